Background: an optimization exercise with open tools, aiming at small area, a short achievable clock period and few clock cycles per item. Do not read the settings as production practice.
In this exercise RTL edits were held to simulation tests only and were not proved equivalent to the original.
Order is by start time. A run may have started before the one above it ended, and the first run may already hold edits.
Some runs may be left out. An edit can pass the tests and still lose a function that they never use.
Power and IR drop assume default switching activity.

## flow/run.sh

```bash
#!/bin/bash
# synth_recipe.tcl (not shown) runs the flow's synth.tcl, then flattens the netlist and writes it again
# the make line also repeats each setting of config.mk as NAME=value (left out here)
make -C /OpenROAD-flow-scripts/flow DESIGN_CONFIG=/design/flow/config.mk WORK_HOME=/design/flow/orfs CLKGATE_MAP_FILE= SYNTH_SCRIPT=/design/flow/synth_recipe.tcl finish
```

## flow/config.mk

```make
export PLATFORM = sky130hd
export DESIGN_NAME = deque_top
export DESIGN_NICKNAME = deque_top
export VERILOG_FILES = /design/flow/design.v
export SDC_FILE = /design/flow/constraint.sdc
export NUM_CORES = 4
export LEC_CHECK = 0
export CAP_MARGIN = 20
export CORE_MARGIN = 2
export CORE_UTILIZATION = 40
export SLEW_MARGIN = 20
```

## flow/constraint.sdc

```tcl
create_clock -name core_clock -period 5.0 [get_ports {clk}]
set_input_delay 1.0000 -clock core_clock [delete_from_list [all_inputs] [get_ports {clk}]]
set_output_delay 1.0000 -clock core_clock [all_outputs]
set_load 0.01 [all_outputs]
```

## flow/design.v

```verilog
`timescale 1ns / 1ps
package cdq_pkg;
	localparam int DATA_W = 32;
	localparam int CMD_W  = 3;
	localparam int STAT_W = 2;
	localparam int OCC_W  = 5;
	localparam logic [CMD_W-1:0] CMD_PUSH_FRONT = 3'd0;
	localparam logic [CMD_W-1:0] CMD_PUSH_REAR  = 3'd1;
	localparam logic [CMD_W-1:0] CMD_POP_FRONT  = 3'd2;
	localparam logic [CMD_W-1:0] CMD_POP_REAR   = 3'd3;
	localparam logic [CMD_W-1:0] CMD_QUERY      = 3'd4;
	localparam logic [STAT_W-1:0] ST_DONE  = 2'd0;
	localparam logic [STAT_W-1:0] ST_FULL  = 2'd1;
	localparam logic [STAT_W-1:0] ST_EMPTY = 2'd2;
	typedef struct packed {
		logic [CMD_W-1:0]         cmd;
		logic signed [DATA_W-1:0] push_value;
	} cdq_req_t;
	typedef struct packed {
		logic [STAT_W-1:0]        status;
		logic signed [DATA_W-1:0] popped_value;
		logic signed [DATA_W-1:0] front_value;
		logic signed [DATA_W-1:0] rear_value;
		logic [OCC_W-1:0]         occupancy;
		logic                     is_empty;
		logic                     is_full;
	} cdq_rsp_t;
	typedef enum logic {
		CDQ_IDLE,
		CDQ_POP
	} cdq_state_t;
endpackage
`timescale 1ns / 1ps
module cdq_ram #(
	parameter int DEPTH = 16,
	parameter int AW    = 4
) (
	input  logic              clk,
	input  logic              we,
	input  logic [AW-1:0]     waddr,
	input  logic [cdq_pkg::DATA_W-1:0] wdata,
	input  logic              re,
	input  logic [AW-1:0]     raddr,
	output logic [cdq_pkg::DATA_W-1:0] rdata
);
	logic [cdq_pkg::DATA_W-1:0] mem [DEPTH];
	logic [cdq_pkg::DATA_W-1:0] rdata_q;
	always_ff @(posedge clk) begin
		if (we) begin
			mem[waddr] <= wdata;
		end
	end
	always_ff @(posedge clk) begin
		if (re) begin
			rdata_q <= mem[raddr];
		end
	end
	assign rdata = rdata_q;
endmodule
`timescale 1ns / 1ps
module cdq_ctrl #(
	parameter int DEPTH = 16,
	parameter int AW    = 4
) (
	input  logic              clk,
	input  logic              arst_n,
	input  logic              req_valid,
	output logic              req_ready,
	input  cdq_pkg::cdq_req_t          req,
	output logic              res_valid,
	input  logic              res_ready,
	output cdq_pkg::cdq_rsp_t          res,
	output logic              we,
	output logic [AW-1:0]     waddr,
	output logic [cdq_pkg::DATA_W-1:0] wdata,
	output logic              re,
	output logic [AW-1:0]     raddr,
	input  logic [cdq_pkg::DATA_W-1:0] rdata
);
	localparam int CW = $clog2(DEPTH + 1);
	localparam logic [AW-1:0] LAST_IDX = AW'(DEPTH - 1);
	localparam logic [CW-1:0] FULL_CNT = CW'(DEPTH);
	cdq_pkg::cdq_state_t state_q, state_d;
	logic [AW-1:0] head_q, head_d, tail_q, tail_d;
	logic [CW-1:0] count_q, count_d;
	logic signed [cdq_pkg::DATA_W-1:0] front_q, front_d, rear_q, rear_d;
	logic signed [cdq_pkg::DATA_W-1:0] popped_q, popped_d, popped_w;
	logic pop_front_q, pop_front_d;
	logic [cdq_pkg::STAT_W-1:0] status_w;
	logic [AW-1:0] head_next, head_prev, tail_next, tail_prev;
	logic is_full_now, is_empty_now, is_push;
	assign head_next = (head_q == LAST_IDX) ? '0 : head_q + 1'b1;
	assign head_prev = (head_q == '0) ? LAST_IDX : head_q - 1'b1;
	assign tail_next = (tail_q == LAST_IDX) ? '0 : tail_q + 1'b1;
	assign tail_prev = (tail_q == '0) ? LAST_IDX : tail_q - 1'b1;
	assign is_full_now  = (count_q == FULL_CNT);
	assign is_empty_now = (count_q == '0);
	assign is_push      = (req.cmd == cdq_pkg::CMD_PUSH_FRONT);
	assign req_ready = (state_q == cdq_pkg::CDQ_IDLE) && res_ready;
	always_ff @(posedge clk or negedge arst_n) begin
		if (!arst_n) begin
			state_q <= cdq_pkg::CDQ_IDLE;
			head_q  <= '0;
			tail_q  <= '0;
			count_q <= '0;
		end else begin
			state_q <= state_d;
			head_q  <= head_d;
			tail_q  <= tail_d;
			count_q <= count_d;
		end
	end
	always_ff @(posedge clk) begin
		front_q     <= front_d;
		rear_q      <= rear_d;
		popped_q    <= popped_d;
		pop_front_q <= pop_front_d;
	end
	always_comb begin
		state_d     = state_q;
		head_d      = head_q;
		tail_d      = tail_q;
		count_d     = count_q;
		front_d     = front_q;
		rear_d      = rear_q;
		popped_d    = popped_q;
		pop_front_d = pop_front_q;
		popped_w    = '0;
		status_w    = cdq_pkg::ST_DONE;
		res_valid   = 1'b0;
		we          = 1'b0;
		waddr       = head_q;
		wdata       = $unsigned(req.push_value);
		re          = 1'b0;
		raddr       = head_next;
		case (state_q)
			cdq_pkg::CDQ_IDLE: begin
				if (req_valid && req_ready) begin
					res_valid = 1'b1;
					case (req.cmd)
						cdq_pkg::CMD_PUSH_FRONT, cdq_pkg::CMD_PUSH_REAR: begin
							if (is_full_now) begin
								status_w = cdq_pkg::ST_FULL;
							end else if (is_empty_now) begin
								head_d  = '0;
								tail_d  = '0;
								we      = 1'b1;
								waddr   = '0;
								front_d = req.push_value;
								rear_d  = req.push_value;
								count_d = count_q + 1'b1;
							end else if (is_push) begin
								head_d  = head_prev;
								we      = 1'b1;
								waddr   = head_prev;
								front_d = req.push_value;
								count_d = count_q + 1'b1;
							end else begin
								tail_d  = tail_next;
								we      = 1'b1;
								waddr   = tail_next;
								rear_d  = req.push_value;
								count_d = count_q + 1'b1;
							end
						end
						cdq_pkg::CMD_POP_FRONT, cdq_pkg::CMD_POP_REAR: begin
							if (is_empty_now) begin
								status_w = cdq_pkg::ST_EMPTY;
							end else if (count_q == CW'(1)) begin
								popped_w = (req.cmd == cdq_pkg::CMD_POP_FRONT) ? front_q : rear_q;
								count_d  = '0;
							end else begin
								res_valid   = 1'b0;
								re          = 1'b1;
								count_d     = count_q - 1'b1;
								state_d     = cdq_pkg::CDQ_POP;
								pop_front_d = (req.cmd == cdq_pkg::CMD_POP_FRONT);
								if (req.cmd == cdq_pkg::CMD_POP_FRONT) begin
									popped_d = front_q;
									head_d   = head_next;
									raddr    = head_next;
								end else begin
									popped_d = rear_q;
									tail_d   = tail_prev;
									raddr    = tail_prev;
								end
							end
						end
						default: begin
							status_w = cdq_pkg::ST_DONE;
						end
					endcase
				end
			end
			cdq_pkg::CDQ_POP: begin
				res_valid = 1'b1;
				popped_w  = popped_q;
				if (pop_front_q) begin
					front_d = $signed(rdata);
				end else begin
					rear_d = $signed(rdata);
				end
				if (res_ready) begin
					state_d = cdq_pkg::CDQ_IDLE;
				end
			end
			default: begin
				state_d = cdq_pkg::CDQ_IDLE;
			end
		endcase
	end
	always_comb begin
		res.status       = status_w;
		res.popped_value = popped_w;
		res.front_value  = (count_d == '0) ? '0 : front_d;
		res.rear_value   = (count_d == '0) ? '0 : rear_d;
		res.occupancy    = cdq_pkg::OCC_W'(count_d);
		res.is_empty     = (count_d == '0);
		res.is_full      = (count_d == FULL_CNT);
	end
endmodule
`timescale 1ns / 1ps
module circular_deque #(
	parameter int DEPTH = 16
) (
	input  logic     clk,
	input  logic     arst_n,
	input  logic     req_valid,
	output logic     req_ready,
	input  cdq_pkg::cdq_req_t req,
	output logic     rsp_valid,
	input  logic     rsp_ready,
	output cdq_pkg::cdq_rsp_t rsp
);
	localparam int AW = $clog2(DEPTH);
	logic              res_valid, res_ready;
	cdq_pkg::cdq_rsp_t          res;
	logic              we, re;
	logic [AW-1:0]     waddr, raddr;
	logic [cdq_pkg::DATA_W-1:0] wdata, rdata;
	logic              out_valid_q;
	cdq_pkg::cdq_rsp_t          out_q;
	cdq_ctrl #(
		.DEPTH (DEPTH),
		.AW    (AW)
	) u_ctrl (
		.clk       (clk),
		.arst_n    (arst_n),
		.req_valid (req_valid),
		.req_ready (req_ready),
		.req       (req),
		.res_valid (res_valid),
		.res_ready (res_ready),
		.res       (res),
		.we        (we),
		.waddr     (waddr),
		.wdata     (wdata),
		.re        (re),
		.raddr     (raddr),
		.rdata     (rdata)
	);
	cdq_ram #(
		.DEPTH (DEPTH),
		.AW    (AW)
	) u_ram (
		.clk   (clk),
		.we    (we),
		.waddr (waddr),
		.wdata (wdata),
		.re    (re),
		.raddr (raddr),
		.rdata (rdata)
	);
	assign res_ready = !out_valid_q || rsp_ready;
	always_ff @(posedge clk or negedge arst_n) begin
		if (!arst_n) begin
			out_valid_q <= 1'b0;
		end else if (res_ready) begin
			out_valid_q <= res_valid;
		end
	end
	always_ff @(posedge clk) begin
		if (res_valid && res_ready) begin
			out_q <= res;
		end
	end
	assign rsp_valid = out_valid_q;
	assign rsp       = out_q;
endmodule
`timescale 1ns / 1ps
module deque_top (
	input  logic        clk,
	input  logic        arst_n,
	input  logic        req_valid,
	output logic        req_ready,
	input  logic [2:0]  req_cmd,
	input  logic [31:0] req_value,
	output logic        rsp_valid,
	input  logic        rsp_ready,
	output logic [1:0]  rsp_status,
	output logic [31:0] rsp_popped,
	output logic [31:0] rsp_front,
	output logic [31:0] rsp_rear,
	output logic [4:0]  rsp_occupancy,
	output logic        rsp_empty,
	output logic        rsp_full
);
	cdq_pkg::cdq_req_t req;
	cdq_pkg::cdq_rsp_t rsp;
	assign req.cmd        = req_cmd;
	assign req.push_value = req_value;
	circular_deque #(
		.DEPTH (16)
	) u_deque (
		.clk       (clk),
		.arst_n    (arst_n),
		.req_valid (req_valid),
		.req_ready (req_ready),
		.req       (req),
		.rsp_valid (rsp_valid),
		.rsp_ready (rsp_ready),
		.rsp       (rsp)
	);
	assign rsp_status    = rsp.status;
	assign rsp_popped    = rsp.popped_value;
	assign rsp_front     = rsp.front_value;
	assign rsp_rear      = rsp.rear_value;
	assign rsp_occupancy = rsp.occupancy;
	assign rsp_empty     = rsp.is_empty;
	assign rsp_full      = rsp.is_full;
endmodule
```

==> metrics.cfg, run 1 <==
[critical_path]
critPathRequiredTime_ns=5.37
rrSetupSlack_ns=1.19
path_max_fanout=36
crit_buf_inv=2
criticalPathCategory=input port to flop
cp_slowest_cell=or4b_1
reg2reg_depth=10
cp.depth=9
cp-start-kind=input port
r2r-start=u_deque.u_ctrl.tail_q[0]
endpoint_kind=flop
worstReg2RegEnd=u_deque.u_ram.rdata_q[4]
cp_slowest_stage_delay_ns=0.64
worstPathArrival_ns=4.24
cpLargestDelayFamily=simple AND/OR/NAND/NOR gates
path_cells=clkdlybuf4s50_1 -> nor2b_1 -> or4b_1 -> nor2_4 -> a31oi_4 -> buf_12 -> o21ai_0 -> o22ai_1 -> a221o_1

[timing]
hold_viol_final=0
timing.final.ws_setup_ns=1.13
slew_viol_final=0
fin_crit_ns=3.87
skew_ns=0.0369
period_share=0.773
rsz0062_at_grt=no
setup_viol=0
timing.setup.tns_ns=0
tightest_slew_ns=1.13
slew_headroom=0.247
hold_slack_ns=0.537
fmax_mhz=259

[cells_and_area]
finalInstanceArea_um2=42400
n_fill_cell=8068
multi_input_area_um2=13400
antennaDiodeCount=0
seqCellArea_um2=22100
syn_to_final_growth_pct=16.0
layoutNonFillerInstCount=4459
drive_above_1_share=0.0956
nets=3267

[pwr]
p_sw_frac=0.408
seqPwrFrac=0.322
power.internal_mw=15.8
p_sw_mw=10.9
peakVddDrop_mv=0.612
power_density_nw_per_um2=631
pwr-share-comb=0.451
p_clk_frac=0.227
p_leak_nw=13.7

[global_routing]
grt_pass1_wl_mm=161
grt_max_degree=173
grt_pass1_vias=25638
overflow=0
antenna_found_initial=9
track_usage=0.223

[logic_synthesis]
synth_top_area_frac=0.560
synth.most_common_cell=edfxtp_1
syn-num-nets=3224
synthTopCellsByArea=edfxtp_1 56%, mux2i_1 5.3%, nand2_1 3.8%
synth.avg_cell_area_um2=11.5
synth-seq-cells=761
ys_warn_count=3
ys_types=68
synthTopCellsByCount=682 x edfxtp_1, 372 x nand2_1, 222 x clkbuf_1
synth_top_flop_cell=edfxtp_1
yosysSeqAreaShare=0.605
async_reset_ff_frac=0.0197
synth_top_cell_by_area=edfxtp_1
synth_cells=3177
synth_area_um2=36600
synth_edf_count=682

[worst_hold_path]
hold_start=u_deque.u_ctrl.popped_q[31]
hold-path-cell-count=1
holdPathEnd=u_deque.out_q[102]
hp-class=flop to flop

[placement]
hpwl_mm=62.0
dpl_worst_slack_ns=0.524
numPortBuffers=145
gp_congestion=0.832
dpl.cell_count=4312
detailed_place.area_um2=39700

[floorplan]
fp.coreArea_um2=90300
die_w_um=306
num_io_pins=146
initial_core_util=0.405
die_height_um=306
die_area_um2=93900
core.rowCount=110

[clocking]
ctsLongestPathBuffers=3
hold_buffers=0
ctsHtreeMaxLevel=3
cts.reportedPaths.clkPinSlew_ns=0.06
cts_resized=0
cts.sinks=761
cts_tree=built
clk_latency_ns=0.66
ctsRootBufferMaster=clkbuf_16
cts_inserted_buffers=81
post-cts-setup-buffers=0

[routing]
drt_iter0_drc=3102
ant_nets=0
drc_errors=0
firstDrtPassIters=6
routed_wl_mm=107
vias=27153
viasPerCell=6.09
wl_per_cell_um=24.1

[status]
status=no timing/DRC/antenna violations

[flow_run]
drv_cap=0

worst max-delay path by stage:
stage / start / end / slack (ns)
finish: rsp_ready / u_deque.u_ram.rdata_q[11] / 1.13
global route: u_deque.u_ctrl.tail_q[0] / u_deque.u_ram.rdata_q[3] / 1.0
CTS: rsp_ready / u_deque.u_ram.rdata_q[11] / 1.17
detailed placement: rsp_ready / u_deque.u_ram.rdata_q[29] / 0.52
global placement: rsp_ready / u_deque.u_ram.mem[13][8] / 0.52
floorplan: req_cmd[1] / u_deque.out_q[0] / 0.28
logic make-up after synthesis:
group / count (synthesis) / synth area share
and+or+nand+nor: 977 / 0.131
AOI/OAI and AO/OA: 859 / 0.158
DFF: 761 / 0.605
buffers and inverters: 339 / 0.0384
muxes: 229 / 0.0638
adders and majority gates: 8 / 0.00274
xor gates and xnor gates: 4 / 0.000958
layout by cell type (no fill, tap or decap), drive strengths merged, types with 10 or more instances in the layout:
cell           Yosys  layout
nand4b            63      63
o21ai            211     211
a22o              33      33
a221o             31      31
dfrtp             15      15
a32oi             62      62
nor2b             71      71
inv               46      50
o221ai            96      96
edfxtp           682     682
o211ai            97      97
clkbuf           222     101
nand2            372     372
a21oi            156     156
mux2              34      34
nor3              10      10
a31oi             75      75
buf               71     108
mux2i            195     195
a2111oi           32      32
nand3            195     195
clkdlybuf4s50      0     145
o22ai             33      33
dfxtp             64      64
clkinv             0      32
nand2b           100     100
nor2             145     145
power by group through the flow:
stage          Sequential, mW  Clock [mW]  Combinational [mW]
2_1_floorplan            8.67           0                7.92
3_3_place_gp             8.73           0                11.8
3_5_place_dp             8.74           0                11.9
4_1_cts                  8.62        6.16                12.0
5_1_grt                  8.71        6.40                13.2
6_report                 8.63        6.07                12.1
flip-flops by register name, summed over array words and instances, names as in the netlist:
name / cells
u_deque.u_ram.mem: 512
u_deque.out_q: 105
u_deque.u_ctrl.front_q: 32
u_deque.u_ctrl.popped_q: 32
u_deque.u_ctrl.rear_q: 32
u_deque.u_ram.rdata_q: 32
u_deque.u_ctrl.count_q: 5
u_deque.u_ctrl.head_q: 4
u_deque.u_ctrl.tail_q: 4
u_deque.out_valid_q: 1
u_deque.u_ctrl.pop_front_q: 1
u_deque.u_ctrl.state_q: 1
worst register-to-register path, cell delays in order, from the launching register on:
cell and delay (ns):
dfrtp_1 0.51, inv_1 0.18, ha_4 0.21, or3b_2 0.47, and2_4 0.49, buf_4 0.45, a2111oi_0 0.43, a31oi_1 0.09
o221ai_1 0.20, nand2_1 0.14, a221o_1 0.37
metrics by stage:
stage          utilization  power (mW)
6_report             0.470        26.8
5_1_grt              0.470        28.3
4_1_cts              0.470        26.8
3_5_place_dp         0.440        20.7
3_3_place_gp         0.440        20.5
2_1_floorplan            -        16.6
routing by layer:
layer | wire length [um] | global-route usage | share of wire
met2 | 48600 | 0.353 | 0.45
met3 | 9730 | 0.0388 | 0.091
met5 | 13 | 0 | 0.00012
met4 | 3590 | 0.0790 | 0.033
met1 | 45500 | 0.310 | 0.42
area by class of cell:
class	instances	share of cell area
repair buffers	253	0.0614
inverters	46	0.00407
well taps	1176	0.0347
multi-input cells	2077	0.315
clock buffers	101	0.0512
clock inverters	45	0.0119
flip-flops and latches	761	0.522
Testbench counts, summed over its fixed seeds: cycles 63,194, commands 48,000.
==> run 2: changes to the inputs <==
==> flow/design.v (replaced) <==
`timescale 1ns / 1ps
package cdq_pkg;
	localparam int DATA_W = 32;
	localparam int CMD_W  = 3;
	localparam int STAT_W = 2;
	localparam int OCC_W  = 5;
	localparam logic [CMD_W-1:0] CMD_PUSH_FRONT = 3'd0;
	localparam logic [CMD_W-1:0] CMD_PUSH_REAR  = 3'd1;
	localparam logic [CMD_W-1:0] CMD_POP_FRONT  = 3'd2;
	localparam logic [CMD_W-1:0] CMD_POP_REAR   = 3'd3;
	localparam logic [CMD_W-1:0] CMD_QUERY      = 3'd4;
	localparam logic [STAT_W-1:0] ST_DONE  = 2'd0;
	localparam logic [STAT_W-1:0] ST_FULL  = 2'd1;
	localparam logic [STAT_W-1:0] ST_EMPTY = 2'd2;
	typedef struct packed {
		logic [CMD_W-1:0]         cmd;
		logic signed [DATA_W-1:0] push_value;
	} cdq_req_t;
	typedef struct packed {
		logic [STAT_W-1:0]        status;
		logic signed [DATA_W-1:0] popped_value;
		logic signed [DATA_W-1:0] front_value;
		logic signed [DATA_W-1:0] rear_value;
		logic [OCC_W-1:0]         occupancy;
		logic                     is_empty;
		logic                     is_full;
	} cdq_rsp_t;
	typedef enum logic {
		CDQ_IDLE,
		CDQ_POP
	} cdq_state_t;
endpackage
`timescale 1ns / 1ps
module deque_top (
	input  logic        clk,
	input  logic        arst_n,
	input  logic        req_valid,
	output logic        req_ready,
	input  logic [2:0]  req_cmd,
	input  logic [31:0] req_value,
	output logic        rsp_valid,
	input  logic        rsp_ready,
	output logic [1:0]  rsp_status,
	output logic [31:0] rsp_popped,
	output logic [31:0] rsp_front,
	output logic [31:0] rsp_rear,
	output logic [4:0]  rsp_occupancy,
	output logic        rsp_empty,
	output logic        rsp_full
);
	localparam int RN = 14;    
	localparam int DW = 32;
	logic [4:0]    cnt_q;
	logic [3:0]    rp_h_q, rp_t_q;      
	logic [DW-1:0] ring_q [RN];
	logic [DW-1:0] front_q, rear_q;
	logic          rsp_valid_q;
	logic [1:0]    status_q;
	logic [DW-1:0] popped_q;
	logic take;
	assign req_ready = !rsp_valid_q || rsp_ready;
	assign take      = req_valid && req_ready;
	logic is_push, is_pop, at_rear;
	assign is_push = (req_cmd[2:1] == 2'b00);
	assign is_pop  = (req_cmd[2:1] == 2'b01);
	assign at_rear = req_cmd[0];
	logic n0, n1, n2, ge2, ge3, full;
	assign n0   = (cnt_q == 5'd0);
	assign n1   = (cnt_q == 5'd1);
	assign n2   = (cnt_q == 5'd2);
	assign full = cnt_q[4];
	assign ge2  = !n0 && !n1;
	assign ge3  = ge2 && !n2;
	logic [3:0] h_prev, h_next, t_prev, t_next;
	assign h_prev = (rp_h_q == 4'd0)        ? 4'(RN - 1) : rp_h_q - 4'd1;
	assign h_next = (rp_h_q == 4'(RN - 1))  ? 4'd0       : rp_h_q + 4'd1;
	assign t_prev = (rp_t_q == 4'd0)        ? 4'(RN - 1) : rp_t_q - 4'd1;
	assign t_next = (rp_t_q == 4'(RN - 1))  ? 4'd0       : rp_t_q + 4'd1;
	logic [DW-1:0] rd_h, rd_t;
	always_comb begin
		rd_h = '0;
		rd_t = '0;
		for (int i = 0; i < RN; i++) begin
			rd_h = rd_h | (ring_q[i] & {DW{rp_h_q == 4'(i)}});
			rd_t = rd_t | (ring_q[i] & {DW{rp_t_q == 4'(i)}});
		end
	end
	logic          push_ok, pop_ok, ring_push;
	logic          front_ld, rear_ld;
	logic [DW-1:0] front_d, rear_d, popped_d;
	logic [1:0]    status_d;
	logic [4:0]    cnt_d;
	assign push_ok   = is_push && !full;
	assign pop_ok    = is_pop && !n0;
	assign ring_push = push_ok && ge2;
	always_comb begin
		front_ld = 1'b0;
		front_d  = '0;
		rear_ld  = 1'b0;
		rear_d   = '0;
		if (n0 && !is_push) begin
			front_ld = 1'b1;
			rear_ld  = 1'b1;
		end
		if (push_ok && (!at_rear || n0)) begin
			front_ld = 1'b1;
			front_d  = req_value;
		end
		if (push_ok && (at_rear || n0)) begin
			rear_ld = 1'b1;
			rear_d  = req_value;
		end
		if (pop_ok && n1) begin
			front_ld = 1'b1;
			rear_ld  = 1'b1;
		end
		if (pop_ok && !at_rear && !n1) begin
			front_ld = 1'b1;
			front_d  = n2 ? rear_q : rd_h;
		end
		if (pop_ok && at_rear && !n1) begin
			rear_ld = 1'b1;
			rear_d  = n2 ? front_q : rd_t;
		end
		popped_d = '0;
		if (pop_ok)
			popped_d = at_rear ? rear_q : front_q;
		status_d = 2'd0;
		if (is_push && full)
			status_d = 2'd1;
		if (is_pop && n0)
			status_d = 2'd2;
		cnt_d = cnt_q;
		if (push_ok)
			cnt_d = cnt_q + 5'd1;
		if (pop_ok)
			cnt_d = cnt_q - 5'd1;
	end
	always_ff @(posedge clk or negedge arst_n) begin
		if (!arst_n) begin
			cnt_q       <= '0;
			rp_h_q      <= 4'd0;
			rp_t_q      <= 4'(RN - 1);
			rsp_valid_q <= 1'b0;
		end else begin
			if (take) begin
				cnt_q <= cnt_d;
				if (ring_push && !at_rear)
					rp_h_q <= h_prev;
				if (pop_ok && !at_rear && ge3)
					rp_h_q <= h_next;
				if (ring_push && at_rear)
					rp_t_q <= t_next;
				if (pop_ok && at_rear && ge3)
					rp_t_q <= t_prev;
			end
			if (req_ready)
				rsp_valid_q <= take;
		end
	end
	always_ff @(posedge clk) begin
		if (take && front_ld)
			front_q <= front_d;
		if (take && rear_ld)
			rear_q <= rear_d;
		if (take) begin
			popped_q <= popped_d;
			status_q <= status_d;
		end
	end
	logic [DW-1:0] wdata;
	assign wdata = at_rear ? rear_q : front_q;
	for (genvar i = 0; i < RN; i++) begin : g_ring
		always_ff @(posedge clk) begin
			if (take && ring_push &&
			    (at_rear ? (t_next == 4'(i)) : (h_prev == 4'(i))))
				ring_q[i] <= wdata;
		end
	end
	assign rsp_valid     = rsp_valid_q;
	assign rsp_status    = status_q;
	assign rsp_popped    = popped_q;
	assign rsp_front     = front_q;
	assign rsp_rear      = rear_q;
	assign rsp_occupancy = cnt_q;
	assign rsp_empty     = n0;
	assign rsp_full      = full;
endmodule
==> metrics.cfg, run 2 <==
[clocking]
cts.reportedPaths.clkPinSlew_ns=0.06  ; about the same
cts.sinks=560  ; was 761
ctsRootBufferMaster=clkbuf_16  ; unchanged
cts_resized=0  ; unchanged
cts_tree=built  ; unchanged
hold_buffers=0  ; unchanged
ctsHtreeMaxLevel=2  ; was 3
post-cts-setup-buffers=0  ; unchanged
clk_latency_ns=0.64  ; was 0.66 ns
cts_inserted_buffers=58  ; was 81
ctsLongestPathBuffers=3  ; unchanged

[logic_synthesis]
syn-num-nets=2025  ; was 3224
synth_comb_area_leader=compound AO/OA/AOI/OAI gates  ; unchanged
synth-seq-cells=560  ; was 761
synth.most_common_cell=edfxtp_1  ; unchanged
synthXorXnorAreaFrac=0.00262  ; was 0.000958
synthTopCellsByArea=edfxtp_1 61%, mux2i_1 7.1%, a22oi_1 4.1%  ; was edfxtp_1 56%, mux2i_1 5.3%, nand2_1 3.8%
synth_cells=1982  ; was 3177
synth_edf_count=546  ; was 682
synthTopCellsByCount=546 x edfxtp_1, 189 x mux2i_1, 145 x a22oi_1  ; was 682 x edfxtp_1, 372 x nand2_1, 222 x clkbuf_1
yosys.area_share.adder=0.00187  ; was 0.00274
synth_area_um2=26700  ; was 36600 um2
synth_top_area_frac=0.613  ; was 0.560
yosysSeqAreaShare=0.626  ; was 0.605
ys_types=80  ; was 68
synth.avg_cell_area_um2=13.5  ; was 11.5 um2
synthMuxAreaShare=0.114  ; was 0.0638
ys_warn_count=2  ; was 3
synth_top_cell_by_area=edfxtp_1  ; unchanged
synth_top_flop_cell=edfxtp_1  ; unchanged
yosys.area_share.simple=0.0705  ; was 0.131
synth_compound_area_frac=0.156  ; was 0.158
async_reset_ff_frac=0.0250  ; was 0.0197

[cells_and_area]
drive_above_1_share=0.152  ; was 0.0956
layoutNonFillerInstCount=3031  ; was 4459
final_common_cell=edfxtp_1  ; unchanged
finalInstanceArea_um2=31700  ; was 42400 um2
top_register=ring_q  ; was u_deque.u_ram.mem
antennaDiodeCount=0  ; unchanged
n_fill_cell=5685  ; was 8068
nets=2162  ; was 3267
layout_common_cells=546 x edfxtp_1, 189 x mux2i_1, 145 x a22oi_1, 144 x clkdlybuf4s50_1, 129 x o21ai_0  ; was 682 x edfxtp_1, 371 x nand2_1, 195 x nand3_1, 195 x o21ai_0, 194 x mux2i_1
syn_to_final_growth_pct=18.5  ; was 16.0%
largest_register_ffs=448  ; was 512
postLayoutCoreUtil=0.480  ; was 0.470

[global_routing]
antenna_found_initial=3  ; was 9
grt_max_degree=78  ; was 173
grt_pass1_wl_mm=148  ; was 161 mm
track_usage=0.296  ; was 0.223
overflow=0  ; unchanged
grt_pass1_vias=20295  ; was 25.6k

[critical_path]
cp-start-kind=flop  ; was input port
path_max_fanout=7  ; was 36
path_cells=inv_1 -> ha_1 -> nor4b_2 -> clkdlybuf4s50_1  ; was clkdlybuf4s50_1 -> nor2b_1 -> or4b_1 -> nor2_4 -> a31oi_4 -> buf_12 -> o21ai_0 -> o22ai_1 -> a221o_1
endpoint_kind=primary output  ; was flop
r2r-start=rp_t_q[1]  ; was u_deque.u_ctrl.tail_q[0]
criticalPathCategory=flop to primary output  ; was input port to flop
cp_slowest_cell=nor4b_2  ; was or4b_1
crit_buf_inv=2  ; unchanged
critPathRequiredTime_ns=4.00  ; was 5.37 ns
cpLargestDelayFamily=buffers and inverters  ; was simple AND/OR/NAND/NOR gates
cp_slowest_stage_delay_ns=0.68  ; was 0.64 ns
worstPathArrival_ns=2.90  ; was 4.24 ns
crit_path_start=cnt_q[0]  ; was rsp_ready
cp.depth=4  ; was 9
reg2reg_depth=7  ; was 10

[placement]
gp_congestion=0.932  ; was 0.832
hpwl_mm=65.8  ; was 62.0 mm
detailed_place.area_um2=29600  ; was 39700 um2
dpl.cell_count=2922  ; was 4312
numPortBuffers=145  ; unchanged
dpl_worst_slack_ns=0.866  ; was 0.524 ns

[routing]
viasPerCell=6.85  ; was 6.09
wl_per_cell_um=34.7  ; was 24.1 um
routed_wl_mm=105  ; was 107 mm
drc_errors=0  ; unchanged
firstDrtPassIters=6  ; unchanged
drt_iter0_drc=3416  ; was 3102
vias=20759  ; was 27.2k
ant_nets=0  ; unchanged

[timing]
slew_headroom=0.178  ; was 0.247
fin_crit_ns=3.90  ; was 3.87 ns
timing.setup.tns_ns=0  ; unchanged
setup_viol=0  ; unchanged
hold_viol_final=0  ; unchanged
hold_slack_ns=0.620  ; was 0.537 ns
timing.final.ws_setup_ns=1.10  ; was 1.13 ns
skew_ns=0.0259  ; was 0.0369 ns
tightest_slew_ns=1.23  ; was 1.13 ns
slew_viol_final=0  ; unchanged
period_share=0.779  ; was 0.773
rsz0062_at_grt=no  ; unchanged
fmax_mhz=257  ; was 259 MHz

[worst_hold_path]
hold-path-cell-count=2  ; was 1
hold_start=rsp_valid_q  ; was u_deque.u_ctrl.popped_q[31]
hp-class=flop to flop  ; unchanged

[status]
status=no timing/DRC/antenna violations  ; unchanged

[pwr]
peakVddDrop_mv=0.266  ; was 0.612 mV
power_mw=15.1  ; was 26.8 mW
power_density_nw_per_um2=477  ; was 631 nW/um2
p_leak_nw=10.6  ; was 13.7 nW

[floorplan]
core.rowCount=94  ; was 110
initial_core_util=0.405  ; about the same
die_w_um=263  ; was 306 um
fp.coreArea_um2=66000  ; was 90300 um2
die_area_um2=68900  ; was 93900 um2
num_io_pins=146  ; unchanged
die_height_um=263  ; was 306 um

[flow_run]
drv_cap=0  ; unchanged

## run 2: logic make-up after synthesis
group / Yosys count
mux: 271
fa+ha+maj: 4
compound gates: 602
buf+inv: 183
simple gates: 354
xor+xnor: 8
flops: 560
## run 2: final cells by class
class                   instances  area (um2)  share of cell area
flip-flops and latches        560       16800               0.529
multi-input cells            1239        9470               0.299
repair buffers                244        2290              0.0724
clock buffers                  75        1560              0.0491
well taps                     864        1080              0.0341
clock inverters                33         455              0.0144
inverters                      16        60.1             0.00190
## run 2: tightest hold or removal path, delay by kind of cell (launching register included)
family           cells  cell delay [ns]
flip-flops           1             0.34
AND/OR/NAND/NOR      2             0.24
## run 2: worst paths after layout
path                                 endpoint  slack, ns
worst max register to register  ring_q[5][25]       1.29
worst min register to register    rsp_valid_q       0.62
worst min-delay path              rsp_valid_q       0.62
worst max-delay path                rsp_empty       1.10
max in group asynchronous           rp_t_q[1]       3.62
min in group asynchronous           rp_h_q[0]       0.81
## run 2: where the power goes
group | total (mW) | leakage (nW) | switching (mW) | internal, mW
registers | 5.65 | 5.11 | 0.410 | 5.24
clock network | 4.61 | 0.960 | 1.89 | 2.72
logic | 4.85 | 4.53 | 3.15 | 1.70
## run 2: routing by layer
metal | up-vias | global-route usage | part of all wire
met3 | 344 | 0.0814 | 0.13
met5 | - | 0 | 0.00028
met1 | 10364 | 0.403 | 0.38
li1 | 8320 | - | -
met2 | 1727 | 0.438 | 0.43
met4 | 4 | 0.142 | 0.052
Testbench counts for the RTL of run 2, summed over its fixed seeds: cycles 48,008, commands 48,000.
==> run 3: changes to the inputs <==
--- a/flow/design.v
+++ b/flow/design.v
@@ -57,13 +57,35 @@
 	logic          rsp_valid_q;
 	logic [1:0]    status_q;
 	logic [DW-1:0] popped_q;
-	logic take;
-	assign req_ready = !rsp_valid_q || rsp_ready;
-	assign take      = req_valid && req_ready;
+	logic          skid_v_q;
+	logic [2:0]    skid_cmd_q;
+	logic [DW-1:0] skid_val_q;
+	logic          slot_free, take;
+	logic [2:0]    cmd;
+	logic [DW-1:0] value;
+	assign req_ready = !skid_v_q;
+	assign slot_free = !rsp_valid_q || rsp_ready;
+	assign take      = (skid_v_q || req_valid) && slot_free;
+	assign cmd       = skid_v_q ? skid_cmd_q : req_cmd;
+	assign value     = skid_v_q ? skid_val_q : req_value;
+	always_ff @(posedge clk or negedge arst_n) begin
+		if (!arst_n)
+			skid_v_q <= 1'b0;
+		else if (skid_v_q)
+			skid_v_q <= !slot_free;
+		else
+			skid_v_q <= req_valid && !slot_free;
+	end
+	always_ff @(posedge clk) begin
+		if (!skid_v_q) begin
+			skid_cmd_q <= req_cmd;
+			skid_val_q <= req_value;
+		end
+	end
 	logic is_push, is_pop, at_rear;
-	assign is_push = (req_cmd[2:1] == 2'b00);
-	assign is_pop  = (req_cmd[2:1] == 2'b01);
-	assign at_rear = req_cmd[0];
+	assign is_push = (cmd[2:1] == 2'b00);
+	assign is_pop  = (cmd[2:1] == 2'b01);
+	assign at_rear = cmd[0];
 	logic n0, n1, n2, ge2, ge3, full;
 	assign n0   = (cnt_q == 5'd0);
 	assign n1   = (cnt_q == 5'd1);
@@ -104,11 +126,11 @@
 		end
 		if (push_ok && (!at_rear || n0)) begin
 			front_ld = 1'b1;
-			front_d  = req_value;
+			front_d  = value;
 		end
 		if (push_ok && (at_rear || n0)) begin
 			rear_ld = 1'b1;
-			rear_d  = req_value;
+			rear_d  = value;
 		end
 		if (pop_ok && n1) begin
 			front_ld = 1'b1;
@@ -154,7 +176,7 @@
 				if (pop_ok && at_rear && ge3)
 					rp_t_q <= t_prev;
 			end
-			if (req_ready)
+			if (slot_free)
 				rsp_valid_q <= take;
 		end
 	end
==> metrics.cfg, run 3 <==
[status]
status=no timing/DRC/antenna violations  ; unchanged

[critical_path]
criticalPathCategory=flop to flop  ; was flop to primary output
cp_slowest_stage_delay_ns=0.85  ; was 0.68 ns
path_cells=buf_4 -> and2_1 -> buf_4 -> nand2_1 -> o32ai_1 -> a2111oi_0 -> buf_4 -> o22ai_1  ; was inv_1 -> ha_1 -> nor4b_2 -> clkdlybuf4s50_1
path_max_fanout=26  ; was 7
crit_path_frequent_cell=buf_4
reg2reg_depth=8  ; was 7
endpoint_kind=flop  ; was primary output
r2r-start=rp_h_q[1]  ; was rp_t_q[1]
critPathRequiredTime_ns=5.37  ; was 4.00 ns
cp_slowest_cell=a2111oi_0  ; was nor4b_2
worstReg2RegEnd=front_q[28]  ; was ring_q[5][25]
worstPathArrival_ns=4.30  ; was 2.90 ns
rrSetupSlack_ns=1.07  ; was 1.29 ns
crit_buf_inv=3  ; was 2
cpLargestDelayFamily=compound AO/OA/AOI/OAI gates  ; was buffers and inverters
cp-start-kind=flop  ; unchanged

[clocking]
ctsLongestPathBuffers=3  ; unchanged
hold_buffers=0  ; unchanged
cts_tree=built  ; unchanged
post-cts-setup-buffers=0  ; unchanged
clk_latency_ns=0.66  ; was 0.64 ns
cts_resized=0  ; unchanged
ctsRootBufferMaster=clkbuf_16  ; unchanged
cts.reportedPaths.clkPinSlew_ns=0.07  ; was 0.06 ns
cts.sinks=596  ; was 560
cts_inserted_buffers=61  ; was 58
ctsHtreeMaxLevel=2  ; unchanged

[timing]
setup_viol=0  ; unchanged
timing.final.ws_setup_ns=1.07  ; was 1.10 ns
fin_crit_ns=3.93  ; was 3.90 ns
rsz0062_at_grt=no  ; unchanged
slew_headroom=0.134  ; was 0.178
tightest_slew_ns=1.29  ; was 1.23 ns
period_share=0.786  ; was 0.779
timing.setup.tns_ns=0  ; unchanged
skew_ns=0.0340  ; was 0.0259 ns
fmax_mhz=254  ; was 257 MHz
hold_viol_final=0  ; unchanged
slew_viol_final=0  ; unchanged

[logic_synthesis]
synth.avg_cell_area_um2=12.7  ; was 13.5 um2
async_reset_ff_frac=0.0252  ; was 0.0250
synth_top_cell_by_area=edfxtp_1  ; unchanged
synthTopCellsByCount=546 x edfxtp_1, 170 x mux2i_1, 158 x nand2_1  ; was 546 x edfxtp_1, 189 x mux2i_1, 145 x a22oi_1
ys_warn_count=2  ; unchanged
synth_top_area_frac=0.583  ; was 0.613
ys_types=85  ; was 80
synth_top_flop_cell=edfxtp_1  ; unchanged
yosysSeqAreaShare=0.621  ; was 0.626
synthTopCellsByArea=edfxtp_1 58%, mux2i_1 6.1%, a22oi_1 3.8%  ; was edfxtp_1 61%, mux2i_1 7.1%, a22oi_1 4.1%
synth_edf_count=546  ; unchanged
synth-seq-cells=596  ; was 560
syn-num-nets=2250  ; was 2025
synth_cells=2207  ; was 1982
synth_area_um2=28100  ; was 26700 um2
synth.most_common_cell=edfxtp_1  ; unchanged

[worst_hold_path]
hp-class=flop to flop  ; unchanged
hold-path-cell-count=2  ; unchanged
hold_start=skid_val_q[20]  ; was rsp_valid_q
holdPathEnd=skid_val_q[20]  ; was rsp_valid_q

[routing]
firstDrtPassIters=10  ; was 6
drc_errors=0  ; unchanged
routed_wl_mm=131  ; was 105 mm
viasPerCell=6.98  ; was 6.85
drt_iter0_drc=4953  ; was 3416
vias=23650  ; was 20.8k
ant_nets=0  ; unchanged
wl_per_cell_um=38.7  ; was 34.7 um

[cells_and_area]
largest_register_ffs=448  ; unchanged
syn_to_final_growth_pct=19.8  ; was 18.5%
nets=2434  ; was 2162
final_common_cell=edfxtp_1  ; unchanged
postLayoutCoreUtil=0.483  ; was 0.480
top_register=ring_q  ; unchanged
drive_above_1_share=0.158  ; was 0.152
layout_common_cells=546 x edfxtp_1, 170 x mux2i_1, 157 x nand2_1, 150 x buf_4, 145 x clkdlybuf4s50_1  ; was 546 x edfxtp_1, 189 x mux2i_1, 145 x a22oi_1, 144 x clkdlybuf4s50_1, 129 x o21ai_0

[floorplan]
die_w_um=269  ; was 263 um
die_area_um2=72400  ; was 68900 um2
initial_core_util=0.403  ; was 0.405
core.rowCount=97  ; was 94
die_height_um=269  ; was 263 um
fp.coreArea_um2=69800  ; was 66000 um2
num_io_pins=146  ; unchanged

[placement]
dpl_worst_slack_ns=0.936  ; was 0.866 ns
numPortBuffers=145  ; unchanged
hpwl_mm=87.0  ; was 65.8 mm
gp_congestion=0.997  ; was 0.932

[global_routing]
overflow=0  ; unchanged
grt_max_degree=60  ; was 78
grt_pass1_vias=22197  ; was 20.3k
track_usage=0.350  ; was 0.296
grt_pass1_wl_mm=180  ; was 148 mm
antenna_found_initial=10  ; was 3

[pwr]
power_density_nw_per_um2=605  ; was 477 nW/um2
p_leak_nw=11.1  ; was 10.6 nW
peakVddDrop_mv=0.343  ; was 0.266 mV

[flow_run]
drv_cap=0  ; unchanged

run 3: cell types whose count changed after synthesis, sizes merged, moves of 20 or more:
cell,before,now
nand2,85,158
a221oi,6,26
nand3,12,43
a21oi,31,80
inv,15,43
and2,38,13
dfxtp,0,35
run 3: final cells by class:
class | count | area (um2)
fillers | 6069 | 36100
flip-flops and latches | 596 | 17500
multi-input cells | 1384 | 9970
repair buffers | 301 | 2700
clock buffers | 78 | 1690
well taps | 940 | 1180
clock inverters | 37 | 452
inverters | 47 | 176
diodes | 7 | 17.5
run 3: tightest hold or removal path: cells and delay by family, from the launching register on:
family / cells / cell delay [ns]
buf+inv: 1 / 0.06
mux: 1 / 0.10
flops: 1 / 0.30
run 3: where the power goes:
group          switching [mW]  internal [mW]  total (mW)
Sequential              0.620           5.87        6.49
Clock                    2.05           2.90        4.96
Combinational            6.17           2.77        8.94
Total                    8.85           11.5        20.4
run 3: through the flow:
| step | cells | hold slack [ns] | total power, mW | instance area [um2] |
|---|---|---|---|---|
| finish | 3390 | 0.490 | 20.4 | 33700 |
| global route | 3387 | 0.527 | 20.5 | 33700 |
| CTS | 3383 | 0.497 | 19.7 | 33700 |
| detailed placement | 3268 | 0.483 | 14.8 | 31500 |
| global placement | 3268 | 0.479 | 14.8 | 31500 |
| floorplan | 2207 | 0.443 | 10.1 | 28100 |
run 3: worst max path at each step:
stage,cells past startpoint,endpoint,from,slack (ns)
2_1_floorplan,4,ring_q[0][0],req_cmd[0],0.36
3_3_place_gp,7,ring_q[8][9],req_cmd[1],0.92
3_5_place_dp,7,ring_q[8][6],req_cmd[1],0.94
4_1_cts,4,rsp_empty,cnt_q[1],1.18
5_1_grt,6,ring_q[3][25],rp_t_q[0],1.09
6_report,8,front_q[28],rp_h_q[1],1.07
run 3: metal layers:
layer | GRT usage | wire length, um | up-vias
li1 | - | - | 9228
met1 | 0.474 | 49800 | 11739
met2 | 0.482 | 52800 | 2192
met3 | 0.125 | 19400 | 487
met4 | 0.207 | 9160 | 4
met5 | 0 | 24 | -
run 3: kinds of logic after synthesis:
kind of cell | synth area share
AOI/OAI and AO/OA | 0.173
DFF | 0.621
and+or+nand+nor | 0.0822
buffers and inverters | 0.0337
muxes | 0.0861
xor gates and xnor gates | 0.00187
adders and majority gates | 0.00178
Testbench counts for the RTL of run 3, summed over its fixed seeds: cycles 48,008, commands 48,000.
==> run 4: changes to the inputs <==
==> flow/design.v (replaced) <==
`timescale 1ns / 1ps
package cdq_pkg;
	localparam int DATA_W = 32;
	localparam int CMD_W  = 3;
	localparam int STAT_W = 2;
	localparam int OCC_W  = 5;
	localparam logic [CMD_W-1:0] CMD_PUSH_FRONT = 3'd0;
	localparam logic [CMD_W-1:0] CMD_PUSH_REAR  = 3'd1;
	localparam logic [CMD_W-1:0] CMD_POP_FRONT  = 3'd2;
	localparam logic [CMD_W-1:0] CMD_POP_REAR   = 3'd3;
	localparam logic [CMD_W-1:0] CMD_QUERY      = 3'd4;
	localparam logic [STAT_W-1:0] ST_DONE  = 2'd0;
	localparam logic [STAT_W-1:0] ST_FULL  = 2'd1;
	localparam logic [STAT_W-1:0] ST_EMPTY = 2'd2;
	typedef struct packed {
		logic [CMD_W-1:0]         cmd;
		logic signed [DATA_W-1:0] push_value;
	} cdq_req_t;
	typedef struct packed {
		logic [STAT_W-1:0]        status;
		logic signed [DATA_W-1:0] popped_value;
		logic signed [DATA_W-1:0] front_value;
		logic signed [DATA_W-1:0] rear_value;
		logic [OCC_W-1:0]         occupancy;
		logic                     is_empty;
		logic                     is_full;
	} cdq_rsp_t;
	typedef enum logic {
		CDQ_IDLE,
		CDQ_POP
	} cdq_state_t;
endpackage
`timescale 1ns / 1ps
module deque_top (
	input  logic        clk,
	input  logic        arst_n,
	input  logic        req_valid,
	output logic        req_ready,
	input  logic [2:0]  req_cmd,
	input  logic [31:0] req_value,
	output logic        rsp_valid,
	input  logic        rsp_ready,
	output logic [1:0]  rsp_status,
	output logic [31:0] rsp_popped,
	output logic [31:0] rsp_front,
	output logic [31:0] rsp_rear,
	output logic [4:0]  rsp_occupancy,
	output logic        rsp_empty,
	output logic        rsp_full
);
	localparam int RN = 14;    
	localparam int DW = 32;
	logic [4:0]    cnt_q;
	logic          empty_q;
	logic [3:0]    rp_h_q, rp_t_q;      
	logic [DW-1:0] ring_q [RN];
	logic [DW-1:0] front_q, rear_q;
	logic          rsp_valid_q;
	logic [1:0]    status_q;
	logic [DW-1:0] popped_q;
	logic          skid_v_q;
	logic [2:0]    skid_cmd_q;
	logic [DW-1:0] skid_val_q;
	logic          slot_free, run;
	logic [2:0]    cmd;
	logic [DW-1:0] value;
	assign req_ready = !skid_v_q;
	assign slot_free = !rsp_valid_q || rsp_ready;
	assign run       = (skid_v_q || req_valid) && slot_free;
	assign cmd       = skid_v_q ? skid_cmd_q : req_cmd;
	assign value     = skid_v_q ? skid_val_q : req_value;
	always_ff @(posedge clk or negedge arst_n) begin
		if (!arst_n)
			skid_v_q <= 1'b0;
		else if (skid_v_q)
			skid_v_q <= !slot_free;
		else
			skid_v_q <= req_valid && !slot_free;
	end
	always_ff @(posedge clk) begin
		if (!skid_v_q) begin
			skid_cmd_q <= req_cmd;
			skid_val_q <= req_value;
		end
	end
	logic is_push, is_pop, at_rear;
	assign is_push = (cmd[2:1] == 2'b00);
	assign is_pop  = (cmd[2:1] == 2'b01);
	assign at_rear = cmd[0];
	logic n1, n2, ge2, full;
	assign n1   = (cnt_q == 5'd1);
	assign n2   = (cnt_q == 5'd2);
	assign full = cnt_q[4];
	assign ge2  = !empty_q && !n1;
	logic push_ok, pop_ok, ring_push, ring_pop;
	assign push_ok   = is_push && !full;
	assign pop_ok    = is_pop && !empty_q;
	assign ring_push = push_ok && ge2;
	assign ring_pop  = pop_ok && ge2 && !n2;
	logic [3:0] h_prev, h_next, t_prev, t_next;
	assign h_prev = (rp_h_q == 4'd0)       ? 4'(RN - 1) : rp_h_q - 4'd1;
	assign h_next = (rp_h_q == 4'(RN - 1)) ? 4'd0       : rp_h_q + 4'd1;
	assign t_prev = (rp_t_q == 4'd0)       ? 4'(RN - 1) : rp_t_q - 4'd1;
	assign t_next = (rp_t_q == 4'(RN - 1)) ? 4'd0       : rp_t_q + 4'd1;
	logic [DW-1:0] near_w, far_w;
	assign near_w = at_rear ? rear_q : front_q;
	assign far_w  = at_rear ? front_q : rear_q;
	logic [DW-1:0] pop_w;
	logic [3:0]    raddr;
	assign raddr = at_rear ? rp_t_q : rp_h_q;
	always_comb begin
		pop_w = far_w & {DW{n2}};
		for (int i = 0; i < RN; i++)
			pop_w = pop_w | (ring_q[i] & {DW{!n2 && raddr == 4'(i)}});
	end
	logic [DW-1:0] end_d;
	always_comb begin
		if (is_push)
			end_d = value;
		else if (pop_ok && ge2)
			end_d = pop_w;
		else
			end_d = '0;
	end
	logic front_ld, rear_ld;
	assign front_ld = empty_q || (push_ok && !at_rear) || (pop_ok && (!at_rear || n1));
	assign rear_ld  = empty_q || (push_ok && at_rear)  || (pop_ok && (at_rear || n1));
	logic [4:0] cnt_d;
	always_comb begin
		cnt_d = cnt_q;
		if (push_ok)
			cnt_d = cnt_q + 5'd1;
		if (pop_ok)
			cnt_d = cnt_q - 5'd1;
	end
	always_ff @(posedge clk or negedge arst_n) begin
		if (!arst_n) begin
			cnt_q       <= '0;
			empty_q     <= 1'b1;
			rp_h_q      <= 4'd0;
			rp_t_q      <= 4'(RN - 1);
			rsp_valid_q <= 1'b0;
		end else begin
			if (run) begin
				cnt_q   <= cnt_d;
				empty_q <= (cnt_d == 5'd0);
				if (ring_push && !at_rear)
					rp_h_q <= h_prev;
				if (ring_pop && !at_rear)
					rp_h_q <= h_next;
				if (ring_push && at_rear)
					rp_t_q <= t_next;
				if (ring_pop && at_rear)
					rp_t_q <= t_prev;
			end
			if (slot_free)
				rsp_valid_q <= run;
		end
	end
	always_ff @(posedge clk) begin
		if (run && front_ld)
			front_q <= end_d;
		if (run && rear_ld)
			rear_q <= end_d;
		if (run) begin
			popped_q <= near_w & {DW{pop_ok}};
			status_q <= {is_pop && empty_q, is_push && full};
		end
	end
	logic [3:0] waddr;
	assign waddr = at_rear ? t_next : h_prev;
	for (genvar i = 0; i < RN; i++) begin : g_ring
		always_ff @(posedge clk) begin
			if (run && ring_push && waddr == 4'(i))
				ring_q[i] <= near_w;
		end
	end
	assign rsp_valid     = rsp_valid_q;
	assign rsp_status    = status_q;
	assign rsp_popped    = popped_q;
	assign rsp_front     = front_q;
	assign rsp_rear      = rear_q;
	assign rsp_occupancy = cnt_q;
	assign rsp_empty     = empty_q;
	assign rsp_full      = full;
endmodule
--- a/flow/config.mk
+++ b/flow/config.mk
@@ -7,5 +7,7 @@
 export LEC_CHECK = 0
 export CAP_MARGIN = 20
 export CORE_MARGIN = 2
-export CORE_UTILIZATION = 40
+export CORE_UTILIZATION = 55
+export SETUP_SLACK_MARGIN = 2.8
 export SLEW_MARGIN = 20
+export TNS_END_PERCENT = 0
==> metrics.cfg, run 4 <==
[timing]
period_share=0.565  ; was 0.786
tightest_slew_ns=0.858  ; was 1.29 ns
fmax_mhz=354  ; was 254 MHz
slew_viol_final=0  ; unchanged
timing.setup.tns_ns=0  ; unchanged
hold_viol_final=0  ; unchanged
fin_crit_ns=2.82  ; was 3.93 ns
timing.final.ws_setup_ns=2.18  ; was 1.07 ns
slew_headroom=0.426  ; was 0.134
rsz0062_at_grt=yes  ; was no
setup_viol=0  ; unchanged
hold_slack_ns=0.472  ; was 0.490 ns
skew_ns=0.0276  ; was 0.0340 ns

[placement]
gp_congestion=0.804  ; was 0.997
hpwl_mm=38.9  ; was 87.0 mm
numPortBuffers=145  ; unchanged
dpl_worst_slack_ns=0.839  ; was 0.936 ns

[clocking]
cts.reportedPaths.clkPinSlew_ns=0.06  ; was 0.07 ns
clk_latency_ns=0.64  ; was 0.66 ns
ctsLongestPathBuffers=3  ; unchanged
cts.sinks=597  ; was 596
cts_inserted_buffers=60  ; was 61
ctsRootBufferMaster=clkbuf_16  ; unchanged
ctsHtreeMaxLevel=2  ; unchanged
cts_tree=built  ; unchanged

[logic_synthesis]
yosysSeqAreaShare=0.733  ; was 0.621
synthTopCellsByCount=546 x edfxtp_1, 216 x nand2_1, 98 x a22oi_1  ; was 546 x edfxtp_1, 170 x mux2i_1, 158 x nand2_1
ys_types=77  ; was 85
synthTopCellsByArea=edfxtp_1 69%, nand2_1 3.4%, a22oi_1 3.1%  ; was edfxtp_1 58%, mux2i_1 6.1%, a22oi_1 3.8%
syn-num-nets=1643  ; was 2250
synth_top_cell_by_area=edfxtp_1  ; unchanged
synth_cells=1600  ; was 2207
ys_warn_count=2  ; unchanged
synth_edf_count=546  ; unchanged
synth.avg_cell_area_um2=14.9  ; was 12.7 um2
synth_top_area_frac=0.686  ; was 0.583
synth.most_common_cell=edfxtp_1  ; unchanged
synth_top_flop_cell=edfxtp_1  ; unchanged
synth_area_um2=23900  ; was 28100 um2
synth-seq-cells=597  ; was 596
async_reset_ff_frac=0.0268  ; was 0.0252

[global_routing]
grt_max_degree=36  ; was 60
overflow=0  ; unchanged
grt_pass1_wl_mm=104  ; was 180 mm
grt_pass1_vias=15508  ; was 22.2k
antenna_found_initial=0  ; was 10
track_usage=0.325  ; was 0.350

[cells_and_area]
top_register=ring_q  ; unchanged
largest_register_ffs=448  ; unchanged
antennaDiodeCount=0  ; was 7
syn_to_final_growth_pct=23.7  ; was 19.8%
drive_above_1_share=0.188  ; was 0.158
layout_common_cells=546 x edfxtp_1, 209 x nand2_1, 140 x clkdlybuf4s50_1, 93 x a22oi_1, 66 x a21oi_1  ; was 546 x edfxtp_1, 170 x mux2i_1, 157 x nand2_1, 150 x buf_4, 145 x clkdlybuf4s50_1
final_common_cell=edfxtp_1  ; unchanged
nets=1868  ; was 2434

[pwr]
p_sw_frac=0.300  ; was 0.434
power.internal_mw=9.57  ; was 11.5 mW
seqPwrFrac=0.441  ; was 0.318
power_density_nw_per_um2=463  ; was 605 nW/um2
peakVddDrop_mv=0.345  ; was 0.343 mV
power_mw=13.7  ; was 20.4 mW
p_sw_mw=4.10  ; was 8.85 mW
pwr-share-comb=0.238  ; was 0.439
p_clk_frac=0.321  ; was 0.243
p_leak_nw=9.94  ; was 11.1 nW

[critical_path]
worstPathArrival_ns=3.19  ; was 4.30 ns
reg2reg_depth=12  ; was 8
critPathRequiredTime_ns=5.36  ; was 5.37 ns
path_max_fanout=11  ; was 26
criticalPathCategory=input port to flop  ; was flop to flop
cp-start-kind=input port  ; was flop
endpoint_kind=flop  ; unchanged

[floorplan]
die_w_um=212  ; was 269 um
num_io_pins=146  ; unchanged
initial_core_util=0.556  ; was 0.403
die_height_um=212  ; was 269 um
fp.coreArea_um2=43000  ; was 69800 um2
core.rowCount=76  ; was 97
die_area_um2=45100  ; was 72400 um2

[worst_hold_path]
hp-class=flop to flop  ; unchanged
hold-path-cell-count=1  ; was 2

[routing]
viasPerCell=6.55  ; was 6.98
drc_errors=0  ; unchanged
drt_iter0_drc=2089  ; was 4953
ant_nets=0  ; unchanged
vias=16113  ; was 23.7k
routed_wl_mm=73.2  ; was 131 mm
firstDrtPassIters=6  ; was 10
wl_per_cell_um=29.7  ; was 38.7 um

[status]
status=no timing/DRC/antenna violations  ; unchanged

[flow_run]
drv_cap=0  ; unchanged

run 4: cell count changes after synthesis, moves of 23 or more:
| cell | previous run | this run |
|---|---|---|
| nor2b_1 | 30 | 5 |
| clkbuf_1 | 104 | 52 |
| mux2i_1 | 170 | 36 |
| o21ai_0 | 110 | 36 |
| nand3_1 | 43 | 20 |
| a22oi_1 | 144 | 98 |
| inv_1 | 42 | 12 |
| a222oi_1 | 3 | 26 |
| nor2_1 | 71 | 47 |
| o22ai_1 | 121 | 26 |
| nand2_1 | 158 | 216 |
| o32ai_1 | 23 | 0 |
run 4: worst max-delay path: stages:
cell	delay, ns
dlygate4sd2_1	0.25
mux2i_4	0.17
buf_12	0.18
buf_4	0.13
buf_4	0.12
inv_4	0.07
mux2i_2	0.18
and2_4	0.18
buf_6	0.14
a222oi_1	0.39
a31o_2	0.25
o211ai_1	0.11
run 4: worst paths after layout:
path	endpoint	slack [ns]	startpoint
min in group asynchronous	cnt_q[0]	0.85	arst_n
worst max-delay path	rear_q[23]	2.18	req_cmd[0]
worst min register to register	skid_val_q[8]	0.47	skid_val_q[8]
max in group asynchronous	rp_h_q[1]	3.55	arst_n
worst min-delay path	skid_val_q[8]	0.47	skid_val_q[8]
worst max register to register	rear_q[23]	2.22	skid_v_q
run 4: timing repair:
item / in CTS / in global routing
pin swaps: 23 / 16
setup endpoints to repair: 1187 / 1175
hold buffers: 0 / 0
resized for setup: 142 / 24
cloned: 11 / 1
endpoints found under the hold margin: 0 / 0
setup buffers: 38 / 14
run 4: cells by family after synthesis:
logic type      after synthesis  synth area share
xor+xnor                      8           0.00293
fa+ha+maj                     4           0.00210
flops                       597             0.733
simple gates                370            0.0708
compound gates              413             0.126
buf+inv                     116            0.0220
mux                          92            0.0438
run 4: per-layer routing:
layer	share of wire	track usage	wire, um	up-vias
li1	-	-	-	6839
met1	0.41	0.468	29800	8239
met2	0.46	0.510	34000	894
met3	0.096	0.0518	7040	141
met4	0.032	0.110	2350	0
met5	0	0	0	-
run 4: final cells by class:
type                    instances  area [um2]
clock buffers                  83        1660
repair inverters                2        15.0
clock inverters                29         248
well taps                     585         732
multi-input cells             892        6410
fillers                      3014       13400
repair buffers                259        2900
flip-flops and latches        597       17500
inverters                      13        65.1
run 4: power groups by stage:
stage | Clock (mW) | Combinational (mW) | Sequential [mW]
6_report | 4.38 | 3.26 | 6.02
5_1_grt | 4.61 | 3.44 | 6.04
4_1_cts | 4.43 | 3.12 | 6.01
3_5_place_dp | 0 | 2.71 | 6.11
3_3_place_gp | 0 | 2.67 | 6.11
2_1_floorplan | 0 | 1.78 | 5.98
run 4: metrics by stage:
stage	std cells	utilization	cell area, um2
floorplan	1600	-	24000
global placement	2284	0.612	26300
detailed placement	2284	0.612	26300
CTS	2445	0.682	29300
global route	2460	0.688	29500
finish	2460	0.688	29500
Testbench counts for the RTL of run 4, summed over its fixed seeds: cycles 48,008, commands 48,000.
==> run 5: changes to the inputs <==
--- a/flow/design.v
+++ b/flow/design.v
@@ -106,12 +106,16 @@
 	assign near_w = at_rear ? rear_q : front_q;
 	assign far_w  = at_rear ? front_q : rear_q;
 	logic [DW-1:0] pop_w;
-	logic [3:0]    raddr;
-	assign raddr = at_rear ? rp_t_q : rp_h_q;
+	logic [RN-1:0] h_oh, t_oh, rsel;
 	always_comb begin
+		for (int i = 0; i < RN; i++) begin
+			h_oh[i] = !n2 && (rp_h_q == 4'(i));
+			t_oh[i] = !n2 && (rp_t_q == 4'(i));
+		end
+		rsel  = at_rear ? t_oh : h_oh;
 		pop_w = far_w & {DW{n2}};
 		for (int i = 0; i < RN; i++)
-			pop_w = pop_w | (ring_q[i] & {DW{!n2 && raddr == 4'(i)}});
+			pop_w = pop_w | (ring_q[i] & {DW{rsel[i]}});
 	end
 	logic [DW-1:0] end_d;
 	always_comb begin
==> metrics.cfg, run 5 <==
[critical_path]
criticalPathCategory=input port to flop  ; unchanged
r2r-start=skid_v_q  ; unchanged
crit_path_start=req_cmd[0]  ; unchanged
critPathRequiredTime_ns=5.36  ; about the same
worstPathArrival_ns=3.28  ; was 3.19 ns
path_max_fanout=22  ; was 11
endpoint_kind=flop  ; unchanged
cp-start-kind=input port  ; unchanged
rrSetupSlack_ns=2.10  ; was 2.22 ns

[routing]
firstDrtPassIters=6  ; unchanged
ant_nets=0  ; unchanged
drc_errors=0  ; unchanged
wl_per_cell_um=30.0  ; was 29.7 um
drt_iter0_drc=1975  ; was 2089
vias=15961  ; was 16.1k
viasPerCell=6.54  ; was 6.55
routed_wl_mm=73.1  ; was 73.2 mm

[clocking]
cts_tree=built  ; unchanged
ctsRootBufferMaster=clkbuf_16  ; unchanged
cts_inserted_buffers=59  ; was 60
ctsLongestPathBuffers=3  ; unchanged
cts.reportedPaths.clkPinSlew_ns=0.06  ; about the same
ctsHtreeMaxLevel=2  ; unchanged
cts.sinks=597  ; unchanged
clk_latency_ns=0.62  ; was 0.64 ns

[worst_hold_path]
hold_start=skid_val_q[25]  ; was skid_val_q[8]
hp-class=flop to flop  ; unchanged

[logic_synthesis]
synth_cells=1612  ; was 1600
synth.avg_cell_area_um2=14.7  ; was 14.9 um2
yosysSeqAreaShare=0.738  ; was 0.733
syn-num-nets=1655  ; was 1643
synthTopCellsByCount=546 x edfxtp_1, 249 x nand2_1, 87 x a21oi_1  ; was 546 x edfxtp_1, 216 x nand2_1, 98 x a22oi_1
ys_warn_count=2  ; unchanged
synth_top_area_frac=0.692  ; was 0.686
async_reset_ff_frac=0.0268  ; unchanged
synth_edf_count=546  ; unchanged
synth_area_um2=23700  ; was 23900 um2
synth-seq-cells=597  ; unchanged
synthXorXnorAreaFrac=0.00333  ; was 0.00293
synth.most_common_cell=edfxtp_1  ; unchanged
synth_compound_area_frac=0.119  ; was 0.126
yosys.area_share.simple=0.0765  ; was 0.0708
ys_types=71  ; was 77
synth_comb_area_leader=compound AO/OA/AOI/OAI gates  ; unchanged
synthMuxAreaShare=0.0376  ; was 0.0438
synthTopCellsByArea=edfxtp_1 69%, nand2_1 3.9%, dfxtp_1 3.0%  ; was edfxtp_1 69%, nand2_1 3.4%, a22oi_1 3.1%
synth_top_cell_by_area=edfxtp_1  ; unchanged
synth_top_flop_cell=edfxtp_1  ; unchanged
yosys.area_share.adder=0.00211  ; was 0.00210

[cells_and_area]
top_register=ring_q  ; unchanged
layoutNonFillerInstCount=2442  ; was 2460
postLayoutCoreUtil=0.687  ; was 0.688
final_common_cell=edfxtp_1  ; unchanged
largest_register_ffs=448  ; unchanged
nets=1889  ; was 1868
syn_to_final_growth_pct=24.0  ; was 23.7%
layout_common_cells=546 x edfxtp_1, 242 x nand2_1, 143 x clkdlybuf4s50_1, 83 x a21oi_1, 80 x a22oi_1  ; was 546 x edfxtp_1, 209 x nand2_1, 140 x clkdlybuf4s50_1, 93 x a22oi_1, 66 x a21oi_1
drive_above_1_share=0.181  ; was 0.188
antennaDiodeCount=0  ; unchanged
finalInstanceArea_um2=29400  ; was 29500 um2

[timing]
timing.setup.tns_ns=0  ; unchanged
slew_viol_final=0  ; unchanged
fmax_mhz=343  ; was 354 MHz
hold_viol_final=0  ; unchanged
slew_headroom=0.511  ; was 0.426
timing.final.ws_setup_ns=2.09  ; was 2.18 ns
setup_viol=0  ; unchanged
skew_ns=0.0109  ; was 0.0276 ns
tightest_slew_ns=0.732  ; was 0.858 ns
rsz0062_at_grt=yes  ; unchanged
period_share=0.583  ; was 0.565
fin_crit_ns=2.91  ; was 2.82 ns
hold_slack_ns=0.475  ; was 0.472 ns

[global_routing]
track_usage=0.328  ; was 0.325
grt_pass1_vias=15419  ; was 15.5k
grt_max_degree=40  ; was 36
antenna_found_initial=0  ; unchanged
grt_pass1_wl_mm=104  ; about the same
overflow=0  ; unchanged

[floorplan]
die_area_um2=44800  ; was 45100 um2
fp.coreArea_um2=42800  ; was 43000 um2
core.rowCount=76  ; unchanged
die_height_um=212  ; about the same
num_io_pins=146  ; unchanged
initial_core_util=0.554  ; was 0.556
die_w_um=212  ; about the same

[placement]
dpl_worst_slack_ns=0.749  ; was 0.839 ns
hpwl_mm=41.2  ; was 38.9 mm
dpl.cell_count=2265  ; was 2284
gp_congestion=0.814  ; was 0.804
detailed_place.area_um2=26300  ; about the same
numPortBuffers=145  ; unchanged

[pwr]
power_density_nw_per_um2=481  ; was 463 nW/um2
power_mw=14.2  ; was 13.7 mW
peakVddDrop_mv=0.455  ; was 0.345 mV
p_leak_nw=10.0  ; was 9.94 nW

[flow_run]
drv_cap=0  ; unchanged

[status]
status=no timing/DRC/antenna violations  ; unchanged

## run 5: cell types whose count changed after synthesis, moves of 13 or more
| cell | previous run | this run |
|---|---|---|
| o31a_1 | 0 | 13 |
| inv_1 | 12 | 30 |
| mux2_2 | 45 | 26 |
| a221oi_1 | 15 | 33 |
| nand2_1 | 216 | 249 |
| a21oi_1 | 71 | 87 |
| buf_2 | 34 | 21 |
| a22oi_1 | 98 | 81 |
| mux2i_1 | 36 | 51 |
## run 5: path summary, 6_finish.rpt
check | end | cells after the start
max | rear_q[3] | 11
min | skid_val_q[25] | 1
max reg2reg | rear_q[3] | 11
min reg2reg | skid_val_q[25] | 1
max in group asynchronous | skid_v_q | 1
min in group asynchronous | cnt_q[4] | 1
## run 5: cells by family after synthesis
family	after synthesis
flip-flops	597
AND/OR/NAND/NOR	396
AO/OA/AOI/OAI	393
buffers and inverters	131
multiplexers	82
XOR/XNOR	9
adder cells (fa/ha/maj)	4
## run 5: timing repair
| action | in CTS | in global routing |
|---|---|---|
| setup buffers | 54 | 4 |
| hold buffers | 0 | 0 |
| pin swaps | 28 | 6 |
| endpoints found under the setup margin | 1201 | 1183 |
| gates cloned | 7 | 1 |
| resized for setup | 92 | 35 |
## run 5: power by group
group,internal [mW],switching [mW]
sequential,5.92,0.301
clock,2.55,1.86
combinational,1.41,2.11
## run 5: layout make-up
cell class	instances	area [um2]
Tap cell	546	683
Sequential cell	597	17500
Multi-Input combinational cell	885	6230
Timing Repair inverter	1	6.26
Clock buffer	74	1580
Inverter	31	128
Timing Repair Buffer	271	2900
Clock inverter	37	343
Fill cell	2947	13400
## run 5: layer usage
metal  global-route usage  part of all wire
met5                    0                 0
met4                0.108             0.030
met3               0.0503             0.090
met2                0.544              0.49
met1                0.449              0.39
## run 5: critical path, stage by stage
cell	delay, ns
dlygate4sd2_1	0.26
mux2i_4	0.24
inv_6	0.09
buf_4	0.17
mux2_2	0.28
nor2_2	0.04
buf_4	0.28
buf_4	0.27
a22oi_1	0.21
nand2_1	0.11
o31a_1	0.31
Testbench counts for the RTL of run 5, summed over its fixed seeds: cycles 48,008, commands 48,000.
==> run 6: changes to the inputs <==
--- a/flow/design.v
+++ b/flow/design.v
@@ -105,17 +105,15 @@
 	logic [DW-1:0] near_w, far_w;
 	assign near_w = at_rear ? rear_q : front_q;
 	assign far_w  = at_rear ? front_q : rear_q;
-	logic [DW-1:0] pop_w;
-	logic [RN-1:0] h_oh, t_oh, rsel;
+	logic [DW-1:0] pop_w, rd_h, rd_t;
 	always_comb begin
+		rd_h = '0;
+		rd_t = '0;
 		for (int i = 0; i < RN; i++) begin
-			h_oh[i] = !n2 && (rp_h_q == 4'(i));
-			t_oh[i] = !n2 && (rp_t_q == 4'(i));
+			rd_h = rd_h | (ring_q[i] & {DW{rp_h_q == 4'(i)}});
+			rd_t = rd_t | (ring_q[i] & {DW{rp_t_q == 4'(i)}});
 		end
-		rsel  = at_rear ? t_oh : h_oh;
-		pop_w = far_w & {DW{n2}};
-		for (int i = 0; i < RN; i++)
-			pop_w = pop_w | (ring_q[i] & {DW{rsel[i]}});
+		pop_w = n2 ? far_w : (at_rear ? rd_t : rd_h);
 	end
 	logic [DW-1:0] end_d;
 	always_comb begin
==> metrics.cfg, run 6 <==
[logic_synthesis]
synth-seq-cells=597  ; unchanged
synthTopCellsByCount=546 x edfxtp_1, 184 x a22oi_1, 172 x nand2_1  ; was 546 x edfxtp_1, 249 x nand2_1, 87 x a21oi_1
synth_top_flop_cell=edfxtp_1  ; unchanged
async_reset_ff_frac=0.0268  ; unchanged
synth_area_um2=28000  ; was 23700 um2
ys_warn_count=2  ; unchanged
synth_top_cell_by_area=edfxtp_1  ; unchanged
synth.most_common_cell=edfxtp_1  ; unchanged
synthTopCellsByArea=edfxtp_1 59%, a22oi_1 4.9%, mux2_2 3.9%  ; was edfxtp_1 69%, nand2_1 3.9%, dfxtp_1 3.0%
synth_edf_count=546  ; unchanged
syn-num-nets=2176  ; was 1655
synth.avg_cell_area_um2=13.1  ; was 14.7 um2
synth_cells=2133  ; was 1612
synth_top_area_frac=0.586  ; was 0.692
yosysSeqAreaShare=0.626  ; was 0.738
ys_types=86  ; was 71

[cells_and_area]
seqCellArea_um2=17500  ; about the same
top_register=ring_q  ; unchanged
final_common_cell=edfxtp_1  ; unchanged
multi_input_area_um2=10500  ; was 6230 um2
syn_to_final_growth_pct=28.7  ; was 24.0%
layoutNonFillerInstCount=3202  ; was 2442
drive_above_1_share=0.275  ; was 0.181
postLayoutCoreUtil=0.717  ; was 0.687
layout_common_cells=546 x edfxtp_1, 206 x buf_4, 184 x a22oi_1, 165 x nand2_1, 137 x clkdlybuf4s50_1  ; was 546 x edfxtp_1, 242 x nand2_1, 143 x clkdlybuf4s50_1, 83 x a21oi_1, 80 x a22oi_1
largest_register_ffs=448  ; unchanged
n_fill_cell=3316  ; was 2947
nets=2517  ; was 1889

[worst_hold_path]
hp-class=flop to flop  ; unchanged

[placement]
numPortBuffers=145  ; unchanged
gp_congestion=1.04  ; was 0.814
dpl.cell_count=2895  ; was 2265
hpwl_mm=78.3  ; was 41.2 mm

[clocking]
clk_latency_ns=0.70  ; was 0.62 ns
cts_tree=built  ; unchanged
hold_buffers=0  ; unchanged
ctsLongestPathBuffers=3  ; unchanged
cts.reportedPaths.clkPinSlew_ns=0.06  ; about the same
ctsHtreeMaxLevel=2  ; unchanged
ctsRootBufferMaster=clkbuf_16  ; unchanged
cts_inserted_buffers=60  ; was 59
cts.sinks=597  ; unchanged

[critical_path]
cpLargestDelayFamily=compound AO/OA/AOI/OAI gates  ; was buffers and inverters
worstPathArrival_ns=3.42  ; was 3.28 ns
rrSetupSlack_ns=2.09  ; was 2.10 ns
critPathRequiredTime_ns=5.50  ; was 5.36 ns
cp_slowest_cell=and3_1  ; was o31a_1
criticalPathCategory=flop to flop  ; was input port to flop
cp_slowest_stage_delay_ns=0.65  ; was 0.31 ns
path_max_fanout=36  ; was 22
endpoint_kind=flop  ; unchanged
cp-start-kind=flop  ; was input port
crit_buf_inv=1  ; was 5
path_cells=buf_12 -> and3_1 -> a22oi_1 -> o22ai_1 -> o21ai_0 -> o21ai_1  ; was dlygate4sd2_1 -> mux2i_4 -> inv_6 -> buf_4 -> mux2_2 -> nor2_2 -> buf_4 -> buf_4 -> a22oi_1 -> nand2_1 -> o31a_1

[routing]
viasPerCell=7.97  ; was 6.54
vias=25512  ; was 16.0k
ant_nets=0  ; unchanged
wl_per_cell_um=41.6  ; was 30.0 um
drc_errors=0  ; unchanged
firstDrtPassIters=14  ; was 6
drt_iter0_drc=5886  ; was 1975
routed_wl_mm=133  ; was 73.1 mm

[floorplan]
num_io_pins=146  ; unchanged
die_area_um2=52700  ; was 44800 um2
die_w_um=230  ; was 212 um
die_height_um=230  ; was 212 um
core.rowCount=82  ; was 76
fp.coreArea_um2=50200  ; was 42800 um2
initial_core_util=0.558  ; was 0.554

[timing]
tightest_slew_ns=1.11  ; was 0.732 ns
period_share=0.583  ; about the same
hold_slack_ns=0.474  ; was 0.475 ns
fin_crit_ns=2.91  ; about the same
timing.setup.tns_ns=0  ; unchanged
rsz0062_at_grt=yes  ; unchanged
setup_viol=0  ; unchanged
slew_headroom=0.260  ; was 0.511
slew_viol_final=0  ; unchanged
skew_ns=0.0470  ; was 0.0109 ns
fmax_mhz=343  ; about the same
hold_viol_final=0  ; unchanged

[global_routing]
track_usage=0.491  ; was 0.328
antenna_found_initial=11  ; was 0
grt_pass1_vias=23146  ; was 15.4k
overflow=0  ; unchanged
grt_pass1_wl_mm=180  ; was 104 mm
grt_max_degree=78  ; was 40

[flow_run]
drv_cap=0  ; unchanged

[pwr]
power_density_nw_per_um2=494  ; was 481 nW/um2
peakVddDrop_mv=0.352  ; was 0.455 mV
p_leak_nw=12.7  ; was 10.0 nW

[status]
status=no timing/DRC/antenna violations  ; unchanged

==> run 6: layout make-up <==
| class | count | area share |
|---|---|---|
| diodes | 7 | 0.000487 |
| clock buffers | 70 | 0.0448 |
| clock inverters | 41 | 0.0109 |
| inverters | 14 | 0.00177 |
| multi-input cells | 1344 | 0.292 |
| flip-flops and latches | 597 | 0.487 |
| well taps | 672 | 0.0234 |
| repair buffers | 457 | 0.139 |
==> run 6: power by group <==
part / switching, mW / total, mW / internal, mW
Clock: 2.03 / 4.69 / 2.66
Sequential: 0.198 / 5.94 / 5.74
Combinational: 4.67 / 7.15 / 2.48
Total: 6.89 / 17.8 / 10.9
==> run 6: final timing paths <==
path,start,endpoint,depth (start not counted)
setup / recovery,rp_h_q[3],rear_q[18],6
hold / removal,skid_val_q[23],skid_val_q[23],1
setup reg to reg,rp_h_q[3],rear_q[18],6
hold reg to reg,skid_val_q[23],skid_val_q[23],1
max in group asynchronous,arst_n,rp_t_q[1],1
min in group asynchronous,arst_n,rsp_valid_q,1
==> run 6: logic make-up after synthesis <==
kind of cell | after synthesis | synth area share
simple gates | 458 | 0.0861
fa+ha+maj | 4 | 0.00179
flops | 597 | 0.626
mux | 203 | 0.0787
buf+inv | 192 | 0.0305
compound gates | 674 | 0.176
xor+xnor | 5 | 0.00157
==> run 6: per-layer routing <==
layer	global-route usage	vias to the layer above	part of all wire
met5	0.0230	-	0.0033
met4	0.321	20	0.096
met3	0.282	962	0.20
met2	0.652	3070	0.38
met1	0.604	12076	0.32
li1	-	9384	-
==> run 6: stage by stage <==
| step | worst slack, ns | instance area [um2] | power [mW] |
|---|---|---|---|
| 2_1_floorplan | 1.86 | 28100 | 8.67 |
| 3_3_place_gp | 0.973 | 30900 | 11.1 |
| 3_5_place_dp | 0.978 | 30900 | 11.1 |
| 4_1_cts | 2.33 | 35200 | 16.6 |
| 5_1_grt | 2.19 | 36000 | 17.7 |
| 6_report | 2.09 | 36000 | 17.8 |
==> run 6: what timing repair did <==
| item | in CTS | in global routing |
|---|---|---|
| setup buffers | 121 | 52 |
| pin swaps | 42 | 22 |
| gates resized for setup | 203 | 61 |
| cloned | 13 | 3 |
| endpoints found under the setup margin | 1211 | 1172 |
Testbench counts for the RTL of run 6, summed over its fixed seeds: cycles 48,008, commands 48,000.
==> run 7: changes to the inputs <==
--- a/flow/design.v
+++ b/flow/design.v
@@ -102,10 +102,9 @@
 	assign h_next = (rp_h_q == 4'(RN - 1)) ? 4'd0       : rp_h_q + 4'd1;
 	assign t_prev = (rp_t_q == 4'd0)       ? 4'(RN - 1) : rp_t_q - 4'd1;
 	assign t_next = (rp_t_q == 4'(RN - 1)) ? 4'd0       : rp_t_q + 4'd1;
-	logic [DW-1:0] near_w, far_w;
+	logic [DW-1:0] near_w;
 	assign near_w = at_rear ? rear_q : front_q;
-	assign far_w  = at_rear ? front_q : rear_q;
-	logic [DW-1:0] pop_w, rd_h, rd_t;
+	logic [DW-1:0] rd_h, rd_t, pop_f, pop_r;
 	always_comb begin
 		rd_h = '0;
 		rd_t = '0;
@@ -113,17 +112,12 @@
 			rd_h = rd_h | (ring_q[i] & {DW{rp_h_q == 4'(i)}});
 			rd_t = rd_t | (ring_q[i] & {DW{rp_t_q == 4'(i)}});
 		end
-		pop_w = n2 ? far_w : (at_rear ? rd_t : rd_h);
+		pop_f = !ge2 ? '0 : n2 ? rear_q  : rd_h;
+		pop_r = !ge2 ? '0 : n2 ? front_q : rd_t;
 	end
-	logic [DW-1:0] end_d;
-	always_comb begin
-		if (is_push)
-			end_d = value;
-		else if (pop_ok && ge2)
-			end_d = pop_w;
-		else
-			end_d = '0;
-	end
+	logic [DW-1:0] front_d, rear_d;
+	assign front_d = is_push ? value : pop_f;
+	assign rear_d  = is_push ? value : pop_r;
 	logic front_ld, rear_ld;
 	assign front_ld = empty_q || (push_ok && !at_rear) || (pop_ok && (!at_rear || n1));
 	assign rear_ld  = empty_q || (push_ok && at_rear)  || (pop_ok && (at_rear || n1));
@@ -161,9 +155,9 @@
 	end
 	always_ff @(posedge clk) begin
 		if (run && front_ld)
-			front_q <= end_d;
+			front_q <= front_d;
 		if (run && rear_ld)
-			rear_q <= end_d;
+			rear_q <= rear_d;
 		if (run) begin
 			popped_q <= near_w & {DW{pop_ok}};
 			status_q <= {is_pop && empty_q, is_push && full};
--- a/flow/config.mk
+++ b/flow/config.mk
@@ -5,6 +5,7 @@
 export SDC_FILE = /design/flow/constraint.sdc
 export NUM_CORES = 4
 export LEC_CHECK = 0
+export ABC_AREA = 1
 export CAP_MARGIN = 20
 export CORE_MARGIN = 2
 export CORE_UTILIZATION = 55
==> metrics.cfg, run 7 <==
[status]
status=no timing/DRC/antenna violations  ; unchanged

[timing]
period_share=0.508  ; was 0.583
fin_crit_ns=2.54  ; was 2.91 ns
tightest_slew_ns=0.951  ; was 1.11 ns
timing.setup.tns_ns=0  ; unchanged
hold_slack_ns=0.450  ; was 0.474 ns
hold_viol_final=0  ; unchanged
slew_viol_final=0  ; unchanged
skew_ns=0.0130  ; was 0.0470 ns
timing.final.ws_setup_ns=2.46  ; was 2.09 ns
fmax_mhz=394  ; was 343 MHz
setup_viol=0  ; unchanged
rsz0062_at_grt=yes  ; unchanged
slew_headroom=0.362  ; was 0.260

[flow_run]
drv_cap=0  ; unchanged

[cells_and_area]
largest_register_ffs=448  ; unchanged
layout_common_cells=1271 x nand2_1, 546 x edfxtp_1, 183 x nand4_1, 171 x nor2_1, 119 x buf_4  ; was 546 x edfxtp_1, 206 x buf_4, 184 x a22oi_1, 165 x nand2_1, 137 x clkdlybuf4s50_1
drive_above_1_share=0.135  ; was 0.275
seqCellArea_um2=17500  ; about the same
antennaDiodeCount=0  ; was 7
nets=3109  ; was 2517
n_fill_cell=3645  ; was 3316
syn_to_final_growth_pct=23.0  ; was 28.7%
multi_input_area_um2=8990  ; was 10500 um2
finalInstanceArea_um2=33200  ; was 36000 um2
top_register=ring_q  ; unchanged
final_common_cell=nand2_1  ; was edfxtp_1

[critical_path]
cpLargestDelayFamily=flip-flops  ; was compound AO/OA/AOI/OAI gates
worstPathArrival_ns=1.54  ; was 3.42 ns
path_cells=inv_12 -> buf_12 -> buf_12 -> buf_6  ; was buf_12 -> and3_1 -> a22oi_1 -> o22ai_1 -> o21ai_0 -> o21ai_1
cp_slowest_cell=dfrtp_4  ; was and3_1
endpoint_kind=primary output  ; was flop
cp-start-kind=flop  ; unchanged
cp_slowest_stage_delay_ns=0.54  ; was 0.65 ns
path_max_fanout=3  ; was 36
criticalPathCategory=flop to primary output  ; was flop to flop
critPathRequiredTime_ns=4.00  ; was 5.50 ns
crit_buf_inv=4  ; was 1
crit_path_frequent_cell=buf_12

[placement]
numPortBuffers=145  ; unchanged
detailed_place.area_um2=29500  ; was 30900 um2
hpwl_mm=50.3  ; was 78.3 mm
dpl_worst_slack_ns=1.02  ; was 0.978 ns
gp_congestion=0.856  ; was 1.04

[routing]
vias=22806  ; was 25.5k
drc_errors=0  ; unchanged
viasPerCell=6.11  ; was 7.97
ant_nets=0  ; unchanged
routed_wl_mm=94.5  ; was 133 mm
drt_iter0_drc=3022  ; was 5886
wl_per_cell_um=25.3  ; was 41.6 um
firstDrtPassIters=6  ; was 14

[logic_synthesis]
synthTopCellsByArea=edfxtp_1 61%, nand2_1 18%, nand4_1 4.2%  ; was edfxtp_1 59%, a22oi_1 4.9%, mux2_2 3.9%
async_reset_ff_frac=0.0268  ; unchanged
synth.most_common_cell=nand2_1  ; was edfxtp_1
synth_top_area_frac=0.607  ; was 0.586
synth_top_cell_by_area=edfxtp_1  ; unchanged
synth_edf_count=546  ; unchanged
synth.avg_cell_area_um2=9.65  ; was 13.1 um2
syn-num-nets=2841  ; was 2176
synth_top_flop_cell=edfxtp_1  ; unchanged
ys_types=37  ; was 86
ys_warn_count=2  ; unchanged
synthTopCellsByCount=1286 x nand2_1, 546 x edfxtp_1, 198 x nor2_1  ; was 546 x edfxtp_1, 184 x a22oi_1, 172 x nand2_1
yosysSeqAreaShare=0.648  ; was 0.626
synth_cells=2798  ; was 2133
synth_area_um2=27000  ; was 28000 um2
synth-seq-cells=597  ; unchanged

[worst_hold_path]
hp-class=flop to flop  ; unchanged

[floorplan]
die_w_um=226  ; was 230 um
initial_core_util=0.555  ; was 0.558
fp.coreArea_um2=48600  ; was 50200 um2
die_area_um2=50900  ; was 52700 um2
die_height_um=226  ; was 230 um
num_io_pins=146  ; unchanged
core.rowCount=81  ; was 82

[global_routing]
grt_max_degree=40  ; was 78
grt_pass1_vias=21736  ; was 23.1k
track_usage=0.370  ; was 0.491
overflow=0  ; unchanged
antenna_found_initial=1  ; was 11
grt_pass1_wl_mm=136  ; was 180 mm

[clocking]
cts_inserted_buffers=61  ; was 60
clk_latency_ns=0.63  ; was 0.70 ns
cts.reportedPaths.clkPinSlew_ns=0.06  ; about the same
cts.sinks=597  ; unchanged
ctsLongestPathBuffers=3  ; unchanged
ctsHtreeMaxLevel=2  ; unchanged
hold_buffers=0  ; unchanged
ctsRootBufferMaster=clkbuf_16  ; unchanged
cts_tree=built  ; unchanged

[pwr]
power.internal_mw=10.6  ; was 10.9 mW
seqPwrFrac=0.373  ; was 0.334
power_mw=16.9  ; was 17.8 mW
p_sw_frac=0.372  ; was 0.388
p_leak_nw=12.9  ; was 12.7 nW
p_clk_frac=0.269  ; was 0.264
pwr-share-comb=0.358  ; was 0.402
power_density_nw_per_um2=510  ; was 494 nW/um2
peakVddDrop_mv=0.360  ; was 0.352 mV
p_sw_mw=6.30  ; was 6.89 mW

run 7: cell types whose count changed after synthesis, moves of 34 or more:
cell	previous run	this run
nand4_1	8	183
a21oi_1	101	36
nand3_1	30	91
a22oi_1	184	0
nand2_1	172	1286
nor2_1	56	198
inv_1	12	93
mux2i_1	102	0
mux2_2	97	0
a32oi_1	34	0
clkbuf_1	72	20
o22ai_1	52	1
run 7: worst paths after layout:
check                              start            end  slack, ns  cells after the start
max in group asynchronous         arst_n       skid_v_q       3.58                      1
hold reg to reg            skid_val_q[4]  skid_val_q[4]       0.45                      2
setup reg to reg                skid_v_q  ring_q[3][27]       2.46                     14
setup / recovery                skid_v_q      req_ready       2.46                      4
min in group asynchronous         arst_n       cnt_q[3]       0.83                      1
hold / removal             skid_val_q[4]  skid_val_q[4]       0.45                      2
run 7: final cells by class:
cell class	instances	area share
flip-flops and latches	597	0.528
inverters	108	0.0132
repair buffers	328	0.105
repair inverters	2	0.000528
well taps	622	0.0234
multi-input cells	1968	0.271
clock buffers	69	0.0481
clock inverters	41	0.0118
run 7: cells by family after synthesis:
group | Yosys count | synth area share
buffers and inverters | 236 | 0.0387
AND/OR/NAND/NOR | 1799 | 0.277
AO/OA/AOI/OAI | 157 | 0.0329
XOR/XNOR | 5 | 0.00162
flip-flops | 597 | 0.648
adder cells (fa/ha/maj) | 4 | 0.00185
run 7: worst register-to-register path, stage by stage, from the launching register on:
cell and delay (ns):
dfrtp_4 0.54, buf_16 0.16, or2_4 0.25, nand2_8 0.10, inv_16 0.05, buf_8 0.13
nand2_4 0.07, o21ai_4 0.09, inv_2 0.09, nand3_4 0.11, buf_6 0.14, nor2_4 0.10
buf_12 0.14, buf_6 0.10, buf_12 0.15
run 7: per-layer routing:
| metal | GRT usage | up-vias | part of all wire |
|---|---|---|---|
| li1 | - | 10004 | - |
| met1 | 0.490 | 11000 | 0.37 |
| met2 | 0.579 | 1516 | 0.45 |
| met3 | 0.0874 | 284 | 0.13 |
| met4 | 0.179 | 2 | 0.049 |
| met5 | 0 | - | 0.00012 |
run 7: metrics by stage:
stage	utilization	cells
global placement	0.607	3510
CTS	0.679	3723
floorplan	-	2798
finish	0.682	3735
global route	0.682	3735
detailed placement	0.607	3510
run 7: timing repair:
action	in CTS	in global routing
pin swaps	24	8
gates resized for setup	231	13
gates cloned	16	3
setup buffers	87	9
endpoints found under the setup margin	1142	1039
run 7: power groups by stage:
| stage | clock network (mW) | registers [mW] | logic (mW) |
|---|---|---|---|
| floorplan | 0 | 6.45 | 3.39 |
| global placement | 0 | 6.42 | 5.40 |
| detailed placement | 0 | 6.42 | 5.51 |
| CTS | 4.60 | 6.30 | 5.85 |
| global route | 4.78 | 6.34 | 6.55 |
| finish | 4.56 | 6.31 | 6.07 |
Testbench counts for the RTL of run 7, summed over its fixed seeds: cycles 48,008, commands 48,000.
==> run 8: changes to the inputs <==
--- a/flow/design.v
+++ b/flow/design.v
@@ -163,11 +163,19 @@
 			status_q <= {is_pop && empty_q, is_push && full};
 		end
 	end
-	logic [3:0] waddr;
-	assign waddr = at_rear ? t_next : h_prev;
+	logic          room;
+	logic [RN-1:0] wsel_h, wsel_t, we;
+	assign room = ge2 && !full;
+	always_comb begin
+		for (int i = 0; i < RN; i++) begin
+			wsel_h[i] = room && (h_prev == 4'(i));
+			wsel_t[i] = room && (t_next == 4'(i));
+			we[i]     = run && is_push && (at_rear ? wsel_t[i] : wsel_h[i]);
+		end
+	end
 	for (genvar i = 0; i < RN; i++) begin : g_ring
 		always_ff @(posedge clk) begin
-			if (run && ring_push && waddr == 4'(i))
+			if (we[i])
 				ring_q[i] <= near_w;
 		end
 	end
--- a/flow/config.mk
+++ b/flow/config.mk
@@ -9,6 +9,6 @@
 export CAP_MARGIN = 20
 export CORE_MARGIN = 2
 export CORE_UTILIZATION = 55
-export SETUP_SLACK_MARGIN = 2.8
+export SETUP_SLACK_MARGIN = 2.6
 export SLEW_MARGIN = 20
 export TNS_END_PERCENT = 0
==> metrics.cfg, run 8 <==
[global_routing]
met1_usage=0.496  ; was 0.490
overflow=0  ; unchanged
grt_max_degree=52  ; was 40
track_usage=0.360  ; was 0.370
met2_usage=0.559  ; was 0.579
busiest_layer=met2  ; unchanged
antenna_found_initial=0  ; was 1
grtUsageMet3=0.0700  ; was 0.0874
grt_pass1_wl_mm=132  ; was 136 mm
grt_pass1_vias=21133  ; was 21.7k

[critical_path]
criticalPathCategory=flop to primary output  ; unchanged
cp-start-kind=flop  ; unchanged
path_cells=clkdlybuf4s50_1  ; was inv_12 -> buf_12 -> buf_12 -> buf_6
cp_slowest_cell=clkdlybuf4s50_1  ; was dfrtp_4
path_max_fanout=7  ; was 3
cpLargestDelayFamily=buffers and inverters  ; was flip-flops
worstPathArrival_ns=1.71  ; was 1.54 ns
crit_buf_inv=1  ; was 4
critPathRequiredTime_ns=4.00  ; about the same
endpoint_kind=primary output  ; unchanged
cp_slowest_stage_delay_ns=0.60  ; was 0.54 ns

[logic_synthesis]
ys_warn_count=2  ; unchanged
yosysSeqAreaShare=0.644  ; was 0.648
synth_edf_count=546  ; unchanged
synth-seq-cells=597  ; unchanged
synth_cells=2828  ; was 2798
synthTopCellsByArea=edfxtp_1 60%, nand2_1 17%, nand4_1 3.4%  ; was edfxtp_1 61%, nand2_1 18%, nand4_1 4.2%
synth_top_cell_by_area=edfxtp_1  ; unchanged
synth.avg_cell_area_um2=9.61  ; was 9.65 um2
ys_types=36  ; was 37
syn-num-nets=2871  ; was 2841
synth_top_flop_cell=edfxtp_1  ; unchanged
synthTopCellsByCount=1238 x nand2_1, 546 x edfxtp_1, 202 x nor2_1  ; was 1286 x nand2_1, 546 x edfxtp_1, 198 x nor2_1
async_reset_ff_frac=0.0268  ; unchanged
synth.most_common_cell=nand2_1  ; unchanged
synth_area_um2=27200  ; was 27000 um2
synth_top_area_frac=0.603  ; was 0.607

[placement]
dpl_worst_slack_ns=1.20  ; was 1.02 ns
hpwl_mm=51.5  ; was 50.3 mm
numPortBuffers=145  ; unchanged
dpl.cell_count=3575  ; was 3510
gp_congestion=0.882  ; was 0.856

[timing]
period_share=0.542  ; was 0.508
slew_headroom=0.293  ; was 0.362
fmax_mhz=369  ; was 394 MHz
tightest_slew_ns=1.05  ; was 0.951 ns
hold_slack_ns=0.458  ; was 0.450 ns
skew_ns=0.0327  ; was 0.0130 ns
setup_viol=0  ; unchanged
hold_viol_final=0  ; unchanged
timing.setup.tns_ns=0  ; unchanged
rsz0062_at_grt=yes  ; unchanged
fin_crit_ns=2.71  ; was 2.54 ns
timing.final.ws_setup_ns=2.29  ; was 2.46 ns
slew_viol_final=0  ; unchanged

[cells_and_area]
syn_to_final_growth_pct=17.8  ; was 23.0%
seqCellArea_um2=17500  ; about the same
largest_register_ffs=448  ; unchanged
layout_common_cells=1224 x nand2_1, 546 x edfxtp_1, 183 x nor2_1, 146 x nand4_1, 144 x clkdlybuf4s50_1  ; was 1271 x nand2_1, 546 x edfxtp_1, 183 x nand4_1, 171 x nor2_1, 119 x buf_4
nets=3035  ; was 3109
layoutNonFillerInstCount=3709  ; was 3735
final_common_cell=nand2_1  ; unchanged
drive_above_1_share=0.0999  ; was 0.135
top_register=ring_q  ; unchanged
n_fill_cell=3871  ; was 3645
multi_input_area_um2=8890  ; was 8990 um2

[clocking]
clk_latency_ns=0.65  ; was 0.63 ns
cts.sinks=597  ; unchanged
cts_tree=built  ; unchanged
hold_buffers=0  ; unchanged
ctsLongestPathBuffers=3  ; unchanged
cts.reportedPaths.clkPinSlew_ns=0.06  ; about the same
cts_inserted_buffers=61  ; unchanged
ctsRootBufferMaster=clkbuf_16  ; unchanged
ctsHtreeMaxLevel=2  ; unchanged

[floorplan]
core.rowCount=81  ; unchanged
die_height_um=226  ; about the same
die_w_um=226  ; about the same
fp.coreArea_um2=48800  ; was 48600 um2
num_io_pins=146  ; unchanged
die_area_um2=51200  ; was 50900 um2
initial_core_util=0.557  ; was 0.555

[routing]
wl_per_cell_um=24.7  ; was 25.3 um
vias=22117  ; was 22.8k
drc_errors=0  ; unchanged
viasPerCell=5.96  ; was 6.11
drt_iter0_drc=3044  ; was 3022
routed_wl_mm=91.8  ; was 94.5 mm
firstDrtPassIters=5  ; was 6
ant_nets=0  ; unchanged

[worst_hold_path]
hp-class=flop to flop  ; unchanged

[pwr]
power_density_nw_per_um2=498  ; was 510 nW/um2
peakVddDrop_mv=0.327  ; was 0.360 mV
p_leak_nw=12.4  ; was 12.9 nW

[status]
status=no timing/DRC/antenna violations  ; unchanged

[flow_run]
drv_cap=0  ; unchanged

==> run 8: changes by cell type after synthesis, moves of 5 or more <==
cell / before / now
o21ai_0: 60 / 55
buf_2: 99 / 88
a21oi_1: 36 / 58
nand2_1: 1286 / 1238
o21ai_1: 24 / 41
nand2_2: 7 / 17
nand4_1: 183 / 146
nor2_4: 1 / 6
nor3_1: 2 / 20
inv_1: 93 / 126
a22o_1: 0 / 6
==> run 8: path summary, 6_finish.rpt <==
path,start,slack (ns),cells past startpoint,end
hold / removal,skid_cmd_q[2],0.46,2,skid_cmd_q[2]
setup / recovery,cnt_q[0],2.29,1,rsp_occupancy[0]
max in group asynchronous,arst_n,3.65,1,skid_v_q
setup reg to reg,rp_h_q[3],2.34,10,front_q[31]
min in group asynchronous,arst_n,0.83,1,rp_h_q[1]
hold reg to reg,skid_cmd_q[2],0.46,2,skid_cmd_q[2]
==> run 8: repair_timing <==
item	CTS	global route
pin swaps	5	0
setup buffers	15	0
resized for setup	19	25
setup endpoints to repair	1182	1126
endpoints found under the hold margin	0	0
==> run 8: per-stage QoR <==
| step | power [mW] | cell area (um2) | utilization |
|---|---|---|---|
| final | 16.0 | 32000 | 0.655 |
| after CTS | 15.8 | 31900 | 0.652 |
| after detailed placement | 11.3 | 29700 | 0.607 |
| after global routing | 16.6 | 32000 | 0.655 |
| after global placement | 11.2 | 29700 | 0.607 |
| after floorplan | 9.45 | 27500 | - |
==> run 8: power by group <==
group	internal [mW]	switching, mW
Sequential	5.94	0.166
Combinational	1.63	3.71
Clock	2.57	1.95
Total	10.1	5.83
==> run 8: per-layer routing <==
metal	vias to the layer above	part of all wire
met5	-	0
met4	0	0.044
met3	279	0.12
met2	1468	0.45
met1	10538	0.39
li1	9832	-
==> run 8: cell families (layout without fill, tap and decap cells) <==
group                    Yosys count  after routing  synth area share
buffers and inverters            266            482            0.0431
flip-flops                       597            597             0.644
XOR/XNOR                           7              7           0.00225
other                              0              1                 0
AO/OA/AOI/OAI                    204            204            0.0424
adder cells (fa/ha/maj)            4              4           0.00184
AND/OR/NAND/NOR                 1750           1750             0.267
==> run 8: area by class of cell <==
class | count | share of cell area
Sequential cell | 597 | 0.547
Inverter | 139 | 0.0169
Clock inverter | 41 | 0.0111
Clock buffer | 74 | 0.0508
Antenna cell | 1 | 0.0000782
Timing Repair Buffer | 228 | 0.0709
Multi-Input combinational cell | 1965 | 0.278
Tap cell | 664 | 0.0259
Testbench counts for the RTL of run 8, summed over its fixed seeds: cycles 48,008, commands 48,000.
==> run 9: changes to the inputs <==
--- a/flow/design.v
+++ b/flow/design.v
@@ -58,31 +58,14 @@
 	logic          rsp_valid_q;
 	logic [1:0]    status_q;
 	logic [DW-1:0] popped_q;
-	logic          skid_v_q;
-	logic [2:0]    skid_cmd_q;
-	logic [DW-1:0] skid_val_q;
 	logic          slot_free, run;
 	logic [2:0]    cmd;
 	logic [DW-1:0] value;
-	assign req_ready = !skid_v_q;
 	assign slot_free = !rsp_valid_q || rsp_ready;
-	assign run       = (skid_v_q || req_valid) && slot_free;
-	assign cmd       = skid_v_q ? skid_cmd_q : req_cmd;
-	assign value     = skid_v_q ? skid_val_q : req_value;
-	always_ff @(posedge clk or negedge arst_n) begin
-		if (!arst_n)
-			skid_v_q <= 1'b0;
-		else if (skid_v_q)
-			skid_v_q <= !slot_free;
-		else
-			skid_v_q <= req_valid && !slot_free;
-	end
-	always_ff @(posedge clk) begin
-		if (!skid_v_q) begin
-			skid_cmd_q <= req_cmd;
-			skid_val_q <= req_value;
-		end
-	end
+	assign req_ready = slot_free;
+	assign run       = req_valid && slot_free;
+	assign cmd       = req_cmd;
+	assign value     = req_value;
 	logic is_push, is_pop, at_rear;
 	assign is_push = (cmd[2:1] == 2'b00);
 	assign is_pop  = (cmd[2:1] == 2'b01);
@@ -102,22 +85,30 @@
 	assign h_next = (rp_h_q == 4'(RN - 1)) ? 4'd0       : rp_h_q + 4'd1;
 	assign t_prev = (rp_t_q == 4'd0)       ? 4'(RN - 1) : rp_t_q - 4'd1;
 	assign t_next = (rp_t_q == 4'(RN - 1)) ? 4'd0       : rp_t_q + 4'd1;
-	logic [DW-1:0] near_w;
+	logic [DW-1:0] near_w, far_w;
 	assign near_w = at_rear ? rear_q : front_q;
-	logic [DW-1:0] rd_h, rd_t, pop_f, pop_r;
+	assign far_w  = at_rear ? front_q : rear_q;
+	logic [DW-1:0] pop_w;
+	logic [RN-1:0] h_oh, t_oh, rsel;
 	always_comb begin
-		rd_h = '0;
-		rd_t = '0;
 		for (int i = 0; i < RN; i++) begin
-			rd_h = rd_h | (ring_q[i] & {DW{rp_h_q == 4'(i)}});
-			rd_t = rd_t | (ring_q[i] & {DW{rp_t_q == 4'(i)}});
+			h_oh[i] = !n2 && (rp_h_q == 4'(i));
+			t_oh[i] = !n2 && (rp_t_q == 4'(i));
 		end
-		pop_f = !ge2 ? '0 : n2 ? rear_q  : rd_h;
-		pop_r = !ge2 ? '0 : n2 ? front_q : rd_t;
+		rsel  = at_rear ? t_oh : h_oh;
+		pop_w = far_w & {DW{n2}};
+		for (int i = 0; i < RN; i++)
+			pop_w = pop_w | (ring_q[i] & {DW{rsel[i]}});
 	end
-	logic [DW-1:0] front_d, rear_d;
-	assign front_d = is_push ? value : pop_f;
-	assign rear_d  = is_push ? value : pop_r;
+	logic [DW-1:0] end_d;
+	always_comb begin
+		if (is_push)
+			end_d = value;
+		else if (pop_ok && ge2)
+			end_d = pop_w;
+		else
+			end_d = '0;
+	end
 	logic front_ld, rear_ld;
 	assign front_ld = empty_q || (push_ok && !at_rear) || (pop_ok && (!at_rear || n1));
 	assign rear_ld  = empty_q || (push_ok && at_rear)  || (pop_ok && (at_rear || n1));
@@ -155,27 +146,19 @@
 	end
 	always_ff @(posedge clk) begin
 		if (run && front_ld)
-			front_q <= front_d;
+			front_q <= end_d;
 		if (run && rear_ld)
-			rear_q <= rear_d;
+			rear_q <= end_d;
 		if (run) begin
 			popped_q <= near_w & {DW{pop_ok}};
 			status_q <= {is_pop && empty_q, is_push && full};
 		end
 	end
-	logic          room;
-	logic [RN-1:0] wsel_h, wsel_t, we;
-	assign room = ge2 && !full;
-	always_comb begin
-		for (int i = 0; i < RN; i++) begin
-			wsel_h[i] = room && (h_prev == 4'(i));
-			wsel_t[i] = room && (t_next == 4'(i));
-			we[i]     = run && is_push && (at_rear ? wsel_t[i] : wsel_h[i]);
-		end
-	end
+	logic [3:0] waddr;
+	assign waddr = at_rear ? t_next : h_prev;
 	for (genvar i = 0; i < RN; i++) begin : g_ring
 		always_ff @(posedge clk) begin
-			if (we[i])
+			if (run && ring_push && waddr == 4'(i))
 				ring_q[i] <= near_w;
 		end
 	end
==> flow/config.mk (replaced) <==
export PLATFORM = sky130hd
export DESIGN_NAME = deque_top
export DESIGN_NICKNAME = deque_top
export VERILOG_FILES = /design/flow/design.v
export SDC_FILE = /design/flow/constraint.sdc
export NUM_CORES = 4
export LEC_CHECK = 0
export CAP_MARGIN = 20
export CORE_MARGIN = 2
export CORE_UTILIZATION = 45
export SETUP_SLACK_MARGIN = 2.5
export SLEW_MARGIN = 20
export TNS_END_PERCENT = 0
==> metrics.cfg, run 9 <==
[status]
status=no timing/DRC/antenna violations  ; unchanged

[timing]
rsz0062_at_grt=yes  ; unchanged
tightest_slew_ns=0.787  ; was 1.05 ns
skew_ns=0.0245  ; was 0.0327 ns
timing.final.ws_setup_ns=2.27  ; was 2.29 ns
slew_headroom=0.474  ; was 0.293
period_share=0.546  ; was 0.542
setup_viol=0  ; unchanged
timing.setup.tns_ns=0  ; unchanged
hold_slack_ns=0.558  ; was 0.458 ns
fin_crit_ns=2.73  ; was 2.71 ns
fmax_mhz=366  ; was 369 MHz
hold_viol_final=0  ; unchanged
slew_viol_final=0  ; unchanged

[logic_synthesis]
synth_top_flop_cell=edfxtp_1  ; unchanged
synth.avg_cell_area_um2=14.7  ; was 9.61 um2
synth.most_common_cell=edfxtp_1  ; was nand2_1
synthTopCellsByCount=546 x edfxtp_1, 101 x a21oi_1, 96 x o21ai_0  ; was 1238 x nand2_1, 546 x edfxtp_1, 202 x nor2_1
yosysSeqAreaShare=0.691  ; was 0.644
async_reset_ff_frac=0.0267  ; was 0.0268
synth_area_um2=24300  ; was 27200 um2
syn-num-nets=1697  ; was 2871
synthTopCellsByArea=edfxtp_1 68%, mux2_2 3.0%, a21oi_1 2.1%  ; was edfxtp_1 60%, nand2_1 17%, nand4_1 3.4%
synth_cells=1654  ; was 2828
ys_warn_count=2  ; unchanged
synth-seq-cells=561  ; was 597
synth_edf_count=546  ; unchanged
ys_types=75  ; was 36
synth_top_cell_by_area=edfxtp_1  ; unchanged
synth_top_area_frac=0.676  ; was 0.603

[cells_and_area]
nets=1914  ; was 3035
drive_above_1_share=0.265  ; was 0.0999
n_fill_cell=4158  ; was 3871
finalInstanceArea_um2=30900  ; was 32000 um2
syn_to_final_growth_pct=27.2  ; was 17.8%
layoutNonFillerInstCount=2614  ; was 3709
postLayoutCoreUtil=0.576  ; was 0.655
largest_register_ffs=448  ; unchanged
top_register=ring_q  ; unchanged
multi_input_area_um2=7810  ; was 8890 um2
seqCellArea_um2=16800  ; was 17500 um2
final_common_cell=edfxtp_1  ; was nand2_1
layout_common_cells=546 x edfxtp_1, 139 x clkdlybuf4s50_1, 96 x o21ai_0, 84 x a21oi_1, 79 x buf_4  ; was 1224 x nand2_1, 546 x edfxtp_1, 183 x nor2_1, 146 x nand4_1, 144 x clkdlybuf4s50_1

[worst_hold_path]
hp-class=flop to flop  ; unchanged
hold_start=rp_h_q[2]  ; was skid_cmd_q[2]

[placement]
gp_congestion=0.801  ; was 0.882
dpl_worst_slack_ns=0.761  ; was 1.20 ns
numPortBuffers=145  ; unchanged
hpwl_mm=40.8  ; was 51.5 mm
detailed_place.area_um2=26700  ; was 29700 um2
dpl.cell_count=2415  ; was 3575

[critical_path]
r2r-start=cnt_q[3]  ; was rp_h_q[3]
critPathRequiredTime_ns=5.37  ; was 4.00 ns
cp_slowest_stage_delay_ns=0.62  ; was 0.60 ns
endpoint_kind=flop  ; was primary output
path_cells=buf_12 -> or4b_4 -> buf_4 -> buf_8 -> a32o_2 -> a2111oi_4 -> a21oi_2  ; was clkdlybuf4s50_1
crit_path_start=cnt_q[3]  ; was cnt_q[0]
cp_slowest_cell=or4b_4  ; was clkdlybuf4s50_1
worstPathArrival_ns=3.10  ; was 1.71 ns
criticalPathCategory=flop to flop  ; was flop to primary output
cp-start-kind=flop  ; unchanged
path_max_fanout=35  ; was 7

[pwr]
power_mw=14.2  ; was 16.0 mW
peakVddDrop_mv=0.292  ; was 0.327 mV
power_density_nw_per_um2=459  ; was 498 nW/um2
p_leak_nw=10.1  ; was 12.4 nW

[floorplan]
fp.coreArea_um2=53600  ; was 48800 um2
die_w_um=236  ; was 226 um
die_height_um=236  ; was 226 um
initial_core_util=0.453  ; was 0.557
num_io_pins=146  ; unchanged
die_area_um2=55800  ; was 51200 um2
core.rowCount=85  ; was 81

[routing]
routed_wl_mm=75.6  ; was 91.8 mm
vias=16758  ; was 22.1k
drc_errors=0  ; unchanged
drt_iter0_drc=2036  ; was 3044
firstDrtPassIters=7  ; was 5
ant_nets=0  ; unchanged
wl_per_cell_um=28.9  ; was 24.7 um
viasPerCell=6.41  ; was 5.96

[global_routing]
overflow=0  ; unchanged
antenna_found_initial=0  ; unchanged
grt_pass1_vias=16249  ; was 21.1k
track_usage=0.262  ; was 0.360
grt_pass1_wl_mm=108  ; was 132 mm
grt_max_degree=59  ; was 52

[clocking]
cts_tree=built  ; unchanged
clk_latency_ns=0.64  ; was 0.65 ns
ctsLongestPathBuffers=3  ; unchanged
cts.sinks=561  ; was 597
hold_buffers=0  ; unchanged
cts_inserted_buffers=58  ; was 61
ctsHtreeMaxLevel=2  ; unchanged
cts.reportedPaths.clkPinSlew_ns=0.06  ; about the same
ctsRootBufferMaster=clkbuf_16  ; unchanged

[flow_run]
drv_cap=0  ; unchanged

-- run 9: cell types whose count changed after synthesis, moves of 57 or more --
cell      delta
nor2_1     -176
clkbuf_1    +57
inv_1       -66
nand3_1     -86
mux2_2      +65
nand4_1    -145
nand2_1   -1161
-- run 9: area by class of cell --
type / count / area share
Tap cell: 696 / 0.0282
Multi-Input combinational cell: 902 / 0.253
Clock buffer: 72 / 0.0501
Sequential cell: 561 / 0.544
Antenna cell: 1 / 0.0000811
Timing Repair Buffer: 288 / 0.105
Inverter: 60 / 0.00746
Clock inverter: 34 / 0.0120
-- run 9: worst paths after layout --
path / end / slack [ns] / cells past startpoint
setup / recovery: front_q[14] / 2.27 / 7
hold / removal: rp_h_q[2] / 0.56 / 1
min in group asynchronous: cnt_q[2] / 0.83 / 1
hold reg to reg: rp_h_q[2] / 0.56 / 1
setup reg to reg: front_q[14] / 2.27 / 7
max in group asynchronous: cnt_q[3] / 3.60 / 1
-- run 9: per-layer routing --
metal,vias up,global-route usage,wire length (um)
met5,-,0,0
met2,844,0.423,35800
met1,8636,0.363,31000
li1,7151,-,-
met4,0,0.0773,2040
met3,127,0.0492,6740
-- run 9: worst max-delay path: cells and delay by family, from the launching register on --
family	cells	cell delay, ns
and+or+nand+nor	1	0.62
AOI/OAI and AO/OA	3	0.77
buffers and inverters	3	0.54
DFF	1	0.51
-- run 9: timing repair --
action                                  in CTS  in global routing
setup buffers                               51                 24
resized for setup                          144                 92
pin swaps                                   32                 31
cloned                                      13                  4
endpoints found under the hold margin        0                  0
endpoints found under the setup margin     725                703
-- run 9: cell families (layout without fill, tap and decap cells) --
group           Yosys count  count (layout)  synth area share
flops                   561             561             0.691
compound gates          521             524             0.159
simple gates            278             285            0.0712
buf+inv                 201             454            0.0371
mux                      81              81            0.0368
xor+xnor                  8               8           0.00289
fa+ha+maj                 4               4           0.00206
other cells               0               1                 0
-- run 9: power by group --
group          internal, mW  total (mW)  switching, mW
Clock                  2.55        4.37           1.82
Sequential             5.33        5.55          0.216
Combinational          1.73        4.26           2.52
Testbench counts for the RTL of run 9, summed over its fixed seeds: cycles 48,008, commands 48,000.
==> run 10: changes to the inputs <==
==> flow/flow/run.sh (new file) <==
#!/bin/bash
# Layout flow: the standard ORFS flow, with plain buf_2 cells as the
# port buffers instead of the delay cells buffer_ports picks by itself.
set -euo pipefail
cd "$(dirname "$0")/.."
export BUFFER_PORTS_ARGS="-buffer_cell sky130_fd_sc_hd__buf_2"
bash standard.sh finish > flow_standard.log 2>&1
==> flow/standard.sh (new file) <==
#!/bin/bash
# synth_recipe.tcl (not shown) runs the flow's synth.tcl, then flattens the netlist and writes it again
# the make line also repeats each setting of config.mk as NAME=value (left out here)
make -C /OpenROAD-flow-scripts/flow DESIGN_CONFIG=/design/flow/config.mk WORK_HOME=/design/flow/orfs CLKGATE_MAP_FILE= SYNTH_SCRIPT=/design/flow/synth_recipe.tcl "${@:-finish}"
removed: flow/run.sh
==> metrics.cfg, run 10 <==
[routing]
drc_errors=0  ; unchanged
drt_iter0_drc=1904  ; was 2036
firstDrtPassIters=7  ; unchanged
wl_per_cell_um=29.2  ; was 28.9 um
ant_nets=0  ; unchanged
routed_wl_mm=75.8  ; was 75.6 mm
viasPerCell=6.42  ; was 6.41
vias=16675  ; was 16.8k

[placement]
numPortBuffers=145  ; unchanged
dpl_worst_slack_ns=1.02  ; was 0.761 ns
hpwl_mm=40.8  ; about the same
gp_congestion=0.817  ; was 0.801

[worst_hold_path]
hp-class=input port to asynchronous set/reset pin  ; was flop to flop

[timing]
fin_crit_ns=2.76  ; was 2.73 ns
timing.final.ws_setup_ns=2.24  ; was 2.27 ns
timing.setup.tns_ns=0  ; unchanged
hold_viol_final=0  ; unchanged
slew_viol_final=0  ; unchanged
period_share=0.552  ; was 0.546
hold_slack_ns=0.279  ; was 0.558 ns
slew_headroom=0.429  ; was 0.474
tightest_slew_ns=0.855  ; was 0.787 ns
fmax_mhz=363  ; was 366 MHz
skew_ns=0.0238  ; was 0.0245 ns
setup_viol=0  ; unchanged
rsz0062_at_grt=yes  ; unchanged

[clocking]
ctsLongestPathBuffers=3  ; unchanged
cts_inserted_buffers=58  ; unchanged
cts.sinks=561  ; unchanged
clk_latency_ns=0.63  ; was 0.64 ns
cts.reportedPaths.clkPinSlew_ns=0.07  ; was 0.06 ns
ctsRootBufferMaster=clkbuf_16  ; unchanged
cts_tree=built  ; unchanged
ctsHtreeMaxLevel=2  ; unchanged

[critical_path]
rrSetupSlack_ns=2.24  ; was 2.27 ns
cp_slowest_cell=or4b_4  ; unchanged
crit_path_start=cnt_q[0]  ; was cnt_q[3]
worstPathArrival_ns=3.11  ; was 3.10 ns
cp-start-kind=flop  ; unchanged
criticalPathCategory=flop to flop  ; unchanged
crit_buf_inv=3  ; unchanged
reg2reg_depth=8  ; was 7
path_max_fanout=22  ; was 35
endpoint_kind=flop  ; unchanged
cpLargestDelayFamily=compound AO/OA/AOI/OAI gates  ; unchanged
path_cells=inv_2 -> ha_4 -> or4b_4 -> buf_12 -> buf_16 -> a32o_1 -> a2111oi_4 -> a21oi_2  ; was buf_12 -> or4b_4 -> buf_4 -> buf_8 -> a32o_2 -> a2111oi_4 -> a21oi_2
cp.depth=8  ; was 7
cp_slowest_stage_delay_ns=0.57  ; was 0.62 ns
r2r-start=cnt_q[0]  ; was cnt_q[3]
worstReg2RegEnd=front_q[10]  ; was front_q[14]
crit_end=front_q[10]  ; was front_q[14]
critPathRequiredTime_ns=5.35  ; was 5.37 ns

[logic_synthesis]
synth_cells=1654  ; unchanged
synth_edf_count=546  ; unchanged
synthTopCellsByCount=546 x edfxtp_1, 101 x a21oi_1, 96 x o21ai_0  ; unchanged
synth_top_area_frac=0.676  ; unchanged
synth_top_flop_cell=edfxtp_1  ; unchanged
synth_area_um2=24300  ; unchanged
ys_types=75  ; unchanged
yosysSeqAreaShare=0.691  ; unchanged
syn-num-nets=1697  ; unchanged
ys_warn_count=2  ; unchanged
async_reset_ff_frac=0.0267  ; unchanged
synth-seq-cells=561  ; unchanged
synthTopCellsByArea=edfxtp_1 68%, mux2_2 3.0%, a21oi_1 2.1%  ; unchanged
synth.avg_cell_area_um2=14.7  ; unchanged
synth.most_common_cell=edfxtp_1  ; unchanged
synth_top_cell_by_area=edfxtp_1  ; unchanged

[floorplan]
core.rowCount=85  ; unchanged
initial_core_util=0.453  ; unchanged
num_io_pins=146  ; unchanged
fp.coreArea_um2=53600  ; unchanged
die_area_um2=55800  ; unchanged
die_height_um=236  ; unchanged
die_w_um=236  ; unchanged

[global_routing]
antenna_found_initial=2  ; was 0
track_usage=0.269  ; was 0.262
overflow=0  ; unchanged
grt_max_degree=67  ; was 59
grt_pass1_wl_mm=110  ; was 108 mm
grt_pass1_vias=16386  ; was 16.2k

[cells_and_area]
layout_common_cells=546 x edfxtp_1, 144 x buf_2, 94 x o21ai_0, 73 x a21oi_1, 73 x nand2_1  ; was 546 x edfxtp_1, 139 x clkdlybuf4s50_1, 96 x o21ai_0, 84 x a21oi_1, 79 x buf_4
final_common_cell=edfxtp_1  ; unchanged
antennaDiodeCount=0  ; was 1
syn_to_final_growth_pct=23.2  ; was 27.2%
drive_above_1_share=0.336  ; was 0.265
largest_register_ffs=448  ; unchanged
nets=1901  ; was 1914
top_register=ring_q  ; unchanged

[pwr]
power_density_nw_per_um2=467  ; was 459 nW/um2
peakVddDrop_mv=0.306  ; was 0.292 mV
p_leak_nw=9.95  ; was 10.1 nW
power_mw=14.0  ; was 14.2 mW

[flow_run]
drv_cap=0  ; unchanged

[status]
status=no timing/DRC/antenna violations  ; unchanged

## run 10: cell families after synthesis
family / count (synthesis) / synth area share
AO/OA/AOI/OAI: 521 / 0.159
XOR/XNOR: 8 / 0.00289
adder cells (fa/ha/maj): 4 / 0.00206
buffers and inverters: 201 / 0.0371
flip-flops: 561 / 0.691
multiplexers: 81 / 0.0368
AND/OR/NAND/NOR: 278 / 0.0712
## run 10: layout make-up
cell class,instances,area (um2)
clock buffer,72,1530
clock inverter,32,267
fill,4285,23700
inverter,60,228
multi-input combinational,902,7850
sequential,561,16800
tap,696,871
timing repair buffer,275,2330
## run 10: report_power, final
group | internal (mW) | total [mW] | switching (mW)
clock network | 2.36 | 4.17 | 1.81
logic | 1.65 | 4.21 | 2.56
registers | 5.33 | 5.58 | 0.247
## run 10: worst min path at each step
stage / cells after the start / from / end / slack (ns)
2_1_floorplan: 2 / ring_q[13][30] / front_q[30] / 0.61
3_3_place_gp: 1 / cnt_q[0] / cnt_q[0] / 0.65
3_5_place_dp: 2 / rsp_valid_q / rsp_valid_q / 0.65
4_1_cts: 1 / arst_n / cnt_q[2] / 0.27
5_1_grt: 1 / arst_n / cnt_q[2] / 0.31
6_report: 1 / arst_n / cnt_q[3] / 0.28
## run 10: layer usage
metal  share of wire  GRT usage
met3           0.091     0.0472
met5         0.00017          0
met4           0.036      0.105
met1            0.41      0.371
met2            0.47      0.427
## run 10: metrics by stage
stage          instance area (um2)  utilization  std cells
2_1_floorplan                24500            -       1654
3_3_place_gp                 26000        0.485       2416
3_5_place_dp                 26000        0.485       2416
4_1_cts                      29800        0.556       2594
5_1_grt                      29900        0.558       2598
6_report                     29900        0.558       2598
## run 10: timing repair
item,CTS,global route
setup buffers,57,4
endpoints found under the setup margin,606,592
hold buffers,0,0
cloned,17,0
resized for setup,219,14
endpoints found under the hold margin,0,0
pin swaps,55,3
## run 10: worst register-to-register path, cell delays in order (launching register included)
cell and delay, ns:
dfrtp_2 0.42, inv_2 0.08, ha_4 0.18, or4b_4 0.57
buf_12 0.20, buf_16 0.18, a32o_1 0.29, a2111oi_4 0.46
a21oi_2 0.12
==> run 11: changes to the inputs <==
--- a/flow/config.mk
+++ b/flow/config.mk
@@ -8,6 +8,7 @@
 export CAP_MARGIN = 20
 export CORE_MARGIN = 2
 export CORE_UTILIZATION = 45
+export CTS_BUF_LIST = sky130_fd_sc_hd__clkbuf_8
 export SETUP_SLACK_MARGIN = 2.5
 export SLEW_MARGIN = 20
 export TNS_END_PERCENT = 0
==> metrics.cfg, run 11 <==
[status]
status=no timing/DRC/antenna violations  ; unchanged

[cells_and_area]
syn_to_final_growth_pct=20.6  ; was 23.2%
postLayoutCoreUtil=0.546  ; was 0.558
top_register=ring_q  ; unchanged
nets=1919  ; was 1901
layout_common_cells=546 x edfxtp_1, 144 x buf_2, 95 x clkbuf_8, 94 x o21ai_0, 87 x a21oi_1  ; was 546 x edfxtp_1, 144 x buf_2, 94 x o21ai_0, 73 x a21oi_1, 73 x nand2_1
final_common_cell=edfxtp_1  ; unchanged
largest_register_ffs=448  ; unchanged
drive_above_1_share=0.312  ; was 0.336

[logic_synthesis]
synthTopCellsByArea=edfxtp_1 68%, mux2_2 3.0%, a21oi_1 2.1%  ; unchanged
async_reset_ff_frac=0.0267  ; unchanged
yosysSeqAreaShare=0.691  ; unchanged
ys_warn_count=2  ; unchanged
synth_edf_count=546  ; unchanged
synth.most_common_cell=edfxtp_1  ; unchanged
synth_top_area_frac=0.676  ; unchanged
synth_top_cell_by_area=edfxtp_1  ; unchanged
synthTopCellsByCount=546 x edfxtp_1, 101 x a21oi_1, 96 x o21ai_0  ; unchanged
synth_area_um2=24300  ; unchanged
synth.avg_cell_area_um2=14.7  ; unchanged
synth_cells=1654  ; unchanged
synth_top_flop_cell=edfxtp_1  ; unchanged
ys_types=75  ; unchanged
syn-num-nets=1697  ; unchanged
synth-seq-cells=561  ; unchanged

[timing]
rsz0062_at_grt=yes  ; unchanged
hold_slack_ns=0.247  ; was 0.279 ns
fmax_mhz=362  ; was 363 MHz
tightest_slew_ns=0.893  ; was 0.855 ns
skew_ns=0.0256  ; was 0.0238 ns
period_share=0.553  ; was 0.552
timing.setup.tns_ns=0  ; unchanged
setup_viol=0  ; unchanged
slew_viol_final=0  ; unchanged
fin_crit_ns=2.76  ; about the same
timing.final.ws_setup_ns=2.24  ; about the same
slew_headroom=0.403  ; was 0.429
hold_viol_final=0  ; unchanged

[critical_path]
path_max_fanout=57  ; was 22
endpoint_kind=flop  ; unchanged
worstPathArrival_ns=3.09  ; was 3.11 ns
criticalPathCategory=input port to flop  ; was flop to flop
critPathRequiredTime_ns=5.33  ; was 5.35 ns
cp-start-kind=input port  ; was flop

[routing]
firstDrtPassIters=6  ; was 7
drc_errors=0  ; unchanged
wl_per_cell_um=28.5  ; was 29.2 um
vias=16806  ; was 16.7k
ant_nets=0  ; unchanged
viasPerCell=6.36  ; was 6.42
drt_iter0_drc=1753  ; was 1904
routed_wl_mm=75.3  ; was 75.8 mm

[floorplan]
fp.coreArea_um2=53600  ; unchanged
die_area_um2=55800  ; unchanged
die_w_um=236  ; unchanged
num_io_pins=146  ; unchanged
die_height_um=236  ; unchanged
core.rowCount=85  ; unchanged
initial_core_util=0.453  ; unchanged

[placement]
gp_congestion=0.817  ; unchanged
numPortBuffers=145  ; unchanged
hpwl_mm=40.8  ; unchanged
dpl_worst_slack_ns=1.02  ; unchanged

[clocking]
ctsHtreeMaxLevel=3  ; was 2
clk_latency_ns=0.66  ; was 0.63 ns
cts.sinks=561  ; unchanged
ctsRootBufferMaster=clkbuf_8  ; was clkbuf_16
hold_buffers=0  ; unchanged
cts.reportedPaths.clkPinSlew_ns=0.07  ; about the same
ctsLongestPathBuffers=3  ; unchanged
cts_tree=built  ; unchanged
cts_inserted_buffers=92  ; was 58

[pwr]
peakVddDrop_mv=0.214  ; was 0.306 mV
power_density_nw_per_um2=453  ; was 467 nW/um2
p_leak_nw=9.85  ; was 9.95 nW
power_mw=13.3  ; was 14.0 mW

[global_routing]
track_usage=0.269  ; about the same
grt_pass1_vias=16676  ; was 16.4k
grt_pass1_wl_mm=110  ; about the same
overflow=0  ; unchanged
antenna_found_initial=1  ; was 2
grt_max_degree=67  ; unchanged

[flow_run]
drv_cap=0  ; unchanged

[worst_hold_path]
hp-class=input port to asynchronous set/reset pin  ; unchanged

[run 11: cell counts after synthesis]
Identical to the previous run, type by type.
[run 11: per-stage QoR]
| stage | instances | area, um2 |
|---|---|---|
| 2_1_floorplan | 1654 | 24500 |
| 3_3_place_gp | 2416 | 26000 |
| 3_5_place_dp | 2416 | 26000 |
| 4_1_cts | 2640 | 29200 |
| 5_1_grt | 2641 | 29300 |
| 6_report | 2641 | 29300 |
[run 11: logic make-up after synthesis]
family          after synthesis  synth area share
compound gates              521             0.159
xor+xnor                      8           0.00289
fa+ha+maj                     4           0.00206
buf+inv                     201            0.0371
flops                       561             0.691
mux                          81            0.0368
simple gates                278            0.0712
[run 11: repair_timing]
action / in CTS / in global routing
cloned: 14 / 0
setup endpoints to repair: 607 / 593
setup buffers: 48 / 0
resized for setup: 171 / 1
pin swaps: 30 / 0
[run 11: area by class of cell]
type	instances	area, um2
timing repair buffer	259	2070
fill	4411	24300
sequential	561	16800
tap	696	871
inverter	60	228
antenna	1	2.50
clock inverter	67	363
clock buffer	95	1310
multi-input combinational	902	7600
[run 11: final timing paths]
check	from	to	slack, ns	cells past startpoint
max	req_cmd[0]	ring_q[1][14]	2.24	7
min	arst_n	rp_h_q[0]	0.25	1
max reg2reg	rp_t_q[0]	ring_q[4][12]	2.24	5
min reg2reg	cnt_q[0]	cnt_q[0]	0.64	2
max in group asynchronous	arst_n	rp_t_q[3]	4.43	1
min in group core_clock	req_valid	rsp_valid_q	0.61	2
[run 11: layer usage]
metal  vias to the layer above  track usage  share of wire
met5                         -            0              0
met4                         0        0.107          0.031
met3                       156       0.0531          0.087
met2                       883        0.423           0.46
met1                      8599        0.369           0.42
li1                       7168            -              -
[run 11: power by group]
group,leakage (nW),switching (mW),internal (mW)
logic,3.80,2.42,1.50
registers,5.12,0.274,5.33
clock network,0.939,1.82,1.91
total,9.85,4.52,8.75
[run 11: critical path: stages]
cell and delay, ns:
buf_16 0.28, buf_12 0.28, mux2i_2 0.32, nor4b_4 0.34, nand2_2 0.23, nor3_4 0.28
buf_8 0.26
==> run 12: changes to the inputs <==
--- a/flow/config.mk
+++ b/flow/config.mk
@@ -9,6 +9,6 @@
 export CORE_MARGIN = 2
 export CORE_UTILIZATION = 45
 export CTS_BUF_LIST = sky130_fd_sc_hd__clkbuf_8
-export SETUP_SLACK_MARGIN = 2.5
+export SETUP_SLACK_MARGIN = 2.2
 export SLEW_MARGIN = 20
 export TNS_END_PERCENT = 0
==> metrics.cfg, run 12 <==
[status]
status=no timing/DRC/antenna violations  ; unchanged

[critical_path]
cp-start-kind=flop  ; was input port
criticalPathCategory=flop to flop  ; was input port to flop
cp_slowest_cell=or4b_4  ; was nor4b_4
path_cells=or4b_4 -> o211ai_4 -> buf_4 -> o221ai_1 -> a2111oi_4 -> a21oi_1  ; was buf_16 -> buf_12 -> mux2i_2 -> nor4b_4 -> nand2_2 -> nor3_4 -> buf_8
path_max_fanout=15  ; was 57
crit_buf_inv=1  ; was 3
endpoint_kind=flop  ; unchanged
cpLargestDelayFamily=compound AO/OA/AOI/OAI gates  ; was simple AND/OR/NAND/NOR gates
cp_slowest_stage_delay_ns=0.77  ; was 0.34 ns
worstPathArrival_ns=3.36  ; was 3.09 ns
critPathRequiredTime_ns=5.37  ; was 5.33 ns

[timing]
fmax_mhz=335  ; was 362 MHz
slew_viol_final=0  ; unchanged
setup_viol=0  ; unchanged
hold_slack_ns=0.245  ; was 0.247 ns
fin_crit_ns=2.98  ; was 2.76 ns
skew_ns=0.0278  ; was 0.0256 ns
timing.final.ws_setup_ns=2.02  ; was 2.24 ns
slew_headroom=0.317  ; was 0.403
rsz0062_at_grt=yes  ; unchanged
timing.setup.tns_ns=0  ; unchanged
tightest_slew_ns=1.02  ; was 0.893 ns
period_share=0.597  ; was 0.553
hold_viol_final=0  ; unchanged

[cells_and_area]
top_register=ring_q  ; unchanged
largest_register_ffs=448  ; unchanged
final_common_cell=edfxtp_1  ; unchanged
drive_above_1_share=0.286  ; was 0.312
layout_common_cells=546 x edfxtp_1, 144 x buf_2, 99 x a21oi_1, 96 x o21ai_0, 95 x clkbuf_8  ; was 546 x edfxtp_1, 144 x buf_2, 95 x clkbuf_8, 94 x o21ai_0, 87 x a21oi_1
nets=1889  ; was 1919
syn_to_final_growth_pct=16.6  ; was 20.6%

[placement]
hpwl_mm=40.8  ; unchanged
numPortBuffers=145  ; unchanged
dpl_worst_slack_ns=1.02  ; unchanged
gp_congestion=0.817  ; unchanged

[floorplan]
die_w_um=236  ; unchanged
core.rowCount=85  ; unchanged
die_height_um=236  ; unchanged
die_area_um2=55800  ; unchanged
fp.coreArea_um2=53600  ; unchanged
num_io_pins=146  ; unchanged
initial_core_util=0.453  ; unchanged

[global_routing]
overflow=0  ; unchanged
grt_pass1_vias=16303  ; was 16.7k
grt_pass1_wl_mm=106  ; was 110 mm
grt_max_degree=67  ; unchanged
antenna_found_initial=1  ; unchanged
track_usage=0.258  ; was 0.269

[clocking]
cts.sinks=561  ; unchanged
hold_buffers=0  ; unchanged
ctsRootBufferMaster=clkbuf_8  ; unchanged
cts_tree=built  ; unchanged
ctsHtreeMaxLevel=3  ; unchanged
cts_inserted_buffers=92  ; unchanged
ctsLongestPathBuffers=3  ; unchanged
clk_latency_ns=0.66  ; about the same
cts.reportedPaths.clkPinSlew_ns=0.07  ; about the same

[logic_synthesis]
ys_types=75  ; unchanged
yosys.area_share.adder=0.00206  ; unchanged
synthTopCellsByArea=edfxtp_1 68%, mux2_2 3.0%, a21oi_1 2.1%  ; unchanged
synth_area_um2=24300  ; unchanged
synthMuxAreaShare=0.0368  ; unchanged
syn-num-nets=1697  ; unchanged
ys_warn_count=2  ; unchanged
synth_top_area_frac=0.676  ; unchanged
synth-seq-cells=561  ; unchanged
synth.most_common_cell=edfxtp_1  ; unchanged
yosysSeqAreaShare=0.691  ; unchanged
synthTopCellsByCount=546 x edfxtp_1, 101 x a21oi_1, 96 x o21ai_0  ; unchanged
synth_compound_area_frac=0.159  ; unchanged
synth.avg_cell_area_um2=14.7  ; unchanged
synth_top_cell_by_area=edfxtp_1  ; unchanged
synth_top_flop_cell=edfxtp_1  ; unchanged
async_reset_ff_frac=0.0267  ; unchanged
yosys.area_share.simple=0.0712  ; unchanged
synthXorXnorAreaFrac=0.00289  ; unchanged
synth_cells=1654  ; unchanged
synth_comb_area_leader=compound AO/OA/AOI/OAI gates  ; unchanged
synth_edf_count=546  ; unchanged

[routing]
wl_per_cell_um=27.8  ; was 28.5 um
drt_iter0_drc=1831  ; was 1753
vias=16443  ; was 16.8k
routed_wl_mm=72.7  ; was 75.3 mm
firstDrtPassIters=5  ; was 6
viasPerCell=6.30  ; was 6.36
ant_nets=0  ; unchanged
drc_errors=0  ; unchanged

[pwr]
power_mw=12.7  ; was 13.3 mW
peakVddDrop_mv=0.228  ; was 0.214 mV
power_density_nw_per_um2=450  ; was 453 nW/um2
p_leak_nw=9.53  ; was 9.85 nW

[worst_hold_path]
hp-class=input port to asynchronous set/reset pin  ; unchanged

[flow_run]
drv_cap=0  ; unchanged

==> run 12: cell counts after synthesis <==
No cell type changed its count.
==> run 12: kinds of logic after synthesis <==
logic type / after synthesis
DFF: 561
AOI/OAI and AO/OA: 521
and+or+nand+nor: 278
buffers and inverters: 201
muxes: 81
xor gates and xnor gates: 8
adders and majority gates: 4
==> run 12: final cells by class <==
cell class | count | area (um2)
fillers | 4528 | 25300
flip-flops and latches | 561 | 16800
diodes | 2 | 5.00
well taps | 696 | 871
repair buffers | 233 | 1590
multi-input cells | 898 | 7160
clock inverters | 67 | 363
clock buffers | 95 | 1310
inverters | 60 | 225
==> run 12: final timing paths <==
path	start	end	slack, ns	cells after the start
setup / recovery	cnt_q[2]	front_q[10]	2.02	6
hold / removal	arst_n	rp_h_q[2]	0.24	1
setup reg to reg	cnt_q[2]	front_q[10]	2.02	6
hold reg to reg	cnt_q[0]	cnt_q[0]	0.58	1
max in group asynchronous	arst_n	rp_t_q[2]	4.43	1
min in group core_clock	cnt_q[0]	cnt_q[0]	0.58	1
==> run 12: worst register-to-register path, cell delays in order, from the launching register on <==
cell,delay (ns)
dfrtp_1,0.66
or4b_4,0.78
o211ai_4,0.23
buf_4,0.22
o221ai_1,0.17
a2111oi_4,0.48
a21oi_1,0.16
==> run 12: timing repair <==
action	CTS	global route
setup buffers	21	3
resized for setup	45	12
cloned	8	0
endpoints found under the setup margin	574	576
pin swaps	6	1
==> run 12: layer usage <==
layer,vias up,global-route usage,routed length (um)
met1,8368,0.366,31100
met4,0,0.0951,2030
met5,-,0,0
met3,141,0.0407,5730
met2,836,0.405,33800
li1,7098,-,-
==> run 12: power by group <==
part / switching (mW) / internal, mW / leakage, nW
clock network: 1.81 / 1.91 / 0.939
logic: 2.20 / 1.20 / 3.47
registers: 0.281 / 5.32 / 5.12
total: 4.30 / 8.44 / 9.53
==> run 12: per-stage QoR <==
stage / cells / instance area (um2) / utilization
2_1_floorplan: 1654 / 24500 / -
3_3_place_gp: 2416 / 26000 / 0.485
3_5_place_dp: 2416 / 26000 / 0.485
4_1_cts: 2607 / 28200 / 0.526
5_1_grt: 2611 / 28300 / 0.528
6_report: 2612 / 28300 / 0.528
==> run 13: changes to the inputs <==
--- a/flow/design.v
+++ b/flow/design.v
@@ -51,7 +51,7 @@
 	localparam int RN = 14;    
 	localparam int DW = 32;
 	logic [4:0]    cnt_q;
-	logic          empty_q;
+	logic          empty_q, n1_q, n2_q;    
 	logic [3:0]    rp_h_q, rp_t_q;      
 	logic [DW-1:0] ring_q [RN];
 	logic [DW-1:0] front_q, rear_q;
@@ -70,9 +70,10 @@
 	assign is_push = (cmd[2:1] == 2'b00);
 	assign is_pop  = (cmd[2:1] == 2'b01);
 	assign at_rear = cmd[0];
-	logic n1, n2, ge2, full;
-	assign n1   = (cnt_q == 5'd1);
-	assign n2   = (cnt_q == 5'd2);
+	logic n1, n2, n3, ge2, full;
+	assign n1   = n1_q;
+	assign n2   = n2_q;
+	assign n3   = (cnt_q == 5'd3);
 	assign full = cnt_q[4];
 	assign ge2  = !empty_q && !n1;
 	logic push_ok, pop_ok, ring_push, ring_pop;
@@ -124,13 +125,17 @@
 		if (!arst_n) begin
 			cnt_q       <= '0;
 			empty_q     <= 1'b1;
+			n1_q        <= 1'b0;
+			n2_q        <= 1'b0;
 			rp_h_q      <= 4'd0;
 			rp_t_q      <= 4'(RN - 1);
 			rsp_valid_q <= 1'b0;
 		end else begin
 			if (run) begin
 				cnt_q   <= cnt_d;
-				empty_q <= (cnt_d == 5'd0);
+				empty_q <= (n1 && pop_ok) || (empty_q && !push_ok);
+				n1_q    <= (empty_q && push_ok) || (n2 && pop_ok) || (n1 && !push_ok && !pop_ok);
+				n2_q    <= (n1 && push_ok) || (n3 && pop_ok) || (n2 && !push_ok && !pop_ok);
 				if (ring_push && !at_rear)
 					rp_h_q <= h_prev;
 				if (ring_pop && !at_rear)
@@ -154,11 +159,19 @@
 			status_q <= {is_pop && empty_q, is_push && full};
 		end
 	end
-	logic [3:0] waddr;
-	assign waddr = at_rear ? t_next : h_prev;
+	logic          room;
+	logic [RN-1:0] wsel_h, wsel_t, we;
+	assign room = ge2 && !full;
+	always_comb begin
+		for (int i = 0; i < RN; i++) begin
+			wsel_h[i] = room && (h_prev == 4'(i));
+			wsel_t[i] = room && (t_next == 4'(i));
+			we[i]     = run && is_push && (at_rear ? wsel_t[i] : wsel_h[i]);
+		end
+	end
 	for (genvar i = 0; i < RN; i++) begin : g_ring
 		always_ff @(posedge clk) begin
-			if (run && ring_push && waddr == 4'(i))
+			if (we[i])
 				ring_q[i] <= near_w;
 		end
 	end
--- a/flow/config.mk
+++ b/flow/config.mk
@@ -8,7 +8,6 @@
 export CAP_MARGIN = 20
 export CORE_MARGIN = 2
 export CORE_UTILIZATION = 45
-export CTS_BUF_LIST = sky130_fd_sc_hd__clkbuf_8
-export SETUP_SLACK_MARGIN = 2.2
+export SETUP_SLACK_MARGIN = 2.5
 export SLEW_MARGIN = 20
 export TNS_END_PERCENT = 0
==> metrics.cfg, run 13 <==
[routing]
drt_iter0_drc=1476  ; was 1831
ant_nets=0  ; unchanged
viasPerCell=6.14  ; was 6.30
wl_per_cell_um=27.3  ; was 27.8 um
firstDrtPassIters=5  ; unchanged
routed_wl_mm=62.9  ; was 72.7 mm
drc_errors=0  ; unchanged
vias=14154  ; was 16.4k

[timing]
rsz0062_at_grt=yes  ; unchanged
hold_slack_ns=0.312  ; was 0.245 ns
fmax_mhz=371  ; was 335 MHz
tightest_slew_ns=0.959  ; was 1.02 ns
hold_viol_final=0  ; unchanged
timing.setup.tns_ns=0  ; unchanged
slew_viol_final=0  ; unchanged
period_share=0.540  ; was 0.597
fin_crit_ns=2.70  ; was 2.98 ns
skew_ns=0.0180  ; was 0.0278 ns
slew_headroom=0.359  ; was 0.317
setup_viol=0  ; unchanged

[pwr]
power.internal_mw=9.28  ; was 8.44 mW
seqPwrFrac=0.434  ; was 0.440
p_sw_mw=4.31  ; was 4.30 mW
p_clk_frac=0.301  ; was 0.293
p_sw_frac=0.317  ; was 0.337
peakVddDrop_mv=0.280  ; was 0.228 mV
pwr-share-comb=0.264  ; was 0.267
p_leak_nw=9.10  ; was 9.53 nW
power_density_nw_per_um2=499  ; was 450 nW/um2

[cells_and_area]
finalInstanceArea_um2=27200  ; was 28300 um2
largest_register_ffs=448  ; unchanged
drive_above_1_share=0.297  ; was 0.286
top_register=ring_q  ; unchanged
nets=1628  ; was 1889
antennaDiodeCount=0  ; was 2
final_common_cell=edfxtp_1  ; unchanged
layout_common_cells=546 x edfxtp_1, 144 x buf_2, 93 x mux2_2, 89 x a22oi_1  ; was 546 x edfxtp_1, 144 x buf_2, 99 x a21oi_1, 96 x o21ai_0, 95 x clkbuf_8
syn_to_final_growth_pct=19.2  ; was 16.6%
n_fill_cell=3999  ; was 4528

[logic_synthesis]
synth.most_common_cell=edfxtp_1  ; unchanged
async_reset_ff_frac=0.0302  ; was 0.0267
synthTopCellsByCount=546 x edfxtp_1, 94 x mux2_2, 90 x a22oi_1  ; was 546 x edfxtp_1, 101 x a21oi_1, 96 x o21ai_0
synth_top_cell_by_area=edfxtp_1  ; unchanged
yosysSeqAreaShare=0.737  ; was 0.691
synth_edf_count=546  ; unchanged
synth-seq-cells=563  ; was 561
synthTopCellsByArea=edfxtp_1 72%, mux2_2 4.6%, a22oi_1 3.0%  ; was edfxtp_1 68%, mux2_2 3.0%, a21oi_1 2.1%
synth_area_um2=22800  ; was 24300 um2
synth_top_area_frac=0.718  ; was 0.676
synth_top_flop_cell=edfxtp_1  ; unchanged
ys_warn_count=2  ; unchanged
syn-num-nets=1435  ; was 1697
synth_cells=1392  ; was 1654
ys_types=77  ; was 75
synth.avg_cell_area_um2=16.4  ; was 14.7 um2

[global_routing]
overflow=0  ; unchanged
track_usage=0.233  ; was 0.258
grt_pass1_vias=13822  ; was 16.3k
grt_max_degree=46  ; was 67
grt_pass1_wl_mm=90.9  ; was 106 mm
antenna_found_initial=0  ; was 1

[flow_run]
drv_cap=0  ; unchanged

[placement]
hpwl_mm=35.5  ; was 40.8 mm
numPortBuffers=145  ; unchanged
gp_congestion=0.789  ; was 0.817
detailed_place.area_um2=24700  ; was 26000 um2

[critical_path]
endpoint_kind=flop  ; unchanged
cp-start-kind=input port  ; was flop
critPathRequiredTime_ns=5.30  ; was 5.37 ns
path_max_fanout=15  ; unchanged
criticalPathCategory=input port to flop  ; was flop to flop
rrSetupSlack_ns=2.34  ; was 2.02 ns
worstPathArrival_ns=3.00  ; was 3.36 ns

[floorplan]
num_io_pins=146  ; unchanged
fp.coreArea_um2=50200  ; was 53600 um2
initial_core_util=0.455  ; was 0.453
die_height_um=229  ; was 236 um
core.rowCount=82  ; was 85
die_w_um=229  ; was 236 um
die_area_um2=52600  ; was 55800 um2

[clocking]
clk_latency_ns=0.61  ; was 0.66 ns
cts_tree=built  ; unchanged
cts.sinks=563  ; was 561
ctsHtreeMaxLevel=2  ; was 3
ctsRootBufferMaster=clkbuf_16  ; was clkbuf_8
hold_buffers=0  ; unchanged
ctsLongestPathBuffers=3  ; unchanged
cts.reportedPaths.clkPinSlew_ns=0.06  ; was 0.07 ns
cts_inserted_buffers=56  ; was 92

[status]
status=no timing/DRC/antenna violations  ; unchanged

[worst_hold_path]
hp-class=input port to asynchronous set/reset pin  ; unchanged

-- run 13: cell types whose count changed after synthesis, moves of 31 or more --
cell	change
and2_1	-32
a21oi_1	-61
a222oi_1	+52
nand3_1	+56
a22oi_1	+53
o21ai_0	-83
inv_1	-51
nand2_1	-34
a31oi_1	-34
nor2b_1	+31
-- run 13: kinds of logic after synthesis --
family / share of synthesized area
compound gates: 0.130
mux: 0.0542
simple gates: 0.0513
xor+xnor: 0.00345
flops: 0.737
fa+ha+maj: 0.00252
buf+inv: 0.0216
-- run 13: repair_timing --
item	CTS	global route
resized for setup	14	52
gates cloned	0	4
setup buffers	9	20
pin swaps	5	10
endpoints found under the setup margin	580	583
-- run 13: critical path, stage by stage --
cell,delay (ns)
buf_2,0.14
or2_2,0.29
or4_4,0.47
or4_4,0.51
nor3_4,0.24
buf_12,0.15
buf_12,0.17
-- run 13: metal layers --
layer / share of wire / vias up / GRT usage
met5: 0 / - / 0
met4: 0.019 / 0 / 0.0696
met3: 0.076 / 75 / 0.0415
met2: 0.47 / 591 / 0.375
met1: 0.43 / 7328 / 0.325
li1: - / 6160 / -
-- run 13: path summary, 6_finish.rpt --
| kind | end | cells past startpoint | start |
|---|---|---|---|
| worst max-delay path | ring_q[2][14] | 7 | req_cmd[2] |
| worst min-delay path | cnt_q[3] | 1 | arst_n |
| worst max register to register | ring_q[2][14] | 7 | rp_h_q[3] |
| worst min register to register | rsp_valid_q | 2 | rsp_valid_q |
| max in group asynchronous | rp_t_q[2] | 1 | arst_n |
| min in group core_clock | rsp_valid_q | 2 | rsp_valid_q |
-- run 13: metrics by stage --
| stage | setup WS (ns) | util | instances | power (mW) |
|---|---|---|---|---|
| 6_report | 2.30 | 0.543 | 2304 | 13.6 |
| 5_1_grt | 2.27 | 0.543 | 2304 | 14.1 |
| 4_1_cts | 2.04 | 0.532 | 2279 | 13.4 |
| 3_5_place_dp | 0.970 | 0.493 | 2165 | 9.27 |
| 3_3_place_gp | 0.998 | 0.493 | 2164 | 9.23 |
| 2_1_floorplan | 1.46 | - | 1392 | 8.01 |
-- run 13: power groups by stage --
stage	registers (mW)	logic, mW	clock network [mW]
finish	5.90	3.59	4.10
global route	5.93	3.84	4.34
CTS	5.88	3.37	4.16
detailed placement	5.98	3.28	0
global placement	5.98	3.25	0
floorplan	5.90	2.11	0
-- run 13: cell type report --
| type | instances | area (um2) | area share |
|---|---|---|---|
| clock buffers | 69 | 1450 | 0.0533 |
| clock inverters | 36 | 329 | 0.0121 |
| inverters | 10 | 37.5 | 0.00138 |
| multi-input cells | 715 | 5870 | 0.216 |
| flip-flops and latches | 563 | 16800 | 0.618 |
| well taps | 672 | 841 | 0.0309 |
| repair buffers | 239 | 1870 | 0.0685 |
Testbench counts for the RTL of run 13, summed over its fixed seeds: cycles 48,008, commands 48,000.
==> run 14: changes to the inputs <==
--- a/flow/config.mk
+++ b/flow/config.mk
@@ -8,6 +8,7 @@
 export CAP_MARGIN = 20
 export CORE_MARGIN = 2
 export CORE_UTILIZATION = 45
+export CTS_BUF_LIST = sky130_fd_sc_hd__clkbuf_8
 export SETUP_SLACK_MARGIN = 2.5
 export SLEW_MARGIN = 20
 export TNS_END_PERCENT = 0
==> metrics.cfg, run 14 <==
[routing]
drc_errors=0  ; unchanged
ant_nets=0  ; unchanged
firstDrtPassIters=8  ; was 5
vias=14237  ; about the same
routed_wl_mm=63.0  ; was 62.9 mm
drt_iter0_drc=1409  ; was 1476
viasPerCell=6.01  ; was 6.14
wl_per_cell_um=26.6  ; was 27.3 um

[logic_synthesis]
synthTopCellsByCount=546 x edfxtp_1, 94 x mux2_2, 90 x a22oi_1  ; unchanged
synth.avg_cell_area_um2=16.4  ; unchanged
async_reset_ff_frac=0.0302  ; unchanged
synth_edf_count=546  ; unchanged
synth_cells=1392  ; unchanged
ys_types=77  ; unchanged
synth_area_um2=22800  ; unchanged
synth_top_cell_by_area=edfxtp_1  ; unchanged
synth.most_common_cell=edfxtp_1  ; unchanged
synth_top_area_frac=0.718  ; unchanged
yosysSeqAreaShare=0.737  ; unchanged
synth_top_flop_cell=edfxtp_1  ; unchanged
ys_warn_count=2  ; unchanged
synth-seq-cells=563  ; unchanged
synthTopCellsByArea=edfxtp_1 72%, mux2_2 4.6%, a22oi_1 3.0%  ; unchanged
syn-num-nets=1435  ; unchanged

[timing]
period_share=0.529  ; was 0.540
tightest_slew_ns=0.944  ; was 0.959 ns
skew_ns=0.0360  ; was 0.0180 ns
hold_slack_ns=0.253  ; was 0.312 ns
fmax_mhz=378  ; was 371 MHz
timing.setup.tns_ns=0  ; unchanged
hold_viol_final=0  ; unchanged
fin_crit_ns=2.64  ; was 2.70 ns
timing.final.ws_setup_ns=2.36  ; was 2.30 ns
rsz0062_at_grt=yes  ; unchanged
slew_viol_final=0  ; unchanged
slew_headroom=0.369  ; was 0.359
setup_viol=0  ; unchanged

[floorplan]
initial_core_util=0.455  ; unchanged
fp.coreArea_um2=50200  ; unchanged
die_height_um=229  ; unchanged
core.rowCount=82  ; unchanged
num_io_pins=146  ; unchanged
die_w_um=229  ; unchanged
die_area_um2=52600  ; unchanged

[cells_and_area]
syn_to_final_growth_pct=18.7  ; was 19.2%
largest_register_ffs=448  ; unchanged
drive_above_1_share=0.307  ; was 0.297
layoutNonFillerInstCount=2367  ; was 2304
layout_common_cells=546 x edfxtp_1, 144 x buf_2, 93 x mux2_2, 92 x clkbuf_8, 89 x a22oi_1  ; was 546 x edfxtp_1, 144 x buf_2, 93 x mux2_2, 89 x a22oi_1
top_register=ring_q  ; unchanged
nets=1665  ; was 1628
postLayoutCoreUtil=0.541  ; was 0.543
final_common_cell=edfxtp_1  ; unchanged
finalInstanceArea_um2=27100  ; was 27200 um2

[clocking]
ctsRootBufferMaster=clkbuf_8  ; was clkbuf_16
cts.sinks=563  ; unchanged
ctsHtreeMaxLevel=3  ; was 2
ctsLongestPathBuffers=3  ; unchanged
cts_tree=built  ; unchanged
clk_latency_ns=0.68  ; was 0.61 ns
hold_buffers=0  ; unchanged
cts_inserted_buffers=90  ; was 56
cts.reportedPaths.clkPinSlew_ns=0.06  ; about the same

[global_routing]
track_usage=0.236  ; was 0.233
overflow=0  ; unchanged
grt_pass1_wl_mm=91.8  ; was 90.9 mm
antenna_found_initial=1  ; was 0
grt_max_degree=46  ; unchanged
grt_pass1_vias=14192  ; was 13.8k

[critical_path]
worstPathArrival_ns=3.00  ; about the same
critPathRequiredTime_ns=5.35  ; was 5.30 ns
criticalPathCategory=input port to flop  ; unchanged
r2r-start=rp_h_q[1]  ; was rp_h_q[3]
crit_path_start=req_cmd[2]  ; unchanged
endpoint_kind=flop  ; unchanged
cp-start-kind=input port  ; unchanged
path_max_fanout=15  ; unchanged

[pwr]
peakVddDrop_mv=0.274  ; was 0.280 mV
power_mw=13.2  ; was 13.6 mW
power_density_nw_per_um2=486  ; was 499 nW/um2
p_leak_nw=9.18  ; was 9.10 nW

[placement]
numPortBuffers=145  ; unchanged
gp_congestion=0.789  ; unchanged
dpl.cell_count=2165  ; unchanged
hpwl_mm=35.5  ; unchanged
dpl_worst_slack_ns=0.970  ; unchanged
detailed_place.area_um2=24700  ; unchanged

[status]
status=no timing/DRC/antenna violations  ; unchanged

[worst_hold_path]
hp-class=input port to asynchronous set/reset pin  ; unchanged

[flow_run]
drv_cap=0  ; unchanged

-- run 14: metal layers --
metal  part of all wire  track usage  up-vias  routed length (um)
li1                   -            -     6258                   -
met1               0.43        0.327     7230               26800
met2               0.46        0.369      648               29300
met3              0.081       0.0444      101                5130
met4              0.028       0.0925        0                1790
met5                  0            0        -                   0
-- run 14: power breakdown --
part | internal, mW | total (mW) | switching, mW
Clock | 1.87 | 3.66 | 1.79
Combinational | 1.34 | 3.62 | 2.28
Sequential | 5.63 | 5.89 | 0.258
Total | 8.85 | 13.2 | 4.33
-- run 14: cell type report --
type / instances / area (um2)
sequential: 563 / 16800
tap: 672 / 841
fill: 4029 / 23000
inverter: 10 / 37.5
multi-input combinational: 715 / 5870
clock inverter: 72 / 388
timing repair buffer: 242 / 1880
clock buffer: 92 / 1270
antenna: 1 / 2.50
-- run 14: worst max-delay path, stage by stage --
cell and delay, ns:
buf_2 0.14, or2_2 0.29, or4_4 0.47, or4_4 0.51, nor3_4 0.25, buf_12 0.16
buf_12 0.17
-- run 14: cell families (layout without fill, tap and decap cells) --
| logic type | Yosys count | count (layout) | share of synthesized area |
|---|---|---|---|
| other | 0 | 1 | 0 |
| muxes | 108 | 108 | 0.0542 |
| AOI/OAI and AO/OA | 371 | 371 | 0.130 |
| xor gates and xnor gates | 9 | 9 | 0.00345 |
| buffers and inverters | 114 | 416 | 0.0216 |
| DFF | 563 | 563 | 0.737 |
| adders and majority gates | 4 | 4 | 0.00252 |
| and+or+nand+nor | 223 | 223 | 0.0513 |
-- run 14: timing repair --
| action | in CTS | in global routing |
|---|---|---|
| setup endpoints to repair | 580 | 565 |
| setup buffers | 9 | 23 |
| pin swaps | 5 | 10 |
| cloned | 0 | 4 |
| gates resized for setup | 15 | 53 |
-- run 14: final timing paths --
check | end | slack [ns] | cells past startpoint
worst max-delay path | ring_q[2][14] | 2.36 | 7
worst min-delay path | rp_h_q[3] | 0.25 | 1
worst max register to register | ring_q[2][14] | 2.40 | 7
worst min register to register | rsp_valid_q | 0.54 | 2
max in group asynchronous | rp_h_q[0] | 4.41 | 1
min in group core_clock | rsp_valid_q | 0.54 | 2
==> run 15: changes to the inputs <==
--- a/flow/config.mk
+++ b/flow/config.mk
@@ -9,6 +9,6 @@
 export CORE_MARGIN = 2
 export CORE_UTILIZATION = 45
 export CTS_BUF_LIST = sky130_fd_sc_hd__clkbuf_8
-export SETUP_SLACK_MARGIN = 2.5
+export SETUP_SLACK_MARGIN = 2.7
 export SLEW_MARGIN = 20
 export TNS_END_PERCENT = 0
==> metrics.cfg, run 15 <==
[critical_path]
cp-start-kind=flop  ; was input port
criticalPathCategory=flop to flop  ; was input port to flop
cp_slowest_stage_delay_ns=0.67  ; was 0.51 ns
cpLargestDelayFamily=buffers and inverters  ; was simple AND/OR/NAND/NOR gates
path_cells=buf_4 -> clkinvlp_4 -> o21ai_1 -> nand3_2 -> nor3_4 -> buf_4  ; was buf_2 -> or2_2 -> or4_4 -> or4_4 -> nor3_4 -> buf_12 -> buf_12
cp_slowest_cell=dfstp_4  ; was or4_4
crit_buf_inv=3  ; unchanged
path_max_fanout=14  ; was 15
crit_path_frequent_cell=buf_4
worstPathArrival_ns=2.95  ; was 3.00 ns
critPathRequiredTime_ns=5.33  ; was 5.35 ns
endpoint_kind=flop  ; unchanged

[logic_synthesis]
ys_types=77  ; unchanged
async_reset_ff_frac=0.0302  ; unchanged
yosysSeqAreaShare=0.737  ; unchanged
synth_comb_area_leader=compound AO/OA/AOI/OAI gates  ; unchanged
synth_top_flop_cell=edfxtp_1  ; unchanged
synthXorXnorAreaFrac=0.00345  ; unchanged
yosys.area_share.adder=0.00252  ; unchanged
synthTopCellsByArea=edfxtp_1 72%, mux2_2 4.6%, a22oi_1 3.0%  ; unchanged
synthTopCellsByCount=546 x edfxtp_1, 94 x mux2_2, 90 x a22oi_1  ; unchanged
synth.most_common_cell=edfxtp_1  ; unchanged
synthMuxAreaShare=0.0542  ; unchanged
synth_area_um2=22800  ; unchanged
synth_compound_area_frac=0.130  ; unchanged
synth_cells=1392  ; unchanged
ys_warn_count=2  ; unchanged
synth.avg_cell_area_um2=16.4  ; unchanged
yosys.area_share.simple=0.0513  ; unchanged
synth_top_area_frac=0.718  ; unchanged
synth-seq-cells=563  ; unchanged
synth_top_cell_by_area=edfxtp_1  ; unchanged
synth_edf_count=546  ; unchanged
syn-num-nets=1435  ; unchanged

[floorplan]
fp.coreArea_um2=50200  ; unchanged
die_w_um=229  ; unchanged
num_io_pins=146  ; unchanged
die_area_um2=52600  ; unchanged
die_height_um=229  ; unchanged
core.rowCount=82  ; unchanged
initial_core_util=0.455  ; unchanged

[cells_and_area]
layoutNonFillerInstCount=2379  ; was 2367
finalInstanceArea_um2=27400  ; was 27100 um2
final_common_cell=edfxtp_1  ; unchanged
top_register=ring_q  ; unchanged
syn_to_final_growth_pct=20.1  ; was 18.7%
multi_input_area_um2=5960  ; was 5870 um2
n_fill_cell=3999  ; was 4029
nets=1677  ; was 1665
drive_above_1_share=0.315  ; was 0.307
seqCellArea_um2=16900  ; was 16800 um2
layout_common_cells=546 x edfxtp_1, 144 x buf_2, 93 x mux2_2, 92 x clkbuf_8, 89 x a22oi_1  ; unchanged
largest_register_ffs=448  ; unchanged

[clocking]
cts.reportedPaths.clkPinSlew_ns=0.06  ; about the same
hold_buffers=0  ; unchanged
ctsRootBufferMaster=clkbuf_8  ; unchanged
ctsHtreeMaxLevel=3  ; unchanged
cts.sinks=563  ; unchanged
ctsLongestPathBuffers=3  ; unchanged
clk_latency_ns=0.67  ; was 0.68 ns
cts_tree=built  ; unchanged
cts_inserted_buffers=90  ; unchanged

[routing]
drt-met1-wl_mm=27.6  ; was 26.8 mm
drc_errors=0  ; unchanged
drt_iter0_drc=1590  ; was 1409
wl_per_cell_um=27.0  ; was 26.6 um
ant_nets=0  ; unchanged
viasPerCell=6.05  ; was 6.01
firstDrtPassIters=6  ; was 8
met2WireLength_mm=30.2  ; was 29.3 mm
route.met3.wl_mm=4.71  ; was 5.13 mm
vias=14399  ; was 14.2k
highest_layer=met4  ; unchanged
routed_wl_mm=64.3  ; was 63.0 mm

[pwr]
peakVddDrop_mv=0.283  ; was 0.274 mV
power_density_nw_per_um2=489  ; was 486 nW/um2
p_leak_nw=9.30  ; was 9.18 nW
power_mw=13.4  ; was 13.2 mW

[global_routing]
grt_pass1_vias=14446  ; was 14.2k
grt_pass1_wl_mm=94.5  ; was 91.8 mm
overflow=0  ; unchanged
antenna_found_initial=1  ; unchanged
track_usage=0.244  ; was 0.236
grt_max_degree=39  ; was 46

[placement]
hpwl_mm=35.5  ; unchanged
gp_congestion=0.789  ; unchanged
dpl.cell_count=2165  ; unchanged
numPortBuffers=145  ; unchanged
detailed_place.area_um2=24700  ; unchanged

[timing]
fin_crit_ns=2.62  ; was 2.64 ns
hold_slack_ns=0.261  ; was 0.253 ns
slew_headroom=0.370  ; was 0.369
hold_viol_final=0  ; unchanged
skew_ns=0.0266  ; was 0.0360 ns
fmax_mhz=381  ; was 378 MHz
period_share=0.525  ; was 0.529
setup_viol=0  ; unchanged
slew_viol_final=0  ; unchanged
tightest_slew_ns=0.942  ; was 0.944 ns
rsz0062_at_grt=yes  ; unchanged
timing.setup.tns_ns=0  ; unchanged

[flow_run]
drv_cap=0  ; unchanged

[worst_hold_path]
hp-class=input port to asynchronous set/reset pin  ; unchanged

[status]
status=no timing/DRC/antenna violations  ; unchanged

-- run 15: path summary, 6_finish.rpt --
check | endpoint | cells after the start | from | slack (ns)
max in group asynchronous | rp_h_q[0] | 1 | arst_n | 4.41
min in group core_clock | rsp_valid_q | 2 | rsp_valid_q | 0.54
hold / removal | rp_h_q[3] | 1 | arst_n | 0.26
hold reg to reg | rsp_valid_q | 2 | rsp_valid_q | 0.54
setup reg to reg | ring_q[4][2] | 6 | rp_t_q[0] | 2.38
setup / recovery | ring_q[4][2] | 6 | rp_t_q[0] | 2.38
-- run 15: power by group --
part	switching, mW	leakage (nW)	internal [mW]	total (mW)
Combinational	2.37	3.17	1.48	3.85
Sequential	0.268	5.18	5.64	5.91
Clock	1.79	0.943	1.87	3.66
-- run 15: layout make-up --
class                   count  share of cell area
multi-input cells         716               0.217
diodes                      1           0.0000912
clock buffers              92              0.0462
well taps                 672              0.0306
inverters                  10             0.00151
repair buffers            253              0.0761
clock inverters            72              0.0141
flip-flops and latches    563               0.614
-- run 15: cell families (layout without fill, tap and decap cells) --
family / after synthesis / in the layout
mux: 108 / 108
xor+xnor: 9 / 9
buf+inv: 114 / 427
simple gates: 223 / 223
flops: 563 / 563
fa+ha+maj: 4 / 4
compound gates: 371 / 372
other cells: 0 / 1
-- run 15: repair_timing --
item | in CTS | in global routing
cloned | 5 | 2
setup buffers | 28 | 14
setup endpoints to repair | 600 | 599
hold endpoints to repair | 0 | 0
resized for setup | 76 | 29
pin swaps | 12 | 17
-- run 15: through the flow --
step,worst slack [ns],util
3_3_place_gp,0.998,0.493
3_5_place_dp,0.970,0.493
5_1_grt,2.37,0.547
2_1_floorplan,1.46,-
6_report,2.38,0.547
4_1_cts,2.41,0.541
-- run 15: layer usage --
metal | up-vias | global-route usage
met5 | - | 0
met4 | 0 | 0.0919
met3 | 109 | 0.0474
met2 | 613 | 0.382
met1 | 7390 | 0.339
li1 | 6287 | -
-- run 15: worst reg2reg max path: stages, from the launching register on --
cell and delay, ns:
dfstp_4 0.67, buf_4 0.20, clkinvlp_4 0.23, o21ai_1 0.35
nand3_2 0.26, nor3_4 0.23, buf_4 0.33
==> run 16: changes to the inputs <==
--- a/flow/design.v
+++ b/flow/design.v
@@ -159,15 +159,10 @@
 			status_q <= {is_pop && empty_q, is_push && full};
 		end
 	end
-	logic          room;
-	logic [RN-1:0] wsel_h, wsel_t, we;
-	assign room = ge2 && !full;
+	logic [RN-1:0] we;
 	always_comb begin
-		for (int i = 0; i < RN; i++) begin
-			wsel_h[i] = room && (h_prev == 4'(i));
-			wsel_t[i] = room && (t_next == 4'(i));
-			we[i]     = run && is_push && (at_rear ? wsel_t[i] : wsel_h[i]);
-		end
+		for (int i = 0; i < RN; i++)
+			we[i] = !full && (h_prev == 4'(i) || t_next == 4'(i));
 	end
 	for (genvar i = 0; i < RN; i++) begin : g_ring
 		always_ff @(posedge clk) begin
--- a/flow/config.mk
+++ b/flow/config.mk
@@ -8,7 +8,6 @@
 export CAP_MARGIN = 20
 export CORE_MARGIN = 2
 export CORE_UTILIZATION = 45
-export CTS_BUF_LIST = sky130_fd_sc_hd__clkbuf_8
-export SETUP_SLACK_MARGIN = 2.7
+export SETUP_SLACK_MARGIN = 2.5
 export SLEW_MARGIN = 20
 export TNS_END_PERCENT = 0
==> metrics.cfg, run 16 <==
[status]
status=no timing/DRC/antenna violations  ; unchanged

[global_routing]
overflow=0  ; unchanged
grt_max_degree=65  ; was 39
grt_pass1_wl_mm=88.4  ; was 94.5 mm
antenna_found_initial=0  ; was 1
track_usage=0.234  ; was 0.244
grt_pass1_vias=13396  ; was 14.4k

[placement]
numPortBuffers=145  ; unchanged
detailed_place.area_um2=23900  ; was 24700 um2
hpwl_mm=34.1  ; was 35.5 mm
gp_congestion=0.786  ; was 0.789

[critical_path]
crit_buf_inv=1  ; was 3
r2r-start=rp_t_q[0]  ; unchanged
worstReg2RegEnd=ring_q[12][29]  ; was ring_q[4][2]
cp_slowest_cell=or2_4  ; was dfstp_4
critPathRequiredTime_ns=5.32  ; was 5.33 ns
path_cells=buf_6 -> and3b_1 -> or2_4 -> a22o_1 -> a221oi_1 -> a31oi_1  ; was buf_4 -> clkinvlp_4 -> o21ai_1 -> nand3_2 -> nor3_4 -> buf_4
cpLargestDelayFamily=compound AO/OA/AOI/OAI gates  ; was buffers and inverters
crit_path_start=req_cmd[0]  ; was rp_t_q[0]
worstPathArrival_ns=3.19  ; was 2.95 ns
cp_slowest_stage_delay_ns=0.54  ; was 0.67 ns
cp-start-kind=input port  ; was flop
endpoint_kind=flop  ; unchanged
rrSetupSlack_ns=2.14  ; was 2.38 ns
crit_end=front_q[6]  ; was ring_q[4][2]
reg2reg_depth=5  ; was 6
path_max_fanout=64  ; was 14
cp.depth=6  ; unchanged
criticalPathCategory=input port to flop  ; was flop to flop

[logic_synthesis]
ys_warn_count=2  ; unchanged
synth_compound_area_frac=0.142  ; was 0.130
async_reset_ff_frac=0.0302  ; unchanged
yosys.area_share.adder=0.00257  ; was 0.00252
synth-seq-cells=563  ; unchanged
yosysSeqAreaShare=0.752  ; was 0.737
synth_edf_count=546  ; unchanged
synthMuxAreaShare=0.0373  ; was 0.0542
synth_area_um2=22400  ; was 22800 um2
synth_comb_area_leader=compound AO/OA/AOI/OAI gates  ; unchanged
synth_top_cell_by_area=edfxtp_1  ; unchanged
synth_top_area_frac=0.733  ; was 0.718
synthTopCellsByArea=edfxtp_1 73%, a222oi_1 4.2%, mux2_2 3.4%  ; was edfxtp_1 72%, mux2_2 4.6%, a22oi_1 3.0%
synth.avg_cell_area_um2=17.3  ; was 16.4 um2
synth_top_flop_cell=edfxtp_1  ; unchanged
syn-num-nets=1335  ; was 1435
synthXorXnorAreaFrac=0.00274  ; was 0.00345
ys_types=71  ; was 77
synth_cells=1292  ; was 1392
synth.most_common_cell=edfxtp_1  ; unchanged
yosys.area_share.simple=0.0410  ; was 0.0513
synthTopCellsByCount=546 x edfxtp_1, 93 x a222oi_1, 68 x mux2_2  ; was 546 x edfxtp_1, 94 x mux2_2, 90 x a22oi_1

[cells_and_area]
multi_input_area_um2=5250  ; was 5960 um2
top_register=ring_q  ; unchanged
nets=1491  ; was 1677
antennaDiodeCount=0  ; was 1
final_common_cell=edfxtp_1  ; unchanged
finalInstanceArea_um2=25900  ; was 27400 um2
largest_register_ffs=448  ; unchanged
layout_common_cells=546 x edfxtp_1, 144 x buf_2, 93 x a222oi_1, 67 x mux2_2, 64 x a22o_1  ; was 546 x edfxtp_1, 144 x buf_2, 93 x mux2_2, 92 x clkbuf_8, 89 x a22oi_1
syn_to_final_growth_pct=15.7  ; was 20.1%
n_fill_cell=4026  ; was 3999
drive_above_1_share=0.262  ; was 0.315
seqCellArea_um2=16800  ; was 16900 um2

[timing]
tightest_slew_ns=1.07  ; was 0.942 ns
timing.setup.tns_ns=0  ; unchanged
hold_viol_final=0  ; unchanged
setup_viol=0  ; unchanged
rsz0062_at_grt=yes  ; unchanged
skew_ns=0.0261  ; was 0.0266 ns
fmax_mhz=349  ; was 381 MHz
fin_crit_ns=2.87  ; was 2.62 ns
hold_slack_ns=0.348  ; was 0.261 ns
slew_headroom=0.286  ; was 0.370
slew_viol_final=0  ; unchanged
period_share=0.573  ; was 0.525

[routing]
drc_errors=0  ; unchanged
viasPerCell=6.26  ; was 6.05
drt_iter0_drc=1671  ; was 1590
ant_nets=0  ; unchanged
routed_wl_mm=59.7  ; was 64.3 mm
wl_per_cell_um=27.7  ; was 27.0 um
vias=13504  ; was 14.4k
firstDrtPassIters=10  ; was 6

[pwr]
p_sw_mw=3.63  ; was 4.43 mW
power_mw=12.5  ; was 13.4 mW
power.internal_mw=8.89  ; was 8.99 mW
seqPwrFrac=0.466  ; was 0.441
pwr-share-comb=0.204  ; was 0.287
peakVddDrop_mv=0.270  ; was 0.283 mV
p_clk_frac=0.330  ; was 0.273
p_sw_frac=0.290  ; was 0.330
p_leak_nw=8.43  ; was 9.30 nW
power_density_nw_per_um2=484  ; was 489 nW/um2

[clocking]
cts_inserted_buffers=57  ; was 90
clk_latency_ns=0.61  ; was 0.67 ns
cts.reportedPaths.clkPinSlew_ns=0.06  ; about the same
hold_buffers=0  ; unchanged
ctsLongestPathBuffers=3  ; unchanged
ctsHtreeMaxLevel=2  ; was 3
ctsRootBufferMaster=clkbuf_16  ; was clkbuf_8
cts_tree=built  ; unchanged
cts.sinks=563  ; unchanged

[floorplan]
die_area_um2=51500  ; was 52600 um2
initial_core_util=0.456  ; was 0.455
core.rowCount=81  ; was 82
fp.coreArea_um2=49100  ; was 50200 um2
die_w_um=227  ; was 229 um
num_io_pins=146  ; unchanged
die_height_um=227  ; was 229 um

[worst_hold_path]
hp-class=input port to asynchronous set/reset pin  ; unchanged

[flow_run]
drv_cap=0  ; unchanged

[run 16: changes by cell type in the layout (fill, tap and decap cells not counted), sizes merged, moves of 29 or more]
cell    delta
a222oi    +34
a31oi     +30
and2      +34
buf       -57
nand3     -59
a22o      +58
inv       -31
a21o      -30
a22oi     -49
o211ai    -29
[run 16: how the worst min path moves through the flow]
| stage | endpoint | cells after the start | from | slack (ns) |
|---|---|---|---|---|
| after floorplan | cnt_q[0] | 1 | cnt_q[0] | 0.54 |
| after global placement | cnt_q[0] | 1 | cnt_q[0] | 0.52 |
| after detailed placement | cnt_q[0] | 1 | cnt_q[0] | 0.53 |
| after CTS | rsp_valid_q | 1 | arst_n | 0.33 |
| after global routing | rsp_valid_q | 1 | arst_n | 0.36 |
| final | rsp_valid_q | 1 | arst_n | 0.35 |
[run 16: metal layers]
metal	track usage	vias to the layer above	part of all wire
met3	0.0350	105	0.072
met5	0	-	0
li1	-	5796	-
met2	0.382	610	0.48
met4	0.0711	0	0.024
met1	0.326	6993	0.43
[run 16: cell type report]
class / instances / area share
flip-flops and latches: 563 / 0.650
multi-input cells: 628 / 0.203
clock buffers: 71 / 0.0583
repair buffers: 191 / 0.0443
well taps: 664 / 0.0321
clock inverters: 34 / 0.0114
inverters: 7 / 0.00116
[run 16: cells by family (layout without fill, tap and decap cells)]
| logic type | after synthesis | in the layout |
|---|---|---|
| DFF | 563 | 563 |
| buffers and inverters | 102 | 303 |
| AOI/OAI and AO/OA | 384 | 384 |
| and+or+nand+nor | 157 | 158 |
| xor gates and xnor gates | 7 | 7 |
| adders and majority gates | 4 | 4 |
| muxes | 75 | 75 |
[run 16: worst reg2reg max path: cells and delay by family, from the launching register on]
kind	cells	cell delay, ns
DFF	1	0.73
buffers and inverters	2	0.66
and+or+nand+nor	2	0.50
AOI/OAI and AO/OA	1	0.60
[run 16: stage by stage]
step / instances / utilization / worst slack (ns)
after global routing: 2158 / 0.528 / 2.04
final: 2158 / 0.528 / 2.13
after CTS: 2157 / 0.527 / 2.18
after global placement: 2044 / 0.488 / 1.24
after detailed placement: 2044 / 0.488 / 1.15
after floorplan: 1292 / - / 2.07
[run 16: what timing repair did]
action | in CTS | in global routing
resized for setup | 16 | 1
setup buffers | 7 | 1
pin swaps | 2 | 1
gates cloned | 1 | 0
setup endpoints to repair | 348 | 235
[run 16: power by group through the flow]
stage	logic, mW	clock network (mW)	registers (mW)
2_1_floorplan	1.69	0	5.81
3_3_place_gp	2.46	0	5.91
3_5_place_dp	2.49	0	5.92
4_1_cts	2.56	4.20	5.83
5_1_grt	2.76	4.37	5.86
6_report	2.56	4.13	5.83
Testbench counts for the RTL of run 16, summed over its fixed seeds: cycles 48,008, commands 48,000.
==> run 17: changes to the inputs <==
--- a/flow/config.mk
+++ b/flow/config.mk
@@ -8,6 +8,7 @@
 export CAP_MARGIN = 20
 export CORE_MARGIN = 2
 export CORE_UTILIZATION = 45
+export CTS_BUF_LIST = sky130_fd_sc_hd__clkbuf_8
 export SETUP_SLACK_MARGIN = 2.5
 export SLEW_MARGIN = 20
-export TNS_END_PERCENT = 0
+export TNS_END_PERCENT = 10
==> metrics.cfg, run 17 <==
[cells_and_area]
largest_register_ffs=448  ; unchanged
n_fill_cell=4035  ; was 4026
nets=1536  ; was 1491
final_common_cell=edfxtp_1  ; unchanged
layout_common_cells=546 x edfxtp_1, 144 x buf_2, 93 x a222oi_1, 90 x clkbuf_8, 66 x mux2_2  ; was 546 x edfxtp_1, 144 x buf_2, 93 x a222oi_1, 67 x mux2_2, 64 x a22o_1
syn_to_final_growth_pct=15.3  ; was 15.7%
top_register=ring_q  ; unchanged
layoutNonFillerInstCount=2224  ; was 2158
postLayoutCoreUtil=0.526  ; was 0.528
finalInstanceArea_um2=25800  ; was 25900 um2
drive_above_1_share=0.284  ; was 0.262

[logic_synthesis]
synth.most_common_cell=edfxtp_1  ; unchanged
ys_types=71  ; unchanged
synth-seq-cells=563  ; unchanged
synth_top_flop_cell=edfxtp_1  ; unchanged
synth_area_um2=22400  ; unchanged
synth_edf_count=546  ; unchanged
ys_warn_count=2  ; unchanged
async_reset_ff_frac=0.0302  ; unchanged
synth_top_area_frac=0.733  ; unchanged
synth_top_cell_by_area=edfxtp_1  ; unchanged
synthTopCellsByArea=edfxtp_1 73%, a222oi_1 4.2%, mux2_2 3.4%  ; unchanged
syn-num-nets=1335  ; unchanged
synth.avg_cell_area_um2=17.3  ; unchanged
synthTopCellsByCount=546 x edfxtp_1, 93 x a222oi_1, 68 x mux2_2  ; unchanged
yosysSeqAreaShare=0.752  ; unchanged
synth_cells=1292  ; unchanged

[clocking]
cts.reportedPaths.clkPinSlew_ns=0.07  ; was 0.06 ns
ctsHtreeMaxLevel=3  ; was 2
cts_tree=built  ; unchanged
ctsRootBufferMaster=clkbuf_8  ; was clkbuf_16
cts_inserted_buffers=88  ; was 57
clk_latency_ns=0.67  ; was 0.61 ns
ctsLongestPathBuffers=3  ; unchanged
hold_buffers=0  ; unchanged
cts.sinks=563  ; unchanged

[routing]
routed_wl_mm=62.4  ; was 59.7 mm
viasPerCell=6.20  ; was 6.26
wl_per_cell_um=28.1  ; was 27.7 um
drt_iter0_drc=1685  ; was 1671
vias=13791  ; was 13.5k
firstDrtPassIters=7  ; was 10
ant_nets=0  ; unchanged
drc_errors=0  ; unchanged

[placement]
numPortBuffers=145  ; unchanged
dpl.cell_count=2047  ; was 2044
gp_congestion=0.811  ; was 0.786
hpwl_mm=33.9  ; was 34.1 mm
detailed_place.area_um2=24000  ; was 23900 um2
dpl_worst_slack_ns=1.07  ; was 1.15 ns

[global_routing]
grt_max_degree=53  ; was 65
track_usage=0.240  ; was 0.234
antenna_found_initial=0  ; unchanged
overflow=0  ; unchanged
grt_pass1_vias=13483  ; was 13.4k
grt_pass1_wl_mm=89.2  ; was 88.4 mm

[critical_path]
cp-start-kind=flop  ; was input port
r2r-start=rp_h_q[2]  ; was rp_t_q[0]
reg2reg_depth=4  ; was 5
worstPathArrival_ns=3.06  ; was 3.19 ns
criticalPathCategory=flop to flop  ; was input port to flop
endpoint_kind=flop  ; unchanged
critPathRequiredTime_ns=5.33  ; was 5.32 ns
path_max_fanout=21  ; was 64
worstReg2RegEnd=ring_q[5][17]  ; was ring_q[12][29]
rrSetupSlack_ns=2.27  ; was 2.14 ns

[timing]
hold_viol_final=0  ; unchanged
rsz0062_at_grt=yes  ; unchanged
timing.setup.tns_ns=0  ; unchanged
fmax_mhz=367  ; was 349 MHz
slew_headroom=0.309  ; was 0.286
skew_ns=0.0240  ; was 0.0261 ns
period_share=0.545  ; was 0.573
fin_crit_ns=2.73  ; was 2.87 ns
timing.final.ws_setup_ns=2.27  ; was 2.13 ns
slew_viol_final=0  ; unchanged
setup_viol=0  ; unchanged
hold_slack_ns=0.268  ; was 0.348 ns
tightest_slew_ns=1.04  ; was 1.07 ns

[pwr]
peakVddDrop_mv=0.220  ; was 0.270 mV
power_mw=12.1  ; was 12.5 mW
p_leak_nw=8.52  ; was 8.43 nW
power_density_nw_per_um2=467  ; was 484 nW/um2

[floorplan]
core.rowCount=81  ; unchanged
fp.coreArea_um2=49100  ; unchanged
initial_core_util=0.456  ; unchanged
die_area_um2=51500  ; unchanged
die_height_um=227  ; unchanged
num_io_pins=146  ; unchanged
die_w_um=227  ; unchanged

[flow_run]
drv_cap=0  ; unchanged

[status]
status=no timing/DRC/antenna violations  ; unchanged

[worst_hold_path]
hp-class=input port to asynchronous set/reset pin  ; unchanged

==> run 17: cell type report <==
cell class,instances,area [um2],area share
antenna,1,2.50,0.0000969
clock buffer,90,1240,0.0480
clock inverter,66,303,0.0117
inverter,7,33.8,0.00131
multi-input combinational,633,5370,0.208
sequential,563,16800,0.652
tap,664,831,0.0322
timing repair buffer,200,1200,0.0466
==> run 17: routing by layer <==
layer,track usage,vias to the layer above,part of all wire
met2,0.378,779,0.46
met5,0,-,0
li1,-,5893,-
met3,0.0509,96,0.098
met1,0.333,7023,0.41
met4,0.0837,0,0.025
==> run 17: cell families (layout without fill, tap and decap cells) <==
family | Yosys count | in the layout | share of synthesized area
other cells | 0 | 1 | 0
buf+inv | 102 | 363 | 0.0228
compound gates | 384 | 384 | 0.142
simple gates | 157 | 162 | 0.0410
flops | 563 | 563 | 0.752
mux | 75 | 76 | 0.0373
xor+xnor | 7 | 7 | 0.00274
fa+ha+maj | 4 | 4 | 0.00257
==> run 17: what timing repair did <==
| item | CTS | global route |
|---|---|---|
| setup endpoints to repair | 321 | 224 |
| gates resized for setup | 34 | 0 |
| setup buffers | 6 | 8 |
| pin swaps | 4 | 2 |
| hold endpoints to repair | 0 | 0 |
| gates cloned | 5 | 1 |
==> run 17: report_power, final <==
| part | switching, mW | total, mW | internal, mW |
|---|---|---|---|
| registers | 0.216 | 5.80 | 5.59 |
| clock network | 1.76 | 3.48 | 1.72 |
| logic | 1.80 | 2.76 | 0.963 |
| total | 3.78 | 12.1 | 8.27 |
==> run 17: worst max-delay path by stage <==
| stage | startpoint | endpoint | slack [ns] | depth (start not counted) |
|---|---|---|---|---|
| 5_1_grt | rp_t_q[0] | rear_q[29] | 2.20 | 6 |
| 6_report | rp_h_q[2] | ring_q[5][17] | 2.27 | 4 |
| 3_5_place_dp | req_cmd[0] | rear_q[13] | 1.07 | 8 |
| 2_1_floorplan | rp_h_q[0] | ring_q[2][0] | 2.07 | 4 |
| 4_1_cts | rp_t_q[0] | ring_q[1][17] | 2.27 | 4 |
| 3_3_place_gp | req_cmd[2] | front_q[29] | 1.17 | 9 |
==> run 17: critical path: stages (launching register included) <==
cell and delay (ns):
dfrtp_2 0.59, nor2b_2 0.45, a22oi_1 0.19, nor2_4 0.75, buf_4 0.39
==> run 18: changes to the inputs <==
--- a/flow/config.mk
+++ b/flow/config.mk
@@ -11,4 +11,4 @@
 export CTS_BUF_LIST = sky130_fd_sc_hd__clkbuf_8
 export SETUP_SLACK_MARGIN = 2.5
 export SLEW_MARGIN = 20
-export TNS_END_PERCENT = 10
+export TNS_END_PERCENT = 3
==> metrics.cfg, run 18 <==
[cells_and_area]
drive_above_1_share=0.290  ; was 0.284
final_common_cell=edfxtp_1  ; unchanged
largest_register_ffs=448  ; unchanged
syn_to_final_growth_pct=16.7  ; was 15.3%
layoutNonFillerInstCount=2239  ; was 2224
n_fill_cell=4034  ; was 4035
top_register=ring_q  ; unchanged
nets=1551  ; was 1536
antennaDiodeCount=0  ; was 1
layout_common_cells=546 x edfxtp_1, 145 x buf_2, 93 x a222oi_1, 91 x clkbuf_8, 66 x mux2_2  ; was 546 x edfxtp_1, 144 x buf_2, 93 x a222oi_1, 90 x clkbuf_8, 66 x mux2_2

[flow_run]
drv_cap=0  ; unchanged

[global_routing]
grt_pass1_wl_mm=90.1  ; was 89.2 mm
grt_max_degree=49  ; was 53
overflow=0  ; unchanged
track_usage=0.243  ; was 0.240
antenna_found_initial=1  ; was 0
grt_pass1_vias=13568  ; was 13.5k

[status]
status=no timing/DRC/antenna violations  ; unchanged

[timing]
rsz0062_at_grt=yes  ; unchanged
slew_viol_final=0  ; unchanged
tightest_slew_ns=1.08  ; was 1.04 ns
timing.setup.tns_ns=0  ; unchanged
hold_viol_final=0  ; unchanged
skew_ns=0.0198  ; was 0.0240 ns
setup_viol=0  ; unchanged
slew_headroom=0.279  ; was 0.309
period_share=0.535  ; was 0.545
fin_crit_ns=2.68  ; was 2.73 ns
fmax_mhz=374  ; was 367 MHz

[logic_synthesis]
synth_top_flop_cell=edfxtp_1  ; unchanged
synth_top_area_frac=0.733  ; unchanged
synth.avg_cell_area_um2=17.3  ; unchanged
yosysSeqAreaShare=0.752  ; unchanged
synth_area_um2=22400  ; unchanged
syn-num-nets=1335  ; unchanged
synth_edf_count=546  ; unchanged
async_reset_ff_frac=0.0302  ; unchanged
synth-seq-cells=563  ; unchanged
synth_cells=1292  ; unchanged
synthTopCellsByCount=546 x edfxtp_1, 93 x a222oi_1, 68 x mux2_2  ; unchanged
synth.most_common_cell=edfxtp_1  ; unchanged
synth_top_cell_by_area=edfxtp_1  ; unchanged
synthTopCellsByArea=edfxtp_1 73%, a222oi_1 4.2%, mux2_2 3.4%  ; unchanged
ys_types=71  ; unchanged
ys_warn_count=2  ; unchanged

[critical_path]
rrSetupSlack_ns=2.32  ; was 2.27 ns
cp_slowest_cell=dfrtp_4  ; was nor2_4
endpoint_kind=flop  ; unchanged
cp-start-kind=flop  ; unchanged
worstReg2RegEnd=front_q[15]  ; was ring_q[5][17]
path_max_fanout=22  ; was 21
reg2reg_depth=6  ; was 4
criticalPathCategory=flop to flop  ; unchanged
path_cells=nor4_4 -> nor2_1 -> a21oi_4 -> buf_6 -> a222oi_1 -> a31oi_1  ; was nor2b_2 -> a22oi_1 -> nor2_4 -> buf_4
critPathRequiredTime_ns=5.48  ; was 5.33 ns
worstPathArrival_ns=3.16  ; was 3.06 ns
cp_slowest_stage_delay_ns=0.56  ; was 0.75 ns
r2r-start=n2_q  ; was rp_h_q[2]

[routing]
ant_nets=0  ; unchanged
drc_errors=0  ; unchanged
drt-met1-wl_mm=27.4  ; was 25.7 mm
wl_per_cell_um=29.1  ; was 28.1 um
highest_layer=met4  ; unchanged
drt_iter0_drc=2014  ; was 1685
route.met3.wl_mm=6.52  ; was 6.10 mm
viasPerCell=6.25  ; was 6.20
firstDrtPassIters=10  ; was 7
routed_wl_mm=65.2  ; was 62.4 mm
met2WireLength_mm=30.0  ; was 29.0 mm
vias=14003  ; was 13.8k

[clocking]
cts_inserted_buffers=89  ; was 88
ctsLongestPathBuffers=3  ; unchanged
ctsHtreeMaxLevel=3  ; unchanged
cts.reportedPaths.clkPinSlew_ns=0.06  ; was 0.07 ns
cts_tree=built  ; unchanged
cts.sinks=563  ; unchanged
clk_latency_ns=0.68  ; was 0.67 ns
ctsRootBufferMaster=clkbuf_8  ; unchanged

[worst_hold_path]
hp-class=input port to asynchronous set/reset pin  ; unchanged

[pwr]
peakVddDrop_mv=0.211  ; was 0.220 mV
p_leak_nw=8.66  ; was 8.52 nW
power_density_nw_per_um2=475  ; was 467 nW/um2

[placement]
dpl.cell_count=2044  ; was 2047
gp_congestion=0.826  ; was 0.811
hpwl_mm=34.4  ; was 33.9 mm
numPortBuffers=145  ; unchanged

[floorplan]
num_io_pins=146  ; unchanged
initial_core_util=0.456  ; unchanged
die_area_um2=51500  ; unchanged
die_height_um=227  ; unchanged
fp.coreArea_um2=49100  ; unchanged
die_w_um=227  ; unchanged
core.rowCount=81  ; unchanged

run 18: cell counts after synthesis:
Identical to the previous run, type by type.
run 18: cell type report:
cell class / count / area (um2) / share of cell area
Sequential cell: 563 / 16900 / 0.645
Multi-Input combinational cell: 639 / 5480 / 0.210
Clock buffer: 91 / 1250 / 0.0479
Inverter: 7 / 30.0 / 0.00115
Tap cell: 664 / 831 / 0.0318
Clock inverter: 67 / 340 / 0.0130
Timing Repair Buffer: 208 / 1350 / 0.0516
run 18: worst max-delay path, delay by kind of cell, from the launching register on:
family | cells | cell delay, ns
compound gates | 3 | 0.83
simple gates | 2 | 0.71
flops | 1 | 0.56
buf+inv | 1 | 0.35
run 18: stage by stage:
stage,power (mW),hold WS (ns),setup slack (ns),utilization,instance area [um2]
after global routing,12.9,0.257,2.21,0.533,26100
after detailed placement,8.40,0.532,1.05,0.488,24000
after floorplan,7.50,0.545,2.07,-,22500
after global placement,8.35,0.517,1.12,0.488,23900
final,12.4,0.251,2.32,0.533,26100
after CTS,12.2,0.230,2.33,0.526,25800
run 18: repair_timing:
item | 4_1_cts | 5_1_grt
pin swaps | 6 | 6
gates cloned | 7 | 6
setup endpoints to repair | 363 | 329
setup buffers | 4 | 20
resized for setup | 32 | 21
hold buffers | 0 | 0
run 18: power breakdown:
| part | internal [mW] | switching (mW) |
|---|---|---|
| clock network | 1.80 | 1.80 |
| logic | 1.06 | 1.94 |
| registers | 5.60 | 0.212 |
run 18: kinds of logic (layout without fill, tap and decap cells):
logic type      Yosys count  in the layout  synth area share
flops                   563            563             0.752
compound gates          384            386             0.142
simple gates            157            164            0.0410
buf+inv                 102            373            0.0228
mux                      75             78            0.0373
xor+xnor                  7              7           0.00274
fa+ha+maj                 4              4           0.00257
run 18: worst max-delay path by stage:
stage | from | endpoint | depth (start not counted)
6_report | n2_q | front_q[15] | 6
5_1_grt | empty_q | front_q[20] | 9
4_1_cts | empty_q | front_q[20] | 9
3_5_place_dp | req_cmd[0] | rear_q[3] | 6
3_3_place_gp | req_cmd[0] | front_q[3] | 6
2_1_floorplan | rp_h_q[0] | ring_q[2][0] | 4
run 18: layer usage:
| layer | global-route usage | vias up |
|---|---|---|
| met5 | 0 | - |
| met4 | 0.0736 | 0 |
| met3 | 0.0497 | 94 |
| met2 | 0.373 | 784 |
| met1 | 0.352 | 7187 |
| li1 | - | 5938 |
==> run 19: changes to the inputs <==
--- a/flow/design.v
+++ b/flow/design.v
@@ -52,7 +52,8 @@
 	localparam int DW = 32;
 	logic [4:0]    cnt_q;
 	logic          empty_q, n1_q, n2_q;    
-	logic [3:0]    rp_h_q, rp_t_q;      
+	logic [RN-1:0] rp_h_q, rp_t_q;      
+	logic          full_q;              
 	logic [DW-1:0] ring_q [RN];
 	logic [DW-1:0] front_q, rear_q;
 	logic          rsp_valid_q;
@@ -70,22 +71,23 @@
 	assign is_push = (cmd[2:1] == 2'b00);
 	assign is_pop  = (cmd[2:1] == 2'b01);
 	assign at_rear = cmd[0];
-	logic n1, n2, n3, ge2, full;
+	logic n1, n2, n3, n15, ge2, full;
+	assign n15  = (cnt_q == 5'd15);
 	assign n1   = n1_q;
 	assign n2   = n2_q;
 	assign n3   = (cnt_q == 5'd3);
-	assign full = cnt_q[4];
+	assign full = full_q;
 	assign ge2  = !empty_q && !n1;
 	logic push_ok, pop_ok, ring_push, ring_pop;
 	assign push_ok   = is_push && !full;
 	assign pop_ok    = is_pop && !empty_q;
 	assign ring_push = push_ok && ge2;
 	assign ring_pop  = pop_ok && ge2 && !n2;
-	logic [3:0] h_prev, h_next, t_prev, t_next;
-	assign h_prev = (rp_h_q == 4'd0)       ? 4'(RN - 1) : rp_h_q - 4'd1;
-	assign h_next = (rp_h_q == 4'(RN - 1)) ? 4'd0       : rp_h_q + 4'd1;
-	assign t_prev = (rp_t_q == 4'd0)       ? 4'(RN - 1) : rp_t_q - 4'd1;
-	assign t_next = (rp_t_q == 4'(RN - 1)) ? 4'd0       : rp_t_q + 4'd1;
+	logic [RN-1:0] h_prev, h_next, t_prev, t_next;
+	assign h_prev = {rp_h_q[0], rp_h_q[RN-1:1]};
+	assign h_next = {rp_h_q[RN-2:0], rp_h_q[RN-1]};
+	assign t_prev = {rp_t_q[0], rp_t_q[RN-1:1]};
+	assign t_next = {rp_t_q[RN-2:0], rp_t_q[RN-1]};
 	logic [DW-1:0] near_w, far_w;
 	assign near_w = at_rear ? rear_q : front_q;
 	assign far_w  = at_rear ? front_q : rear_q;
@@ -93,8 +95,8 @@
 	logic [RN-1:0] h_oh, t_oh, rsel;
 	always_comb begin
 		for (int i = 0; i < RN; i++) begin
-			h_oh[i] = !n2 && (rp_h_q == 4'(i));
-			t_oh[i] = !n2 && (rp_t_q == 4'(i));
+			h_oh[i] = !n2 && rp_h_q[i];
+			t_oh[i] = !n2 && rp_t_q[i];
 		end
 		rsel  = at_rear ? t_oh : h_oh;
 		pop_w = far_w & {DW{n2}};
@@ -127,8 +129,9 @@
 			empty_q     <= 1'b1;
 			n1_q        <= 1'b0;
 			n2_q        <= 1'b0;
-			rp_h_q      <= 4'd0;
-			rp_t_q      <= 4'(RN - 1);
+			rp_h_q      <= RN'(1);
+			rp_t_q      <= RN'(1) << (RN - 1);
+			full_q      <= 1'b0;
 			rsp_valid_q <= 1'b0;
 		end else begin
 			if (run) begin
@@ -136,6 +139,7 @@
 				empty_q <= (n1 && pop_ok) || (empty_q && !push_ok);
 				n1_q    <= (empty_q && push_ok) || (n2 && pop_ok) || (n1 && !push_ok && !pop_ok);
 				n2_q    <= (n1 && push_ok) || (n3 && pop_ok) || (n2 && !push_ok && !pop_ok);
+				full_q  <= (n15 && push_ok) || (full_q && !pop_ok);
 				if (ring_push && !at_rear)
 					rp_h_q <= h_prev;
 				if (ring_pop && !at_rear)
@@ -162,7 +166,7 @@
 	logic [RN-1:0] we;
 	always_comb begin
 		for (int i = 0; i < RN; i++)
-			we[i] = !full && (h_prev == 4'(i) || t_next == 4'(i));
+			we[i] = !full && (h_prev[i] || t_next[i]);
 	end
 	for (genvar i = 0; i < RN; i++) begin : g_ring
 		always_ff @(posedge clk) begin
@@ -177,5 +181,5 @@
 	assign rsp_rear      = rear_q;
 	assign rsp_occupancy = cnt_q;
 	assign rsp_empty     = empty_q;
-	assign rsp_full      = full;
+	assign rsp_full      = cnt_q[4];
 endmodule
--- a/flow/config.mk
+++ b/flow/config.mk
@@ -11,4 +11,4 @@
 export CTS_BUF_LIST = sky130_fd_sc_hd__clkbuf_8
 export SETUP_SLACK_MARGIN = 2.5
 export SLEW_MARGIN = 20
-export TNS_END_PERCENT = 3
+export TNS_END_PERCENT = 10
==> metrics.cfg, run 19 <==
[status]
status=no timing/DRC/antenna violations  ; unchanged

[logic_synthesis]
synthTopCellsByCount=546 x edfxtp_1, 145 x nand2b_1, 121 x inv_1  ; was 546 x edfxtp_1, 93 x a222oi_1, 68 x mux2_2
synth-seq-cells=584  ; was 563
synth.most_common_cell=edfxtp_1  ; unchanged
synth_area_um2=24200  ; was 22400 um2
yosysSeqAreaShare=0.716  ; was 0.752
synth_edf_count=546  ; unchanged
synth.avg_cell_area_um2=15.4  ; was 17.3 um2
synth_cells=1574  ; was 1292
synthTopCellsByArea=edfxtp_1 68%, o32ai_1 4.0%, nand2b_1 3.7%  ; was edfxtp_1 73%, a222oi_1 4.2%, mux2_2 3.4%
async_reset_ff_frac=0.0651  ; was 0.0302
ys_warn_count=2  ; unchanged
syn-num-nets=1617  ; was 1335
synth_top_cell_by_area=edfxtp_1  ; unchanged
synth_top_flop_cell=edfxtp_1  ; unchanged
ys_types=57  ; was 71
synth_top_area_frac=0.676  ; was 0.733

[routing]
routed_wl_mm=64.3  ; was 65.2 mm
firstDrtPassIters=5  ; was 10
wl_per_cell_um=25.0  ; was 29.1 um
vias=14695  ; was 14.0k
drc_errors=0  ; unchanged
viasPerCell=5.72  ; was 6.25
drt_iter0_drc=1189  ; was 2014
ant_nets=0  ; unchanged

[cells_and_area]
final_common_cell=edfxtp_1  ; unchanged
nets=1840  ; was 1551
antennaDiodeCount=0  ; unchanged
top_register=ring_q  ; unchanged
largest_register_ffs=448  ; unchanged
layoutNonFillerInstCount=2567  ; was 2239
layout_common_cells=546 x edfxtp_1, 150 x inv_1, 145 x nand2b_1, 144 x buf_2, 111 x o32ai_1  ; was 546 x edfxtp_1, 145 x buf_2, 93 x a222oi_1, 91 x clkbuf_8, 66 x mux2_2
syn_to_final_growth_pct=16.5  ; was 16.7%
drive_above_1_share=0.249  ; was 0.290

[clocking]
cts.reportedPaths.clkPinSlew_ns=0.06  ; about the same
cts_tree=built  ; unchanged
ctsRootBufferMaster=clkbuf_8  ; unchanged
clk_latency_ns=0.67  ; was 0.68 ns
hold_buffers=0  ; unchanged
ctsHtreeMaxLevel=3  ; unchanged
cts_inserted_buffers=95  ; was 89
ctsLongestPathBuffers=3  ; unchanged
cts.sinks=584  ; was 563

[floorplan]
die_w_um=236  ; was 227 um
die_height_um=236  ; was 227 um
die_area_um2=55800  ; was 51500 um2
initial_core_util=0.453  ; was 0.456
core.rowCount=85  ; was 81
num_io_pins=146  ; unchanged
fp.coreArea_um2=53500  ; was 49100 um2

[timing]
timing.setup.tns_ns=0  ; unchanged
fmax_mhz=383  ; was 374 MHz
fin_crit_ns=2.61  ; was 2.68 ns
period_share=0.522  ; was 0.535
hold_viol_final=0  ; unchanged
slew_viol_final=0  ; unchanged
skew_ns=0.0282  ; was 0.0198 ns
hold_slack_ns=0.462  ; was 0.251 ns
setup_viol=0  ; unchanged
rsz0062_at_grt=yes  ; unchanged
tightest_slew_ns=1.10  ; was 1.08 ns
timing.final.ws_setup_ns=2.39  ; was 2.32 ns
slew_headroom=0.264  ; was 0.279

[flow_run]
drv_cap=0  ; unchanged

[critical_path]
critPathRequiredTime_ns=5.42  ; was 5.48 ns
path_max_fanout=21  ; was 22
worstPathArrival_ns=3.03  ; was 3.16 ns
criticalPathCategory=input port to flop  ; was flop to flop
reg2reg_depth=6  ; unchanged
cp-start-kind=input port  ; was flop
endpoint_kind=flop  ; unchanged

[global_routing]
track_usage=0.231  ; was 0.243
grt_max_degree=110  ; was 49
overflow=0  ; unchanged
antenna_found_initial=0  ; was 1
grt_pass1_wl_mm=95.4  ; was 90.1 mm
grt_pass1_vias=14662  ; was 13.6k

[placement]
dpl.cell_count=2361  ; was 2044
hpwl_mm=37.0  ; was 34.4 mm
gp_congestion=0.801  ; was 0.826
dpl_worst_slack_ns=0.790  ; was 1.05 ns
numPortBuffers=145  ; unchanged

[worst_hold_path]
hp-class=input port to asynchronous set/reset pin  ; unchanged

[pwr]
peakVddDrop_mv=0.363  ; was 0.211 mV
p_leak_nw=10.7  ; was 8.66 nW
power_density_nw_per_um2=591  ; was 475 nW/um2
power_mw=16.7  ; was 12.4 mW

run 19: changes by cell type after synthesis, moves of 32 or more:
cell | before | now
nand2b_1 | 9 | 145
inv_1 | 7 | 121
o32ai_1 | 0 | 111
a222oi_1 | 93 | 0
mux2i_1 | 7 | 53
nor2_1 | 31 | 73
a31oi_1 | 35 | 2
a22o_1 | 64 | 32
run 19: area by class of cell:
class                      count  area [um2]
clock buffer                 102        1400
multi-input combinational    768        6210
fill                        4383       25300
sequential                   584       17400
tap                          696         871
inverter                     122         475
clock inverter                69         363
timing repair buffer         226        1560
run 19: timing repair:
| action | 4_1_cts | 5_1_grt |
|---|---|---|
| endpoints found under the setup margin | 173 | 118 |
| hold endpoints to repair | 0 | 0 |
| gates cloned | 3 | 0 |
| resized for setup | 28 | 9 |
| pin swaps | 2 | 1 |
| setup buffers | 32 | 0 |
run 19: power by group:
part	switching, mW	internal (mW)
combinational	3.41	1.71
sequential	0.605	7.08
clock	1.86	2.03
run 19: final timing paths:
kind | start | to | slack (ns)
max | req_cmd[0] | front_q[30] | 2.39
min | arst_n | rsp_valid_q | 0.46
max reg2reg | rp_t_q[3] | front_q[30] | 2.51
min reg2reg | rsp_valid_q | rsp_valid_q | 0.54
max in group asynchronous | arst_n | n2_q | 3.86
min in group core_clock | rsp_valid_q | rsp_valid_q | 0.54
run 19: kinds of logic (layout without fill, tap and decap cells):
kind of cell | Yosys count | after routing | share of synthesized area
fa+ha+maj | 4 | 4 | 0.00237
buf+inv | 224 | 519 | 0.0406
compound gates | 338 | 338 | 0.117
flops | 584 | 584 | 0.716
xor+xnor | 4 | 4 | 0.00145
simple gates | 318 | 320 | 0.0738
mux | 102 | 102 | 0.0491
run 19: critical path, stage by stage:
cell     delay, ns
buf_16        0.21
mux2i_2       0.30
buf_4         0.36
o32ai_1       0.14
nor4_1        0.52
nand4_1       0.17
a22o_1        0.28
run 19: per-stage QoR:
stage          instance area [um2]  utilization
2_1_floorplan                24300            -
3_3_place_gp                 25900        0.483
3_5_place_dp                 25900        0.485
4_1_cts                      28200        0.527
5_1_grt                      28200        0.528
6_report                     28200        0.528
run 19: metal layers:
layer / GRT usage / part of all wire / wire (um) / vias up
met1: 0.309 / 0.42 / 27100 / 7423
met4: 0.0867 / 0.030 / 1940 / 0
met3: 0.0446 / 0.066 / 4260 / 106
met5: 0 / 0 / 0 / -
li1: - / - / - / 6618
met2: 0.378 / 0.48 / 31000 / 548
Testbench counts for the RTL of run 19, summed over its fixed seeds: cycles 48,008, commands 48,000.
==> run 20: changes to the inputs <==
--- a/flow/config.mk
+++ b/flow/config.mk
@@ -7,7 +7,7 @@
 export LEC_CHECK = 0
 export CAP_MARGIN = 20
 export CORE_MARGIN = 2
-export CORE_UTILIZATION = 45
+export CORE_UTILIZATION = 60
 export CTS_BUF_LIST = sky130_fd_sc_hd__clkbuf_8
 export SETUP_SLACK_MARGIN = 2.5
 export SLEW_MARGIN = 20
==> metrics.cfg, run 20 <==
[status]
status=no timing/DRC/antenna violations  ; unchanged

[clocking]
cts.reportedPaths.clkPinSlew_ns=0.07  ; was 0.06 ns
cts_inserted_buffers=93  ; was 95
hold_buffers=0  ; unchanged
cts.sinks=584  ; unchanged
ctsHtreeMaxLevel=3  ; unchanged
ctsRootBufferMaster=clkbuf_8  ; unchanged
ctsLongestPathBuffers=3  ; unchanged
clk_latency_ns=0.67  ; about the same
cts_tree=built  ; unchanged

[timing]
timing.final.ws_setup_ns=2.49  ; was 2.39 ns
fin_crit_ns=2.51  ; was 2.61 ns
slew_viol_final=0  ; unchanged
setup_viol=0  ; unchanged
timing.setup.tns_ns=0  ; unchanged
slew_headroom=0.387  ; was 0.264
fmax_mhz=398  ; was 383 MHz
period_share=0.503  ; was 0.522
hold_viol_final=0  ; unchanged
tightest_slew_ns=0.920  ; was 1.10 ns
rsz0062_at_grt=yes  ; unchanged
skew_ns=0.0238  ; was 0.0282 ns

[pwr]
seqPwrFrac=0.463  ; was 0.460
power_density_nw_per_um2=596  ; was 591 nW/um2
p_leak_nw=10.6  ; was 10.7 nW
p_sw_frac=0.363  ; was 0.352
p_sw_mw=6.02  ; was 5.87 mW
power.internal_mw=10.6  ; was 10.8 mW
peakVddDrop_mv=0.395  ; was 0.363 mV
pwr-share-comb=0.316  ; was 0.306
p_clk_frac=0.221  ; was 0.233

[critical_path]
path_max_fanout=16  ; was 21
crit_buf_inv=5  ; was 2
criticalPathCategory=input port to flop  ; unchanged
cpLargestDelayFamily=buffers and inverters  ; was simple AND/OR/NAND/NOR gates
cp_slowest_cell=a2111oi_2  ; was nor4_1
worstPathArrival_ns=2.93  ; was 3.03 ns
path_cells=buf_16 -> buf_12 -> mux2i_4 -> buf_12 -> buf_12 -> nor2_1 -> a2111oi_2 -> buf_4 -> nand3_1 -> a22o_1  ; was buf_16 -> mux2i_2 -> buf_4 -> o32ai_1 -> nor4_1 -> nand4_1 -> a22o_1
cp_slowest_stage_delay_ns=0.40  ; was 0.52 ns
cp-start-kind=input port  ; unchanged
critPathRequiredTime_ns=5.41  ; was 5.42 ns
crit_path_frequent_cell=buf_12
endpoint_kind=flop  ; unchanged

[placement]
numPortBuffers=145  ; unchanged
hpwl_mm=35.4  ; was 37.0 mm
detailed_place.area_um2=25700  ; was 25900 um2
gp_congestion=0.789  ; was 0.801
dpl_worst_slack_ns=1.07  ; was 0.790 ns

[cells_and_area]
n_fill_cell=2725  ; was 4383
antennaDiodeCount=0  ; unchanged
layout_common_cells=546 x edfxtp_1, 152 x inv_1, 145 x nand2b_1, 144 x buf_2, 111 x o32ai_1  ; was 546 x edfxtp_1, 150 x inv_1, 145 x nand2b_1, 144 x buf_2, 111 x o32ai_1
finalInstanceArea_um2=27800  ; was 28200 um2
final_common_cell=edfxtp_1  ; unchanged
nets=1823  ; was 1840
drive_above_1_share=0.243  ; was 0.249
largest_register_ffs=448  ; unchanged
top_register=ring_q  ; unchanged
syn_to_final_growth_pct=14.8  ; was 16.5%

[floorplan]
num_io_pins=146  ; unchanged
core.rowCount=73  ; was 85
die_height_um=205  ; was 236 um
die_area_um2=42000  ; was 55800 um2
die_w_um=205  ; was 236 um
fp.coreArea_um2=39800  ; was 53500 um2
initial_core_util=0.609  ; was 0.453

[global_routing]
track_usage=0.317  ; was 0.231
grt_pass1_vias=14869  ; was 14.7k
overflow=0  ; unchanged
grt_max_degree=86  ; was 110
grt_pass1_wl_mm=95.9  ; was 95.4 mm
antenna_found_initial=0  ; unchanged

[flow_run]
drv_cap=0  ; unchanged

[routing]
routed_wl_mm=65.5  ; was 64.3 mm
firstDrtPassIters=5  ; unchanged
drc_errors=0  ; unchanged
wl_per_cell_um=27.6  ; was 25.0 um
viasPerCell=6.43  ; was 5.72
vias=15288  ; was 14.7k
ant_nets=0  ; unchanged
drt_iter0_drc=1838  ; was 1189

[logic_synthesis]
syn-num-nets=1617  ; unchanged
synth_edf_count=546  ; unchanged
synth.avg_cell_area_um2=15.4  ; unchanged
ys_warn_count=2  ; unchanged
synth_top_cell_by_area=edfxtp_1  ; unchanged
synth_top_area_frac=0.676  ; unchanged
synth_top_flop_cell=edfxtp_1  ; unchanged
synth_area_um2=24200  ; unchanged
yosysSeqAreaShare=0.716  ; unchanged
synthTopCellsByArea=edfxtp_1 68%, o32ai_1 4.0%, nand2b_1 3.7%  ; unchanged
synth_cells=1574  ; unchanged
synthTopCellsByCount=546 x edfxtp_1, 145 x nand2b_1, 121 x inv_1  ; unchanged
async_reset_ff_frac=0.0651  ; unchanged
ys_types=57  ; unchanged
synth.most_common_cell=edfxtp_1  ; unchanged
synth-seq-cells=584  ; unchanged

[worst_hold_path]
hp-class=input port to asynchronous set/reset pin  ; unchanged

run 20: cell counts after synthesis:
Identical to the previous run, type by type.
run 20: worst register-to-register path: stages (launching register included):
cell     delay [ns]
dfrtp_1        0.63
buf_4          0.37
nor2_4         0.54
buf_4          0.53
run 20: cells by family after synthesis:
kind of cell / synth area share
DFF: 0.716
AOI/OAI and AO/OA: 0.117
and+or+nand+nor: 0.0738
buffers and inverters: 0.0406
muxes: 0.0491
xor gates and xnor gates: 0.00145
adders and majority gates: 0.00237
run 20: final timing paths:
check                           startpoint            end  slack, ns  cells after the start
min in group core_clock           cnt_q[0]       cnt_q[0]       0.52                      1
worst min register to register    cnt_q[0]       cnt_q[0]       0.52                      1
worst min-delay path                arst_n      rp_h_q[9]       0.47                      1
max in group asynchronous           arst_n           n2_q       3.86                      1
worst max register to register      full_q  ring_q[0][31]       2.56                      3
worst max-delay path            req_cmd[0]     rear_q[12]       2.49                     10
run 20: area by class of cell:
type                            count  area (um2)  share of cell area
Clock buffer                       96        1320              0.0475
Tap cell                          525         657              0.0236
Multi-Input combinational cell    766        6170               0.222
Sequential cell                   584       17400               0.624
Clock inverter                     72         332              0.0119
Inverter                          122         479              0.0172
Timing Repair Buffer              213        1510              0.0542
run 20: timing repair:
action                     CTS  global route
gates resized for setup     30            15
pin swaps                    1             4
cloned                       2             0
setup endpoints to repair  131           127
setup buffers               14             1
run 20: metrics by stage:
| stage | instances | hold WS [ns] | utilization | total power, mW |
|---|---|---|---|---|
| 2_1_floorplan | 1574 | 0.505 | - | 10.6 |
| 3_3_place_gp | 2193 | 0.503 | 0.645 | 12.4 |
| 3_5_place_dp | 2193 | 0.517 | 0.645 | 12.6 |
| 4_1_cts | 2377 | 0.468 | 0.697 | 16.5 |
| 5_1_grt | 2378 | 0.509 | 0.699 | 17.2 |
| 6_report | 2378 | 0.467 | 0.699 | 16.6 |
run 20: power by group through the flow:
stage / logic (mW) / clock network (mW) / registers (mW)
final: 5.24 / 3.66 / 7.68
after global routing: 5.52 / 3.93 / 7.79
after CTS: 5.10 / 3.72 / 7.67
after detailed placement: 4.79 / 0 / 7.76
after global placement: 4.71 / 0 / 7.71
after floorplan: 2.95 / 0 / 7.63
run 20: per-layer routing:
| layer | global-route usage | share of wire |
|---|---|---|
| met5 | 0 | 0 |
| met4 | 0.101 | 0.022 |
| met3 | 0.0673 | 0.10 |
| met2 | 0.477 | 0.46 |
| met1 | 0.467 | 0.42 |
==> run 21: changes to the inputs <==
--- a/flow/design.v
+++ b/flow/design.v
@@ -95,8 +95,8 @@
 	logic [RN-1:0] h_oh, t_oh, rsel;
 	always_comb begin
 		for (int i = 0; i < RN; i++) begin
-			h_oh[i] = !n2 && rp_h_q[i];
-			t_oh[i] = !n2 && rp_t_q[i];
+			h_oh[i] = ge2 && !n2 && rp_h_q[i];
+			t_oh[i] = ge2 && !n2 && rp_t_q[i];
 		end
 		rsel  = at_rear ? t_oh : h_oh;
 		pop_w = far_w & {DW{n2}};
@@ -104,14 +104,7 @@
 			pop_w = pop_w | (ring_q[i] & {DW{rsel[i]}});
 	end
 	logic [DW-1:0] end_d;
-	always_comb begin
-		if (is_push)
-			end_d = value;
-		else if (pop_ok && ge2)
-			end_d = pop_w;
-		else
-			end_d = '0;
-	end
+	assign end_d = is_push ? value : pop_w;
 	logic front_ld, rear_ld;
 	assign front_ld = empty_q || (push_ok && !at_rear) || (pop_ok && (!at_rear || n1));
 	assign rear_ld  = empty_q || (push_ok && at_rear)  || (pop_ok && (at_rear || n1));
==> metrics.cfg, run 21 <==
[timing]
period_share=0.520  ; was 0.503
fin_crit_ns=2.60  ; was 2.51 ns
fmax_mhz=385  ; was 398 MHz
hold_viol_final=0  ; unchanged
slew_viol_final=0  ; unchanged
slew_headroom=0.324  ; was 0.387
tightest_slew_ns=1.01  ; was 0.920 ns
skew_ns=0.0256  ; was 0.0238 ns
setup_viol=0  ; unchanged
timing.final.ws_setup_ns=2.40  ; was 2.49 ns
timing.setup.tns_ns=0  ; unchanged
rsz0062_at_grt=yes  ; unchanged

[critical_path]
crit_path_start=req_cmd[1]  ; was req_cmd[0]
worstReg2RegEnd=front_q[1]  ; was ring_q[0][31]
crit_end=front_q[1]  ; was rear_q[12]
reg2reg_depth=7  ; was 3
cp-start-kind=input port  ; unchanged
path_max_fanout=38  ; was 16
worstPathArrival_ns=2.89  ; was 2.93 ns
endpoint_kind=flop  ; unchanged
criticalPathCategory=input port to flop  ; unchanged
critPathRequiredTime_ns=5.29  ; was 5.41 ns
r2r-start=empty_q  ; was full_q
rrSetupSlack_ns=2.44  ; was 2.56 ns

[routing]
firstDrtPassIters=5  ; unchanged
wl_per_cell_um=29.7  ; was 27.6 um
routed_wl_mm=60.7  ; was 65.5 mm
drc_errors=0  ; unchanged
ant_nets=0  ; unchanged
vias=13533  ; was 15.3k
viasPerCell=6.62  ; was 6.43
drt_iter0_drc=1558  ; was 1838

[cells_and_area]
n_fill_cell=2490  ; was 2725
largest_register_ffs=448  ; unchanged
syn_to_final_growth_pct=14.3  ; was 14.8%
drive_above_1_share=0.269  ; was 0.243
layout_common_cells=546 x edfxtp_1, 162 x a22oi_1, 144 x buf_2, 98 x clkbuf_8, 64 x mux2_2  ; was 546 x edfxtp_1, 152 x inv_1, 145 x nand2b_1, 144 x buf_2, 111 x o32ai_1
nets=1544  ; was 1823
top_register=ring_q  ; unchanged
antennaDiodeCount=0  ; unchanged
final_common_cell=edfxtp_1  ; unchanged

[clocking]
clk_latency_ns=0.66  ; was 0.67 ns
cts.sinks=584  ; unchanged
cts_tree=built  ; unchanged
ctsRootBufferMaster=clkbuf_8  ; unchanged
hold_buffers=0  ; unchanged
ctsHtreeMaxLevel=3  ; unchanged
cts.reportedPaths.clkPinSlew_ns=0.06  ; was 0.07 ns
cts_inserted_buffers=92  ; was 93
ctsLongestPathBuffers=3  ; unchanged

[logic_synthesis]
synthTopCellsByCount=546 x edfxtp_1, 162 x a22oi_1, 64 x mux2_2  ; was 546 x edfxtp_1, 145 x nand2b_1, 121 x inv_1
synth_edf_count=546  ; unchanged
synthTopCellsByArea=edfxtp_1 73%, a22oi_1 5.4%, dfrtp_1 3.9%  ; was edfxtp_1 68%, o32ai_1 4.0%, nand2b_1 3.7%
async_reset_ff_frac=0.0651  ; unchanged
synth_area_um2=22500  ; was 24200 um2
synth-seq-cells=584  ; unchanged
synth_top_area_frac=0.728  ; was 0.676
ys_warn_count=2  ; unchanged
synth_top_flop_cell=edfxtp_1  ; unchanged
ys_types=43  ; was 57
syn-num-nets=1327  ; was 1617
synth.avg_cell_area_um2=17.5  ; was 15.4 um2
synth.most_common_cell=edfxtp_1  ; unchanged
synth_top_cell_by_area=edfxtp_1  ; unchanged
yosysSeqAreaShare=0.771  ; was 0.716
synth_cells=1284  ; was 1574

[placement]
numPortBuffers=145  ; unchanged
gp_congestion=0.770  ; was 0.789
dpl_worst_slack_ns=1.21  ; was 1.07 ns
hpwl_mm=30.0  ; was 35.4 mm

[global_routing]
overflow=0  ; unchanged
grtUsageMet3=0.0618  ; was 0.0673
grt_max_degree=54  ; was 86
grt_pass1_vias=13136  ; was 14.9k
antenna_found_initial=0  ; unchanged
busiest_layer=met2  ; unchanged
met2_usage=0.480  ; was 0.477
track_usage=0.314  ; was 0.317
grt_pass1_wl_mm=86.6  ; was 95.9 mm
met1_usage=0.458  ; was 0.467

[pwr]
peakVddDrop_mv=0.472  ; was 0.395 mV
power_density_nw_per_um2=668  ; was 596 nW/um2
p_leak_nw=9.29  ; was 10.6 nW

[floorplan]
die_height_um=198  ; was 205 um
die_area_um2=39100  ; was 42000 um2
core.rowCount=70  ; was 73
initial_core_util=0.612  ; was 0.609
die_w_um=198  ; was 205 um
fp.coreArea_um2=36800  ; was 39800 um2
num_io_pins=146  ; unchanged

[flow_run]
drv_cap=0  ; unchanged

[status]
status=no timing/DRC/antenna violations  ; unchanged

[worst_hold_path]
hp-class=input port to asynchronous set/reset pin  ; unchanged

==> run 21: layout make-up <==
class / count / area, um2 / area share
repair buffers: 198 / 1210 / 0.0471
multi-input cells: 620 / 4920 / 0.191
well taps: 468 / 586 / 0.0228
clock inverters: 70 / 288 / 0.0112
clock buffers: 98 / 1350 / 0.0524
inverters: 5 / 27.5 / 0.00107
flip-flops and latches: 584 / 17400 / 0.674
==> run 21: worst max-delay path, cell delays in order <==
cell     delay [ns]
buf_2          0.14
or3b_1         0.52
inv_6          0.38
nand2_2        0.12
nand2_1        0.10
a21oi_2        0.08
nor2_4         0.13
buf_4          0.39
==> run 21: worst min-delay path by stage <==
stage | cells after the start | slack [ns] | end | startpoint
floorplan | 2 | 0.50 | rp_t_q[13] | rp_t_q[13]
global placement | 1 | 0.50 | cnt_q[4] | cnt_q[4]
detailed placement | 1 | 0.50 | cnt_q[4] | cnt_q[4]
CTS | 1 | 0.46 | rp_t_q[10] | arst_n
global route | 1 | 0.53 | rp_t_q[7] | arst_n
finish | 1 | 0.47 | rp_h_q[8] | arst_n
==> run 21: cell families (layout without fill, tap and decap cells) <==
logic type,count (synthesis),in the layout,synth area share
XOR/XNOR,4,4,0.00156
multiplexers,106,106,0.0507
adder cells (fa/ha/maj),4,4,0.00256
AO/OA/AOI/OAI,302,302,0.103
AND/OR/NAND/NOR,201,204,0.0494
buffers and inverters,83,371,0.0216
flip-flops,584,584,0.771
==> run 21: report_power, final <==
| group | switching (mW) | internal (mW) |
|---|---|---|
| sequential | 0.469 | 6.91 |
| clock | 1.79 | 1.80 |
| combinational | 4.44 | 1.77 |
==> run 21: repair_timing <==
item / in CTS / in global routing
cloned: 1 / 2
pin swaps: 3 / 6
setup endpoints to repair: 143 / 153
setup buffers: 4 / 10
resized for setup: 7 / 13
==> run 21: layer usage <==
metal / wire length [um] / vias up / part of all wire
met5: 0 / - / 0
met4: 1500 / 0 / 0.025
met3: 5720 / 112 / 0.094
met2: 28100 / 753 / 0.46
met1: 25300 / 6927 / 0.42
li1: - / 5741 / -
==> run 21: stage by stage <==
| stage | power, mW | hold slack (ns) | util | instance area (um2) | instances |
|---|---|---|---|---|---|
| finish | 17.2 | 0.473 | 0.699 | 25700 | 2043 |
| global route | 17.8 | 0.526 | 0.699 | 25700 | 2043 |
| CTS | 16.9 | 0.460 | 0.694 | 25500 | 2031 |
| detailed placement | 13.2 | 0.501 | 0.648 | 23800 | 1858 |
| global placement | 13.1 | 0.498 | 0.648 | 23800 | 1858 |
| floorplan | 10.9 | 0.502 | - | 22600 | 1284 |
Testbench counts for the RTL of run 21, summed over its fixed seeds: cycles 48,008, commands 48,000.
==> run 22: changes to the inputs <==
==> flow/design.v: back to that of run 16 <==
==> metrics.cfg, run 22 <==
[routing]
vias=14198  ; was 13.5k
viasPerCell=6.93  ; was 6.62
wl_per_cell_um=30.3  ; was 29.7 um
routed_wl_mm=62.1  ; was 60.7 mm
ant_nets=0  ; unchanged
drt_iter0_drc=2144  ; was 1558
drc_errors=0  ; unchanged
firstDrtPassIters=8  ; was 5

[floorplan]
core.rowCount=70  ; unchanged
die_height_um=197  ; was 198 um
die_area_um2=38900  ; was 39100 um2
initial_core_util=0.610  ; was 0.612
num_io_pins=146  ; unchanged
die_w_um=197  ; was 198 um
fp.coreArea_um2=36700  ; was 36800 um2

[critical_path]
r2r-start=rp_t_q[0]  ; was empty_q
path_max_fanout=18  ; was 38
cp_slowest_stage_delay_ns=0.76  ; was 0.52 ns
criticalPathCategory=flop to flop  ; was input port to flop
worstPathArrival_ns=3.08  ; was 2.89 ns
crit_path_start=rp_t_q[0]  ; was req_cmd[1]
path_cells=nor2_2 -> a22oi_1 -> nor2_4 -> buf_4  ; was buf_2 -> or3b_1 -> inv_6 -> nand2_2 -> nand2_1 -> a21oi_2 -> nor2_4 -> buf_4
critPathRequiredTime_ns=5.31  ; was 5.29 ns
cp_slowest_cell=nor2_4  ; was or3b_1
crit_buf_inv=1  ; was 3
endpoint_kind=flop  ; unchanged
cp-start-kind=flop  ; was input port
cpLargestDelayFamily=simple AND/OR/NAND/NOR gates  ; was buffers and inverters

[timing]
setup_viol=0  ; unchanged
rsz0062_at_grt=yes  ; unchanged
period_share=0.555  ; was 0.520
slew_headroom=0.291  ; was 0.324
hold_viol_final=0  ; unchanged
slew_viol_final=0  ; unchanged
fin_crit_ns=2.77  ; was 2.60 ns
tightest_slew_ns=1.06  ; was 1.01 ns
fmax_mhz=361  ; was 385 MHz
timing.setup.tns_ns=0  ; unchanged
skew_ns=0.0282  ; was 0.0256 ns

[global_routing]
grt_pass1_wl_mm=88.0  ; was 86.6 mm
grt_max_degree=48  ; was 54
grt_pass1_vias=13329  ; was 13.1k
antenna_found_initial=0  ; unchanged
overflow=0  ; unchanged
track_usage=0.317  ; was 0.314

[logic_synthesis]
async_reset_ff_frac=0.0302  ; was 0.0651
ys_types=71  ; was 43
yosysSeqAreaShare=0.752  ; was 0.771
synth.most_common_cell=edfxtp_1  ; unchanged
ys_warn_count=2  ; unchanged
synth-seq-cells=563  ; was 584
synthTopCellsByCount=546 x edfxtp_1, 93 x a222oi_1, 68 x mux2_2  ; was 546 x edfxtp_1, 162 x a22oi_1, 64 x mux2_2
syn-num-nets=1335  ; was 1327
synth_cells=1292  ; was 1284
synthTopCellsByArea=edfxtp_1 73%, a222oi_1 4.2%, mux2_2 3.4%  ; was edfxtp_1 73%, a22oi_1 5.4%, dfrtp_1 3.9%
synth_top_flop_cell=edfxtp_1  ; unchanged
synth_edf_count=546  ; unchanged
synth.avg_cell_area_um2=17.3  ; was 17.5 um2
synth_area_um2=22400  ; was 22500 um2
synth_top_area_frac=0.733  ; was 0.728
synth_top_cell_by_area=edfxtp_1  ; unchanged

[pwr]
p_leak_nw=8.67  ; was 9.29 nW
p_sw_frac=0.313  ; was 0.390
power_density_nw_per_um2=475  ; was 668 nW/um2
pwr-share-comb=0.236  ; was 0.361
seqPwrFrac=0.475  ; was 0.429
power.internal_mw=8.42  ; was 10.5 mW
p_clk_frac=0.290  ; was 0.209
peakVddDrop_mv=0.285  ; was 0.472 mV
p_sw_mw=3.84  ; was 6.70 mW

[clocking]
cts_tree=built  ; unchanged
ctsLongestPathBuffers=3  ; unchanged
ctsHtreeMaxLevel=3  ; unchanged
hold_buffers=0  ; unchanged
cts.reportedPaths.clkPinSlew_ns=0.06  ; about the same
clk_latency_ns=0.66  ; about the same
ctsRootBufferMaster=clkbuf_8  ; unchanged
cts.sinks=563  ; was 584
cts_inserted_buffers=88  ; was 92

[cells_and_area]
antennaDiodeCount=0  ; unchanged
layout_common_cells=546 x edfxtp_1, 144 x buf_2, 93 x a222oi_1, 89 x clkbuf_8, 66 x mux2_2  ; was 546 x edfxtp_1, 162 x a22oi_1, 144 x buf_2, 98 x clkbuf_8, 64 x mux2_2
postLayoutCoreUtil=0.703  ; was 0.699
syn_to_final_growth_pct=15.3  ; was 14.3%
final_common_cell=edfxtp_1  ; unchanged
seqCellArea_um2=16800  ; was 17400 um2
largest_register_ffs=448  ; unchanged
n_fill_cell=2403  ; was 2490
multi_input_area_um2=5380  ; was 4920 um2
nets=1553  ; was 1544
finalInstanceArea_um2=25800  ; was 25700 um2
top_register=ring_q  ; unchanged
layoutNonFillerInstCount=2048  ; was 2043
drive_above_1_share=0.293  ; was 0.269

[flow_run]
drv_cap=0  ; unchanged

[worst_hold_path]
hp-class=input port to asynchronous set/reset pin  ; unchanged

[placement]
gp_congestion=0.828  ; was 0.770
hpwl_mm=32.1  ; was 30.0 mm
detailed_place.area_um2=23700  ; was 23800 um2
numPortBuffers=145  ; unchanged
dpl.cell_count=1849  ; was 1858

[status]
status=no timing/DRC/antenna violations  ; unchanged

run 22: final timing paths:
| kind | to | slack [ns] | cells after the start |
|---|---|---|---|
| worst max-delay path | ring_q[1][8] | 2.23 | 4 |
| worst min-delay path | cnt_q[0] | 0.26 | 1 |
| worst max register to register | ring_q[1][8] | 2.23 | 4 |
| worst min register to register | cnt_q[0] | 0.52 | 1 |
| max in group asynchronous | n2_q | 4.41 | 1 |
| min in group core_clock | cnt_q[0] | 0.52 | 1 |
run 22: layer usage:
metal / wire length (um) / up-vias / track usage
met5: 61 / - / 0.0115
met4: 1790 / 2 / 0.113
met3: 7270 / 120 / 0.0678
met2: 28400 / 939 / 0.480
met1: 24500 / 7198 / 0.461
li1: - / 5939 / -
run 22: power groups by stage:
stage	Sequential (mW)	Clock (mW)	Combinational (mW)
2_1_floorplan	5.81	0	1.70
3_3_place_gp	5.91	0	2.44
3_5_place_dp	5.91	0	2.48
4_1_cts	5.81	3.59	2.79
5_1_grt	5.84	3.79	3.03
6_report	5.82	3.55	2.89
run 22: cell families (layout without fill, tap and decap cells):
group,count (synthesis),count (layout),synth area share
xor+xnor,7,7,0.00274
buf+inv,102,382,0.0228
mux,75,76,0.0373
compound gates,384,386,0.142
simple gates,157,162,0.0410
flops,563,563,0.752
fa+ha+maj,4,4,0.00257
run 22: timing repair:
action,in CTS,in global routing
hold endpoints to repair,0,0
resized for setup,34,7
setup buffers,19,12
cloned,6,2
pin swaps,5,3
endpoints found under the setup margin,376,328
run 22: cell type report:
cell class                 count  area share
multi-input combinational    635       0.208
clock buffer                  89      0.0475
clock inverter                71      0.0142
tap                          468      0.0227
inverter                       7     0.00116
timing repair buffer         215      0.0535
sequential                   563       0.653
run 22: worst reg2reg max path, stage by stage, from the launching register on:
cell	delay (ns)
dfstp_4	0.54
nor2_2	0.45
a22oi_1	0.19
nor2_4	0.76
buf_4	0.48
run 22: metrics by stage:
| stage | setup slack [ns] | power (mW) | hold slack, ns |
|---|---|---|---|
| floorplan | 2.07 | 7.51 | 0.545 |
| global placement | 1.08 | 8.35 | 0.516 |
| detailed placement | 0.991 | 8.39 | 0.513 |
| CTS | 2.12 | 12.2 | 0.256 |
| global route | 2.23 | 12.7 | 0.294 |
| finish | 2.23 | 12.3 | 0.263 |
Testbench counts for the RTL of run 22, summed over its fixed seeds: cycles 48,008, commands 48,000.
==> run 23: changes to the inputs <==
==> flow/design.v: back to that of run 21 <==
--- a/flow/config.mk
+++ b/flow/config.mk
@@ -7,8 +7,8 @@
 export LEC_CHECK = 0
 export CAP_MARGIN = 20
 export CORE_MARGIN = 2
-export CORE_UTILIZATION = 60
+export CORE_UTILIZATION = 65
 export CTS_BUF_LIST = sky130_fd_sc_hd__clkbuf_8
-export SETUP_SLACK_MARGIN = 2.5
+export SETUP_SLACK_MARGIN = 2.7
 export SLEW_MARGIN = 20
 export TNS_END_PERCENT = 10
==> metrics.cfg, run 23 <==
[timing]
rsz0062_at_grt=yes  ; unchanged
timing.setup.tns_ns=0  ; unchanged
setup_viol=0  ; unchanged
slew_headroom=0.252  ; was 0.291
slew_viol_final=0  ; unchanged
fin_crit_ns=2.37  ; was 2.77 ns
timing.final.ws_setup_ns=2.63  ; was 2.23 ns
tightest_slew_ns=1.12  ; was 1.06 ns
period_share=0.473  ; was 0.555
fmax_mhz=423  ; was 361 MHz
hold_viol_final=0  ; unchanged
skew_ns=0.0313  ; was 0.0282 ns

[pwr]
seqPwrFrac=0.410  ; was 0.475
power.internal_mw=11.0  ; was 8.42 mW
power_density_nw_per_um2=684  ; was 475 nW/um2
p_sw_frac=0.390  ; was 0.313
p_leak_nw=9.60  ; was 8.67 nW
peakVddDrop_mv=0.590  ; was 0.285 mV
p_sw_mw=7.06  ; was 3.84 mW
pwr-share-comb=0.397  ; was 0.236
p_clk_frac=0.192  ; was 0.290

[logic_synthesis]
synth_top_cell_by_area=edfxtp_1  ; unchanged
async_reset_ff_frac=0.0651  ; was 0.0302
synth_area_um2=22500  ; was 22400 um2
yosysSeqAreaShare=0.771  ; was 0.752
synth-seq-cells=584  ; was 563
synthXorXnorAreaFrac=0.00156  ; was 0.00274
synth_top_flop_cell=edfxtp_1  ; unchanged
synth_top_area_frac=0.728  ; was 0.733
synthTopCellsByCount=546 x edfxtp_1, 162 x a22oi_1, 64 x mux2_2  ; was 546 x edfxtp_1, 93 x a222oi_1, 68 x mux2_2
synthTopCellsByArea=edfxtp_1 73%, a22oi_1 5.4%, dfrtp_1 3.9%  ; was edfxtp_1 73%, a222oi_1 4.2%, mux2_2 3.4%
yosys.area_share.simple=0.0494  ; was 0.0410
ys_warn_count=2  ; unchanged
synthMuxAreaShare=0.0507  ; was 0.0373
yosys.area_share.adder=0.00256  ; was 0.00257
synth_compound_area_frac=0.103  ; was 0.142
syn-num-nets=1327  ; was 1335
synth.most_common_cell=edfxtp_1  ; unchanged
synth.avg_cell_area_um2=17.5  ; was 17.3 um2
synth_cells=1284  ; was 1292
synth_edf_count=546  ; unchanged
synth_comb_area_leader=compound AO/OA/AOI/OAI gates  ; unchanged
ys_types=43  ; was 71

[clocking]
cts.reportedPaths.clkPinSlew_ns=0.05  ; was 0.06 ns
cts_tree=built  ; unchanged
clk_latency_ns=0.64  ; was 0.66 ns
ctsLongestPathBuffers=3  ; unchanged
ctsHtreeMaxLevel=3  ; unchanged
ctsRootBufferMaster=clkbuf_8  ; unchanged
cts_inserted_buffers=88  ; unchanged
cts.sinks=584  ; was 563
hold_buffers=0  ; unchanged

[critical_path]
cp_slowest_stage_delay_ns=0.14  ; was 0.76 ns
criticalPathCategory=input port to primary output  ; was flop to flop
worstPathArrival_ns=1.37  ; was 3.08 ns
critPathRequiredTime_ns=4.00  ; was 5.31 ns
r2r-start=empty_q  ; was rp_t_q[0]
path_max_fanout=3  ; was 18
crit_path_start=rsp_ready  ; was rp_t_q[0]
path_cells=buf_2 -> nand2b_4 -> buf_2  ; was nor2_2 -> a22oi_1 -> nor2_4 -> buf_4
cp-start-kind=input port  ; was flop
endpoint_kind=primary output  ; was flop
cp_slowest_cell=nand2b_4  ; was nor2_4
crit_path_frequent_cell=buf_2

[global_routing]
grt_pass1_vias=13475  ; was 13.3k
grt_pass1_wl_mm=87.4  ; was 88.0 mm
grt_max_degree=44  ; was 48
track_usage=0.343  ; was 0.317
overflow=0  ; unchanged
antenna_found_initial=1  ; was 0

[cells_and_area]
nets=1578  ; was 1553
top_register=ring_q  ; unchanged
drive_above_1_share=0.310  ; was 0.293
syn_to_final_growth_pct=17.5  ; was 15.3%
n_fill_cell=1967  ; was 2403
layoutNonFillerInstCount=2058  ; was 2048
final_common_cell=edfxtp_1  ; unchanged
postLayoutCoreUtil=0.771  ; was 0.703
layout_common_cells=546 x edfxtp_1, 162 x a22oi_1, 143 x buf_2, 94 x clkbuf_8, 57 x buf_4  ; was 546 x edfxtp_1, 144 x buf_2, 93 x a222oi_1, 89 x clkbuf_8, 66 x mux2_2
largest_register_ffs=448  ; unchanged

[routing]
viasPerCell=6.76  ; was 6.93
wl_per_cell_um=30.4  ; was 30.3 um
routed_wl_mm=62.5  ; was 62.1 mm
drt_iter0_drc=2015  ; was 2144
vias=13913  ; was 14.2k
firstDrtPassIters=8  ; unchanged
drc_errors=0  ; unchanged
ant_nets=0  ; unchanged

[floorplan]
initial_core_util=0.656  ; was 0.610
die_w_um=190  ; was 197 um
die_area_um2=36100  ; was 38900 um2
fp.coreArea_um2=34300  ; was 36700 um2
core.rowCount=68  ; was 70
num_io_pins=146  ; unchanged
die_height_um=190  ; was 197 um

[placement]
gp_congestion=0.785  ; was 0.828
dpl.cell_count=1849  ; unchanged
numPortBuffers=145  ; unchanged
dpl_worst_slack_ns=1.32  ; was 0.991 ns
hpwl_mm=30.3  ; was 32.1 mm

[worst_hold_path]
hp-class=input port to asynchronous set/reset pin  ; unchanged

[status]
status=no timing/DRC/antenna violations  ; unchanged

[flow_run]
drv_cap=0  ; unchanged

==> run 23: metrics by stage <==
step / area (um2) / hold WS (ns) / total power, mW
floorplan: 23000 / 0.517 / 11.2
global placement: 24100 / 0.500 / 13.4
detailed placement: 24100 / 0.506 / 13.5
CTS: 26100 / 0.507 / 17.4
global route: 26400 / 0.540 / 18.6
finish: 26500 / 0.508 / 18.1
==> run 23: routing by layer <==
| metal | track usage | routed length, um |
|---|---|---|
| met2 | 0.531 | 29900 |
| met5 | 0 | 13 |
| met3 | 0.0725 | 6890 |
| met4 | 0.166 | 2300 |
| met1 | 0.474 | 23400 |
==> run 23: worst paths after layout <==
check | to | slack, ns | cells after the start
max | req_ready | 2.63 | 3
min | rp_t_q[1] | 0.51 | 1
max reg2reg | rear_q[7] | 2.70 | 8
min reg2reg | cnt_q[4] | 0.53 | 1
max in group asynchronous | n1_q | 3.87 | 1
min in group core_clock | cnt_q[4] | 0.53 | 1
==> run 23: cell type report <==
cell class | count | area [um2] | share of cell area
diodes | 1 | 2.50 | 0.0000946
clock buffers | 94 | 1290 | 0.0489
clock inverters | 63 | 255 | 0.00965
inverters | 5 | 48.8 | 0.00184
multi-input cells | 621 | 5210 | 0.197
flip-flops and latches | 584 | 17400 | 0.656
well taps | 455 | 569 | 0.0215
repair buffers | 234 | 1710 | 0.0648
repair inverters | 1 | 8.76 | 0.000331
==> run 23: power by group through the flow <==
stage	sequential, mW	clock (mW)	combinational [mW]
after CTS	7.40	3.50	6.46
after detailed placement	7.49	0	5.97
final	7.42	3.48	7.18
after floorplan	7.41	0	3.74
after global placement	7.44	0	5.94
after global routing	7.51	3.70	7.37
==> run 23: what timing repair did <==
item	4_1_cts	5_1_grt
resized for setup	20	31
setup endpoints to repair	462	138
endpoints found under the hold margin	0	0
setup buffers	27	16
cloned	3	4
pin swaps	15	17
==> run 23: kinds of logic after synthesis <==
logic type	after synthesis
AND/OR/NAND/NOR	201
multiplexers	106
adder cells (fa/ha/maj)	4
buffers and inverters	83
flip-flops	584
XOR/XNOR	4
AO/OA/AOI/OAI	302
==> run 23: critical path: cells and delay by family <==
family | cells | cell delay [ns]
simple gates | 1 | 0.14
buf+inv | 2 | 0.23
Testbench counts for the RTL of run 23, summed over its fixed seeds: cycles 48,008, commands 48,000.
==> run 24: changes to the inputs <==
--- a/flow/config.mk
+++ b/flow/config.mk
@@ -7,8 +7,9 @@
 export LEC_CHECK = 0
 export CAP_MARGIN = 20
 export CORE_MARGIN = 2
-export CORE_UTILIZATION = 65
+export CORE_UTILIZATION = 60
 export CTS_BUF_LIST = sky130_fd_sc_hd__clkbuf_8
-export SETUP_SLACK_MARGIN = 2.7
+export PLACE_DENSITY = 0.75
+export SETUP_SLACK_MARGIN = 2.5
 export SLEW_MARGIN = 20
 export TNS_END_PERCENT = 10
==> metrics.cfg, run 24 <==
[critical_path]
path_cells=buf_12 -> or3_4 -> clkbuf_16 -> nor2_4 -> a22oi_1 -> nand3_1 -> o22a_1  ; was buf_2 -> nand2b_4 -> buf_2
worstPathArrival_ns=3.07  ; was 1.37 ns
cp_slowest_stage_delay_ns=0.64  ; was 0.14 ns
cp_slowest_cell=nor2_4  ; was nand2b_4
reg2reg_depth=7  ; was 8
cp-start-kind=flop  ; was input port
r2r-start=n2_q  ; was empty_q
endpoint_kind=flop  ; was primary output
cpLargestDelayFamily=simple AND/OR/NAND/NOR gates  ; was buffers and inverters
critPathRequiredTime_ns=5.50  ; was 4.00 ns
path_max_fanout=19  ; was 3
rrSetupSlack_ns=2.43  ; was 2.70 ns
crit_buf_inv=2  ; unchanged
criticalPathCategory=flop to flop  ; was input port to primary output
worstReg2RegEnd=front_q[23]  ; was rear_q[7]

[clocking]
cts.sinks=584  ; unchanged
clk_latency_ns=0.67  ; was 0.64 ns
cts.reportedPaths.clkPinSlew_ns=0.06  ; was 0.05 ns
ctsHtreeMaxLevel=3  ; unchanged
cts_tree=built  ; unchanged
cts_inserted_buffers=90  ; was 88
ctsLongestPathBuffers=3  ; unchanged
hold_buffers=0  ; unchanged
ctsRootBufferMaster=clkbuf_8  ; unchanged

[cells_and_area]
finalInstanceArea_um2=26100  ; was 26500 um2
layout_common_cells=546 x edfxtp_1, 162 x a22oi_1, 144 x buf_2, 91 x clkbuf_8, 64 x mux2_2  ; was 546 x edfxtp_1, 162 x a22oi_1, 143 x buf_2, 94 x clkbuf_8, 57 x buf_4
largest_register_ffs=448  ; unchanged
layoutNonFillerInstCount=2060  ; was 2058
top_register=ring_q  ; unchanged
n_fill_cell=2310  ; was 1967
final_common_cell=edfxtp_1  ; unchanged
drive_above_1_share=0.286  ; was 0.310
syn_to_final_growth_pct=16.2  ; was 17.5%
nets=1560  ; was 1578

[timing]
tightest_slew_ns=1.08  ; was 1.12 ns
slew_headroom=0.282  ; was 0.252
fin_crit_ns=2.57  ; was 2.37 ns
slew_viol_final=0  ; unchanged
setup_viol=0  ; unchanged
fmax_mhz=389  ; was 423 MHz
timing.setup.tns_ns=0  ; unchanged
hold_viol_final=0  ; unchanged
skew_ns=0.0390  ; was 0.0313 ns
period_share=0.514  ; was 0.473
rsz0062_at_grt=yes  ; unchanged
timing.final.ws_setup_ns=2.43  ; was 2.63 ns
hold_slack_ns=0.469  ; was 0.508 ns

[flow_run]
drv_cap=0  ; unchanged

[logic_synthesis]
synthXorXnorAreaFrac=0.00156  ; unchanged
ys_warn_count=2  ; unchanged
synth_top_flop_cell=edfxtp_1  ; unchanged
synth_top_cell_by_area=edfxtp_1  ; unchanged
yosysSeqAreaShare=0.771  ; unchanged
synth_edf_count=546  ; unchanged
yosys.area_share.adder=0.00256  ; unchanged
synth-seq-cells=584  ; unchanged
async_reset_ff_frac=0.0651  ; unchanged
synth.avg_cell_area_um2=17.5  ; unchanged
synth_compound_area_frac=0.103  ; unchanged
synth_area_um2=22500  ; unchanged
synthTopCellsByCount=546 x edfxtp_1, 162 x a22oi_1, 64 x mux2_2  ; unchanged
synth.most_common_cell=edfxtp_1  ; unchanged
synth_comb_area_leader=compound AO/OA/AOI/OAI gates  ; unchanged
synthMuxAreaShare=0.0507  ; unchanged
synthTopCellsByArea=edfxtp_1 73%, a22oi_1 5.4%, dfrtp_1 3.9%  ; unchanged
synth_cells=1284  ; unchanged
yosys.area_share.simple=0.0494  ; unchanged
syn-num-nets=1327  ; unchanged
synth_top_area_frac=0.728  ; unchanged
ys_types=43  ; unchanged

[placement]
hpwl_mm=30.1  ; was 30.3 mm
dpl_worst_slack_ns=1.32  ; about the same
numPortBuffers=145  ; unchanged
detailed_place.area_um2=23800  ; was 24100 um2
dpl.cell_count=1854  ; was 1849
gp_congestion=0.785  ; about the same

[pwr]
peakVddDrop_mv=0.460  ; was 0.590 mV
power_density_nw_per_um2=692  ; was 684 nW/um2
p_leak_nw=9.41  ; was 9.60 nW

[floorplan]
fp.coreArea_um2=36800  ; was 34300 um2
die_area_um2=39100  ; was 36100 um2
die_height_um=198  ; was 190 um
num_io_pins=146  ; unchanged
die_w_um=198  ; was 190 um
core.rowCount=70  ; was 68
initial_core_util=0.612  ; was 0.656

[global_routing]
grt_pass1_wl_mm=88.0  ; was 87.4 mm
grt_pass1_vias=13708  ; was 13.5k
track_usage=0.315  ; was 0.343
grt_max_degree=51  ; was 44
overflow=0  ; unchanged
antenna_found_initial=0  ; was 1

[routing]
ant_nets=0  ; unchanged
wl_per_cell_um=30.0  ; was 30.4 um
drt_iter0_drc=2152  ; was 2015
vias=13914  ; about the same
drc_errors=0  ; unchanged
viasPerCell=6.75  ; was 6.76
routed_wl_mm=61.7  ; was 62.5 mm
firstDrtPassIters=7  ; was 8

[worst_hold_path]
hp-class=input port to asynchronous set/reset pin  ; unchanged

[status]
status=no timing/DRC/antenna violations  ; unchanged

-- run 24: cell counts after synthesis --
Identical to the previous run, type by type.
-- run 24: metal layers --
metal / track usage / vias up / routed length (um)
met2: 0.484 / 1038 / 29200
met3: 0.0852 / 134 / 7740
li1: - / 5781 / -
met4: 0.114 / 0 / 1670
met5: 0 / - / 0
met1: 0.440 / 6961 / 23100
-- run 24: metrics by stage --
step	power, mW	util
floorplan	10.9	-
global placement	12.8	0.647
detailed placement	13.0	0.647
CTS	17.4	0.702
global route	18.6	0.711
finish	18.1	0.711
-- run 24: worst max-delay path by stage --
stage / start / to / slack [ns] / depth (start not counted)
finish: n2_q / front_q[23] / 2.43 / 7
global route: n2_q / rear_q[2] / 2.40 / 7
CTS: req_cmd[1] / front_q[17] / 2.48 / 8
detailed placement: req_cmd[0] / front_q[12] / 1.32 / 7
global placement: req_cmd[0] / front_q[12] / 1.46 / 7
floorplan: req_cmd[2] / rear_q[0] / 2.30 / 7
-- run 24: power breakdown --
| group | internal [mW] | switching [mW] |
|---|---|---|
| sequential | 6.91 | 0.509 |
| clock | 1.91 | 1.84 |
| combinational | 2.22 | 4.69 |
-- run 24: logic make-up after synthesis --
logic type	after synthesis
AO/OA/AOI/OAI	302
XOR/XNOR	4
adder cells (fa/ha/maj)	4
buffers and inverters	83
flip-flops	584
multiplexers	106
AND/OR/NAND/NOR	201
-- run 24: area by class of cell --
cell class                 instances  area [um2]  area share
sequential                       584       17400       0.664
multi-input combinational        623        4990       0.191
timing repair buffer             213        1490      0.0569
clock buffer                      91        1250      0.0479
tap                              468         586      0.0224
clock inverter                    74         432      0.0165
inverter                           5        35.0     0.00134
antenna                            2        5.00    0.000191
-- run 24: what timing repair did --
action                     CTS  global route
setup buffers               12            19
gates resized for setup     38             7
pin swaps                   10             8
setup endpoints to repair  137           129
gates cloned                 6             2
==> run 25: changes to the inputs <==
--- a/flow/config.mk
+++ b/flow/config.mk
@@ -7,9 +7,8 @@
 export LEC_CHECK = 0
 export CAP_MARGIN = 20
 export CORE_MARGIN = 2
-export CORE_UTILIZATION = 60
+export CORE_UTILIZATION = 70
 export CTS_BUF_LIST = sky130_fd_sc_hd__clkbuf_8
-export PLACE_DENSITY = 0.75
-export SETUP_SLACK_MARGIN = 2.5
+export SETUP_SLACK_MARGIN = 2.9
 export SLEW_MARGIN = 20
 export TNS_END_PERCENT = 10
==> metrics.cfg, run 25 <==
[timing]
hold_viol_final=0  ; unchanged
period_share=0.471  ; was 0.514
fmax_mhz=424  ; was 389 MHz
hold_slack_ns=0.499  ; was 0.469 ns
skew_ns=0.0301  ; was 0.0390 ns
tightest_slew_ns=0.918  ; was 1.08 ns
setup_viol=0  ; unchanged
rsz0062_at_grt=yes  ; unchanged
timing.setup.tns_ns=0  ; unchanged
slew_headroom=0.388  ; was 0.282
fin_crit_ns=2.36  ; was 2.57 ns
slew_viol_final=0  ; unchanged

[global_routing]
overflow=0  ; unchanged
grt_pass1_wl_mm=94.0  ; was 88.0 mm
track_usage=0.401  ; was 0.315
antenna_found_initial=2  ; was 0
grt_pass1_vias=14380  ; was 13.7k
grt_max_degree=39  ; was 51

[floorplan]
die_w_um=183  ; was 198 um
fp.coreArea_um2=31600  ; was 36800 um2
num_io_pins=146  ; unchanged
initial_core_util=0.711  ; was 0.612
die_area_um2=33600  ; was 39100 um2
die_height_um=183  ; was 198 um
core.rowCount=65  ; was 70

[pwr]
seqPwrFrac=0.391  ; was 0.410
pwr-share-comb=0.421  ; was 0.382
p_leak_nw=9.89  ; was 9.41 nW
p_clk_frac=0.188  ; was 0.208
power_density_nw_per_um2=705  ; was 692 nW/um2
p_sw_mw=7.59  ; was 7.04 mW
power.internal_mw=11.5  ; was 11.0 mW
peakVddDrop_mv=0.637  ; was 0.460 mV
p_sw_frac=0.397  ; was 0.389

[routing]
firstDrtPassIters=6  ; was 7
wl_per_cell_um=32.8  ; was 30.0 um
drc_errors=0  ; unchanged
drt-met1-wl_mm=22.4  ; was 23.1 mm
viasPerCell=7.24  ; was 6.75
vias=14763  ; was 13.9k
met2WireLength_mm=30.8  ; was 29.2 mm
highest_layer=met4  ; unchanged
ant_nets=0  ; unchanged
routed_wl_mm=67.0  ; was 61.7 mm
route.met3.wl_mm=9.44  ; was 7.74 mm
drt_iter0_drc=2312  ; was 2152

[clocking]
cts.sinks=584  ; unchanged
ctsHtreeMaxLevel=3  ; unchanged
ctsLongestPathBuffers=3  ; unchanged
clk_latency_ns=0.64  ; was 0.67 ns
cts_inserted_buffers=88  ; was 90
hold_buffers=0  ; unchanged
ctsRootBufferMaster=clkbuf_8  ; unchanged
cts.reportedPaths.clkPinSlew_ns=0.06  ; about the same
cts_tree=built  ; unchanged

[critical_path]
cp-start-kind=input port  ; was flop
criticalPathCategory=input port to primary output  ; was flop to flop
crit_buf_inv=2  ; unchanged
worstReg2RegEnd=rear_q[11]  ; was front_q[23]
r2r-start=empty_q  ; was n2_q
rrSetupSlack_ns=2.66  ; was 2.43 ns
cpLargestDelayFamily=buffers and inverters  ; was simple AND/OR/NAND/NOR gates
cp_slowest_cell=nand2b_4  ; was nor2_4
path_cells=buf_6 -> nand2b_4 -> buf_6  ; was buf_12 -> or3_4 -> clkbuf_16 -> nor2_4 -> a22oi_1 -> nand3_1 -> o22a_1
endpoint_kind=primary output  ; was flop
path_max_fanout=3  ; was 19
worstPathArrival_ns=1.36  ; was 3.07 ns
crit_path_frequent_cell=buf_6
cp_slowest_stage_delay_ns=0.15  ; was 0.64 ns
critPathRequiredTime_ns=4.00  ; was 5.50 ns
reg2reg_depth=9  ; was 7

[cells_and_area]
syn_to_final_growth_pct=20.4  ; was 16.2%
nets=1610  ; was 1560
largest_register_ffs=448  ; unchanged
drive_above_1_share=0.337  ; was 0.286
final_common_cell=edfxtp_1  ; unchanged
top_register=ring_q  ; unchanged
layout_common_cells=546 x edfxtp_1, 151 x a22oi_1, 139 x buf_2, 93 x clkbuf_8, 68 x buf_4  ; was 546 x edfxtp_1, 162 x a22oi_1, 144 x buf_2, 91 x clkbuf_8, 64 x mux2_2
n_fill_cell=1411  ; was 2310

[logic_synthesis]
ys_types=43  ; unchanged
synth_top_cell_by_area=edfxtp_1  ; unchanged
synth_cells=1284  ; unchanged
synthTopCellsByArea=edfxtp_1 73%, a22oi_1 5.4%, dfrtp_1 3.9%  ; unchanged
synth_top_area_frac=0.728  ; unchanged
synth.most_common_cell=edfxtp_1  ; unchanged
syn-num-nets=1327  ; unchanged
synthTopCellsByCount=546 x edfxtp_1, 162 x a22oi_1, 64 x mux2_2  ; unchanged
ys_warn_count=2  ; unchanged
synth_edf_count=546  ; unchanged
async_reset_ff_frac=0.0651  ; unchanged
yosysSeqAreaShare=0.771  ; unchanged
synth-seq-cells=584  ; unchanged
synth_area_um2=22500  ; unchanged
synth.avg_cell_area_um2=17.5  ; unchanged
synth_top_flop_cell=edfxtp_1  ; unchanged

[status]
status=no timing/DRC/antenna violations  ; unchanged

[placement]
numPortBuffers=145  ; unchanged
hpwl_mm=29.1  ; was 30.1 mm
gp_congestion=0.808  ; was 0.785

[worst_hold_path]
hp-class=input port to asynchronous set/reset pin  ; unchanged

[flow_run]
drv_cap=0  ; unchanged

-- run 25: cell count changes in the layout (fill, tap and decap cells not counted), moves of 8 or more --
cell,change
mux2_4,+16
a22oi_1,-11
buf_6,+15
a221oi_1,-31
mux2_2,-16
clkinv_2,-8
buf_4,+23
a221oi_2,+30
a22oi_2,+11
-- run 25: worst max-delay path by stage --
stage	start	to	slack [ns]	depth (start not counted)
6_report	rsp_ready	req_ready	2.64	3
2_1_floorplan	req_cmd[2]	rear_q[0]	2.30	7
4_1_cts	rsp_ready	req_ready	2.63	3
5_1_grt	rsp_ready	req_ready	2.63	3
3_5_place_dp	req_cmd[1]	rear_q[5]	1.32	8
3_3_place_gp	req_cmd[1]	rear_q[5]	1.38	8
-- run 25: metrics by stage --
stage	cell area [um2]	instances	power, mW	setup slack (ns)	util
final	27100	2040	19.1	2.64	0.857
after global routing	27100	2040	19.5	2.63	0.857
after CTS	26900	2027	18.5	2.63	0.851
after detailed placement	24100	1795	13.4	1.32	0.761
after global placement	24100	1795	13.2	1.38	0.761
after floorplan	23000	1284	11.2	2.30	-
-- run 25: layout make-up --
type / count / area (um2) / area share
Timing Repair Buffer: 264 / 2190 / 0.0810
Clock inverter: 68 / 327 / 0.0120
Clock buffer: 92 / 1270 / 0.0467
Tap cell: 402 / 503 / 0.0186
Sequential cell: 584 / 17400 / 0.640
Antenna cell: 1 / 2.50 / 0.0000923
Timing Repair inverter: 1 / 8.76 / 0.000323
Multi-Input combinational cell: 623 / 5410 / 0.200
Inverter: 5 / 38.8 / 0.00143
-- run 25: cells by family after synthesis --
kind of cell | count (synthesis) | synth area share
DFF | 584 | 0.771
adders and majority gates | 4 | 0.00256
xor gates and xnor gates | 4 | 0.00156
and+or+nand+nor | 201 | 0.0494
buffers and inverters | 83 | 0.0216
muxes | 106 | 0.0507
AOI/OAI and AO/OA | 302 | 0.103
-- run 25: repair_timing --
action,4_1_cts,5_1_grt
setup endpoints to repair,641,324
cloned,15,0
pin swaps,74,8
hold endpoints to repair,0,0
setup buffers,57,12
resized for setup,94,15
-- run 25: routing by layer --
metal,global-route usage,up-vias
met5,0,-
met4,0.252,0
met3,0.105,305
met2,0.607,1311
met1,0.529,7265
li1,-,5882
-- run 25: power by group through the flow --
stage	combinational [mW]	sequential (mW)	clock, mW
floorplan	3.76	7.42	0
global placement	5.78	7.43	0
detailed placement	5.89	7.49	0
CTS	7.54	7.41	3.58
global route	8.15	7.55	3.79
finish	8.05	7.47	3.59
==> run 26: changes to the inputs <==
--- a/flow/config.mk
+++ b/flow/config.mk
@@ -7,8 +7,9 @@
 export LEC_CHECK = 0
 export CAP_MARGIN = 20
 export CORE_MARGIN = 2
-export CORE_UTILIZATION = 70
+export CORE_UTILIZATION = 65
 export CTS_BUF_LIST = sky130_fd_sc_hd__clkbuf_8
-export SETUP_SLACK_MARGIN = 2.9
+export PLACE_DENSITY = 0.75
+export SETUP_SLACK_MARGIN = 2.8
 export SLEW_MARGIN = 20
 export TNS_END_PERCENT = 10
==> metrics.cfg, run 26 <==
[routing]
wl_per_cell_um=31.5  ; was 32.8 um
drt_iter0_drc=2196  ; was 2312
firstDrtPassIters=6  ; unchanged
ant_nets=0  ; unchanged
drc_errors=0  ; unchanged
vias=14439  ; was 14.8k
routed_wl_mm=65.5  ; was 67.0 mm
viasPerCell=6.95  ; was 7.24

[logic_synthesis]
synth_top_cell_by_area=edfxtp_1  ; unchanged
synth_edf_count=546  ; unchanged
syn-num-nets=1327  ; unchanged
synthTopCellsByArea=edfxtp_1 73%, a22oi_1 5.4%, dfrtp_1 3.9%  ; unchanged
synthTopCellsByCount=546 x edfxtp_1, 162 x a22oi_1, 64 x mux2_2  ; unchanged
synth_top_area_frac=0.728  ; unchanged
ys_types=43  ; unchanged
synth.most_common_cell=edfxtp_1  ; unchanged
yosysSeqAreaShare=0.771  ; unchanged
synth_cells=1284  ; unchanged
async_reset_ff_frac=0.0651  ; unchanged
synth-seq-cells=584  ; unchanged
ys_warn_count=2  ; unchanged
synth_area_um2=22500  ; unchanged
synth_top_flop_cell=edfxtp_1  ; unchanged
synth.avg_cell_area_um2=17.5  ; unchanged

[flow_run]
drv_cap=0  ; unchanged

[global_routing]
grt_pass1_vias=14152  ; was 14.4k
overflow=0  ; unchanged
grt_pass1_wl_mm=92.2  ; was 94.0 mm
antenna_found_initial=1  ; was 2
track_usage=0.360  ; was 0.401
grt_max_degree=39  ; unchanged

[clocking]
hold_buffers=0  ; unchanged
ctsLongestPathBuffers=3  ; unchanged
clk_latency_ns=0.66  ; was 0.64 ns
cts.sinks=584  ; unchanged
cts_inserted_buffers=89  ; was 88
cts_tree=built  ; unchanged
ctsHtreeMaxLevel=3  ; unchanged
ctsRootBufferMaster=clkbuf_8  ; unchanged
cts.reportedPaths.clkPinSlew_ns=0.07  ; was 0.06 ns

[pwr]
power_density_nw_per_um2=705  ; about the same
p_leak_nw=9.80  ; was 9.89 nW
p_sw_frac=0.396  ; was 0.397
power_mw=18.9  ; was 19.1 mW
p_clk_frac=0.189  ; was 0.188
peakVddDrop_mv=0.571  ; was 0.637 mV
power.internal_mw=11.4  ; was 11.5 mW
pwr-share-comb=0.417  ; was 0.421
seqPwrFrac=0.394  ; was 0.391
p_sw_mw=7.49  ; was 7.59 mW

[cells_and_area]
top_register=ring_q  ; unchanged
postLayoutCoreUtil=0.783  ; was 0.857
n_fill_cell=1807  ; was 1411
syn_to_final_growth_pct=19.4  ; was 20.4%
drive_above_1_share=0.323  ; was 0.337
nets=1599  ; was 1610
final_common_cell=edfxtp_1  ; unchanged
layoutNonFillerInstCount=2079  ; was 2040
layout_common_cells=546 x edfxtp_1, 162 x a22oi_1, 140 x buf_2, 94 x clkbuf_8, 71 x buf_4  ; was 546 x edfxtp_1, 151 x a22oi_1, 139 x buf_2, 93 x clkbuf_8, 68 x buf_4
largest_register_ffs=448  ; unchanged
antennaDiodeCount=0  ; was 1

[timing]
fmax_mhz=413  ; was 424 MHz
rsz0062_at_grt=yes  ; unchanged
setup_viol=0  ; unchanged
hold_viol_final=0  ; unchanged
slew_viol_final=0  ; unchanged
fin_crit_ns=2.42  ; was 2.36 ns
timing.setup.tns_ns=0  ; unchanged
period_share=0.484  ; was 0.471
tightest_slew_ns=0.886  ; was 0.918 ns
slew_headroom=0.410  ; was 0.388
skew_ns=0.0427  ; was 0.0301 ns

[critical_path]
critPathRequiredTime_ns=5.39  ; was 4.00 ns
path_max_fanout=10  ; was 3
endpoint_kind=flop  ; was primary output
cpLargestDelayFamily=compound AO/OA/AOI/OAI gates  ; was buffers and inverters
path_cells=or3_4 -> buf_12 -> buf_6 -> nor2_4 -> buf_6 -> a222oi_1 -> nand3_1 -> o22a_1  ; was buf_6 -> nand2b_4 -> buf_6
cp_slowest_stage_delay_ns=0.60  ; was 0.15 ns
crit_buf_inv=3  ; was 2
crit_path_frequent_cell=buf_6  ; unchanged
cp_slowest_cell=dfstp_2  ; was nand2b_4
worstPathArrival_ns=2.81  ; was 1.36 ns
cp-start-kind=flop  ; was input port
criticalPathCategory=flop to flop  ; was input port to primary output

[floorplan]
num_io_pins=146  ; unchanged
core.rowCount=68  ; was 65
initial_core_util=0.656  ; was 0.711
fp.coreArea_um2=34300  ; was 31600 um2
die_height_um=190  ; was 183 um
die_w_um=190  ; was 183 um
die_area_um2=36100  ; was 33600 um2

[status]
status=no timing/DRC/antenna violations  ; unchanged

[placement]
numPortBuffers=145  ; unchanged
dpl.cell_count=1851  ; was 1795
gp_congestion=0.809  ; was 0.808
hpwl_mm=30.7  ; was 29.1 mm

[worst_hold_path]
hp-class=input port to asynchronous set/reset pin  ; unchanged

[run 26: changes by cell type in the layout (fill, tap and decap cells not counted), sizes merged]
cell      before  now
nor3           6    5
clkinvlp       2    3
nor2          79   80
clkbuf        94   97
bufinv         2    1
inv           36   42
diode          1    0
clkinv        34   25
buf          259  247
bufbuf         3    2
[run 26: worst register-to-register path, delay by kind of cell, from the launching register on]
family                 cells  cell delay, ns
AOI/OAI and AO/OA          2            0.73
buffers and inverters      3            0.42
and+or+nand+nor            3            0.43
DFF                        1            0.60
[run 26: what timing repair did]
action / in CTS / in global routing
gates cloned: 9 / 3
pin swaps: 23 / 17
setup buffers: 40 / 17
gates resized for setup: 52 / 23
endpoints found under the setup margin: 484 / 239
[run 26: logic make-up after synthesis]
logic type,count (synthesis),synth area share
flip-flops,584,0.771
AO/OA/AOI/OAI,302,0.103
AND/OR/NAND/NOR,201,0.0494
multiplexers,106,0.0507
buffers and inverters,83,0.0216
XOR/XNOR,4,0.00156
adder cells (fa/ha/maj),4,0.00256
[run 26: area by class of cell]
cell class | instances | area, um2 | share of cell area
repair buffers | 252 | 1970 | 0.0733
well taps | 455 | 569 | 0.0212
repair inverters | 1 | 8.76 | 0.000326
inverters | 5 | 48.8 | 0.00182
clock buffers | 94 | 1290 | 0.0482
multi-input cells | 623 | 5320 | 0.198
clock inverters | 65 | 299 | 0.0111
flip-flops and latches | 584 | 17400 | 0.646
[run 26: metrics by stage]
step	setup slack (ns)	hold slack [ns]	area, um2
4_1_cts	2.63	0.490	26500
2_1_floorplan	2.30	0.517	23000
6_report	2.58	0.482	26900
3_5_place_dp	1.36	0.520	24200
3_3_place_gp	1.45	0.518	24200
5_1_grt	2.58	0.545	26900
[run 26: path summary, 6_finish.rpt]
check | startpoint | end | slack (ns) | cells past startpoint
setup / recovery | empty_q | rear_q[7] | 2.58 | 8
hold / removal | arst_n | rp_h_q[13] | 0.48 | 1
setup reg to reg | empty_q | rear_q[7] | 2.58 | 8
hold reg to reg | cnt_q[0] | cnt_q[0] | 0.52 | 1
max in group asynchronous | arst_n | n2_q | 3.90 | 1
min in group core_clock | cnt_q[0] | cnt_q[0] | 0.52 | 1
[run 26: power groups by stage]
stage / Clock [mW] / Combinational (mW) / Sequential (mW)
after floorplan: 0 / 3.76 / 7.42
after global placement: 0 / 5.88 / 7.44
after detailed placement: 0 / 5.95 / 7.49
after CTS: 3.60 / 7.14 / 7.41
after global routing: 3.82 / 8.03 / 7.54
final: 3.59 / 7.89 / 7.45
[run 26: per-layer routing]
layer	global-route usage	routed length, um	vias to the layer above	share of wire
li1	-	-	5850	-
met1	0.474	22600	7166	0.35
met2	0.575	31300	1212	0.48
met3	0.0878	8600	211	0.13
met4	0.170	2980	0	0.046
met5	0	0	-	0
==> run 27: changes to the inputs <==
--- a/flow/config.mk
+++ b/flow/config.mk
@@ -9,7 +9,6 @@
 export CORE_MARGIN = 2
 export CORE_UTILIZATION = 65
 export CTS_BUF_LIST = sky130_fd_sc_hd__clkbuf_8
-export PLACE_DENSITY = 0.75
-export SETUP_SLACK_MARGIN = 2.8
+export SETUP_SLACK_MARGIN = 2.7
 export SLEW_MARGIN = 20
-export TNS_END_PERCENT = 10
+export TNS_END_PERCENT = 3
==> metrics.cfg, run 27 <==
[status]
status=no timing/DRC/antenna violations  ; unchanged

[timing]
hold_viol_final=0  ; unchanged
skew_ns=0.0244  ; was 0.0427 ns
setup_viol=0  ; unchanged
slew_headroom=0.405  ; was 0.410
timing.setup.tns_ns=0  ; unchanged
hold_slack_ns=0.489  ; was 0.482 ns
fmax_mhz=425  ; was 413 MHz
period_share=0.471  ; was 0.484
rsz0062_at_grt=yes  ; unchanged
timing.final.ws_setup_ns=2.65  ; was 2.58 ns
fin_crit_ns=2.35  ; was 2.42 ns
tightest_slew_ns=0.892  ; was 0.886 ns
slew_viol_final=0  ; unchanged

[critical_path]
crit_path_start=rsp_ready  ; was empty_q
path_max_fanout=3  ; was 10
worstReg2RegEnd=front_q[16]  ; was rear_q[7]
worstPathArrival_ns=1.35  ; was 2.81 ns
endpoint_kind=primary output  ; was flop
critPathRequiredTime_ns=4.00  ; was 5.39 ns
cp-start-kind=input port  ; was flop
rrSetupSlack_ns=2.67  ; was 2.58 ns
criticalPathCategory=input port to primary output  ; was flop to flop
reg2reg_depth=7  ; was 8
r2r-start=n1_q  ; was empty_q
crit_end=req_ready  ; was rear_q[7]

[worst_hold_path]
hp-class=input port to asynchronous set/reset pin  ; unchanged

[cells_and_area]
finalInstanceArea_um2=26200  ; was 26900 um2
nets=1581  ; was 1599
drive_above_1_share=0.291  ; was 0.323
final_common_cell=edfxtp_1  ; unchanged
antennaDiodeCount=0  ; unchanged
layout_common_cells=546 x edfxtp_1, 161 x a22oi_1, 141 x buf_2, 93 x clkbuf_8, 64 x mux2_2  ; was 546 x edfxtp_1, 162 x a22oi_1, 140 x buf_2, 94 x clkbuf_8, 71 x buf_4
largest_register_ffs=448  ; unchanged
layoutNonFillerInstCount=2056  ; was 2079
postLayoutCoreUtil=0.765  ; was 0.783
n_fill_cell=1990  ; was 1807
syn_to_final_growth_pct=16.6  ; was 19.4%
top_register=ring_q  ; unchanged

[global_routing]
overflow=0  ; unchanged
grt_max_degree=39  ; unchanged
track_usage=0.361  ; was 0.360
grt_pass1_vias=13633  ; was 14.2k
grt_pass1_wl_mm=91.6  ; was 92.2 mm
antenna_found_initial=0  ; was 1

[clocking]
ctsRootBufferMaster=clkbuf_8  ; unchanged
cts.reportedPaths.clkPinSlew_ns=0.06  ; was 0.07 ns
ctsLongestPathBuffers=3  ; unchanged
cts_tree=built  ; unchanged
hold_buffers=0  ; unchanged
ctsHtreeMaxLevel=3  ; unchanged
cts.sinks=584  ; unchanged
clk_latency_ns=0.65  ; was 0.66 ns
cts_inserted_buffers=91  ; was 89

[floorplan]
die_w_um=190  ; unchanged
fp.coreArea_um2=34300  ; unchanged
num_io_pins=146  ; unchanged
die_height_um=190  ; unchanged
die_area_um2=36100  ; unchanged
initial_core_util=0.656  ; unchanged
core.rowCount=68  ; unchanged

[routing]
wl_per_cell_um=31.3  ; was 31.5 um
ant_nets=0  ; unchanged
drt_iter0_drc=1942  ; was 2196
vias=14130  ; was 14.4k
firstDrtPassIters=8  ; was 6
viasPerCell=6.87  ; was 6.95
drc_errors=0  ; unchanged
routed_wl_mm=64.4  ; was 65.5 mm

[logic_synthesis]
synth.most_common_cell=edfxtp_1  ; unchanged
synthTopCellsByCount=546 x edfxtp_1, 162 x a22oi_1, 64 x mux2_2  ; unchanged
synth.avg_cell_area_um2=17.5  ; unchanged
synth_top_flop_cell=edfxtp_1  ; unchanged
yosysSeqAreaShare=0.771  ; unchanged
synth-seq-cells=584  ; unchanged
synth_cells=1284  ; unchanged
synth_top_cell_by_area=edfxtp_1  ; unchanged
ys_warn_count=2  ; unchanged
syn-num-nets=1327  ; unchanged
synth_edf_count=546  ; unchanged
async_reset_ff_frac=0.0651  ; unchanged
synthTopCellsByArea=edfxtp_1 73%, a22oi_1 5.4%, dfrtp_1 3.9%  ; unchanged
ys_types=43  ; unchanged
synth_top_area_frac=0.728  ; unchanged
synth_area_um2=22500  ; unchanged

[pwr]
power_mw=17.8  ; was 18.9 mW
p_leak_nw=9.51  ; was 9.80 nW
peakVddDrop_mv=0.884  ; was 0.571 mV
power_density_nw_per_um2=680  ; was 705 nW/um2

[placement]
detailed_place.area_um2=23800  ; was 24200 um2
dpl_worst_slack_ns=1.17  ; was 1.36 ns
gp_congestion=0.774  ; was 0.809
dpl.cell_count=1846  ; was 1851
hpwl_mm=29.8  ; was 30.7 mm
numPortBuffers=145  ; unchanged

[flow_run]
drv_cap=0  ; unchanged

==> run 27: changes by cell type in the layout (fill, tap and decap cells not counted), moves of 6 or more <==
cell      previous run  this run
buf_12              19         7
mux2_4              16         0
a221oi_2            28         2
buf_4               71        59
a221oi_1             4        30
buf_8                2         8
mux2_2              48        64
==> run 27: cell families (layout without fill, tap and decap cells) <==
kind of cell,count (synthesis),after routing,share of synthesized area
adder cells (fa/ha/maj),4,4,0.00256
AO/OA/AOI/OAI,302,302,0.103
flip-flops,584,584,0.771
buffers and inverters,83,392,0.0216
AND/OR/NAND/NOR,201,209,0.0494
multiplexers,106,106,0.0507
XOR/XNOR,4,4,0.00156
==> run 27: routing by layer <==
layer / vias to the layer above / part of all wire / global-route usage
met5: - / 0 / 0
met2: 1020 / 0.46 / 0.554
met4: 0 / 0.031 / 0.127
met1: 7164 / 0.38 / 0.516
met3: 130 / 0.13 / 0.0863
li1: 5816 / - / -
==> run 27: how the worst min path moves through the flow <==
stage               start          to  slack, ns  cells past startpoint
2_1_floorplan  rp_t_q[13]  rp_t_q[13]       0.50                      2
3_3_place_gp     cnt_q[4]    cnt_q[4]       0.50                      1
3_5_place_dp     cnt_q[4]    cnt_q[4]       0.51                      1
4_1_cts            arst_n   rp_t_q[1]       0.48                      1
5_1_grt            arst_n   rp_t_q[1]       0.54                      1
6_report           arst_n   rp_t_q[1]       0.49                      1
==> run 27: cell type report <==
type / count / area, um2 / area share
Inverter: 5 / 48.8 / 0.00186
Sequential cell: 584 / 17400 / 0.661
Clock buffer: 93 / 1280 / 0.0488
Timing Repair Buffer: 230 / 1660 / 0.0632
Multi-Input combinational cell: 625 / 5050 / 0.193
Tap cell: 455 / 569 / 0.0217
Clock inverter: 63 / 270 / 0.0103
Timing Repair inverter: 1 / 8.76 / 0.000334
==> run 27: what timing repair did <==
action / CTS / global route
setup buffers: 37 / 5
gates resized for setup: 42 / 23
cloned: 9 / 3
setup endpoints to repair: 380 / 163
pin swaps: 13 / 6
==> run 27: power breakdown <==
part | switching [mW] | internal [mW]
combinational | 4.87 | 2.09
clock | 1.76 | 1.72
sequential | 0.486 | 6.91
==> run 27: worst max-delay path, cell delays in order <==
cell,delay (ns)
buf_6,0.09
nand2b_4,0.14
buf_6,0.12
==> run 28: changes to the inputs <==
--- a/flow/config.mk
+++ b/flow/config.mk
@@ -9,6 +9,6 @@
 export CORE_MARGIN = 2
 export CORE_UTILIZATION = 65
 export CTS_BUF_LIST = sky130_fd_sc_hd__clkbuf_8
-export SETUP_SLACK_MARGIN = 2.7
+export SETUP_SLACK_MARGIN = 2.8
 export SLEW_MARGIN = 20
 export TNS_END_PERCENT = 3
==> metrics.cfg, run 28 <==
[critical_path]
cp_slowest_cell=nand2b_4  ; unchanged
cp-start-kind=input port  ; unchanged
crit_path_frequent_cell=buf_6  ; unchanged
path_max_fanout=3  ; unchanged
rrSetupSlack_ns=2.67  ; about the same
reg2reg_depth=8  ; was 7
worstPathArrival_ns=1.35  ; about the same
crit_buf_inv=2  ; unchanged
cp_slowest_stage_delay_ns=0.14  ; about the same
worstReg2RegEnd=rear_q[18]  ; was front_q[16]
path_cells=buf_6 -> nand2b_4 -> buf_6  ; unchanged
r2r-start=empty_q  ; was n1_q
criticalPathCategory=input port to primary output  ; unchanged
cpLargestDelayFamily=buffers and inverters  ; unchanged
critPathRequiredTime_ns=4.00  ; about the same
endpoint_kind=primary output  ; unchanged

[clocking]
cts.reportedPaths.clkPinSlew_ns=0.06  ; about the same
cts_inserted_buffers=91  ; unchanged
ctsHtreeMaxLevel=3  ; unchanged
clk_latency_ns=0.66  ; was 0.65 ns
cts_tree=built  ; unchanged
cts.sinks=584  ; unchanged
ctsRootBufferMaster=clkbuf_8  ; unchanged
ctsLongestPathBuffers=3  ; unchanged

[timing]
tightest_slew_ns=0.880  ; was 0.892 ns
fin_crit_ns=2.35  ; about the same
timing.setup.tns_ns=0  ; unchanged
period_share=0.471  ; about the same
hold_slack_ns=0.483  ; was 0.489 ns
hold_viol_final=0  ; unchanged
slew_viol_final=0  ; unchanged
rsz0062_at_grt=yes  ; unchanged
fmax_mhz=425  ; about the same
timing.final.ws_setup_ns=2.65  ; about the same
setup_viol=0  ; unchanged
slew_headroom=0.413  ; was 0.405
skew_ns=0.0270  ; was 0.0244 ns

[logic_synthesis]
synth_top_flop_cell=edfxtp_1  ; unchanged
synthXorXnorAreaFrac=0.00156  ; unchanged
synth_area_um2=22500  ; unchanged
synth_compound_area_frac=0.103  ; unchanged
syn-num-nets=1327  ; unchanged
synthTopCellsByCount=546 x edfxtp_1, 162 x a22oi_1, 64 x mux2_2  ; unchanged
synth_top_cell_by_area=edfxtp_1  ; unchanged
synth-seq-cells=584  ; unchanged
synth_top_area_frac=0.728  ; unchanged
async_reset_ff_frac=0.0651  ; unchanged
synth_comb_area_leader=compound AO/OA/AOI/OAI gates  ; unchanged
ys_types=43  ; unchanged
synth.avg_cell_area_um2=17.5  ; unchanged
yosys.area_share.simple=0.0494  ; unchanged
ys_warn_count=2  ; unchanged
yosysSeqAreaShare=0.771  ; unchanged
synth_cells=1284  ; unchanged
yosys.area_share.adder=0.00256  ; unchanged
synth_edf_count=546  ; unchanged
synthMuxAreaShare=0.0507  ; unchanged
synthTopCellsByArea=edfxtp_1 73%, a22oi_1 5.4%, dfrtp_1 3.9%  ; unchanged
synth.most_common_cell=edfxtp_1  ; unchanged

[floorplan]
core.rowCount=68  ; unchanged
die_area_um2=36100  ; unchanged
die_w_um=190  ; unchanged
fp.coreArea_um2=34300  ; unchanged
initial_core_util=0.656  ; unchanged
num_io_pins=146  ; unchanged
die_height_um=190  ; unchanged

[cells_and_area]
largest_register_ffs=448  ; unchanged
drive_above_1_share=0.303  ; was 0.291
layout_common_cells=546 x edfxtp_1, 161 x a22oi_1, 141 x buf_2, 93 x clkbuf_8, 64 x mux2_2  ; unchanged
finalInstanceArea_um2=26700  ; was 26200 um2
final_common_cell=edfxtp_1  ; unchanged
syn_to_final_growth_pct=18.6  ; was 16.6%
layoutNonFillerInstCount=2078  ; was 2056
postLayoutCoreUtil=0.778  ; was 0.765
top_register=ring_q  ; unchanged
nets=1601  ; was 1581

[placement]
detailed_place.area_um2=23800  ; unchanged
dpl.cell_count=1846  ; unchanged
hpwl_mm=29.8  ; unchanged
numPortBuffers=145  ; unchanged
dpl_worst_slack_ns=1.17  ; unchanged
gp_congestion=0.774  ; unchanged

[global_routing]
grt_pass1_wl_mm=93.3  ; was 91.6 mm
grt_pass1_vias=13804  ; was 13.6k
grt_max_degree=39  ; unchanged
antenna_found_initial=0  ; unchanged
track_usage=0.368  ; was 0.361
overflow=0  ; unchanged

[pwr]
power_density_nw_per_um2=701  ; was 680 nW/um2
peakVddDrop_mv=1.02  ; was 0.884 mV
p_leak_nw=9.72  ; was 9.51 nW
power_mw=18.7  ; was 17.8 mW

[routing]
drc_errors=0  ; unchanged
routed_wl_mm=66.0  ; was 64.4 mm
wl_per_cell_um=31.8  ; was 31.3 um
viasPerCell=6.89  ; was 6.87
drt_iter0_drc=1788  ; was 1942
firstDrtPassIters=6  ; was 8
vias=14326  ; was 14.1k
ant_nets=0  ; unchanged

[worst_hold_path]
hp-class=input port to asynchronous set/reset pin  ; unchanged

[status]
status=no timing/DRC/antenna violations  ; unchanged

[flow_run]
drv_cap=0  ; unchanged

[run 28: cell counts after synthesis]
Identical to the previous run, type by type.
[run 28: timing repair]
item                                    CTS  global route
pin swaps                                16            18
cloned                                   13             3
hold buffers                              0             0
resized for setup                        67            26
setup buffers                            46            12
endpoints found under the setup margin  449           239
[run 28: cells by family (layout without fill, tap and decap cells)]
| family | after synthesis | after routing |
|---|---|---|
| AND/OR/NAND/NOR | 201 | 209 |
| buffers and inverters | 83 | 412 |
| multiplexers | 106 | 106 |
| adder cells (fa/ha/maj) | 4 | 4 |
| other | 0 | 2 |
| AO/OA/AOI/OAI | 302 | 302 |
| flip-flops | 584 | 584 |
| XOR/XNOR | 4 | 4 |
[run 28: cell type report]
type	instances	area, um2
sequential	584	17400
fill	1939	7600
multi-input combinational	625	5110
timing repair buffer	250	2050
clock buffer	93	1280
tap	455	569
clock inverter	63	270
inverter	5	48.8
timing repair inverter	1	8.76
antenna	2	5.00
[run 28: how the worst max path moves through the flow]
stage | start | endpoint | slack, ns | depth (start not counted)
final | rsp_ready | req_ready | 2.65 | 3
after global routing | empty_q | front_q[0] | 2.62 | 8
after CTS | rsp_ready | req_ready | 2.57 | 3
after detailed placement | req_cmd[0] | front_q[11] | 1.17 | 8
after global placement | req_cmd[0] | front_q[11] | 1.26 | 8
after floorplan | req_cmd[2] | rear_q[0] | 2.30 | 7
[run 28: power breakdown]
part / switching [mW] / internal [mW] / leakage [nW] / total (mW)
Sequential: 0.491 / 6.91 / 5.74 / 7.40
Combinational: 5.17 / 2.65 / 3.07 / 7.82
Clock: 1.76 / 1.72 / 0.910 / 3.48
[run 28: metal layers]
layer / part of all wire / GRT usage / up-vias
met5: 0 / 0 / -
met4: 0.040 / 0.148 / 0
met3: 0.12 / 0.0861 / 163
met2: 0.46 / 0.558 / 1031
met1: 0.38 / 0.526 / 7270
li1: - / - / 5862
==> run 29: changes to the inputs <==
--- a/flow/config.mk
+++ b/flow/config.mk
@@ -7,8 +7,8 @@
 export LEC_CHECK = 0
 export CAP_MARGIN = 20
 export CORE_MARGIN = 2
-export CORE_UTILIZATION = 65
+export CORE_UTILIZATION = 70
 export CTS_BUF_LIST = sky130_fd_sc_hd__clkbuf_8
-export SETUP_SLACK_MARGIN = 2.8
+export SETUP_SLACK_MARGIN = 2.7
 export SLEW_MARGIN = 20
 export TNS_END_PERCENT = 3
==> metrics.cfg, run 29 <==
[logic_synthesis]
synth_area_um2=22500  ; unchanged
synth.avg_cell_area_um2=17.5  ; unchanged
synth_cells=1284  ; unchanged
ys_types=43  ; unchanged
synth-seq-cells=584  ; unchanged
async_reset_ff_frac=0.0651  ; unchanged
synth_top_flop_cell=edfxtp_1  ; unchanged
synthTopCellsByCount=546 x edfxtp_1, 162 x a22oi_1, 64 x mux2_2  ; unchanged
synth_top_area_frac=0.728  ; unchanged
synth.most_common_cell=edfxtp_1  ; unchanged
synth_edf_count=546  ; unchanged
synthTopCellsByArea=edfxtp_1 73%, a22oi_1 5.4%, dfrtp_1 3.9%  ; unchanged
synth_top_cell_by_area=edfxtp_1  ; unchanged
syn-num-nets=1327  ; unchanged
ys_warn_count=2  ; unchanged
yosysSeqAreaShare=0.771  ; unchanged

[timing]
slew_viol_final=0  ; unchanged
hold_viol_final=0  ; unchanged
skew_ns=0.0221  ; was 0.0270 ns
slew_headroom=0.409  ; was 0.413
period_share=0.487  ; was 0.471
setup_viol=0  ; unchanged
fmax_mhz=411  ; was 425 MHz
tightest_slew_ns=0.886  ; was 0.880 ns
fin_crit_ns=2.43  ; was 2.35 ns
timing.setup.tns_ns=0  ; unchanged
rsz0062_at_grt=yes  ; unchanged

[global_routing]
antenna_found_initial=0  ; unchanged
grt_pass1_vias=13606  ; was 13.8k
track_usage=0.370  ; was 0.368
overflow=0  ; unchanged
grt_max_degree=39  ; unchanged
grt_pass1_wl_mm=87.8  ; was 93.3 mm

[clocking]
clk_latency_ns=0.66  ; about the same
ctsRootBufferMaster=clkbuf_8  ; unchanged
ctsLongestPathBuffers=3  ; unchanged
cts_inserted_buffers=88  ; was 91
cts_tree=built  ; unchanged
cts.sinks=584  ; unchanged
hold_buffers=0  ; unchanged
cts.reportedPaths.clkPinSlew_ns=0.06  ; about the same
ctsHtreeMaxLevel=3  ; unchanged

[cells_and_area]
final_common_cell=edfxtp_1  ; unchanged
largest_register_ffs=448  ; unchanged
n_fill_cell=1505  ; was 1939
drive_above_1_share=0.300  ; was 0.303
nets=1586  ; was 1601
top_register=ring_q  ; unchanged
syn_to_final_growth_pct=17.2  ; was 18.6%
antennaDiodeCount=0  ; was 2
layoutNonFillerInstCount=2015  ; was 2078
layout_common_cells=546 x edfxtp_1, 162 x a22oi_1, 142 x buf_2, 92 x clkbuf_8, 64 x mux2_2  ; was 546 x edfxtp_1, 161 x a22oi_1, 141 x buf_2, 93 x clkbuf_8, 64 x mux2_2

[critical_path]
crit_path_start=n2_q  ; was rsp_ready
critPathRequiredTime_ns=5.50  ; was 4.00 ns
r2r-start=n2_q  ; was empty_q
cp-start-kind=flop  ; was input port
criticalPathCategory=flop to flop  ; was input port to primary output
worstPathArrival_ns=2.94  ; was 1.35 ns
endpoint_kind=flop  ; was primary output
path_max_fanout=7  ; was 3

[placement]
hpwl_mm=29.2  ; was 29.8 mm
numPortBuffers=145  ; unchanged
gp_congestion=0.789  ; was 0.774
dpl.cell_count=1792  ; was 1846

[floorplan]
fp.coreArea_um2=31600  ; was 34300 um2
die_height_um=183  ; was 190 um
initial_core_util=0.711  ; was 0.656
die_area_um2=33600  ; was 36100 um2
die_w_um=183  ; was 190 um
num_io_pins=146  ; unchanged
core.rowCount=65  ; was 68

[flow_run]
drv_cap=0  ; unchanged

[pwr]
p_leak_nw=9.55  ; was 9.72 nW
peakVddDrop_mv=0.525  ; was 1.02 mV
power_density_nw_per_um2=699  ; was 701 nW/um2

[routing]
viasPerCell=7.06  ; was 6.89
ant_nets=0  ; unchanged
routed_wl_mm=62.4  ; was 66.0 mm
drc_errors=0  ; unchanged
wl_per_cell_um=31.0  ; was 31.8 um
drt_iter0_drc=1910  ; was 1788
firstDrtPassIters=6  ; unchanged
vias=14216  ; was 14.3k

[worst_hold_path]
hp-class=input port to asynchronous set/reset pin  ; unchanged

[status]
status=no timing/DRC/antenna violations  ; unchanged

==> run 29: cell counts after synthesis <==
Identical to the previous run, type by type.
==> run 29: stage by stage <==
stage	area [um2]	worst slack (ns)	power, mW	util	hold WS (ns)
3_3_place_gp	23700	1.56	12.9	0.751	0.467
4_1_cts	26100	2.62	17.7	0.826	0.464
2_1_floorplan	22600	2.30	10.9	-	0.502
5_1_grt	26400	2.57	18.9	0.834	0.510
3_5_place_dp	23800	1.54	13.1	0.751	0.482
6_report	26400	2.57	18.4	0.834	0.474
==> run 29: critical path, cell delays in order, from the launching register on <==
cell       delay, ns
dfrtp_2         0.43
buf_12          0.13
or3_4           0.46
clkbuf_16       0.20
buf_4           0.14
nor2_4          0.22
buf_4           0.26
a22oi_1         0.12
nand3_1         0.17
o22a_1          0.16
==> run 29: cells by family after synthesis <==
family          share of synthesized area
compound gates                      0.103
xor+xnor                          0.00156
fa+ha+maj                         0.00256
buf+inv                            0.0216
flops                               0.771
mux                                0.0507
simple gates                       0.0494
==> run 29: where the power goes <==
| group | switching, mW | total [mW] | internal (mW) |
|---|---|---|---|
| Combinational | 4.94 | 7.46 | 2.52 |
| Sequential | 0.517 | 7.43 | 6.91 |
| Clock | 1.82 | 3.54 | 1.72 |
==> run 29: area by class of cell <==
type / instances / area (um2) / area share
repair buffers: 239 / 1830 / 0.0696
flip-flops and latches: 584 / 17400 / 0.658
well taps: 402 / 503 / 0.0191
inverters: 5 / 35.0 / 0.00133
clock buffers: 92 / 1270 / 0.0480
clock inverters: 68 / 323 / 0.0122
multi-input cells: 625 / 5060 / 0.192
==> run 29: worst paths after layout <==
check                        endpoint  slack [ns]  cells past startpoint
min in group core_clock        full_q        0.49                      1
hold reg to reg                full_q        0.49                      1
hold / removal             rp_t_q[11]        0.47                      1
max in group asynchronous        n2_q        3.91                      1
setup reg to reg           rear_q[26]        2.57                      9
setup / recovery           rear_q[26]        2.57                      9
==> run 29: timing repair <==
item                                    CTS  global route
endpoints found under the setup margin  139           149
endpoints found under the hold margin     0             0
cloned                                   10             3
pin swaps                                19            12
gates resized for setup                  48            20
setup buffers                            38            12
==> run 29: layer usage <==
layer	vias up	part of all wire	GRT usage
li1	5829	-	-
met1	7085	0.35	0.510
met2	1131	0.47	0.584
met3	171	0.14	0.0892
met4	0	0.039	0.144
met5	-	0	0

[port drivers added, routing unchanged]
How much do the figures lean on ideal ports? The routed layouts below were timed once more, with nothing changed but the port constraints. Step 1, drivers: a clkbuf_16 drives clk and a buf_2 each remaining input, both assumed. Step 2 adds t to the input delays and takes it off the output delays; t is the mean of the earliest and latest rising clock arrival at the registers after step 1. Input paths then give back, and output paths get back, about the clock's delay inside the block. a / b / c = ideal / step 1 / step 2; a / b = the first two.
run	shift t [ns]	setup slack, ns	hold WS [ns]	worst setup path at the end	latest minus earliest clock arrival (ns)
run 1	0.708	1.134 / 1.173 / 0.465	0.537 / 0.537 / 0.537	input to register	0.039 / 0.039
run 2	0.691	1.103 / 1.038 / 0.716	0.620 / 0.620 / 0.620	input to register	0.029 / 0.029
run 3	0.708	1.068 / 1.068 / 0.802	0.490 / 0.490 / 0.490	input to register	0.034 / 0.035
run 4	0.682	2.177 / 2.206 / 1.524	0.472 / 0.472 / 0.472	input to register	0.027 / 0.028
run 5	0.670	2.087 / 2.100 / 1.448	0.475 / 0.475 / 0.475	input to register	0.014 / 0.014
run 6	0.734	2.085 / 2.085 / 1.543	0.474 / 0.474 / 0.474	input to register	0.047 / 0.047
run 7	0.690	2.460 / 2.400 / 1.810	0.450 / 0.450 / 0.450	input to register	0.022 / 0.022
run 8	0.694	2.290 / 2.227 / 1.650	0.458 / 0.458 / 0.458	input to register	0.034 / 0.034
run 9	0.684	2.268 / 2.237 / 1.552	0.558 / 0.558 / 0.558	input to register	0.027 / 0.027
run 10	0.672	2.242 / 2.220 / 1.548	0.279 / 0.245 / 0.639	input to register	0.024 / 0.024
run 11	0.706	2.235 / 2.205 / 1.499	0.247 / 0.215 / 0.635	input to register	0.028 / 0.027
run 12	0.703	2.016 / 2.016 / 1.346	0.245 / 0.214 / 0.576	input to register	0.028 / 0.028
run 13	0.667	2.302 / 2.179 / 1.512	0.312 / 0.270 / 0.536	input to register	0.020 / 0.020
run 14	0.720	2.356 / 2.253 / 1.533	0.253 / 0.217 / 0.535	input to register	0.039 / 0.039
run 15	0.722	2.376 / 2.298 / 1.577	0.261 / 0.220 / 0.535	input to register	0.031 / 0.031
run 16	0.654	2.133 / 2.142 / 1.497	0.348 / 0.311 / 0.527	input to register	0.030 / 0.030
run 17	0.708	2.274 / 2.269 / 1.583	0.268 / 0.234 / 0.556	input to register	0.027 / 0.026
run 18	0.724	2.323 / 2.323 / 1.621	0.251 / 0.220 / 0.534	input to register	0.031 / 0.031
run 19	0.719	2.392 / 2.222 / 1.503	0.462 / 0.435 / 0.535	input to register	0.038 / 0.038
run 20	0.714	2.487 / 2.375 / 1.661	0.467 / 0.435 / 0.522	input to register	0.024 / 0.024
run 21	0.701	2.402 / 2.428 / 1.727	0.473 / 0.446 / 0.505	input to register	0.026 / 0.026
run 22	0.696	2.227 / 2.227 / 1.724	0.263 / 0.232 / 0.517	input to register	0.028 / 0.028
run 23	0.680	2.634 / 2.566 / 1.886	0.508 / 0.478 / 0.525	input to register	0.034 / 0.034
run 24	0.701	2.430 / 2.430 / 1.788	0.469 / 0.446 / 0.517	input to register	0.039 / 0.040
run 25	0.679	2.644 / 2.544 / 1.865	0.499 / 0.472 / 0.552	input to register	0.034 / 0.034
run 26	0.692	2.579 / 2.483 / 1.792	0.482 / 0.452 / 0.523	input to register	0.047 / 0.047
run 27	0.695	2.647 / 2.561 / 1.866	0.489 / 0.459 / 0.507	input to register	0.027 / 0.027
run 28	0.694	2.646 / 2.512 / 1.818	0.483 / 0.456 / 0.507	input to register	0.027 / 0.027
run 29	0.695	2.566 / 2.566 / 1.974	0.474 / 0.449 / 0.493	input to register	0.023 / 0.024
After both steps every run listed still meets setup and hold. The setup slack of run 19, which loses most, moves by -0.170 ns with the drivers and by -0.889 ns with both steps.
